Background: an optimization exercise with open tools, aiming at small area, a short achievable clock period and few clock cycles per item. Do not read the settings as production practice. At most, simulation tests tie the RTL to the original design; equivalence was not proved. Runs are listed by start time; runs that overlapped did not see each other's results, and the first one shown may already differ from the original design. Some runs may be left out. An edit can pass the tests and still lose a function that they never use. For runs 2 to 9, 17 and 18, only the layout was checked, not whether the RTL still works. Power is estimated from default activity; no workload was simulated.

File: design/flow/config.mk
export PLATFORM = sky130hd
export DESIGN_NAME = sliding_window_anagram_match
export DESIGN_NICKNAME = sliding_window_anagram_match
export VERILOG_FILES = /design/flow/design.v
export SDC_FILE = /design/flow/constraint.sdc
export NUM_CORES = 4
export LEC_CHECK = 0
export CAP_MARGIN = 20
export CORE_MARGIN = 2
export CORE_UTILIZATION = 40
export SLEW_MARGIN = 20
File: design/flow/constraint.sdc
create_clock -name core_clock -period 13.0 [get_ports {clk}]
set_input_delay 2.6000 -clock core_clock [delete_from_list [all_inputs] [get_ports {clk}]]
set_output_delay 2.6000 -clock core_clock [all_outputs]
set_load 0.01 [all_outputs]
File: design/flow/design.v
package swam_pkg;
  localparam int LETTER_W = 5;
  localparam int S_TDATA_W = 8;
  localparam int S_TUSER_W = 2;
  localparam int M_TDATA_W = 8;
  typedef enum logic [S_TUSER_W-1:0] {
    OP_CLEAR   = 2'd0,
    OP_PATTERN = 2'd1,
    OP_TEXT    = 2'd2
  } swam_op_t;
endpackage
module sliding_window_anagram_match
#(
  parameter int MAX_PATTERN = 256,
  parameter int ALPHABET    = 26
) (
  input  logic                 clk,
  input  logic                 rst,
  input  logic                 s_tvalid,
  output logic                 s_tready,
  input  logic [swam_pkg::S_TDATA_W-1:0] s_tdata,    
  input  logic [swam_pkg::S_TUSER_W-1:0] s_tuser,    
  input  logic                 s_tlast,
  output logic                 m_tvalid,
  input  logic                 m_tready,
  output logic [swam_pkg::M_TDATA_W-1:0] m_tdata,    
  output logic                 m_tlast
);
  localparam int LW    = swam_pkg::LETTER_W;
  localparam int PTR_W = $clog2(MAX_PATTERN);           
  localparam int CNT_W = PTR_W + 1;                     
  localparam int NSEG  = PTR_W;                         
  localparam int QD    = 4;                             
  logic          rdy_q;
  logic          s_fire, sym_ok;
  logic          clr1, pat1, txt1, last1;
  logic [LW-1:0] let1;
  assign s_tready = rdy_q;
  assign s_fire   = s_tvalid && rdy_q;
  assign sym_ok   = s_tdata[LW-1:0] < LW'(ALPHABET);
  always_ff @(posedge clk) begin
    clr1  <= rst || (s_fire && s_tuser == swam_pkg::OP_CLEAR);
    pat1  <= !rst && s_fire && s_tuser == swam_pkg::OP_PATTERN && sym_ok;
    txt1  <= !rst && s_fire && s_tuser == swam_pkg::OP_TEXT && sym_ok;
    let1  <= s_tdata[LW-1:0];
    last1 <= s_tlast;
  end
  logic [CNT_W-1:0] plen_m1;       
  logic [PTR_W-1:0] tcnt;          
  logic             full;          
  logic             tstart;        
  logic             ovf;
  logic             clr, lnz, lmax, pat_add, pat_drop, txt_win, win_dec;
  logic [LW-1:0]    tap;           
  assign clr      = clr1 || rst;
  assign lnz      = !plen_m1[CNT_W-1];
  assign lmax     = lnz && (&plen_m1[PTR_W-1:0]);
  assign pat_add  = pat1 && !tstart && !lmax;
  assign pat_drop = pat1 && !tstart && lmax;
  assign txt_win  = txt1 && lnz;
  assign win_dec  = txt_win && full;
  always_ff @(posedge clk) begin
    if (clr) begin
      plen_m1 <= '1;
      tcnt    <= '0;
      full    <= 1'b0;
      tstart  <= 1'b0;
      ovf     <= 1'b0;
    end else begin
      if (pat_add) plen_m1 <= plen_m1 + CNT_W'(1);
      if (txt_win && !full) begin
        tcnt <= tcnt + PTR_W'(1);
        if (tcnt == plen_m1[PTR_W-1:0]) full <= 1'b1;
      end
      if (txt1) tstart <= 1'b1;
      if (pat_drop) ovf <= 1'b1;
    end
  end
  logic [LW-1:0] seg_in [NSEG+1];
  assign seg_in[NSEG] = let1;
  for (genvar k = NSEG - 1; k >= 0; k--) begin : g_seg
    localparam int N = 1 << k;
    logic [LW*N-1:0] sr;
    always_ff @(posedge clk) begin
      if (txt_win) begin
        if (N == 1) sr <= seg_in[k+1];
        else        sr <= {sr[LW*N-LW-1:0], seg_in[k+1]};
      end
    end
    assign seg_in[k] = plen_m1[k] ? sr[LW*N-1 -: LW] : seg_in[k+1];
  end
  always_ff @(posedge clk) begin
    if (txt_win) tap <= seg_in[0];
  end
  logic [CNT_W-1:0] diff [ALPHABET];
  logic [ALPHABET-1:0] dz;
  for (genvar i = 0; i < ALPHABET; i++) begin : g_cnt
    logic inc, dec;
    assign inc = txt_win && (let1 == LW'(i));
    assign dec = (pat_add && (let1 == LW'(i))) || (win_dec && (tap == LW'(i)));
    always_ff @(posedge clk) begin
      if (clr)              diff[i] <= '0;
      else if (inc && !dec) diff[i] <= diff[i] + CNT_W'(1);
      else if (dec && !inc) diff[i] <= diff[i] - CNT_W'(1);
    end
    assign dz[i] = (diff[i] == '0);
  end
  logic v2, last2, found, match, found_o;
  always_ff @(posedge clk) begin
    v2    <= txt1 && !rst;
    last2 <= last1;
  end
  assign match   = !lnz || (full && (&dz));
  assign found_o = found || match;
  always_ff @(posedge clk) begin
    if (clr)     found <= 1'b0;
    else if (v2) found <= found_o;
  end
  logic [3:0]        q  [QD];      
  logic [QD-1:0]     qv;           
  logic [3:0]        q_in;
  logic              pop;
  logic [2:0]        n_q, tokens;
  assign q_in = {last2, ovf, found_o, match};
  assign pop  = qv[0] && m_tready;
  always_ff @(posedge clk) begin
    for (int j = 0; j < QD; j++) begin
      if (pop) begin
        if (j + 1 < QD && qv[j+1]) q[j] <= q[j+1];
        else if (v2 && (j == 0 || qv[j]))      q[j] <= q_in;
      end else begin
        if (v2 && !qv[j] && (j == 0 || qv[j-1])) q[j] <= q_in;
      end
    end
    if (rst) begin
      qv <= '0;
    end else begin
      case ({pop, v2})
        2'b10:   qv <= qv >> 1;
        2'b01:   qv <= {qv[QD-2:0], 1'b1};
        default: qv <= qv;
      endcase
    end
  end
  always_comb begin
    n_q = '0;
    for (int j = 0; j < QD; j++) n_q = n_q + 3'(qv[j]);
    tokens = n_q + 3'(v2) + 3'(txt1) + 3'(s_fire) - 3'(pop);
  end
  always_ff @(posedge clk) begin
    if (rst) rdy_q <= 1'b1;
    else     rdy_q <= (tokens <= 3'(QD - 1));
  end
  assign m_tvalid = qv[0];
  assign m_tdata  = {(swam_pkg::M_TDATA_W - 3)'(0), q[0][2:0]};
  assign m_tlast  = q[0][3];
endmodule
File: design/flow/run.sh
#!/bin/bash
# synth_recipe.tcl (not shown) runs the flow's synth.tcl, then flattens the netlist and writes it again
# the make line also repeats each setting of config.mk as NAME=value (left out here)
make -C /OpenROAD-flow-scripts/flow DESIGN_CONFIG=/design/flow/config.mk WORK_HOME=/design/flow/orfs CLKGATE_MAP_FILE= SYNTH_SCRIPT=/design/flow/synth_recipe.tcl finish
==> results of run 1 <==
-- per-layer routing --
| metal | vias to the layer above | part of all wire | GRT usage | wire [microns] |
|---|---|---|---|---|
| met5 | - | 0 | 0 | 0 |
| met1 | 14600 | 0.52 | 0.2000 | 51160 |
| met3 | 162 | 0.042 | 0.02955 | 4177 |
| met4 | 0 | 0.025 | 0.04577 | 2529 |
| met2 | 427 | 0.42 | 0.1829 | 41430 |
| li1 | 14510 | - | - | - |
-- synthesized netlist by cell type, types with 78 or more instances --
library cell	n
nor4_1	78
ha_1	218
nor3_1	95
inv_1	105
edfxtp_1	1296
xor2_1	115
a21oi_1	159
dfxtp_1	271
mux2i_1	86
nand2_1	88
nor2_1	444
clkbuf_1	78
-- power groups by stage --
stage / logic, mW / registers [mW] / clock network (mW)
detailed placement: 0.0693 / 5.47 / 0
CTS: 0.0694 / 5.37 / 4.68
global placement: 0.0682 / 5.47 / 0
floorplan: 0.0428 / 5.47 / 0
global route: 0.0748 / 5.36 / 4.87
finish: 0.0685 / 5.37 / 4.51
-- cell type report --
cell class | instances | share of cell area
multi-input combinational | 2014 | 0.2290
clock buffer | 209 | 0.06270
clock inverter | 84 | 0.01348
tap | 1930 | 0.03520
timing repair buffer | 42 | 0.006292
sequential | 1567 | 0.6463
inverter | 105 | 0.007021
-- state kept, by name (all words and copies together) (netlist names), 4 cells and up --
register / count
g_seg.sr: 1275
diff: 234
q: 16
plen_m1: 9
tcnt: 8
let1: 5
tap: 5
qv: 4
-- through the flow --
| stage | hold WS, ns | area, sq um |
|---|---|---|
| after floorplan | 0.3096 | 61150 |
| after global placement | 0.3963 | 63350 |
| after detailed placement | 0.3996 | 63350 |
| after CTS | 0.3933 | 68580 |
| after global routing | 0.3903 | 68610 |
| final | 0.3833 | 68610 |
-- path summary, 6_finish.rpt --
kind,from,to,cells past startpoint
min reg2reg,last1,last2,0
min,last1,last2,0
max,plen_m1[3],diff[8][8],18
max reg2reg,plen_m1[3],diff[8][8],18
-- critical path: cells and delay by family, from the launching register on --
family                     cells  cell delay, ns
and+or+nand+nor                8            1.16
adders and majority gates      3            0.92
AOI/OAI and AO/OA              3            0.88
muxes                          2            0.87
DFF                            1            0.78
buffers and inverters          2            0.30
-- cells by family (layout without fill, tap and decap cells) --
logic type               after synthesis  after routing  share of synthesized area
AND/OR/NAND/NOR                     1012           1012                    0.08230
adder cells (fa/ha/maj)              248            248                    0.05625
buffers and inverters                206            440                    0.01366
multiplexers                         122            122                    0.02267
flip-flops                          1567           1567                     0.7494
XOR/XNOR                             166            166                    0.02457
AO/OA/AOI/OAI                        461            461                    0.05109
other                                  1              5                 0.00006338
==> flow_metrics.py, run 1 <==
metrics = {
    "outcome": {
        "run_status": "no timing/DRC/antenna violations",
    },
    "floorplan": {
        "io_pins": 26,
        "core.rowCount": 141,
        "die_area_sq_mm": 0.1510,
        "core_area_sq_mm": 0.1473,
        "die_h_microns": 388.6,
        "die_w_microns": 388.6,
        "start_util": 0.4017,
    },
    "synth": {
        "ys_async_sr_fraction": 0,
        "ys_ff_latch": 1567,
        "synth_edf_count": 1296,
        "syn_area_per_cell_sq_um": 15.64,
        "synth_warnings": 6,
        "ys_seq_area_frac": 0.7494,
        "yosys-top-cells-area": "edfxtp_1, dfxtp_1, ha_1, nor2_1, xor2_1",
        "synth_area_sq_mm": 0.05917,
        "yosysTopAreaCell": "edfxtp_1",
        "synth.distinct_cells": 57,
        "synthCells": 3783,
        "ys.flop_type": "edfxtp_1",
        "yosysTopAreaCellShare": 0.6577,
    },
    "setup_path": {
        "startpoint_type": "register",
        "cp.required_ns": 13.71,
        "endpoint_kind": "register",
        "r2r_slack_ns": 7.99,
        "cpPeakStageDelay_ns": 0.78,
        "cp_data_arrival_time_ns": 5.73,
        "slowest_stage": "dfxtp_1",
        "path_cells": "and3_1, nand3_1, nor2_1, ha_1, nor3b_2, buf_4, nand2_1, nor2_1, a22oi_1, ha_2, inv_2, ha_1, nor2b_1, o2111ai_1, nand3_1, o211ai_1, mux2i_1, mux2i_1",
        "path_class": "register to register",
        "critPathMaxFanout": 21,
    },
    "power": {
        "p_clk_frac": 0.454,
        "intPower_mw": 7.981,
        "p_leak_nw": 21.04,
        "p_sw_mw": 1.967,
        "power_frac_comb": 0.007,
        "power_density_mw_per_mm2": 145.0,
        "power_mw": 9.947,
        "power.share.sequential": 0.539,
        "vdd_ir_drop_max_v": 0.0001234,
        "p_sw_frac": 0.1977,
    },
    "global_routing": {
        "grt_pass1_vias": 28560,
        "grt_max_degree": 216,
        "antenna_found_initial": 1,
        "grt_pass1_wl_mm": 157.9,
        "grt_overflow": 0,
        "grt_use_total": 0.1312,
    },
    "sta": {
        "rsz0062_at_grt": "false",
        "skew_ns": 0.03888,
        "tightest_slew_ns": 1.067,
        "drv_slew": 0,
        "period_share": 0.3857,
        "finalCriticalPeriod_ns": 5.014,
        "maxSlewHeadroom": 0.2885,
        "tns_ns": 0,
        "finalSetupViolCount": 0,
        "layout_setup_ws_ns": 7.986,
        "hold_violations": 0,
        "fmax_mhz": 199.5,
    },
    "routing": {
        "routed_wl_mm": 99.30,
        "vias": 29700,
        "first_pass_iters": 5,
        "viasPerCell": 4.991,
        "drtIter0Drc": 2128,
        "drc": 0,
        "post_drt_wl_per_cell_microns": 16.69,
        "drtAntennaViolNets": 0,
    },
    "flow_run": {
        "drv_cap": 0,
    },
    "finish": {
        "fin_cells": 5951,
        "final_common_cell": "edfxtp_1",
        "seqCellArea_sq_mm": 0.04435,
        "fillCellCount": 12490,
        "synthToLayoutAreaGrowth_pct": 15.95,
        "utilization": 0.4657,
        "multi_input_area_sq_mm": 0.01571,
        "drive_gt1_frac": 0.1338,
        "layout_common_cells": "edfxtp_1, nor2_1, dfxtp_1, clkbuf_16, a21oi_1",
        "nets": 4154,
        "num_antenna_cells": 0,
    },
    "cts": {
        "cts-htree-levels": 4,
        "cts_tree": "built",
        "clock_sinks": 1567,
        "postCtsSetupBuffers": 0,
        "postCtsResizedCells": 0,
        "clk_path_buf_depth": 3,
        "hold_buffers": 0,
        "ctsRootBufferMaster": "clkbuf_16",
        "insertion_delay_ns": 0.78,
        "path_clk_slew_ns": 0.06,
        "tritoncts.num_buffers": 161,
    },
    "placement": {
        "gp_congestion": 0.8069,
        "port_buffers": 17,
        "dpl.hpwl_mm": 58.82,
        "dp.cells": 5657,
        "pre_cts_slack_ns": 7.264,
    },
    "min_path": {
        "worstHoldPathType": "register to register",
    },
}
Testbench counts, summed over its fixed seeds: cycles 77,933, items 52,211.
==> run 2, diff against run 1 <==
--- a/design/flow/design.v
+++ b/design/flow/design.v
@@ -50,11 +50,11 @@
   logic             full;          
   logic             tstart;        
   logic             ovf;
-  logic             clr, lnz, lmax, pat_add, pat_drop, txt_win, win_dec;
+  logic             lmax;          
+  logic             clr, lnz, pat_add, pat_drop, txt_win, win_dec;
   logic [LW-1:0]    tap;           
-  assign clr      = clr1 || rst;
+  assign clr      = clr1;          
   assign lnz      = !plen_m1[CNT_W-1];
-  assign lmax     = lnz && (&plen_m1[PTR_W-1:0]);
   assign pat_add  = pat1 && !tstart && !lmax;
   assign pat_drop = pat1 && !tstart && lmax;
   assign txt_win  = txt1 && lnz;
@@ -66,8 +66,12 @@
       full    <= 1'b0;
       tstart  <= 1'b0;
       ovf     <= 1'b0;
+      lmax    <= 1'b0;
     end else begin
-      if (pat_add) plen_m1 <= plen_m1 + CNT_W'(1);
+      if (pat_add) begin
+        plen_m1 <= plen_m1 + CNT_W'(1);
+        lmax    <= (plen_m1 == CNT_W'(MAX_PATTERN - 2));
+      end
       if (txt_win && !full) begin
         tcnt <= tcnt + PTR_W'(1);
         if (tcnt == plen_m1[PTR_W-1:0]) full <= 1'b1;
@@ -95,15 +99,17 @@
   logic [CNT_W-1:0] diff [ALPHABET];
   logic [ALPHABET-1:0] dz;
   for (genvar i = 0; i < ALPHABET; i++) begin : g_cnt
-    logic inc, dec;
-    assign inc = txt_win && (let1 == LW'(i));
-    assign dec = (pat_add && (let1 == LW'(i))) || (win_dec && (tap == LW'(i)));
+    logic hit_new, hit_old, up, dn;
+    assign hit_new = (let1 == LW'(i));
+    assign hit_old = win_dec && (tap == LW'(i));
+    assign up = txt_win && hit_new && !hit_old;
+    assign dn = (pat_add && hit_new) || (hit_old && !hit_new);
     always_ff @(posedge clk) begin
-      if (clr)              diff[i] <= '0;
-      else if (inc && !dec) diff[i] <= diff[i] + CNT_W'(1);
-      else if (dec && !inc) diff[i] <= diff[i] - CNT_W'(1);
+      if (clr)     diff[i] <= CNT_W'(1);
+      else if (up) diff[i] <= {diff[i][CNT_W-2:0], diff[i][8] ^ diff[i][4]};
+      else if (dn) diff[i] <= {diff[i][0] ^ diff[i][5], diff[i][CNT_W-1:1]};
     end
-    assign dz[i] = (diff[i] == '0);
+    assign dz[i] = (diff[i] == CNT_W'(1));
   end
   logic v2, last2, found, match, found_o;
   always_ff @(posedge clk) begin
==> run 2 against run 1 <==
  * Still clean
  * Register-to-register slack better by 0.33 ns
  * Total power shrank 1.1%
  * Maximum frequency grew 0.71%
  * Final area down 9.5%
  * Setup slack better by 0.035 ns
  * Clock skew fell by 0.0059 ns
  * Die area decreased by 7.3%
  * Clock power down 4%
  * Sequential power about the same
  * Critical endpoint is now rdy_q
  * Largest power group unchanged
==> flow_metrics.py, run 2 <==
metrics = {
    "outcome": {
        "run_status": "no timing/DRC/antenna violations",
    },
    "power": {
        "p_sw_frac": 0.2012,
        "vdd_ir_drop_max_v": 0.0001102,
        "power_density_mw_per_mm2": 158.4,
        "p_sw_mw": 1.979,
        "power_mw": 9.834,
        "power.share.sequential": 0.549,
        "p_clk_frac": 0.441,
        "intPower_mw": 7.855,
        "power_frac_comb": 0.010,
        "p_leak_nw": 18.42,
    },
    "finish": {
        "largest_reg_flops": 1275,
        "fin_cells": 5112,
        "final_common_cell": "edfxtp_1",
        "drive_gt1_frac": 0.1105,
        "multi_input_area_sq_mm": 0.009774,
        "layout_common_cells": "edfxtp_1, dfxtp_1, mux2i_1, clkbuf_16, nor2_1",
        "fillCellCount": 11530,
        "regMostFlops": "g_seg.sr",
        "reg_top3": "g_seg.sr x1275, diff x234, q x16",
        "nets": 3221,
        "synthToLayoutAreaGrowth_pct": 13.31,
        "seqCellArea_sq_mm": 0.04437,
    },
    "cts": {
        "clock_sinks": 1568,
        "tritoncts.num_buffers": 156,
        "path_clk_slew_ns": 0.06,
        "cts_tree": "built",
        "insertion_delay_ns": 0.78,
        "cts-htree-levels": 4,
        "hold_buffers": 0,
        "postCtsSetupBuffers": 0,
        "clk_path_buf_depth": 3,
        "postCtsResizedCells": 0,
        "ctsRootBufferMaster": "clkbuf_16",
    },
    "synth": {
        "yosysTopAreaCellShare": 0.7104,
        "yosys-top-cells-area": "edfxtp_1, dfxtp_1, mux2i_1, a211oi_1, o21ai_0",
        "synth_mux_area_frac": 0.04004,
        "ys_ff_latch": 1568,
        "synth_edf_count": 1296,
        "ys_top_cells_by_count": "edfxtp_1, dfxtp_1, mux2i_1, nor2_1, o21ai_0",
        "synth.distinct_cells": 81,
        "synth_most_common_cell": "edfxtp_1",
        "yosysTopAreaCell": "edfxtp_1",
        "synth_xor_area_frac": 0.01183,
        "synth_warnings": 6,
        "synth_compound_area_frac": 0.06715,
        "ys_async_sr_fraction": 0,
        "synth_comb_area_leader": "compound AO/OA/AOI/OAI gates",
        "synthCells": 3117,
        "synthAdderAreaFrac": 0.002832,
        "ys_seq_area_frac": 0.8098,
        "ys.flop_type": "edfxtp_1",
        "synth_area_sq_mm": 0.05478,
        "syn_area_per_cell_sq_um": 17.58,
        "synthSimpleGateAreaFrac": 0.05420,
    },
    "floorplan": {
        "die_w_microns": 374.1,
        "die_h_microns": 374.1,
        "io_pins": 26,
        "core.rowCount": 135,
        "core_area_sq_mm": 0.1356,
        "start_util": 0.4039,
        "die_area_sq_mm": 0.1399,
    },
    "placement": {
        "gp_congestion": 0.8479,
        "port_buffers": 17,
        "dpl.hpwl_mm": 49.16,
        "dp.cells": 4817,
    },
    "sta": {
        "tightest_slew_ns": 1.084,
        "fmax_mhz": 200.9,
        "drv_slew": 0,
        "hold_ws_ns": 0.3287,
        "maxSlewHeadroom": 0.2671,
        "rsz0062_at_grt": "false",
        "period_share": 0.3829,
        "skew_ns": 0.03294,
        "finalCriticalPeriod_ns": 4.978,
        "finalSetupViolCount": 0,
        "hold_violations": 0,
        "tns_ns": 0,
    },
    "setup_path": {
        "cpPeakStageDelay_ns": 0.57,
        "endpoint_kind": "register",
        "cp_data_arrival_time_ns": 5.64,
        "r2r_cells": 6,
        "slowest_stage": "clkdlybuf4s50_1",
        "startpoint": "m_tready",
        "cp.required_ns": 13.66,
        "critPathMaxFanout": 5,
        "r2r_start": "txt1",
        "path_cells": "clkdlybuf4s50_1, nand2_1, inv_1, ha_1, fa_1, fa_1, fa_1, fa_1, xnor2_1, nand2_1",
        "path_class": "input port to register",
        "cp_common_cell": "fa_1",
        "startpoint_type": "input port",
    },
    "global_routing": {
        "grt_overflow": 0,
        "antenna_found_initial": 6,
        "grt_pass1_vias": 24320,
        "grt_pass1_wl_mm": 138.5,
        "grt_use_total": 0.1243,
        "grt_max_degree": 199,
    },
    "routing": {
        "drtAntennaViolNets": 0,
        "viasPerCell": 5.114,
        "routed_wl_mm": 88.22,
        "vias": 26140,
        "drtIter0Drc": 2644,
        "post_drt_wl_per_cell_microns": 17.26,
        "first_pass_iters": 5,
        "drc": 0,
    },
    "flow_run": {
        "drv_cap": 0,
    },
    "min_path": {
        "hold_depth": 0,
        "worstHoldPathType": "register to register",
        "min-delay-start": "last1",
    },
}
-- run 2: logic make-up after synthesis --
logic type / count (synthesis)
compound gates: 522
fa+ha+maj: 10
mux: 211
simple gates: 554
xor+xnor: 74
buf+inv: 177
flops: 1568
other cells: 1
-- run 2: layout make-up --
| type | instances | share of cell area |
|---|---|---|
| tap | 1781 | 0.03590 |
| clock buffer | 188 | 0.06614 |
| timing repair buffer | 59 | 0.008708 |
| sequential | 1568 | 0.7148 |
| clock inverter | 104 | 0.01474 |
| multi-input combinational | 1376 | 0.1575 |
| antenna | 1 | 0.00004032 |
| inverter | 35 | 0.002237 |
-- run 2: per-layer routing --
layer	GRT usage	up-vias	part of all wire
li1	-	12390	-
met1	0.1963	13050	0.51
met2	0.1637	530	0.41
met3	0.02878	164	0.053
met4	0.04744	6	0.025
met5	0	-	0.00040
-- run 2: power by group through the flow --
stage	combinational (mW)	sequential [mW]	clock, mW
after floorplan	0.0720	5.49	0
after global placement	0.0913	5.51	0
after detailed placement	0.0932	5.51	0
after CTS	0.0935	5.40	4.49
after global routing	0.103	5.40	4.69
final	0.0950	5.40	4.34
-- run 2: path summary, 6_finish.rpt --
kind	to	slack [ns]
min	last2	0.33
max reg2reg	g_seg[7].sr[406]	8.32
min reg2reg	last2	0.33
max	rdy_q	8.02
-- run 2: metrics by stage --
step	setup WS (ns)	area (sq um)	utilization
after floorplan	0.5466	54800	-
after global placement	7.276	56990	0.4202
after detailed placement	7.230	57000	0.4203
after CTS	8.069	62020	0.4573
after global routing	7.911	62070	0.4576
final	8.022	62070	0.4576
-- run 2: critical path: cells and delay by family --
| kind | cells | cell delay, ns |
|---|---|---|
| xor gates and xnor gates | 1 | 0.14 |
| buffers and inverters | 2 | 0.70 |
| and+or+nand+nor | 2 | 0.20 |
| adders and majority gates | 5 | 1.99 |
==> run 3, diff against run 2 <==
--- a/design/flow/config.mk
+++ b/design/flow/config.mk
@@ -5,7 +5,7 @@
 export SDC_FILE = /design/flow/constraint.sdc
 export NUM_CORES = 4
 export LEC_CHECK = 0
-export CAP_MARGIN = 20
+export CAP_MARGIN = 50
 export CORE_MARGIN = 2
 export CORE_UTILIZATION = 40
-export SLEW_MARGIN = 20
+export SLEW_MARGIN = 70
==> run 3 against run 2 <==
  * Via count is 0.87% higher
  * Sequential share of layout area is 1.5 points lower
  * Clock power is 4% lower
  * Still clean
  * Synthesized cell count stayed put
  * Largest power group unchanged
  * Critical endpoint unchanged
  * Maximum frequency hardly changed
  * Non-clock buffer count is 80 higher
  * Register-to-register slack better by 1.1 ns
  * Routed wire length is 1.3% higher
==> flow_metrics.py, run 3 <==
metrics = {
    "cts": {
        "clock_sinks": 1568,
        "insertion_delay_ns": 0.76,
        "postCtsResizedCells": 0,
        "ctsRootBufferMaster": "clkbuf_16",
        "postCtsSetupBuffers": 0,
        "cts-htree-levels": 4,
        "clk_path_buf_depth": 3,
        "tritoncts.num_buffers": 156,
        "cts_tree": "built",
        "path_clk_slew_ns": 0.06,
        "hold_buffers": 0,
    },
    "global_routing": {
        "grtUsageMet3": 0.03163,
        "grt_overflow": 0,
        "grt_pass1_vias": 24970,
        "grt_use_met2": 0.1689,
        "grt_use_total": 0.1258,
        "met1_usage": 0.1934,
        "antenna_found_initial": 2,
        "grt-busiest-layer": "met1",
        "grt_max_degree": 68,
        "grt_pass1_wl_mm": 140.7,
    },
    "synth": {
        "synth_xor_area_frac": 0.01183,
        "ys_top_cells_by_count": "edfxtp_1, dfxtp_1, mux2i_1, nor2_1, o21ai_0",
        "synthCells": 3117,
        "synth_compound_area_frac": 0.06715,
        "synth_comb_area_leader": "compound AO/OA/AOI/OAI gates",
        "ys_async_sr_fraction": 0,
        "synth.distinct_cells": 81,
        "yosysTopAreaCell": "edfxtp_1",
        "syn_area_per_cell_sq_um": 17.58,
        "synth_area_sq_mm": 0.05478,
        "synth_mux_area_frac": 0.04004,
        "synthSimpleGateAreaFrac": 0.05420,
        "synthAdderAreaFrac": 0.002832,
        "synth_edf_count": 1296,
        "ys_ff_latch": 1568,
        "yosys-top-cells-area": "edfxtp_1, dfxtp_1, mux2i_1, a211oi_1, o21ai_0",
        "synth_most_common_cell": "edfxtp_1",
        "synth_warnings": 6,
        "ys.flop_type": "edfxtp_1",
        "ys_seq_area_frac": 0.8098,
        "yosysTopAreaCellShare": 0.7104,
    },
    "finish": {
        "nets": 3301,
        "regMostFlops": "g_seg.sr",
        "utilization": 0.4675,
        "stdcell_area_sq_mm": 0.06342,
        "layout_common_cells": "edfxtp_1, dfxtp_1, mux2i_1, clkbuf_16, nor2_1",
        "synthToLayoutAreaGrowth_pct": 15.76,
        "largest_reg_flops": 1275,
        "reg_top3": "g_seg.sr x1275, diff x234, q x16",
        "final_common_cell": "edfxtp_1",
        "drive_gt1_frac": 0.1418,
    },
    "routing": {
        "first_pass_iters": 5,
        "drc": 0,
        "drtIter0Drc": 2383,
        "viasPerCell": 5.086,
        "drtAntennaViolNets": 0,
        "post_drt_wl_per_cell_microns": 17.24,
        "vias": 26370,
        "routed_wl_mm": 89.38,
    },
    "setup_path": {
        "critPathMaxFanout": 5,
        "cp.required_ns": 13.66,
        "path_class": "input port to register",
        "endpoint_kind": "register",
        "startpoint_type": "input port",
        "cp_data_arrival_time_ns": 5.64,
    },
    "sta": {
        "rsz0062_at_grt": "false",
        "fmax_mhz": 200.8,
        "layout_setup_ws_ns": 8.019,
        "drv_slew": 0,
        "hold_violations": 0,
        "period_share": 0.3831,
        "skew_ns": 0.02597,
        "finalSetupViolCount": 0,
        "finalCriticalPeriod_ns": 4.981,
        "tns_ns": 0,
    },
    "placement": {
        "placed_cell_area_sq_mm": 0.05848,
        "pre_cts_slack_ns": 7.258,
        "port_buffers": 17,
        "dpl.hpwl_mm": 52.41,
        "gp_congestion": 0.8479,
    },
    "power": {
        "vdd_ir_drop_max_v": 0.0001427,
        "p_leak_nw": 18.89,
        "power_frac_comb": 0.012,
        "power.share.sequential": 0.558,
        "p_clk_frac": 0.431,
        "intPower_mw": 7.743,
        "p_sw_mw": 1.937,
        "p_sw_frac": 0.2001,
        "power_density_mw_per_mm2": 152.6,
    },
    "floorplan": {
        "die_w_microns": 374.1,
        "io_pins": 26,
        "core_area_sq_mm": 0.1356,
        "start_util": 0.4039,
        "core.rowCount": 135,
        "die_area_sq_mm": 0.1399,
        "die_h_microns": 374.1,
    },
    "min_path": {
        "worstHoldPathType": "register to register",
    },
    "flow_run": {
        "drv_cap": 0,
    },
    "outcome": {
        "run_status": "no timing/DRC/antenna violations",
    },
}
run 3: metal layers:
metal | vias to the layer above | routed length [microns] | part of all wire
met3 | 174 | 4721 | 0.053
met1 | 13100 | 45570 | 0.51
met4 | 2 | 2354 | 0.026
li1 | 12560 | - | -
met5 | - | 13 | 0.00015
met2 | 538 | 36720 | 0.41
run 3: final timing paths:
path | slack, ns | cells past startpoint | to | start
worst min-delay path | 0.33 | 0 | last2 | last1
worst max register to register | 9.42 | 11 | g_seg[6].sr[214] | txt1
worst max-delay path | 8.02 | 10 | rdy_q | m_tready
worst min register to register | 0.33 | 0 | last2 | last1
run 3: area by class of cell:
type | count | area (sq um)
Tap cell | 1781 | 2228
Sequential cell | 1568 | 44400
Inverter | 35 | 147.6
Fill cell | 11350 | 72220
Clock buffer | 205 | 4138
Multi-Input combinational cell | 1376 | 10270
Timing Repair Buffer | 139 | 1599
Clock inverter | 77 | 634.4
Antenna cell | 3 | 7.507
run 3: power groups by stage:
stage / combinational (mW) / clock [mW] / sequential, mW
floorplan: 0.0720 / 0 / 5.49
global placement: 0.0913 / 0 / 5.51
detailed placement: 0.110 / 0 / 5.50
CTS: 0.111 / 4.32 / 5.40
global route: 0.123 / 4.51 / 5.40
finish: 0.113 / 4.17 / 5.40
run 3: logic make-up after synthesis:
kind of cell             after synthesis
flip-flops                          1568
AND/OR/NAND/NOR                      554
AO/OA/AOI/OAI                        522
multiplexers                         211
buffers and inverters                177
XOR/XNOR                              74
adder cells (fa/ha/maj)               10
other                                  1
run 3: through the flow:
stage               instances  hold slack [ns]  power (mW)
floorplan                3121           0.3096       5.565
global placement         4817           0.3119       5.597
detailed placement       4893           0.3198       5.614
CTS                      5175           0.3336       9.829
global route             5181           0.3431       10.03
finish                   5184           0.3301       9.680
run 3: worst max-delay path, stage by stage:
cell and delay (ns):
clkdlybuf4s50_1 0.59, nand2_1 0.15, inv_1 0.12, ha_1 0.24
fa_1 0.50, fa_1 0.43, fa_1 0.39, fa_1 0.39
xnor2_1 0.15, nand2_1 0.07
==> run 4, diff against run 3 <==
--- a/design/flow/design.v
+++ b/design/flow/design.v
@@ -29,7 +29,9 @@
   localparam int LW    = swam_pkg::LETTER_W;
   localparam int PTR_W = $clog2(MAX_PATTERN);           
   localparam int CNT_W = PTR_W + 1;                     
-  localparam int NSEG  = PTR_W;                         
+  localparam int FW    = 4;                             
+  localparam int BL    = 1 << FW;                       
+  localparam int NB    = MAX_PATTERN / BL - 1;          
   localparam int QD    = 4;                             
   logic          rdy_q;
   logic          s_fire, sym_ok;
@@ -80,13 +82,28 @@
       if (pat_drop) ovf <= 1'b1;
     end
   end
-  logic [LW-1:0] seg_in [NSEG+1];
-  assign seg_in[NSEG] = let1;
-  for (genvar k = NSEG - 1; k >= 0; k--) begin : g_seg
+  logic [PTR_W-FW-1:0] nblk;
+  logic [LW-1:0]       blk_out [NB+1];
+  logic [LW-1:0]       seg_in [FW+1];
+  assign nblk       = plen_m1[PTR_W-1:FW];
+  assign blk_out[0] = let1;
+  for (genvar j = 0; j < NB; j++) begin : g_blk
+    logic [LW*BL-1:0] sr;
+    logic             en;
+    assign en = txt_win && (nblk > (PTR_W-FW)'(j));
+    always_ff @(posedge clk) begin
+      if (en) sr <= {sr[LW*BL-LW-1:0], blk_out[j]};
+    end
+    assign blk_out[j+1] = sr[LW*BL-1 -: LW];
+  end
+  assign seg_in[FW] = blk_out[nblk];
+  for (genvar k = FW - 1; k >= 0; k--) begin : g_seg
     localparam int N = 1 << k;
     logic [LW*N-1:0] sr;
+    logic            en;
+    assign en = txt_win && plen_m1[k];
     always_ff @(posedge clk) begin
-      if (txt_win) begin
+      if (en) begin
         if (N == 1) sr <= seg_in[k+1];
         else        sr <= {sr[LW*N-LW-1:0], seg_in[k+1]};
       end
@@ -96,7 +113,7 @@
   always_ff @(posedge clk) begin
     if (txt_win) tap <= seg_in[0];
   end
-  logic [CNT_W-1:0] diff [ALPHABET];
+  logic [CNT_W-1:0]    diff [ALPHABET];
   logic [ALPHABET-1:0] dz;
   for (genvar i = 0; i < ALPHABET; i++) begin : g_cnt
     logic hit_new, hit_old, up, dn;
@@ -125,8 +142,8 @@
   logic [3:0]        q  [QD];      
   logic [QD-1:0]     qv;           
   logic [3:0]        q_in;
-  logic              pop;
-  logic [2:0]        n_q, tokens;
+  logic              pop, rdy_next;
+  logic [2:0]        base;
   assign q_in = {last2, ovf, found_o, match};
   assign pop  = qv[0] && m_tready;
   always_ff @(posedge clk) begin
@@ -149,13 +166,17 @@
     end
   end
   always_comb begin
-    n_q = '0;
-    for (int j = 0; j < QD; j++) n_q = n_q + 3'(qv[j]);
-    tokens = n_q + 3'(v2) + 3'(txt1) + 3'(s_fire) - 3'(pop);
+    base = 3'(v2) + 3'(txt1);
+    for (int j = 0; j < QD; j++) base = base + 3'(qv[j]);
+    case (base)
+      3'd0, 3'd1, 3'd2: rdy_next = 1'b1;
+      3'd3:             rdy_next = !s_fire || pop;
+      default:          rdy_next = pop;
+    endcase
   end
   always_ff @(posedge clk) begin
     if (rst) rdy_q <= 1'b1;
-    else     rdy_q <= (tokens <= 3'(QD - 1));
+    else     rdy_q <= rdy_next;
   end
   assign m_tvalid = qv[0];
   assign m_tdata  = {(swam_pkg::M_TDATA_W - 3)'(0), q[0][2:0]};
--- a/design/flow/config.mk
+++ b/design/flow/config.mk
@@ -5,7 +5,7 @@
 export SDC_FILE = /design/flow/constraint.sdc
 export NUM_CORES = 4
 export LEC_CHECK = 0
-export CAP_MARGIN = 50
+export CAP_MARGIN = 20
 export CORE_MARGIN = 2
 export CORE_UTILIZATION = 40
-export SLEW_MARGIN = 70
+export SLEW_MARGIN = 20
==> run 4 against run 3 <==
  * Still clean on timing, DRC and antenna
  * Critical path depth shrank 9
  * Sequential cell count is the same
  * Synthesized cell count is 0.51% lower
  * Final area down 2.6%
  * Die area down 0.65%
  * Sequential power hardly changed
  * Clock-buffer cell count shrank 8
  * Total power rose by 1.1%
  * Utilization is 1.1 points lower
  * Critical path type is now register to output pin
  * Critical endpoint is now m_tvalid
  * Highest routed layer unchanged
==> flow_metrics.py, run 4 <==
metrics = {
    "placement": {
        "pre_cts_slack_ns": 8.439,
        "dpl.hpwl_mm": 52.50,
        "port_buffers": 17,
        "gp_congestion": 0.8038,
    },
    "synth": {
        "ys.flop_type": "edfxtp_1",
        "ys_ff_latch": 1568,
        "syn_area_per_cell_sq_um": 17.55,
        "ys_async_sr_fraction": 0,
        "yosysTopAreaCell": "edfxtp_1",
        "synth_area_sq_mm": 0.05442,
        "yosysTopAreaCellShare": 0.7151,
        "synthCells": 3101,
        "ys_top_cells_by_count": "edfxtp_1, dfxtp_1, nor2_1, mux2i_1, a211oi_1",
        "ys_seq_area_frac": 0.8152,
        "synth_most_common_cell": "edfxtp_1",
        "yosys-top-cells-area": "edfxtp_1, dfxtp_1, mux2i_1, a211oi_1, nor2_1",
        "synth_warnings": 7,
        "synth_edf_count": 1296,
        "synth.distinct_cells": 77,
    },
    "power": {
        "p_clk_frac": 0.442,
        "power_density_mw_per_mm2": 158.5,
        "p_sw_mw": 1.887,
        "p_leak_nw": 16.44,
        "power_frac_comb": 0.008,
        "p_sw_frac": 0.1928,
        "power_mw": 9.791,
        "vdd_ir_drop_max_v": 0.0001213,
        "power.share.sequential": 0.550,
        "intPower_mw": 7.904,
    },
    "routing": {
        "routed_wl_mm": 89.68,
        "viasPerCell": 5.031,
        "drc": 0,
        "first_pass_iters": 7,
        "vias": 25640,
        "drtIter0Drc": 2699,
        "post_drt_wl_per_cell_microns": 17.60,
        "drtAntennaViolNets": 0,
    },
    "setup_path": {
        "slowest_stage": "clkdlybuf4s50_1",
        "crit_family": "buffers and inverters",
        "path_class": "register to output pin",
        "endpoint_kind": "output pin",
        "critPathMaxFanout": 12,
        "worst_r2r_endpoint": "g_blk[7].sr[67]",
        "r2r_slack_ns": 9.37,
        "path_cells": "clkdlybuf4s50_1",
        "cpPeakStageDelay_ns": 0.61,
        "crit_buf_inv": 1,
        "r2r_start": "txt1",
        "cp_data_arrival_time_ns": 1.93,
        "startpoint_type": "register",
        "r2r_cells": 6,
        "cp.required_ns": 10.40,
    },
    "finish": {
        "layout_common_cells": "edfxtp_1, dfxtp_1, nor2_1, mux2i_1, a211oi_1",
        "largest_reg_flops": 1200,
        "regMostFlops": "g_blk.sr",
        "synthToLayoutAreaGrowth_pct": 13.51,
        "drive_gt1_frac": 0.1071,
        "final_common_cell": "edfxtp_1",
        "utilization": 0.4566,
        "fillCellCount": 11390,
        "reg_top3": "g_blk.sr x1200, diff x234, g_seg.sr x75",
        "num_antenna_cells": 0,
        "nets": 3215,
    },
    "sta": {
        "skew_ns": 0.03153,
        "finalCriticalPeriod_ns": 4.530,
        "tns_ns": 0,
        "layout_setup_ws_ns": 8.470,
        "rsz0062_at_grt": "false",
        "tightest_slew_ns": 1.099,
        "fmax_mhz": 220.7,
        "drv_slew": 0,
        "maxSlewHeadroom": 0.2659,
        "period_share": 0.3485,
        "finalSetupViolCount": 0,
        "hold_violations": 0,
    },
    "cts": {
        "postCtsResizedCells": 0,
        "cts-htree-levels": 4,
        "insertion_delay_ns": 0.76,
        "clk_path_buf_depth": 3,
        "hold_buffers": 0,
        "ctsRootBufferMaster": "clkbuf_16",
        "postCtsSetupBuffers": 0,
        "cts_tree": "built",
        "path_clk_slew_ns": 0.06,
        "tritoncts.num_buffers": 152,
        "clock_sinks": 1568,
    },
    "floorplan": {
        "io_pins": 26,
        "core.rowCount": 135,
        "die_area_sq_mm": 0.1390,
        "core_area_sq_mm": 0.1353,
        "die_h_microns": 372.9,
        "die_w_microns": 372.9,
        "start_util": 0.4022,
    },
    "global_routing": {
        "grt_pass1_wl_mm": 139.3,
        "grt_max_degree": 100,
        "grt_use_total": 0.1276,
        "grt_overflow": 0,
        "grt_pass1_vias": 24000,
        "antenna_found_initial": 7,
    },
    "min_path": {
        "min-delay-start": "last1",
        "hold_depth": 0,
        "worstHoldPathType": "register to register",
        "hold_end": "last2",
    },
    "flow_run": {
        "drv_cap": 0,
    },
    "outcome": {
        "run_status": "no timing/DRC/antenna violations",
    },
}
==> run 4: cell types whose count changed in the layout (fill, tap and decap cells not counted), sizes merged, moves of 35 or more <==
cell / previous run / this run
nand3: 81 / 46
nor2: 132 / 271
o21ai: 120 / 42
o311a: 42 / 1
buf: 121 / 45
a21oi: 89 / 42
mux2i: 170 / 218
a211oi: 113 / 170
==> run 4: worst max-delay path by stage <==
stage          cells past startpoint  startpoint  slack [ns]         endpoint
2_1_floorplan                      8  plen_m1[8]        3.18  g_blk[12].sr[0]
3_3_place_gp                       3    m_tready        8.53          q[3][0]
3_5_place_dp                       3    m_tready        8.44          q[3][2]
4_1_cts                            1       qv[0]        8.40         m_tvalid
5_1_grt                            1       qv[0]        8.39         m_tvalid
6_report                           1       qv[0]        8.47         m_tvalid
==> run 4: logic make-up after synthesis <==
family          count (synthesis)  synth area share
compound gates                373           0.04858
xor+xnor                       72           0.01159
fa+ha+maj                       8          0.002253
buf+inv                       163           0.01262
flops                        1568            0.8152
mux                           262           0.05033
other cells                     1        0.00006891
simple gates                  654           0.05941
==> run 4: cell type report <==
cell class,count,area [sq um],share of cell area
sequential,1568,44370,0.7182
multi-input combinational,1374,9559,0.1547
clock buffer,197,4114,0.06660
tap,1781,2228,0.03607
clock inverter,80,850.8,0.01377
timing repair buffer,62,528.0,0.008547
inverter,34,127.6,0.002066
==> run 4: routing by layer <==
metal,up-vias,track usage,share of wire
li1,12200,-,-
met1,12760,0.1939,0.50
met2,514,0.1765,0.43
met3,158,0.03037,0.051
met4,2,0.04786,0.027
met5,-,0,0.00012
==> run 4: metrics by stage <==
stage / hold WS [ns] / cell area [sq um] / cells
global placement: 0.3126 / 56770 / 4817
floorplan: 0.3096 / 54440 / 3105
detailed placement: 0.3193 / 56780 / 4818
CTS: 0.3296 / 61740 / 5095
global route: 0.3343 / 61780 / 5096
finish: 0.3269 / 61780 / 5096
==> run 4: power groups by stage <==
stage	combinational [mW]	sequential, mW	clock, mW
CTS	0.0822	5.38	4.47
global route	0.0895	5.38	4.67
global placement	0.0809	5.49	0
finish	0.0823	5.38	4.33
detailed placement	0.0818	5.49	0
floorplan	0.0588	5.48	0
==> run 5, diff against run 4 <==
--- a/design/flow/config.mk
+++ b/design/flow/config.mk
@@ -7,5 +7,5 @@
 export LEC_CHECK = 0
 export CAP_MARGIN = 20
 export CORE_MARGIN = 2
-export CORE_UTILIZATION = 40
+export CORE_UTILIZATION = 60
 export SLEW_MARGIN = 20
==> run 5 against run 4 <==
  * Clock power hardly changed
  * Total power is 0.24% lower
  * Critical endpoint unchanged
  * Register-to-register slack worse by 0.23 ns
  * Cell count is 12% lower
  * Clock-buffer cell count down 2
  * Maximum frequency increased by 0.93%
  * Sequential cell count unchanged
  * Sequential share of layout area increased by 0.97 points
  * Critical path type unchanged
==> flow_metrics.py, run 5 <==
metrics = {
    "synth": {
        "ys_ff_latch": 1568,
        "syn_area_per_cell_sq_um": 17.55,
        "ys_top_cells_by_count": "edfxtp_1, dfxtp_1, nor2_1, mux2i_1, a211oi_1",
        "yosysTopAreaCell": "edfxtp_1",
        "synth_warnings": 7,
        "yosysTopAreaCellShare": 0.7151,
        "synth_area_sq_mm": 0.05442,
        "synth_edf_count": 1296,
        "synth_most_common_cell": "edfxtp_1",
        "ys_seq_area_frac": 0.8152,
        "synthCells": 3101,
        "yosys-top-cells-area": "edfxtp_1, dfxtp_1, mux2i_1, a211oi_1, nor2_1",
        "ys.flop_type": "edfxtp_1",
        "ys_async_sr_fraction": 0,
        "synth.distinct_cells": 77,
    },
    "min_path": {
        "worstHoldPathType": "register to register",
    },
    "sta": {
        "fmax_mhz": 222.8,
        "rsz0062_at_grt": "false",
        "finalCriticalPeriod_ns": 4.489,
        "tightest_slew_ns": 1.054,
        "skew_ns": 0.02682,
        "tns_ns": 0,
        "hold_violations": 0,
        "maxSlewHeadroom": 0.2976,
        "period_share": 0.3453,
        "drv_slew": 0,
        "finalSetupViolCount": 0,
    },
    "routing": {
        "viasPerCell": 5.778,
        "drtIter0Drc": 2448,
        "drtAntennaViolNets": 0,
        "drc": 0,
        "first_pass_iters": 5,
        "vias": 25950,
        "routed_wl_mm": 92.92,
        "post_drt_wl_per_cell_microns": 20.69,
    },
    "finish": {
        "drive_gt1_frac": 0.1062,
        "synthToLayoutAreaGrowth_pct": 12.00,
        "nets": 3208,
        "layout_common_cells": "edfxtp_1, dfxtp_1, nor2_1, mux2i_1, a211oi_1",
        "reg_top3": "g_blk.sr x1200, diff x234, g_seg.sr x75",
        "utilization": 0.6772,
        "regMostFlops": "g_blk.sr",
        "final_common_cell": "edfxtp_1",
        "largest_reg_flops": 1200,
    },
    "power": {
        "vdd_ir_drop_max_v": 0.0001300,
        "power_density_mw_per_mm2": 160.3,
        "p_leak_nw": 16.38,
    },
    "setup_path": {
        "cpPeakStageDelay_ns": 0.61,
        "cp.required_ns": 10.40,
        "startpoint_type": "register",
        "crit_buf_inv": 1,
        "path_class": "register to output pin",
        "crit_family": "buffers and inverters",
        "cp_data_arrival_time_ns": 1.89,
        "critPathMaxFanout": 12,
        "slowest_stage": "clkdlybuf4s50_1",
        "endpoint_kind": "output pin",
        "path_cells": "clkdlybuf4s50_1",
    },
    "flow_run": {
        "drv_cap": 0,
    },
    "floorplan": {
        "die_w_microns": 305.2,
        "core.rowCount": 110,
        "die_h_microns": 305.2,
        "die_area_sq_mm": 0.09313,
        "core_area_sq_mm": 0.09001,
        "io_pins": 26,
        "start_util": 0.6046,
    },
    "cts": {
        "insertion_delay_ns": 0.74,
        "postCtsSetupBuffers": 0,
        "clk_path_buf_depth": 3,
        "cts_tree": "built",
        "hold_buffers": 0,
        "tritoncts.num_buffers": 154,
        "cts-htree-levels": 4,
        "postCtsResizedCells": 0,
        "path_clk_slew_ns": 0.06,
        "ctsRootBufferMaster": "clkbuf_16",
        "clock_sinks": 1568,
    },
    "global_routing": {
        "grt_overflow": 0,
        "grt_max_degree": 82,
        "grt_pass1_vias": 24980,
        "grt_pass1_wl_mm": 143.2,
        "antenna_found_initial": 8,
        "grt_use_total": 0.2001,
    },
    "placement": {
        "port_buffers": 17,
        "dpl.hpwl_mm": 55.42,
        "gp_congestion": 0.8111,
    },
    "outcome": {
        "run_status": "no timing/DRC/antenna violations",
    },
}
run 5: final cells by class:
class | count | area (sq um)
Clock inverter | 89 | 825.8
Clock buffer | 195 | 4110
Multi-Input combinational cell | 1374 | 9607
Tap cell | 1176 | 1471
Inverter | 34 | 127.6
Fill cell | 6025 | 29060
Timing Repair Buffer | 53 | 440.4
Sequential cell | 1568 | 44370
Antenna cell | 2 | 5.005
run 5: cells by family after synthesis:
logic type,Yosys count,synth area share
AOI/OAI and AO/OA,373,0.04858
other,1,0.00006891
DFF,1568,0.8152
muxes,262,0.05033
xor gates and xnor gates,72,0.01159
and+or+nand+nor,654,0.05941
buffers and inverters,163,0.01262
adders and majority gates,8,0.002253
run 5: through the flow:
step / worst slack, ns / instances / hold slack (ns) / instance area, sq um / total power [mW]
floorplan: 3.181 / 3105 / 0.3096 / 54440 / 5.540
global placement: 8.593 / 4204 / 0.3123 / 55950 / 5.570
detailed placement: 8.516 / 4204 / 0.3121 / 55970 / 5.573
CTS: 8.439 / 4488 / 0.3266 / 60910 / 9.886
global route: 8.427 / 4489 / 0.3478 / 60950 / 10.09
finish: 8.511 / 4491 / 0.3265 / 60950 / 9.768
run 5: final timing paths:
path         start                to  slack [ns]  cells past startpoint
max          qv[0]          m_tvalid        8.51                      1
min          last1             last2        0.33                      0
max reg2reg   txt1  g_blk[12].sr[50]        9.14                      5
min reg2reg  last1             last2        0.33                      0
run 5: routing by layer:
metal  vias to the layer above  share of wire  global-route usage
met5                         -              0                   0
met4                         0          0.023             0.06392
met3                       170          0.059             0.04416
met2                       639           0.45              0.2944
met1                     12980           0.47              0.3022
li1                      12160              -                   -
run 5: where the power goes:
part | leakage [nW] | internal (mW) | switching [mW]
clock network | 2.42 | 2.49 | 1.81
logic | 3.38 | 0.0258 | 0.0572
registers | 10.6 | 5.37 | 0.0156
==> run 6, diff against run 5 <==
--- a/design/flow/design.v
+++ b/design/flow/design.v
@@ -143,6 +143,7 @@
   logic [QD-1:0]     qv;           
   logic [3:0]        q_in;
   logic              pop, rdy_next;
+  logic              mvld;         
   logic [2:0]        base;
   assign q_in = {last2, ovf, found_o, match};
   assign pop  = qv[0] && m_tready;
@@ -155,6 +156,7 @@
         if (v2 && !qv[j] && (j == 0 || qv[j-1])) q[j] <= q_in;
       end
     end
+    mvld <= !rst && (v2 || (pop ? qv[1] : qv[0]));
     if (rst) begin
       qv <= '0;
     end else begin
@@ -178,7 +180,7 @@
     if (rst) rdy_q <= 1'b1;
     else     rdy_q <= rdy_next;
   end
-  assign m_tvalid = qv[0];
+  assign m_tvalid = mvld;
   assign m_tdata  = {(swam_pkg::M_TDATA_W - 3)'(0), q[0][2:0]};
   assign m_tlast  = q[0][3];
 endmodule
--- a/design/flow/config.mk
+++ b/design/flow/config.mk
@@ -8,4 +8,7 @@
 export CAP_MARGIN = 20
 export CORE_MARGIN = 2
 export CORE_UTILIZATION = 60
+export CTS_BUF_LIST = sky130_fd_sc_hd__clkbuf_16
+export CTS_CLUSTER_DIAMETER = 100
+export CTS_CLUSTER_SIZE = 30
 export SLEW_MARGIN = 20
==> run 6 against run 5 <==
  * Highest routed layer unchanged
  * Largest cell class unchanged
  * Die area is 0.11% higher
  * Synthesized area increased by 0.11%
  * Final area down 5.3%
  * Still clean
==> flow_metrics.py, run 6 <==
metrics = {
    "synth": {
        "synth.distinct_cells": 85,
        "synth_edf_count": 1296,
        "yosys-top-cells-area": "edfxtp_1, dfxtp_1, mux2i_1, a211oi_1, nor2_1",
        "synthAdderAreaFrac": 0.002251,
        "ys_ff_latch": 1569,
        "synthCells": 3088,
        "synth_xor_area_frac": 0.01141,
        "ys_top_cells_by_count": "edfxtp_1, nor2_1, dfxtp_1, mux2i_1, a211oi_1",
        "ys_seq_area_frac": 0.8146,
        "ys.flop_type": "edfxtp_1",
        "synth_mux_area_frac": 0.05418,
        "yosysTopAreaCell": "edfxtp_1",
        "synth_comb_area_leader": "simple AND/OR/NAND/NOR gates",
        "synth_area_sq_mm": 0.05448,
        "synth_warnings": 7,
        "synthSimpleGateAreaFrac": 0.05897,
        "syn_area_per_cell_sq_um": 17.64,
        "synth_most_common_cell": "edfxtp_1",
        "yosysTopAreaCellShare": 0.7143,
        "synth_compound_area_frac": 0.04683,
        "ys_async_sr_fraction": 0,
    },
    "global_routing": {
        "grt_use_total": 0.1917,
        "grt_max_degree": 97,
        "grt_overflow": 0,
        "grt_pass1_wl_mm": 140.1,
        "antenna_found_initial": 3,
        "grt_pass1_vias": 24110,
    },
    "cts": {
        "cts-htree-levels": 2,
        "hold_buffers": 0,
        "path_clk_slew_ns": 0.11,
        "tritoncts.num_buffers": 58,
        "clock_sinks": 1569,
        "ctsRootBufferMaster": "clkbuf_16",
        "postCtsSetupBuffers": 0,
        "postCtsResizedCells": 0,
        "clk_path_buf_depth": 3,
        "insertion_delay_ns": 0.69,
        "cts_tree": "built",
    },
    "finish": {
        "fillCellCount": 6274,
        "nets": 3104,
        "drive_gt1_frac": 0.06902,
        "utilization": 0.6415,
        "largest_reg_flops": 1200,
        "fin_cells": 4291,
        "layout_common_cells": "edfxtp_1, nor2_1, dfxtp_1, mux2i_1, a211oi_1",
        "regMostFlops": "g_blk.sr",
        "final_common_cell": "edfxtp_1",
        "reg_top3": "g_blk.sr x1200, diff x234, g_seg.sr x75",
        "num_antenna_cells": 0,
        "synthToLayoutAreaGrowth_pct": 5.982,
        "stdcell_area_sq_mm": 0.05774,
    },
    "power": {
        "vdd_ir_drop_max_v": 0.0001019,
        "power_frac_comb": 0.013,
        "intPower_mw": 6.270,
        "p_sw_mw": 1.475,
        "p_leak_nw": 15.23,
        "p_sw_frac": 0.1904,
        "p_clk_frac": 0.292,
        "power.share.sequential": 0.695,
        "power_density_mw_per_mm2": 134.1,
    },
    "setup_path": {
        "path_class": "register to output pin",
        "r2r_start": "txt1",
        "cp_data_arrival_time_ns": 1.64,
        "startpoint": "rdy_q",
        "worst_r2r_endpoint": "g_blk[10].sr[1]",
        "path_cells": "clkdlybuf4s50_1",
        "cpPeakStageDelay_ns": 0.56,
        "slowest_stage": "clkdlybuf4s50_1",
        "critPathMaxFanout": 4,
        "r2r_cells": 6,
        "endpoint_kind": "output pin",
        "crit_buf_inv": 1,
        "crit_family": "buffers and inverters",
        "r2r_slack_ns": 8.98,
        "startpoint_type": "register",
        "cp.required_ns": 10.40,
    },
    "floorplan": {
        "start_util": 0.6053,
        "die_area_sq_mm": 0.09323,
        "core.rowCount": 110,
        "core_area_sq_mm": 0.09001,
        "die_w_microns": 305.3,
        "die_h_microns": 305.3,
        "io_pins": 26,
    },
    "routing": {
        "vias": 25190,
        "viasPerCell": 5.871,
        "first_pass_iters": 7,
        "post_drt_wl_per_cell_microns": 21.00,
        "drtIter0Drc": 2021,
        "routed_wl_mm": 90.12,
        "drc": 0,
        "drtAntennaViolNets": 0,
    },
    "sta": {
        "period_share": 0.3262,
        "drv_slew": 0,
        "rsz0062_at_grt": "false",
        "fmax_mhz": 235.8,
        "finalSetupViolCount": 0,
        "maxSlewHeadroom": 0.2647,
        "tightest_slew_ns": 1.101,
        "hold_ws_ns": 0.3400,
        "finalCriticalPeriod_ns": 4.241,
        "skew_ns": 0.03956,
        "hold_violations": 0,
        "tns_ns": 0,
    },
    "min_path": {
        "hold_end": "last2",
        "worstHoldPathType": "register to register",
        "hold_depth": 0,
        "min-delay-start": "last1",
    },
    "placement": {
        "port_buffers": 17,
        "dp.cells": 4197,
        "gp_congestion": 0.8117,
        "dpl.hpwl_mm": 55.28,
        "placed_cell_area_sq_mm": 0.05601,
    },
    "flow_run": {
        "drv_cap": 0,
    },
    "outcome": {
        "run_status": "no timing/DRC/antenna violations",
    },
}
[run 6: how the worst max path moves through the flow]
stage	end	slack, ns	cells past startpoint
floorplan	g_blk[14].sr[0]	5.74	5
global placement	q[3][1]	8.60	3
detailed placement	q[3][2]	8.51	3
CTS	s_tready	8.71	1
global route	s_tready	8.66	1
finish	s_tready	8.76	1
[run 6: cells by family (layout without fill, tap and decap cells)]
group,after synthesis,in the layout
adders and majority gates,8,8
AOI/OAI and AO/OA,353,353
other,1,5
and+or+nand+nor,658,658
buffers and inverters,146,169
muxes,282,282
xor gates and xnor gates,71,71
DFF,1569,1569
[run 6: final cells by class]
class	instances	area (sq um)	area share
repair buffers	50	417.9	0.007237
clock buffers	60	1501	0.02600
multi-input cells	1377	9669	0.1675
flip-flops and latches	1569	44390	0.7687
well taps	1176	1471	0.02548
clock inverters	34	201.4	0.003489
inverters	25	93.84	0.001625
[run 6: through the flow]
stage / setup slack (ns) / total power, mW
after CTS: 8.707 / 7.840
after detailed placement: 8.509 / 5.600
after global routing: 8.663 / 8.004
after floorplan: 5.737 / 5.562
after global placement: 8.604 / 5.597
final: 8.759 / 7.745
[run 6: power by group through the flow]
stage	logic (mW)	registers, mW	clock network [mW]
finish	0.100	5.39	2.26
global route	0.109	5.39	2.51
CTS	0.100	5.39	2.35
detailed placement	0.0998	5.50	0
global placement	0.0968	5.50	0
floorplan	0.0719	5.49	0
[run 6: layer usage]
metal / GRT usage / vias up / routed length, microns
met3: 0.01934 / 95 / 3004
met4: 0.04479 / 0 / 1859
met2: 0.3019 / 460 / 41950
met5: 0 / - / 0
met1: 0.2941 / 12820 / 43310
li1: - / 11820 / -
==> run 7, diff against run 6 <==
==> design/flow/flow/run.sh (new file) <==
#!/bin/bash
set -uo pipefail
bash standard.sh \
  BUFFER_PORTS_ARGS="-buffer_cell sky130_fd_sc_hd__buf_4" \
  SETUP_SLACK_MARGIN=9.2 \
  finish > standard.log 2>&1
==> design/flow/standard.sh (new file) <==
#!/bin/bash
# synth_recipe.tcl (not shown) runs the flow's synth.tcl, then flattens the netlist and writes it again
# the make line also repeats each setting of config.mk as NAME=value (left out here)
make -C /OpenROAD-flow-scripts/flow DESIGN_CONFIG=/design/flow/config.mk WORK_HOME=/design/flow/orfs CLKGATE_MAP_FILE= SYNTH_SCRIPT=/design/flow/synth_recipe.tcl "${@:-finish}"
--- a/design/flow/config.mk
+++ b/design/flow/config.mk
@@ -7,8 +7,5 @@
 export LEC_CHECK = 0
 export CAP_MARGIN = 20
 export CORE_MARGIN = 2
-export CORE_UTILIZATION = 60
-export CTS_BUF_LIST = sky130_fd_sc_hd__clkbuf_16
-export CTS_CLUSTER_DIAMETER = 100
-export CTS_CLUSTER_SIZE = 30
+export CORE_UTILIZATION = 40
 export SLEW_MARGIN = 20
removed: design/flow/run.sh
==> run 7 against run 6 <==
  * Final area is 7.0% higher
  * Combinational power hardly changed
  * Clock skew is 0.018 ns lower
  * Still clean on timing, DRC and antenna
  * Synthesized cell count stayed put
  * Sequential share of layout area is 5.0 points lower
  * Critical path depth stayed put
  * Maximum frequency is 7.9% higher
  * Routed wire length is 0.90% higher
  * Via count is 0.93% higher
  * Highest routed layer unchanged
  * Cell count is 19% higher
==> flow_metrics.py, run 7 <==
metrics = {
    "outcome": {
        "run_status": "no timing/DRC/antenna violations",
    },
    "cts": {
        "cts-htree-levels": 4,
        "clk_path_buf_depth": 3,
        "clock_sinks": 1569,
        "postCtsSetupBuffers": 0,
        "insertion_delay_ns": 0.76,
        "path_clk_slew_ns": 0.06,
        "ctsRootBufferMaster": "clkbuf_16",
        "tritoncts.num_buffers": 156,
        "cts_tree": "built",
    },
    "synth": {
        "yosysTopAreaCellShare": 0.7143,
        "ys_async_sr_fraction": 0,
        "ys_seq_area_frac": 0.8146,
        "yosys-top-cells-area": "edfxtp_1, dfxtp_1, mux2i_1, a211oi_1, nor2_1",
        "syn_area_per_cell_sq_um": 17.64,
        "ys.flop_type": "edfxtp_1",
        "ys_ff_latch": 1569,
        "ys_top_cells_by_count": "edfxtp_1, nor2_1, dfxtp_1, mux2i_1, a211oi_1",
        "synth_warnings": 7,
        "synthCells": 3088,
        "synth_edf_count": 1296,
        "yosysTopAreaCell": "edfxtp_1",
        "synth_most_common_cell": "edfxtp_1",
        "synth_area_sq_mm": 0.05448,
        "synth.distinct_cells": 85,
    },
    "setup_path": {
        "startpoint": "q[0][2]",
        "critPathMaxFanout": 1,
        "path_cells": "buf_6",
        "crit_buf_inv": 1,
        "cp_data_arrival_time_ns": 1.33,
        "endpoint_kind": "output pin",
        "r2r_start": "plen_m1[7]",
        "cp.required_ns": 10.40,
        "crit_family": "flip-flops",
        "path_class": "register to output pin",
        "cpPeakStageDelay_ns": 0.43,
        "slowest_stage": "edfxtp_1",
        "startpoint_type": "register",
    },
    "sta": {
        "finalSetupViolCount": 0,
        "tightest_slew_ns": 1.102,
        "finalCriticalPeriod_ns": 3.932,
        "period_share": 0.3025,
        "fmax_mhz": 254.3,
        "hold_violations": 0,
        "hold_ws_ns": 0.3295,
        "tns_ns": 0,
        "rsz0062_at_grt": "true",
        "skew_ns": 0.02177,
        "drv_slew": 0,
        "maxSlewHeadroom": 0.2637,
    },
    "global_routing": {
        "antenna_found_initial": 8,
        "grt_pass1_vias": 24180,
        "grt_pass1_wl_mm": 141.0,
        "grt_overflow": 0,
        "grt_use_total": 0.1291,
        "grt_max_degree": 81,
    },
    "finish": {
        "layout_common_cells": "edfxtp_1, nor2_1, dfxtp_1, mux2i_1, a211oi_1",
        "final_common_cell": "edfxtp_1",
        "nets": 3207,
        "regMostFlops": "g_blk.sr",
        "num_antenna_cells": 0,
        "synthToLayoutAreaGrowth_pct": 13.39,
        "fin_cells": 5092,
        "utilization": 0.4566,
        "reg_top3": "g_blk.sr x1200, diff x234, g_seg.sr x75",
        "largest_reg_flops": 1200,
        "fillCellCount": 11520,
        "drive_gt1_frac": 0.1142,
    },
    "floorplan": {
        "die_w_microns": 373.1,
        "die_area_sq_mm": 0.1392,
        "core_area_sq_mm": 0.1353,
        "core.rowCount": 135,
        "start_util": 0.4027,
        "die_h_microns": 373.1,
        "io_pins": 26,
    },
    "power": {
        "power_mw": 9.779,
        "vdd_ir_drop_max_v": 0.00009177,
        "power_density_mw_per_mm2": 158.3,
        "p_leak_nw": 16.74,
    },
    "routing": {
        "drtAntennaViolNets": 0,
        "post_drt_wl_per_cell_microns": 17.86,
        "drc": 0,
        "first_pass_iters": 8,
        "drtIter0Drc": 2329,
        "routed_wl_mm": 90.94,
        "viasPerCell": 4.994,
        "vias": 25430,
    },
    "min_path": {
        "worstHoldPathType": "register to register",
        "min-delay-start": "last1",
    },
    "flow_run": {
        "drv_cap": 0,
    },
    "placement": {
        "dpl.hpwl_mm": 54.46,
        "dp.cells": 4807,
        "port_buffers": 17,
        "gp_congestion": 0.7890,
    },
}
## run 7: cell counts after synthesis
Identical to the previous run, type by type.
## run 7: final timing paths
path	depth (start not counted)	slack, ns	to
max reg2reg	5	9.41	tap[2]
max	1	9.07	m_tdata[2]
min reg2reg	0	0.33	last2
min	0	0.33	last2
## run 7: logic make-up after synthesis
| kind of cell | after synthesis | share of synthesized area |
|---|---|---|
| mux | 282 | 0.05418 |
| xor+xnor | 71 | 0.01141 |
| flops | 1569 | 0.8146 |
| compound gates | 353 | 0.04683 |
| other cells | 1 | 0.00006883 |
| buf+inv | 146 | 0.01167 |
| fa+ha+maj | 8 | 0.002251 |
| simple gates | 658 | 0.05898 |
## run 7: area by class of cell
type	count	area [sq um]	share of cell area
well taps	1781	2228	0.03607
flip-flops and latches	1569	44390	0.7186
clock buffers	205	4148	0.06714
repair buffers	55	461.7	0.007474
clock inverters	80	785.8	0.01272
inverters	25	93.84	0.001519
multi-input cells	1377	9667	0.1565
## run 7: routing by layer
layer | GRT usage | vias up | part of all wire
met5 | 0 | - | 0
met4 | 0.04487 | 0 | 0.022
met3 | 0.02498 | 142 | 0.047
met2 | 0.1766 | 532 | 0.42
met1 | 0.2031 | 12590 | 0.51
li1 | - | 12170 | -
## run 7: timing repair
action / in CTS / in global routing
pin swaps: 0 / 0
resized for setup: 8 / 9
setup endpoints to repair: 6 / 573
hold buffers: 0 / 0
## run 7: worst reg2reg max path: stages (launching register included)
cell and delay [ns]:
dfxtp_1 1.03, clkinv_1 0.71, a2111oi_0 0.73, a211oi_1 0.19
a31o_2 0.34, o31ai_1 0.35
## run 7: power by group
part | internal (mW) | leakage [nW] | switching (mW) | total, mW
Combinational | 0.0325 | 3.77 | 0.0683 | 0.101
Sequential | 5.38 | 10.6 | 0.0180 | 5.39
Clock | 2.43 | 2.39 | 1.85 | 4.28
## run 7: metrics by stage
| step | instance area, sq um | setup WS (ns) |
|---|---|---|
| after floorplan | 54580 | 7.875 |
| after global placement | 56760 | 9.276 |
| after detailed placement | 56760 | 9.224 |
| after CTS | 61720 | 8.977 |
| after global routing | 61780 | 9.011 |
| final | 61780 | 9.068 |
==> run 8, diff against run 7 <==
--- a/design/flow/config.mk
+++ b/design/flow/config.mk
@@ -7,5 +7,8 @@
 export LEC_CHECK = 0
 export CAP_MARGIN = 20
 export CORE_MARGIN = 2
-export CORE_UTILIZATION = 40
+export CORE_UTILIZATION = 60
+export CTS_BUF_LIST = sky130_fd_sc_hd__clkbuf_16
+export CTS_CLUSTER_DIAMETER = 100
+export CTS_CLUSTER_SIZE = 30
 export SLEW_MARGIN = 20
==> run 8 against run 7 <==
  * Still clean on timing, DRC and antenna
  * Sequential power hardly changed
  * Register-to-register slack better by 0.10 ns
  * Non-clock buffer count is 1 higher
  * Synthesized cell count stayed put
  * Clock skew is 0.025 ns higher
  * Critical path depth stayed put
  * First-iteration DRC count is 12% lower
  * Critical endpoint is now m_tlast
==> flow_metrics.py, run 8 <==
metrics = {
    "finish": {
        "regMostFlops": "g_blk.sr",
        "reg_top3": "g_blk.sr x1200, diff x234, g_seg.sr x75",
        "nets": 3110,
        "synthToLayoutAreaGrowth_pct": 6.178,
        "seqCellArea_sq_mm": 0.04439,
        "final_common_cell": "edfxtp_1",
        "multi_input_area_sq_mm": 0.009674,
        "layout_common_cells": "edfxtp_1, nor2_1, dfxtp_1, mux2i_1, a211oi_1",
        "drive_gt1_frac": 0.07597,
        "fillCellCount": 6257,
        "largest_reg_flops": 1200,
    },
    "setup_path": {
        "startpoint_type": "register",
        "endpoint_kind": "output pin",
        "path_cells": "buf_6",
        "crit_buf_inv": 1,
        "critPathMaxFanout": 1,
        "slowest_stage": "edfxtp_1",
        "cp_data_arrival_time_ns": 1.22,
        "path_class": "register to output pin",
        "crit_family": "flip-flops",
        "cpPeakStageDelay_ns": 0.41,
        "cp.required_ns": 10.40,
    },
    "sta": {
        "period_share": 0.2937,
        "hold_violations": 0,
        "rsz0062_at_grt": "true",
        "layout_setup_ws_ns": 9.183,
        "maxSlewHeadroom": 0.2873,
        "finalCriticalPeriod_ns": 3.817,
        "drv_slew": 0,
        "fmax_mhz": 262.0,
        "tns_ns": 0,
        "skew_ns": 0.04677,
        "tightest_slew_ns": 1.067,
        "finalSetupViolCount": 0,
    },
    "routing": {
        "post_drt_wl_per_cell_microns": 21.03,
        "vias": 25040,
        "routed_wl_mm": 90.62,
        "drtIter0Drc": 2039,
        "first_pass_iters": 5,
        "drc": 0,
        "drtAntennaViolNets": 0,
        "viasPerCell": 5.811,
    },
    "cts": {
        "path_clk_slew_ns": 0.12,
        "cts_tree": "built",
        "clk_path_buf_depth": 3,
        "clock_sinks": 1569,
        "tritoncts.num_buffers": 58,
        "cts-htree-levels": 2,
        "ctsRootBufferMaster": "clkbuf_16",
        "hold_buffers": 0,
        "insertion_delay_ns": 0.70,
    },
    "synth": {
        "ys_async_sr_fraction": 0,
        "synth.distinct_cells": 85,
        "synth_area_sq_mm": 0.05448,
        "yosysTopAreaCell": "edfxtp_1",
        "syn_area_per_cell_sq_um": 17.64,
        "yosysTopAreaCellShare": 0.7143,
        "yosys-top-cells-area": "edfxtp_1, dfxtp_1, mux2i_1, a211oi_1, nor2_1",
        "synthCells": 3088,
        "ys_seq_area_frac": 0.8146,
        "ys_ff_latch": 1569,
        "synth_warnings": 7,
        "ys.flop_type": "edfxtp_1",
        "synth_most_common_cell": "edfxtp_1",
        "ys_top_cells_by_count": "edfxtp_1, nor2_1, dfxtp_1, mux2i_1, a211oi_1",
        "synth_edf_count": 1296,
    },
    "placement": {
        "gp_congestion": 0.8172,
        "port_buffers": 17,
        "dpl.hpwl_mm": 55.76,
        "pre_cts_slack_ns": 8.961,
    },
    "power": {
        "vdd_ir_drop_max_v": 0.0001193,
        "p_sw_frac": 0.1902,
        "power_frac_comb": 0.013,
        "p_clk_frac": 0.291,
        "p_sw_mw": 1.471,
        "power_density_mw_per_mm2": 133.7,
        "intPower_mw": 6.262,
        "power.share.sequential": 0.696,
        "p_leak_nw": 15.36,
    },
    "global_routing": {
        "grt_max_degree": 83,
        "grt_overflow": 0,
        "antenna_found_initial": 1,
        "grt_use_total": 0.1930,
        "grt_pass1_wl_mm": 140.3,
        "grt_pass1_vias": 24080,
    },
    "min_path": {
        "worstHoldPathType": "register to register",
    },
    "outcome": {
        "run_status": "no timing/DRC/antenna violations",
    },
    "flow_run": {
        "drv_cap": 0,
    },
    "floorplan": {
        "core_area_sq_mm": 0.09001,
        "die_w_microns": 305.3,
        "start_util": 0.6053,
        "die_area_sq_mm": 0.09323,
        "io_pins": 26,
        "core.rowCount": 110,
        "die_h_microns": 305.3,
    },
}
run 8: cell types whose count changed in the layout (fill, tap and decap cells not counted), moves of 7 or more:
cell,delta
clkinv_1,-35
clkbuf_1,-43
inv_1,+42
clkinv_2,-16
bufinv_16,-7
clkbuf_16,-97
run 8: metrics by stage:
stage	instance area (sq um)	power, mW	hold WS [ns]	cells	utilization
finish	57850	7.733	0.3498	4310	0.6427
CTS	57750	7.835	0.3482	4307	0.6415
global route	57850	8.006	0.3573	4309	0.6426
floorplan	54580	5.562	0.3096	3092	-
detailed placement	55990	5.600	0.3204	4200	0.6220
global placement	55990	5.596	0.3135	4200	0.6220
run 8: per-layer routing:
metal | track usage | up-vias | wire length, microns
met3 | 0.02212 | 111 | 2951
met2 | 0.2994 | 406 | 41960
met4 | 0.05041 | 0 | 2087
met1 | 0.2958 | 12670 | 43620
met5 | 0 | - | 0
li1 | - | 11850 | -
run 8: cell type report:
class	count	share of cell area
repair buffers	56	0.008738
inverters	25	0.001622
diodes	1	0.00004326
flip-flops and latches	1569	0.7673
clock inverters	47	0.004088
clock buffers	59	0.02552
well taps	1176	0.02544
multi-input cells	1377	0.1672
run 8: kinds of logic after synthesis:
logic type | Yosys count | share of synthesized area
and+or+nand+nor | 658 | 0.05898
xor gates and xnor gates | 71 | 0.01141
AOI/OAI and AO/OA | 353 | 0.04683
DFF | 1569 | 0.8146
buffers and inverters | 146 | 0.01167
adders and majority gates | 8 | 0.002251
other | 1 | 0.00006883
muxes | 282 | 0.05418
run 8: final timing paths:
path,cells after the start,slack (ns),startpoint,endpoint
worst max-delay path,1,9.18,q[0][3],m_tlast
worst min-delay path,0,0.35,last1,last2
worst max register to register,6,9.51,txt1,g_blk[7].sr[51]
worst min register to register,0,0.35,last1,last2
run 8: power by group through the flow:
stage / Combinational [mW] / Sequential, mW / Clock (mW)
floorplan: 0.0727 / 5.49 / 0
global placement: 0.0986 / 5.50 / 0
detailed placement: 0.102 / 5.50 / 0
CTS: 0.102 / 5.38 / 2.35
global route: 0.111 / 5.39 / 2.51
finish: 0.102 / 5.38 / 2.25
run 8: repair_timing:
action,CTS,global route
cloned,0,0
gates resized for setup,10,4
setup buffers,1,0
setup endpoints to repair,565,80
==> run 9, diff against run 8 <==
--- a/design/flow/config.mk
+++ b/design/flow/config.mk
@@ -9,6 +9,6 @@
 export CORE_MARGIN = 2
 export CORE_UTILIZATION = 60
 export CTS_BUF_LIST = sky130_fd_sc_hd__clkbuf_16
-export CTS_CLUSTER_DIAMETER = 100
-export CTS_CLUSTER_SIZE = 30
+export CTS_CLUSTER_DIAMETER = 80
+export CTS_CLUSTER_SIZE = 24
 export SLEW_MARGIN = 20
==> run 9 against run 8 <==
  * Via count is 0.67% higher
  * Utilization is 0.57 points higher
  * Hold slack worse by 0.0061 ns
  * Combinational power hardly changed
  * Still clean on timing, DRC and antenna
  * Cell count is 0.44% higher
==> flow_metrics.py, run 9 <==
metrics = {
    "synth": {
        "ys.flop_type": "edfxtp_1",
        "synth.distinct_cells": 85,
        "yosysTopAreaCellShare": 0.7143,
        "synthCells": 3088,
        "syn_area_per_cell_sq_um": 17.64,
        "synth_most_common_cell": "edfxtp_1",
        "ys_async_sr_fraction": 0,
        "synth_warnings": 7,
        "yosysTopAreaCell": "edfxtp_1",
        "yosys-top-cells-area": "edfxtp_1, dfxtp_1, mux2i_1, a211oi_1, nor2_1",
        "synth_area_sq_mm": 0.05448,
        "ys_top_cells_by_count": "edfxtp_1, nor2_1, dfxtp_1, mux2i_1, a211oi_1",
        "ys_seq_area_frac": 0.8146,
        "ys_ff_latch": 1569,
        "synth_edf_count": 1296,
    },
    "finish": {
        "reg_top3": "g_blk.sr x1200, diff x234, g_seg.sr x75",
        "utilization": 0.6483,
        "drive_gt1_frac": 0.08376,
        "synthToLayoutAreaGrowth_pct": 7.112,
        "nets": 3129,
        "final_common_cell": "edfxtp_1",
        "layout_common_cells": "edfxtp_1, nor2_1, dfxtp_1, mux2i_1, a211oi_1",
        "fin_cells": 4329,
        "largest_reg_flops": 1200,
        "regMostFlops": "g_blk.sr",
        "stdcell_area_sq_mm": 0.05836,
    },
    "power": {
        "power_frac_comb": 0.013,
        "p_sw_frac": 0.1919,
        "p_sw_mw": 1.550,
        "power_density_mw_per_mm2": 138.5,
        "vdd_ir_drop_max_v": 0.0001008,
        "p_leak_nw": 15.58,
        "power.share.sequential": 0.666,
        "intPower_mw": 6.530,
        "p_clk_frac": 0.321,
        "power_mw": 8.080,
    },
    "floorplan": {
        "die_w_microns": 305.3,
        "die_area_sq_mm": 0.09323,
        "core_area_sq_mm": 0.09001,
        "die_h_microns": 305.3,
        "start_util": 0.6053,
        "core.rowCount": 110,
        "io_pins": 26,
    },
    "min_path": {
        "hold_end": "last2",
        "min-delay-start": "last1",
        "hold_depth": 0,
        "worstHoldPathType": "register to register",
    },
    "cts": {
        "ctsRootBufferMaster": "clkbuf_16",
        "clk_path_buf_depth": 3,
        "cts-htree-levels": 3,
        "clock_sinks": 1569,
        "tritoncts.num_buffers": 77,
        "cts_tree": "built",
        "path_clk_slew_ns": 0.09,
        "insertion_delay_ns": 0.65,
        "hold_buffers": 0,
    },
    "global_routing": {
        "antenna_found_initial": 1,
        "grt_pass1_vias": 24230,
        "grt_max_degree": 83,
        "grt_overflow": 0,
        "grt_pass1_wl_mm": 140.9,
        "grt_use_total": 0.1949,
    },
    "setup_path": {
        "cp_data_arrival_time_ns": 1.18,
        "cpPeakStageDelay_ns": 0.40,
        "crit_family": "flip-flops",
        "r2r_start": "txt1",
        "worst_r2r_endpoint": "g_blk[12].sr[79]",
        "startpoint_type": "register",
        "path_class": "register to output pin",
        "r2r_cells": 6,
        "crit_buf_inv": 1,
        "path_cells": "buf_6",
        "cp.required_ns": 10.40,
        "critPathMaxFanout": 1,
        "r2r_slack_ns": 9.41,
        "endpoint_kind": "output pin",
        "slowest_stage": "edfxtp_1",
    },
    "routing": {
        "drc": 0,
        "drtAntennaViolNets": 0,
        "post_drt_wl_per_cell_microns": 21.00,
        "viasPerCell": 5.824,
        "drtIter0Drc": 2081,
        "first_pass_iters": 5,
        "vias": 25210,
        "routed_wl_mm": 90.90,
    },
    "sta": {
        "layout_setup_ws_ns": 9.216,
        "finalCriticalPeriod_ns": 3.784,
        "period_share": 0.2911,
        "fmax_mhz": 264.2,
        "hold_ws_ns": 0.3436,
        "tightest_slew_ns": 1.069,
        "maxSlewHeadroom": 0.2864,
        "drv_slew": 0,
        "hold_violations": 0,
        "tns_ns": 0,
        "finalSetupViolCount": 0,
        "rsz0062_at_grt": "true",
        "skew_ns": 0.01738,
    },
    "placement": {
        "dpl.hpwl_mm": 55.76,
        "pre_cts_slack_ns": 8.961,
        "dp.cells": 4200,
        "placed_cell_area_sq_mm": 0.05599,
        "port_buffers": 17,
        "gp_congestion": 0.8172,
    },
    "outcome": {
        "run_status": "no timing/DRC/antenna violations",
    },
    "flow_run": {
        "drv_cap": 0,
    },
}
run 9: cell count changes in the layout (fill, tap and decap cells not counted), moves of 2 or more:
cell	previous run	this run
clkbuf_16	59	78
clkinv_1	3	5
buf_6	12	8
buf_4	42	46
inv_1	62	53
inv_6	2	5
run 9: worst max-delay path by stage:
stage                     startpoint         endpoint  slack (ns)  cells after the start
after floorplan                 txt1   g_blk[1].sr[0]        7.87                      5
after global placement          txt1  g_blk[10].sr[0]        9.06                      6
after detailed placement        txt1  g_blk[9].sr[59]        8.96                      6
after CTS                    q[0][3]          m_tlast        9.16                      1
after global routing         q[0][3]          m_tlast        9.15                      1
final                        q[0][3]          m_tlast        9.22                      1
run 9: cell families (layout without fill, tap and decap cells):
group           Yosys count  in the layout  share of synthesized area
fa+ha+maj                 8              8                   0.002251
flops                  1569           1569                     0.8146
mux                     282            282                    0.05418
xor+xnor                 71             71                    0.01141
buf+inv                 146            206                    0.01167
compound gates          353            353                    0.04683
simple gates            658            658                    0.05898
other cells               1              6                 0.00006883
run 9: power by group through the flow:
stage               logic, mW  clock network [mW]  registers, mW
floorplan              0.0727                   0           5.49
global placement       0.0986                   0           5.50
detailed placement      0.102                   0           5.50
CTS                     0.102                2.70           5.38
global route            0.111                2.85           5.38
finish                  0.102                2.60           5.38
run 9: cell type report:
type                       count  area [sq um]
clock inverter                47         282.8
timing repair buffer          56         490.5
fill                        6218         31650
sequential                  1569         44390
antenna                        1         2.502
inverter                      25         93.84
multi-input combinational   1377          9674
clock buffer                  78          1952
tap                         1176          1471
run 9: layer usage:
metal	track usage	routed length (microns)	part of all wire
met5	0	0	0
met4	0.06266	2678	0.029
met3	0.02309	3032	0.033
met2	0.2984	41710	0.46
met1	0.2969	43470	0.48
run 9: what timing repair did:
| action | CTS | global route |
|---|---|---|
| pin swaps | 0 | 0 |
| setup buffers | 0 | 1 |
| gates resized for setup | 9 | 2 |
| setup endpoints to repair | 565 | 5 |
==> run 10, diff against run 9 <==
--- a/design/flow/design.v
+++ b/design/flow/design.v
@@ -147,13 +147,20 @@
   logic [2:0]        base;
   assign q_in = {last2, ovf, found_o, match};
   assign pop  = qv[0] && m_tready;
+  logic       hold0, take1;
+  logic [3:0] q0_next;
+  assign hold0   = !pop && qv[0];
+  assign take1   = pop && qv[1];
+  assign q0_next = ({4{hold0}} & q[0]) | ({4{take1}} & q[1]) |
+                   ({4{!hold0 && !take1}} & q_in);
   always_ff @(posedge clk) begin
-    for (int j = 0; j < QD; j++) begin
+    q[0] <= q0_next;
+    for (int j = 1; j < QD; j++) begin
       if (pop) begin
         if (j + 1 < QD && qv[j+1]) q[j] <= q[j+1];
-        else if (v2 && (j == 0 || qv[j]))      q[j] <= q_in;
+        else if (v2 && qv[j])     q[j] <= q_in;
       end else begin
-        if (v2 && !qv[j] && (j == 0 || qv[j-1])) q[j] <= q_in;
+        if (v2 && !qv[j] && qv[j-1]) q[j] <= q_in;
       end
     end
     mvld <= !rst && (v2 || (pop ? qv[1] : qv[0]));
==> run 10 against run 9 <==
  * Still clean
  * Setup slack better by 0.033 ns
  * Register-to-register slack improved by 0.09 ns
  * Sequential power hardly changed
  * Sequential share of layout area grew 0.22 points
  * Hold slack worse by 0.0075 ns
  * Synthesized area fell by 0.19%
  * Cell count shrank 0.49%
  * Critical path type unchanged
==> flow_metrics.py, run 10 <==
metrics = {
    "sta": {
        "rsz0062_at_grt": "true",
        "tns_ns": 0,
        "layout_setup_ws_ns": 9.249,
        "maxSlewHeadroom": 0.2912,
        "tightest_slew_ns": 1.063,
        "skew_ns": 0.03310,
        "period_share": 0.2886,
        "fmax_mhz": 266.6,
        "finalCriticalPeriod_ns": 3.751,
        "hold_violations": 0,
        "drv_slew": 0,
        "finalSetupViolCount": 0,
    },
    "floorplan": {
        "core_area_sq_mm": 0.08987,
        "die_w_microns": 305.1,
        "core.rowCount": 110,
        "start_util": 0.6051,
        "die_area_sq_mm": 0.09306,
        "io_pins": 26,
        "die_h_microns": 305.1,
    },
    "setup_path": {
        "path_class": "register to output pin",
        "crit_buf_inv": 1,
        "r2r_start": "txt1",
        "cpPeakStageDelay_ns": 0.37,
        "r2r_cells": 7,
        "cp_data_arrival_time_ns": 1.15,
        "startpoint_type": "register",
        "r2r_slack_ns": 9.50,
        "endpoint_kind": "output pin",
        "crit_family": "flip-flops",
        "worst_r2r_endpoint": "g_blk[10].sr[59]",
        "path_cells": "buf_6",
        "cp.required_ns": 10.40,
        "slowest_stage": "dfxtp_4",
        "critPathMaxFanout": 4,
    },
    "placement": {
        "gp_congestion": 0.8169,
        "port_buffers": 17,
        "placed_cell_area_sq_mm": 0.05588,
        "dpl.hpwl_mm": 56.56,
        "pre_cts_slack_ns": 8.968,
    },
    "synth": {
        "ys_top_cells_by_count": "edfxtp_1, dfxtp_1, nor2_1, mux2i_1, a211oi_1",
        "syn_area_per_cell_sq_um": 17.66,
        "ys_async_sr_fraction": 0,
        "synth_warnings": 6,
        "ys.flop_type": "edfxtp_1",
        "synth_area_sq_mm": 0.05438,
        "yosysTopAreaCellShare": 0.7135,
        "synth_most_common_cell": "edfxtp_1",
        "ys_ff_latch": 1569,
        "yosys-top-cells-area": "edfxtp_1, dfxtp_1, mux2i_1, a211oi_1, nor2_1",
        "synthCells": 3080,
        "synth.distinct_cells": 77,
        "ys_seq_area_frac": 0.8154,
        "synth_edf_count": 1292,
        "yosysTopAreaCell": "edfxtp_1",
    },
    "global_routing": {
        "grt_pass1_vias": 24590,
        "grt_max_degree": 94,
        "antenna_found_initial": 7,
        "grt_overflow": 0,
        "grt_use_total": 0.1970,
        "grt_pass1_wl_mm": 142.2,
    },
    "flow_run": {
        "drv_cap": 0,
    },
    "cts": {
        "path_clk_slew_ns": 0.09,
        "ctsRootBufferMaster": "clkbuf_16",
        "postCtsSetupBuffers": 0,
        "clk_path_buf_depth": 3,
        "tritoncts.num_buffers": 76,
        "hold_buffers": 0,
        "cts_tree": "built",
        "cts-htree-levels": 3,
        "clock_sinks": 1569,
        "insertion_delay_ns": 0.67,
        "postCtsResizedCells": 2,
    },
    "routing": {
        "vias": 25250,
        "post_drt_wl_per_cell_microns": 21.20,
        "routed_wl_mm": 91.34,
        "viasPerCell": 5.861,
        "drtIter0Drc": 2371,
        "first_pass_iters": 5,
        "drtAntennaViolNets": 0,
        "drc": 0,
    },
    "finish": {
        "layout_common_cells": "edfxtp_1, dfxtp_1, nor2_1, mux2i_1, a211oi_1",
        "stdcell_area_sq_mm": 0.05815,
        "reg_top3": "g_blk.sr x1200, diff x234, g_seg.sr x75",
        "regMostFlops": "g_blk.sr",
        "fillCellCount": 6151,
        "nets": 3113,
        "largest_reg_flops": 1200,
        "final_common_cell": "edfxtp_1",
        "synthToLayoutAreaGrowth_pct": 6.933,
        "drive_gt1_frac": 0.07506,
        "utilization": 0.6470,
    },
    "power": {
        "vdd_ir_drop_max_v": 0.00009460,
        "power_density_mw_per_mm2": 138.1,
        "p_leak_nw": 15.85,
    },
    "min_path": {
        "worstHoldPathType": "register to register",
        "hold_end": "last2",
        "min-delay-start": "last1",
        "hold_depth": 0,
    },
    "outcome": {
        "run_status": "no timing/DRC/antenna violations",
    },
}
[run 10: cell types whose count changed after synthesis, moves of 19 or more]
cell,before,now
a31oi_1,8,34
clkbuf_1,72,91
mux2_2,58,25
nand2_1,119,87
nand3_1,54,29
nor3_1,18,37
[run 10: worst max path at each step]
stage | startpoint | to | slack, ns | cells past startpoint
floorplan | txt1 | g_blk[2].sr[0] | 7.57 | 4
global placement | m_tready | q[3][0] | 9.09 | 3
detailed placement | m_tready | q[3][1] | 8.97 | 3
CTS | rdy_q | s_tready | 9.20 | 1
global route | rdy_q | s_tready | 9.19 | 1
finish | rdy_q | s_tready | 9.25 | 1
[run 10: area by class of cell]
type | count | area (sq um) | area share
Timing Repair Buffer | 58 | 462.9 | 0.007961
Sequential cell | 1569 | 44360 | 0.7628
Inverter | 23 | 86.33 | 0.001485
Tap cell | 1176 | 1471 | 0.02530
Antenna cell | 1 | 2.502 | 0.00004303
Multi-Input combinational cell | 1362 | 9560 | 0.1644
Clock inverter | 39 | 206.4 | 0.003550
Clock buffer | 80 | 2002 | 0.03443
[run 10: kinds of logic after synthesis]
family          after synthesis  synth area share
simple gates                628           0.05741
other cells                   1        0.00006896
flops                      1569            0.8154
mux                         275           0.05301
compound gates              375           0.04860
buf+inv                     153           0.01178
xor+xnor                     71           0.01144
fa+ha+maj                     8          0.002255
[run 10: layer usage]
layer,up-vias,track usage,part of all wire
li1,11880,-,-
met1,12760,0.3111,0.49
met2,488,0.2867,0.44
met3,126,0.02900,0.041
met4,0,0.06021,0.026
met5,-,0,0
[run 10: power by group]
group / internal (mW) / leakage [nW] / switching, mW
clock network: 1.13 / 1.18 / 1.45
registers: 5.36 / 10.6 / 0.0122
logic: 0.0212 / 4.09 / 0.0568
[run 10: metrics by stage]
step | hold WS, ns | total power [mW] | std cells
floorplan | 0.3096 | 5.535 | 3084
global placement | 0.3161 | 5.563 | 4186
detailed placement | 0.3143 | 5.565 | 4187
CTS | 0.3355 | 8.135 | 4306
global route | 0.3548 | 8.309 | 4307
finish | 0.3362 | 8.029 | 4308
Testbench counts for the RTL of run 10, summed over its fixed seeds: cycles 77,933, items 52,211.
==> run 11, diff against run 10 <==
--- a/design/flow/config.mk
+++ b/design/flow/config.mk
@@ -7,7 +7,7 @@
 export LEC_CHECK = 0
 export CAP_MARGIN = 20
 export CORE_MARGIN = 2
-export CORE_UTILIZATION = 60
+export CORE_UTILIZATION = 70
 export CTS_BUF_LIST = sky130_fd_sc_hd__clkbuf_16
 export CTS_CLUSTER_DIAMETER = 80
 export CTS_CLUSTER_SIZE = 24
==> run 11 against run 10 <==
  * Still clean on timing, DRC and antenna
  * Via count grew 1.8%
  * Clock-buffer cell count decreased by 1
  * Critical path depth stayed put
  * Hold slack better by 0.0039 ns
  * Final area decreased by 0.39%
  * Maximum frequency is 0.63% higher
  * Clock power about the same
  * Critical path type unchanged
  * Critical endpoint unchanged
==> flow_metrics.py, run 11 <==
metrics = {
    "synth": {
        "ys_async_sr_fraction": 0,
        "synth_area_sq_mm": 0.05438,
        "ys.flop_type": "edfxtp_1",
        "ys_top_cells_by_count": "edfxtp_1, dfxtp_1, nor2_1, mux2i_1, a211oi_1",
        "yosysTopAreaCell": "edfxtp_1",
        "synth.distinct_cells": 77,
        "synth_warnings": 6,
        "synth_edf_count": 1292,
        "ys_seq_area_frac": 0.8154,
        "syn_area_per_cell_sq_um": 17.66,
        "synthCells": 3080,
        "ys_ff_latch": 1569,
        "synth_most_common_cell": "edfxtp_1",
        "yosysTopAreaCellShare": 0.7135,
        "yosys-top-cells-area": "edfxtp_1, dfxtp_1, mux2i_1, a211oi_1, nor2_1",
    },
    "finish": {
        "num_antenna_cells": 0,
        "nets": 3110,
        "layout_common_cells": "edfxtp_1, dfxtp_1, nor2_1, mux2i_1, a211oi_1",
        "fin_cells": 4157,
        "reg_top3": "g_blk.sr x1200, diff x234, g_seg.sr x75",
        "fillCellCount": 4315,
        "drive_gt1_frac": 0.07218,
        "synthToLayoutAreaGrowth_pct": 6.512,
        "utilization": 0.7501,
        "multi_input_area_sq_mm": 0.009560,
        "largest_reg_flops": 1200,
        "regMostFlops": "g_blk.sr",
        "final_common_cell": "edfxtp_1",
        "seqCellArea_sq_mm": 0.04435,
    },
    "global_routing": {
        "grt_pass1_vias": 24890,
        "grt_max_degree": 105,
        "antenna_found_initial": 4,
        "grt_overflow": 0,
        "grt_use_total": 0.2389,
        "grt_pass1_wl_mm": 144.7,
    },
    "floorplan": {
        "die_w_microns": 282.7,
        "die_area_sq_mm": 0.07993,
        "io_pins": 26,
        "start_util": 0.7043,
        "core.rowCount": 102,
        "core_area_sq_mm": 0.07721,
        "die_h_microns": 282.7,
    },
    "setup_path": {
        "critPathMaxFanout": 4,
        "endpoint_kind": "output pin",
        "cp_data_arrival_time_ns": 1.13,
        "crit_family": "flip-flops",
        "cp.required_ns": 10.40,
        "path_cells": "buf_4",
        "startpoint_type": "register",
        "path_class": "register to output pin",
        "cpPeakStageDelay_ns": 0.37,
        "slowest_stage": "dfxtp_2",
        "crit_buf_inv": 1,
    },
    "outcome": {
        "run_status": "no timing/DRC/antenna violations",
    },
    "sta": {
        "tns_ns": 0,
        "hold_ws_ns": 0.3400,
        "fmax_mhz": 268.3,
        "hold_violations": 0,
        "drv_slew": 0,
        "period_share": 0.2868,
        "finalCriticalPeriod_ns": 3.728,
        "maxSlewHeadroom": 0.2837,
        "rsz0062_at_grt": "false",
        "tightest_slew_ns": 1.074,
        "finalSetupViolCount": 0,
        "skew_ns": 0.04191,
    },
    "routing": {
        "viasPerCell": 6.182,
        "post_drt_wl_per_cell_microns": 22.76,
        "drtIter0Drc": 2643,
        "drc": 0,
        "drtAntennaViolNets": 0,
        "vias": 25700,
        "routed_wl_mm": 94.62,
        "first_pass_iters": 5,
    },
    "power": {
        "power_density_mw_per_mm2": 138.8,
        "vdd_ir_drop_max_v": 0.0001405,
        "intPower_mw": 6.500,
        "p_clk_frac": 0.322,
        "power_frac_comb": 0.010,
        "power.share.sequential": 0.669,
        "p_leak_nw": 15.78,
        "p_sw_frac": 0.1913,
        "p_sw_mw": 1.537,
    },
    "cts": {
        "postCtsSetupBuffers": 0,
        "insertion_delay_ns": 0.66,
        "hold_buffers": 0,
        "cts_tree": "built",
        "tritoncts.num_buffers": 76,
        "ctsRootBufferMaster": "clkbuf_16",
        "path_clk_slew_ns": 0.08,
        "clock_sinks": 1569,
        "cts-htree-levels": 3,
        "clk_path_buf_depth": 3,
        "postCtsResizedCells": 1,
    },
    "placement": {
        "dp.cells": 4048,
        "gp_congestion": 0.8954,
        "dpl.hpwl_mm": 54.68,
        "port_buffers": 17,
    },
    "flow_run": {
        "drv_cap": 0,
    },
    "min_path": {
        "worstHoldPathType": "register to register",
    },
}
[run 11: cell counts after synthesis]
No cell type changed its count.
[run 11: per-layer routing]
metal | part of all wire | track usage | wire length [microns]
met5 | 0 | 0 | 0
met4 | 0.023 | 0.06770 | 2216
met3 | 0.057 | 0.03483 | 5397
met2 | 0.46 | 0.3643 | 43290
met1 | 0.46 | 0.3676 | 43710
[run 11: kinds of logic after synthesis]
logic type / after synthesis / synth area share
muxes: 275 / 0.05301
xor gates and xnor gates: 71 / 0.01144
DFF: 1569 / 0.8154
other: 1 / 0.00006896
AOI/OAI and AO/OA: 375 / 0.04860
buffers and inverters: 153 / 0.01178
and+or+nand+nor: 628 / 0.05741
adders and majority gates: 8 / 0.002255
[run 11: worst paths after layout]
check | from | to | slack (ns) | cells past startpoint
min reg2reg | last1 | last2 | 0.34 | 0
min | last1 | last2 | 0.34 | 0
max | rdy_q | s_tready | 9.27 | 1
max reg2reg | txt1 | g_blk[7].sr[74] | 9.70 | 6
[run 11: cell type report]
| cell class | count | area share |
|---|---|---|
| flip-flops and latches | 1569 | 0.7657 |
| multi-input cells | 1362 | 0.1651 |
| clock buffers | 79 | 0.03413 |
| well taps | 1040 | 0.02247 |
| repair buffers | 55 | 0.007474 |
| clock inverters | 29 | 0.003672 |
| inverters | 23 | 0.001491 |
[run 11: power by group through the flow]
| stage | Sequential, mW | Combinational (mW) | Clock (mW) |
|---|---|---|---|
| after global routing | 5.37 | 0.0828 | 2.83 |
| after floorplan | 5.48 | 0.0559 | 0 |
| after detailed placement | 5.49 | 0.0736 | 0 |
| after CTS | 5.37 | 0.0746 | 2.67 |
| after global placement | 5.49 | 0.0718 | 0 |
| final | 5.37 | 0.0774 | 2.59 |
[run 11: metrics by stage]
| stage | setup WS, ns | cell area (sq um) | total power [mW] |
|---|---|---|---|
| 4_1_cts | 9.236 | 57880 | 8.112 |
| 2_1_floorplan | 7.573 | 54450 | 5.535 |
| 3_3_place_gp | 9.081 | 55680 | 5.559 |
| 5_1_grt | 9.218 | 57920 | 8.284 |
| 6_report | 9.272 | 57920 | 8.037 |
| 3_5_place_dp | 9.009 | 55680 | 5.562 |
==> run 12, diff against run 11 <==
==> design/flow/flow/run.sh (replaced) <==
#!/bin/bash
set -uo pipefail
bash standard.sh \
  BUFFER_PORTS_ARGS="-buffer_cell sky130_fd_sc_hd__buf_4" \
  SETUP_SLACK_MARGIN=9.45 \
  finish > standard.log 2>&1
--- a/design/flow/config.mk
+++ b/design/flow/config.mk
@@ -7,7 +7,7 @@
 export LEC_CHECK = 0
 export CAP_MARGIN = 20
 export CORE_MARGIN = 2
-export CORE_UTILIZATION = 70
+export CORE_UTILIZATION = 60
 export CTS_BUF_LIST = sky130_fd_sc_hd__clkbuf_16
 export CTS_CLUSTER_DIAMETER = 80
 export CTS_CLUSTER_SIZE = 24
==> run 12 against run 11 <==
  * Clock power about the same
  * Maximum frequency shrank 0.26%
  * Sequential share of layout area shrank 0.29 points
  * Die area increased by 16%
  * Sequential cell count is the same
  * Sequential power about the same
  * Largest power group unchanged
  * Routed wire length down 4.5%
  * Critical path depth unchanged
  * Largest cell class unchanged
  * Critical endpoint is now m_tlast
  * Clock skew shrank 0.012 ns
  * Utilization down 10 points
==> flow_metrics.py, run 12 <==
metrics = {
    "synth": {
        "ys_seq_area_frac": 0.8154,
        "ys_top_cells_by_count": "edfxtp_1, dfxtp_1, nor2_1, mux2i_1, a211oi_1",
        "yosysTopAreaCellShare": 0.7135,
        "synthCells": 3080,
        "ys_async_sr_fraction": 0,
        "syn_area_per_cell_sq_um": 17.66,
        "synth_warnings": 6,
        "ys.flop_type": "edfxtp_1",
        "yosys-top-cells-area": "edfxtp_1, dfxtp_1, mux2i_1, a211oi_1, nor2_1",
        "synth_edf_count": 1292,
        "ys_ff_latch": 1569,
        "yosysTopAreaCell": "edfxtp_1",
        "synth_most_common_cell": "edfxtp_1",
        "synth_area_sq_mm": 0.05438,
        "synth.distinct_cells": 77,
    },
    "sta": {
        "hold_ws_ns": 0.3369,
        "period_share": 0.2875,
        "fmax_mhz": 267.6,
        "finalSetupViolCount": 0,
        "finalCriticalPeriod_ns": 3.738,
        "tns_ns": 0,
        "maxSlewHeadroom": 0.2340,
        "tightest_slew_ns": 1.139,
        "rsz0062_at_grt": "true",
        "hold_violations": 0,
        "skew_ns": 0.03011,
        "layout_setup_ws_ns": 9.263,
        "drv_slew": 0,
    },
    "global_routing": {
        "grt_pass1_vias": 24180,
        "grt_overflow": 0,
        "grt_use_total": 0.1946,
        "grt_max_degree": 114,
        "grt_pass1_wl_mm": 140.6,
        "antenna_found_initial": 2,
    },
    "setup_path": {
        "endpoint_kind": "output pin",
        "cp_data_arrival_time_ns": 1.14,
        "crit_family": "flip-flops",
        "cpPeakStageDelay_ns": 0.36,
        "r2r_start": "let1[0]",
        "critPathMaxFanout": 2,
        "slowest_stage": "dfxtp_2",
        "r2r_slack_ns": 9.71,
        "crit_buf_inv": 1,
        "path_class": "register to output pin",
        "startpoint": "q[0][3]",
        "path_cells": "buf_6",
        "cp.required_ns": 10.40,
        "startpoint_type": "register",
    },
    "finish": {
        "final_common_cell": "edfxtp_1",
        "reg_top3": "g_blk.sr x1200, diff x234, g_seg.sr x75",
        "num_antenna_cells": 0,
        "layout_common_cells": "edfxtp_1, dfxtp_1, nor2_1, mux2i_1, a211oi_1",
        "largest_reg_flops": 1200,
        "drive_gt1_frac": 0.07663,
        "nets": 3114,
        "utilization": 0.6470,
        "fin_cells": 4295,
        "fillCellCount": 6187,
        "stdcell_area_sq_mm": 0.05815,
        "synthToLayoutAreaGrowth_pct": 6.928,
        "regMostFlops": "g_blk.sr",
    },
    "power": {
        "p_leak_nw": 15.81,
        "vdd_ir_drop_max_v": 0.0001065,
        "power_mw": 8.034,
        "power_density_mw_per_mm2": 138.2,
    },
    "placement": {
        "dp.cells": 4186,
        "pre_cts_slack_ns": 9.158,
        "placed_cell_area_sq_mm": 0.05589,
        "gp_congestion": 0.8557,
        "port_buffers": 17,
        "dpl.hpwl_mm": 55.49,
    },
    "routing": {
        "drtIter0Drc": 2521,
        "routed_wl_mm": 90.33,
        "first_pass_iters": 5,
        "vias": 25210,
        "viasPerCell": 5.869,
        "drtAntennaViolNets": 0,
        "drc": 0,
        "post_drt_wl_per_cell_microns": 21.03,
    },
    "cts": {
        "tritoncts.num_buffers": 77,
        "insertion_delay_ns": 0.67,
        "clk_path_buf_depth": 3,
        "path_clk_slew_ns": 0.09,
        "ctsRootBufferMaster": "clkbuf_16",
        "cts_tree": "built",
        "cts-htree-levels": 3,
        "clock_sinks": 1569,
    },
    "floorplan": {
        "core_area_sq_mm": 0.08987,
        "die_area_sq_mm": 0.09306,
        "die_w_microns": 305.1,
        "start_util": 0.6051,
        "io_pins": 26,
        "core.rowCount": 110,
        "die_h_microns": 305.1,
    },
    "outcome": {
        "run_status": "no timing/DRC/antenna violations",
    },
    "min_path": {
        "worstHoldPathType": "register to register",
        "min-delay-start": "last1",
    },
    "flow_run": {
        "drv_cap": 0,
    },
}
-- run 12: cell counts after synthesis --
No cell type changed its count.
-- run 12: area by class of cell --
| type | instances | area (sq um) | share of cell area |
|---|---|---|---|
| inverter | 23 | 86.33 | 0.001485 |
| clock buffer | 80 | 2002 | 0.03443 |
| tap | 1176 | 1471 | 0.02531 |
| sequential | 1569 | 44360 | 0.7628 |
| timing repair buffer | 58 | 461.7 | 0.007940 |
| multi-input combinational | 1362 | 9579 | 0.1647 |
| clock inverter | 27 | 188.9 | 0.003249 |
-- run 12: cells by family (layout without fill, tap and decap cells) --
group | count (synthesis) | after routing | share of synthesized area
other | 1 | 5 | 0.00006896
and+or+nand+nor | 628 | 628 | 0.05741
DFF | 1569 | 1569 | 0.8154
AOI/OAI and AO/OA | 375 | 375 | 0.04860
adders and majority gates | 8 | 8 | 0.002255
buffers and inverters | 153 | 188 | 0.01178
muxes | 275 | 275 | 0.05301
xor gates and xnor gates | 71 | 71 | 0.01144
-- run 12: path summary, 6_finish.rpt --
check	to	cells past startpoint
worst max-delay path	m_tlast	1
worst min-delay path	last2	0
worst max register to register	diff[1][8]	6
worst min register to register	last2	0
-- run 12: timing repair --
item                                    in CTS  in global routing
endpoints found under the setup margin       6                  6
setup buffers                                2                  0
resized for setup                           12                  0
hold buffers                                 0                  0
-- run 12: per-layer routing --
metal	part of all wire	GRT usage	vias to the layer above
met4	0.025	0.05388	0
li1	-	-	11860
met1	0.50	0.3127	12730
met3	0.038	0.02886	153
met2	0.44	0.2799	468
met5	0	0	-
-- run 12: power by group --
group / internal (mW) / switching [mW] / leakage, nW
Sequential: 5.36 / 0.00945 / 10.6
Combinational: 0.0216 / 0.0589 / 4.09
Clock: 1.13 / 1.45 / 1.14
Total: 6.51 / 1.52 / 15.8
==> run 13, diff against run 12 <==
--- a/design/flow/design.v
+++ b/design/flow/design.v
@@ -33,11 +33,11 @@
   localparam int BL    = 1 << FW;                       
   localparam int NB    = MAX_PATTERN / BL - 1;          
   localparam int QD    = 4;                             
-  logic          rdy_q;
+  logic          rdy_q, rdy_o;    
   logic          s_fire, sym_ok;
   logic          clr1, pat1, txt1, last1;
   logic [LW-1:0] let1;
-  assign s_tready = rdy_q;
+  assign s_tready = rdy_o;
   assign s_fire   = s_tvalid && rdy_q;
   assign sym_ok   = s_tdata[LW-1:0] < LW'(ALPHABET);
   always_ff @(posedge clk) begin
@@ -187,6 +187,9 @@
     if (rst) rdy_q <= 1'b1;
     else     rdy_q <= rdy_next;
   end
+  always_ff @(posedge clk) begin
+    rdy_o <= rst || (base + 3'(s_fire) <= 3'(QD - 1) + 3'(pop));
+  end
   assign m_tvalid = mvld;
   assign m_tdata  = {(swam_pkg::M_TDATA_W - 3)'(0), q[0][2:0]};
   assign m_tlast  = q[0][3];
==> design/flow/flow/run.sh (replaced) <==
#!/bin/bash
set -uo pipefail
bash standard.sh \
  BUFFER_PORTS_ARGS="-buffer_cell sky130_fd_sc_hd__buf_4" \
  SETUP_SLACK_MARGIN=9.2 \
  finish > standard.log 2>&1
--- a/design/flow/config.mk
+++ b/design/flow/config.mk
@@ -7,8 +7,8 @@
 export LEC_CHECK = 0
 export CAP_MARGIN = 20
 export CORE_MARGIN = 2
-export CORE_UTILIZATION = 60
-export CTS_BUF_LIST = sky130_fd_sc_hd__clkbuf_16
+export CORE_UTILIZATION = 70
+export CTS_BUF_LIST = sky130_fd_sc_hd__clkbuf_4 sky130_fd_sc_hd__clkbuf_8 sky130_fd_sc_hd__clkbuf_16
 export CTS_CLUSTER_DIAMETER = 80
 export CTS_CLUSTER_SIZE = 24
 export SLEW_MARGIN = 20
==> run 13 against run 12 <==
  * Routed wire length is 6.2% higher
  * Register-to-register slack worse by 0.23 ns
  * First-iteration DRC count is 12% higher
  * Non-clock buffer count is 6 lower
  * Maximum frequency is 1.2% higher
  * Cell count is 2.0% lower
  * Via count is 3.3% higher
  * Critical path type unchanged
  * Largest cell class unchanged
==> flow_metrics.py, run 13 <==
metrics = {
    "finish": {
        "utilization": 0.7542,
        "drive_gt1_frac": 0.08341,
        "nets": 3162,
        "fillCellCount": 4373,
        "multi_input_area_sq_mm": 0.009938,
        "final_common_cell": "edfxtp_1",
        "seqCellArea_sq_mm": 0.04437,
        "synthToLayoutAreaGrowth_pct": 6.707,
        "stdcell_area_sq_mm": 0.05843,
        "largest_reg_flops": 1200,
        "reg_top3": "g_blk.sr x1200, diff x234, g_seg.sr x75",
        "layout_common_cells": "edfxtp_1, nor2_1, dfxtp_1, mux2i_1, a211oi_1",
        "regMostFlops": "g_blk.sr",
    },
    "power": {
        "vdd_ir_drop_max_v": 0.0001656,
        "p_leak_nw": 15.37,
        "power_density_mw_per_mm2": 139.5,
    },
    "synth": {
        "ys_async_sr_fraction": 0,
        "yosysTopAreaCell": "edfxtp_1",
        "ys_ff_latch": 1570,
        "ys_seq_area_frac": 0.8102,
        "synth.distinct_cells": 86,
        "ys_top_cells_by_count": "edfxtp_1, nor2_1, dfxtp_1, mux2i_1, a211oi_1",
        "yosysTopAreaCellShare": 0.7086,
        "ys.flop_type": "edfxtp_1",
        "syn_area_per_cell_sq_um": 17.46,
        "synth_warnings": 6,
        "yosys-top-cells-area": "edfxtp_1, dfxtp_1, mux2i_1, a211oi_1, nor2_1",
        "synth_most_common_cell": "edfxtp_1",
        "synth_area_sq_mm": 0.05476,
        "synthCells": 3136,
        "synth_edf_count": 1292,
    },
    "setup_path": {
        "crit_buf_inv": 1,
        "slowest_stage": "dfxtp_1",
        "cpPeakStageDelay_ns": 0.35,
        "path_cells": "buf_4",
        "startpoint_type": "register",
        "cp.depth": 1,
        "cp_data_arrival_time_ns": 1.09,
        "crit_family": "flip-flops",
        "cp.required_ns": 10.40,
        "endpoint_kind": "output pin",
        "critPathMaxFanout": 2,
        "r2r_cells": 6,
        "path_class": "register to output pin",
    },
    "sta": {
        "rsz0062_at_grt": "false",
        "period_share": 0.2841,
        "drv_slew": 0,
        "tightest_slew_ns": 1.111,
        "layout_setup_ws_ns": 9.306,
        "tns_ns": 0,
        "finalCriticalPeriod_ns": 3.694,
        "finalSetupViolCount": 0,
        "skew_ns": 0.02558,
        "fmax_mhz": 270.7,
        "hold_violations": 0,
        "maxSlewHeadroom": 0.2585,
    },
    "floorplan": {
        "io_pins": 26,
        "start_util": 0.7068,
        "core.rowCount": 102,
        "die_h_microns": 283.7,
        "die_w_microns": 283.7,
        "core_area_sq_mm": 0.07747,
        "die_area_sq_mm": 0.08047,
    },
    "outcome": {
        "run_status": "no timing/DRC/antenna violations",
    },
    "routing": {
        "drc": 0,
        "first_pass_iters": 6,
        "vias": 26050,
        "post_drt_wl_per_cell_microns": 22.80,
        "routed_wl_mm": 95.96,
        "drtIter0Drc": 2811,
        "viasPerCell": 6.188,
        "drtAntennaViolNets": 0,
    },
    "min_path": {
        "hold_depth": 0,
        "worstHoldPathType": "register to register",
    },
    "placement": {
        "placed_cell_area_sq_mm": 0.05605,
        "pre_cts_slack_ns": 8.931,
        "port_buffers": 17,
        "gp_congestion": 0.8890,
        "dpl.hpwl_mm": 56.67,
    },
    "cts": {
        "insertion_delay_ns": 0.64,
        "postCtsResizedCells": 0,
        "clk_path_buf_depth": 3,
        "ctsRootBufferMaster": "clkbuf_16",
        "clock_sinks": 1570,
        "path_clk_slew_ns": 0.09,
        "cts_tree": "built",
        "cts-htree-levels": 3,
        "tritoncts.num_buffers": 77,
        "postCtsSetupBuffers": 0,
    },
    "global_routing": {
        "grt_pass1_vias": 25170,
        "antenna_found_initial": 7,
        "grt_max_degree": 102,
        "grt_overflow": 0,
        "grt_use_total": 0.2380,
        "grt_pass1_wl_mm": 147.2,
    },
    "flow_run": {
        "drv_cap": 0,
    },
}
## run 13: cell types whose count changed in the layout (fill, tap and decap cells not counted), moves of 20 or more
cell	previous run	this run
xnor2_1	16	45
xor2_1	55	26
a211oi_1	178	203
nor2_1	256	278
a21oi_1	29	49
clkbuf_4	0	20
## run 13: routing by layer
layer | track usage | up-vias | wire, microns
met5 | 0 | - | 0
met4 | 0.07024 | 0 | 2318
met3 | 0.02749 | 138 | 4766
met2 | 0.3608 | 714 | 44460
met1 | 0.3729 | 13170 | 44420
li1 | - | 12030 | -
## run 13: final cells by class
type	count	share of cell area
Sequential cell	1570	0.7594
Timing Repair Buffer	52	0.007024
Clock inverter	11	0.002848
Inverter	28	0.001799
Tap cell	1040	0.02227
Clock buffer	99	0.03640
Antenna cell	4	0.0001713
Multi-Input combinational cell	1405	0.1701
## run 13: stage by stage
step	hold WS (ns)	power, mW	instances
floorplan	0.3096	5.561	3140
global placement	0.3173	5.588	4093
detailed placement	0.3193	5.592	4093
CTS	0.3414	8.230	4203
global route	0.3497	8.387	4205
finish	0.3359	8.151	4209
## run 13: worst register-to-register path, delay by kind of cell, from the launching register on
family | cells | cell delay, ns
buffers and inverters | 2 | 0.91
flip-flops | 1 | 0.54
AND/OR/NAND/NOR | 4 | 1.67
## run 13: kinds of logic (layout without fill, tap and decap cells)
group | count (synthesis) | after routing | share of synthesized area
AND/OR/NAND/NOR | 649 | 650 | 0.05893
XOR/XNOR | 71 | 71 | 0.01136
AO/OA/AOI/OAI | 416 | 416 | 0.05445
multiplexers | 250 | 250 | 0.04796
other | 1 | 9 | 0.00006849
buffers and inverters | 166 | 190 | 0.01364
adder cells (fa/ha/maj) | 13 | 13 | 0.003382
flip-flops | 1570 | 1570 | 0.8102
## run 13: power by group
part,switching (mW),internal [mW],leakage [nW]
Sequential,0.0184,5.37,10.6
Combinational,0.0622,0.0314,3.63
Clock,1.46,1.21,1.14
## run 13: path summary, 6_finish.rpt
check | start | end | slack [ns]
setup / recovery | q[0][1] | m_tdata[1] | 9.31
hold / removal | last1 | last2 | 0.34
setup reg to reg | plen_m1[8] | g_blk[12].sr[18] | 9.48
hold reg to reg | last1 | last2 | 0.34
## run 13: repair_timing
item | in CTS | in global routing
hold endpoints to repair | 0 | 0
endpoints found under the setup margin | 0 | 66
hold buffers | 0 | 0
Testbench counts for the RTL of run 13, summed over its fixed seeds: cycles 77,933, items 52,211.
==> run 14, diff against run 13 <==
--- a/design/flow/config.mk
+++ b/design/flow/config.mk
@@ -8,7 +8,7 @@
 export CAP_MARGIN = 20
 export CORE_MARGIN = 2
 export CORE_UTILIZATION = 70
-export CTS_BUF_LIST = sky130_fd_sc_hd__clkbuf_4 sky130_fd_sc_hd__clkbuf_8 sky130_fd_sc_hd__clkbuf_16
+export CTS_BUF_LIST = sky130_fd_sc_hd__clkbuf_16
 export CTS_CLUSTER_DIAMETER = 80
 export CTS_CLUSTER_SIZE = 24
 export SLEW_MARGIN = 20
==> run 14 against run 13 <==
  * Clock power decreased by 2%
  * Combinational power about the same
  * Via count is essentially flat
  * Sequential cell count unchanged
  * Maximum frequency about the same
  * Largest power group unchanged
  * First-iteration DRC count shrank 3.0%
  * Clock skew is 0.0027 ns higher
  * Sequential share of layout area grew 0.11 points
  * Non-clock buffer count unchanged
  * Critical path depth stayed put
  * Register-to-register slack got worse by 0.06 ns
==> flow_metrics.py, run 14 <==
metrics = {
    "outcome": {
        "run_status": "no timing/DRC/antenna violations",
    },
    "finish": {
        "nets": 3161,
        "regMostFlops": "g_blk.sr",
        "utilization": 0.7531,
        "final_common_cell": "edfxtp_1",
        "fillCellCount": 4360,
        "synthToLayoutAreaGrowth_pct": 6.547,
        "reg_top3": "g_blk.sr x1200, diff x234, g_seg.sr x75",
        "largest_reg_flops": 1200,
        "multi_input_area_sq_mm": 0.009931,
        "drive_gt1_frac": 0.07680,
        "layout_common_cells": "edfxtp_1, nor2_1, dfxtp_1, mux2i_1, a211oi_1",
        "seqCellArea_sq_mm": 0.04437,
    },
    "routing": {
        "routed_wl_mm": 96.36,
        "drc": 0,
        "viasPerCell": 6.191,
        "first_pass_iters": 6,
        "post_drt_wl_per_cell_microns": 22.91,
        "drtIter0Drc": 2727,
        "vias": 26040,
        "drtAntennaViolNets": 0,
    },
    "sta": {
        "period_share": 0.2841,
        "fmax_mhz": 270.8,
        "hold_violations": 0,
        "drv_slew": 0,
        "skew_ns": 0.02833,
        "tightest_slew_ns": 1.090,
        "tns_ns": 0,
        "finalSetupViolCount": 0,
        "finalCriticalPeriod_ns": 3.693,
        "rsz0062_at_grt": "false",
        "maxSlewHeadroom": 0.2720,
    },
    "placement": {
        "dpl.hpwl_mm": 56.67,
        "port_buffers": 17,
        "gp_congestion": 0.8890,
    },
    "floorplan": {
        "die_h_microns": 283.7,
        "core.rowCount": 102,
        "core_area_sq_mm": 0.07747,
        "die_area_sq_mm": 0.08047,
        "io_pins": 26,
        "start_util": 0.7068,
        "die_w_microns": 283.7,
    },
    "synth": {
        "synthCells": 3136,
        "synth_warnings": 6,
        "ys_top_cells_by_count": "edfxtp_1, nor2_1, dfxtp_1, mux2i_1, a211oi_1",
        "yosysTopAreaCellShare": 0.7086,
        "ys_ff_latch": 1570,
        "synth_edf_count": 1292,
        "ys.flop_type": "edfxtp_1",
        "ys_seq_area_frac": 0.8102,
        "synth.distinct_cells": 86,
        "ys_async_sr_fraction": 0,
        "synth_area_sq_mm": 0.05476,
        "yosys-top-cells-area": "edfxtp_1, dfxtp_1, mux2i_1, a211oi_1, nor2_1",
        "synth_most_common_cell": "edfxtp_1",
        "yosysTopAreaCell": "edfxtp_1",
        "syn_area_per_cell_sq_um": 17.46,
    },
    "cts": {
        "insertion_delay_ns": 0.64,
        "clk_path_buf_depth": 3,
        "path_clk_slew_ns": 0.09,
        "ctsRootBufferMaster": "clkbuf_16",
        "tritoncts.num_buffers": 77,
        "cts_tree": "built",
        "postCtsSetupBuffers": 0,
        "cts-htree-levels": 3,
        "clock_sinks": 1570,
    },
    "global_routing": {
        "grt_max_degree": 102,
        "antenna_found_initial": 7,
        "grt_overflow": 0,
        "grt_pass1_wl_mm": 147.6,
        "grt_use_total": 0.2389,
        "grt_pass1_vias": 25230,
    },
    "flow_run": {
        "drv_cap": 0,
    },
    "setup_path": {
        "endpoint_kind": "output pin",
        "path_class": "register to output pin",
        "cp_data_arrival_time_ns": 1.09,
        "slowest_stage": "dfxtp_1",
        "critPathMaxFanout": 2,
        "r2r_cells": 6,
        "cp.required_ns": 10.40,
        "crit_family": "flip-flops",
        "cp.depth": 1,
        "cpPeakStageDelay_ns": 0.35,
        "crit_buf_inv": 1,
        "startpoint_type": "register",
        "path_cells": "buf_4",
    },
    "power": {
        "vdd_ir_drop_max_v": 0.0001649,
        "p_leak_nw": 15.38,
        "power_density_mw_per_mm2": 138.8,
    },
    "min_path": {
        "worstHoldPathType": "register to register",
        "hold_depth": 0,
    },
}
run 14: cell counts after synthesis:
Identical to the previous run, type by type.
run 14: timing repair:
item	CTS	global route
setup endpoints to repair	0	62
resized for setup	0	0
hold buffers	0	0
run 14: where the power goes:
| part | switching [mW] | internal (mW) | total [mW] |
|---|---|---|---|
| Sequential | 0.0185 | 5.37 | 5.39 |
| Combinational | 0.0622 | 0.0314 | 0.0935 |
| Clock | 1.46 | 1.16 | 2.62 |
| Total | 1.54 | 6.56 | 8.10 |
run 14: final timing paths:
kind,end,startpoint,slack [ns]
min reg2reg,last2,last1,0.34
max,m_tdata[1],q[0][1],9.31
min,last2,last1,0.34
max reg2reg,g_blk[12].sr[58],plen_m1[8],9.42
run 14: layout make-up:
type	instances	share of cell area
inverter	28	0.001802
antenna	2	0.00008579
clock inverter	31	0.004139
sequential	1570	0.7605
multi-input combinational	1404	0.1702
timing repair buffer	52	0.007035
clock buffer	79	0.03389
tap	1040	0.02230
run 14: metrics by stage:
| step | cell area [sq um] | hold WS, ns | std cells | setup WS [ns] | total power, mW |
|---|---|---|---|---|---|
| after global placement | 56040 | 0.3173 | 4093 | 9.015 | 5.588 |
| after global routing | 58330 | 0.3497 | 4204 | 9.204 | 8.329 |
| after floorplan | 54870 | 0.3096 | 3140 | 8.184 | 5.561 |
| final | 58340 | 0.3357 | 4206 | 9.307 | 8.098 |
| after detailed placement | 56050 | 0.3193 | 4093 | 8.931 | 5.592 |
| after CTS | 58270 | 0.3415 | 4203 | 9.265 | 8.175 |
run 14: kinds of logic (layout without fill, tap and decap cells):
group / count (synthesis) / in the layout / share of synthesized area
AND/OR/NAND/NOR: 649 / 649 / 0.05893
buffers and inverters: 166 / 190 / 0.01364
XOR/XNOR: 71 / 71 / 0.01136
other: 1 / 7 / 0.00006849
multiplexers: 250 / 250 / 0.04796
AO/OA/AOI/OAI: 416 / 416 / 0.05445
adder cells (fa/ha/maj): 13 / 13 / 0.003382
flip-flops: 1570 / 1570 / 0.8102
run 14: per-layer routing:
metal / global-route usage / routed length [microns]
met1: 0.3717 / 44480
met5: 0 / 0
met3: 0.02838 / 4627
met4: 0.07222 / 2507
met2: 0.3637 / 44740
==> run 15, diff against run 14 <==
--- a/design/flow/config.mk
+++ b/design/flow/config.mk
@@ -8,7 +8,7 @@
 export CAP_MARGIN = 20
 export CORE_MARGIN = 2
 export CORE_UTILIZATION = 70
-export CTS_BUF_LIST = sky130_fd_sc_hd__clkbuf_16
-export CTS_CLUSTER_DIAMETER = 80
-export CTS_CLUSTER_SIZE = 24
+export CTS_BUF_LIST = sky130_fd_sc_hd__clkbuf_8
+export CTS_CLUSTER_DIAMETER = 50
+export CTS_CLUSTER_SIZE = 18
 export SLEW_MARGIN = 20
==> run 15 against run 14 <==
  * Die area unchanged
  * Still clean on timing, DRC and antenna
  * Cell count up 3.1%
  * Highest routed layer is now met5
  * Total power up 4.0%
  * First-iteration DRC count down 1.9%
  * Register-to-register slack better by 0.11 ns
  * Utilization up 0.94 points
  * Largest power group unchanged
  * Routed wire length down 4.4%
  * Clock power up 12%
==> flow_metrics.py, run 15 <==
metrics = {
    "outcome": {
        "run_status": "no timing/DRC/antenna violations",
    },
    "setup_path": {
        "slowest_stage": "dfxtp_2",
        "critPathMaxFanout": 2,
        "path_cells": "buf_6",
        "r2r_start": "plen_m1[8]",
        "path_class": "register to output pin",
        "cp_data_arrival_time_ns": 1.24,
        "cpPeakStageDelay_ns": 0.34,
        "startpoint": "q[0][2]",
        "startpoint_type": "register",
        "cp.required_ns": 10.40,
        "endpoint_kind": "output pin",
        "crit_buf_inv": 1,
        "crit_family": "flip-flops",
    },
    "placement": {
        "dp.cells": 4093,
        "gp_congestion": 0.8890,
        "port_buffers": 17,
        "dpl.hpwl_mm": 56.67,
        "placed_cell_area_sq_mm": 0.05605,
    },
    "min_path": {
        "min-delay-start": "last1",
        "worstHoldPathType": "register to register",
    },
    "synth": {
        "synthSimpleGateAreaFrac": 0.05893,
        "synth_most_common_cell": "edfxtp_1",
        "synthCells": 3136,
        "ys_async_sr_fraction": 0,
        "synth_mux_area_frac": 0.04796,
        "synth_area_sq_mm": 0.05476,
        "synthAdderAreaFrac": 0.003382,
        "synth_edf_count": 1292,
        "synth_compound_area_frac": 0.05445,
        "synth_comb_area_leader": "simple AND/OR/NAND/NOR gates",
        "ys_seq_area_frac": 0.8102,
        "ys_top_cells_by_count": "edfxtp_1, nor2_1, dfxtp_1, mux2i_1, a211oi_1",
        "yosysTopAreaCell": "edfxtp_1",
        "ys.flop_type": "edfxtp_1",
        "ys_ff_latch": 1570,
        "yosys-top-cells-area": "edfxtp_1, dfxtp_1, mux2i_1, a211oi_1, nor2_1",
        "synth_xor_area_frac": 0.01136,
        "syn_area_per_cell_sq_um": 17.46,
        "synth.distinct_cells": 86,
        "yosysTopAreaCellShare": 0.7086,
        "synth_warnings": 6,
    },
    "cts": {
        "clock_sinks": 1570,
        "cts-htree-levels": 4,
        "tritoncts.num_buffers": 131,
        "insertion_delay_ns": 0.79,
        "path_clk_slew_ns": 0.09,
        "cts_tree": "built",
        "ctsRootBufferMaster": "clkbuf_8",
        "clk_path_buf_depth": 3,
    },
    "flow_run": {
        "drv_cap": 0,
    },
    "floorplan": {
        "die_area_sq_mm": 0.08047,
        "die_h_microns": 283.7,
        "core_area_sq_mm": 0.07747,
        "die_w_microns": 283.7,
        "start_util": 0.7068,
        "core.rowCount": 102,
        "io_pins": 26,
    },
    "finish": {
        "layout_common_cells": "edfxtp_1, nor2_1, dfxtp_1, mux2i_1, a211oi_1",
        "reg_top3": "g_blk.sr x1200, diff x234, g_seg.sr x75",
        "drive_gt1_frac": 0.1139,
        "largest_reg_flops": 1200,
        "stdcell_area_sq_mm": 0.05907,
        "fin_cells": 4335,
        "final_common_cell": "edfxtp_1",
        "synthToLayoutAreaGrowth_pct": 7.872,
        "regMostFlops": "g_blk.sr",
        "nets": 3216,
    },
    "sta": {
        "fmax_mhz": 260.2,
        "tightest_slew_ns": 1.144,
        "finalSetupViolCount": 0,
        "maxSlewHeadroom": 0.2362,
        "hold_violations": 0,
        "skew_ns": 0.03675,
        "drv_slew": 0,
        "period_share": 0.2957,
        "finalCriticalPeriod_ns": 3.844,
        "tns_ns": 0,
        "rsz0062_at_grt": "true",
        "hold_ws_ns": 0.3393,
    },
    "global_routing": {
        "antenna_found_initial": 8,
        "grt_pass1_vias": 25210,
        "grt_use_total": 0.2294,
        "grt_overflow": 0,
        "grt_max_degree": 102,
        "grt_pass1_wl_mm": 142.1,
    },
    "routing": {
        "route.met2.wl_mm": 41.41,
        "viasPerCell": 6.049,
        "vias": 26220,
        "top_layer": "met5",
        "routed_wl_mm": 92.16,
        "drc": 0,
        "drtIter0Drc": 2674,
        "post_drt_wl_per_cell_microns": 21.26,
        "drtAntennaViolNets": 0,
        "wl_met3_mm": 4.283,
        "first_pass_iters": 5,
        "drt-met1-wl_mm": 44.06,
    },
    "power": {
        "vdd_ir_drop_max_v": 0.0001155,
        "p_leak_nw": 15.74,
        "power_mw": 8.424,
        "power_density_mw_per_mm2": 142.6,
    },
}
## run 15: cell counts after synthesis
No cell type changed its count.
## run 15: routing by layer
layer  global-route usage  vias to the layer above
li1                     -                    12210
met1               0.3601                    13130
met2               0.3364                      713
met3              0.03432                      165
met4              0.07831                        8
met5                    0                        -
## run 15: final cells by class
cell class	count	area (sq um)
clock inverter	98	1021
multi-input combinational	1404	9921
sequential	1570	44380
clock buffer	139	1913
fill	4290	18400
tap	1040	1301
timing repair buffer	53	420.4
inverter	28	105.1
antenna	3	7.507
## run 15: final timing paths
path	cells after the start	end	slack, ns
min reg2reg	0	last2	0.34
max	1	m_tdata[2]	9.16
min	0	last2	0.34
max reg2reg	6	g_blk[12].sr[74]	9.53
## run 15: report_power, final
group          switching (mW)  leakage (nW)  internal [mW]
logic                  0.0619          3.63         0.0317
registers              0.0185          10.6           5.37
clock network            1.61          1.52           1.34
## run 15: cell families after synthesis
group | Yosys count
AO/OA/AOI/OAI | 416
buffers and inverters | 166
XOR/XNOR | 71
other | 1
multiplexers | 250
AND/OR/NAND/NOR | 649
flip-flops | 1570
adder cells (fa/ha/maj) | 13
## run 15: stage by stage
step | util | worst slack [ns]
final | 0.7625 | 9.156
after global routing | 0.7624 | 9.067
after CTS | 0.7618 | 9.078
after floorplan | - | 8.184
after detailed placement | 0.7235 | 8.931
after global placement | 0.7234 | 9.015
## run 15: what timing repair did
item                       4_1_cts  5_1_grt
pin swaps                        0        0
setup buffers                    0        2
setup endpoints to repair        6        6
hold buffers                     0        0
resized for setup               12        0
==> run 16, diff against run 15 <==
--- a/design/flow/config.mk
+++ b/design/flow/config.mk
@@ -9,6 +9,6 @@
 export CORE_MARGIN = 2
 export CORE_UTILIZATION = 70
 export CTS_BUF_LIST = sky130_fd_sc_hd__clkbuf_8
-export CTS_CLUSTER_DIAMETER = 50
-export CTS_CLUSTER_SIZE = 18
+export CTS_CLUSTER_DIAMETER = 40
+export CTS_CLUSTER_SIZE = 14
 export SLEW_MARGIN = 20
==> run 16 against run 15 <==
  * Die area is the same
  * Critical endpoint unchanged
  * Critical path depth is the same
  * Clock power rose by 12%
  * Largest cell class unchanged
  * Synthesized cell count stayed put
==> flow_metrics.py, run 16 <==
metrics = {
    "outcome": {
        "run_status": "no timing/DRC/antenna violations",
    },
    "finish": {
        "drive_gt1_frac": 0.1236,
        "seqCellArea_sq_mm": 0.04438,
        "final_common_cell": "edfxtp_1",
        "fillCellCount": 4197,
        "layout_common_cells": "edfxtp_1, nor2_1, dfxtp_1, mux2i_1, a211oi_1",
        "synthToLayoutAreaGrowth_pct": 8.912,
        "utilization": 0.7698,
        "largest_reg_flops": 1200,
        "nets": 3249,
        "reg_top3": "g_blk.sr x1200, diff x234, g_seg.sr x75",
        "regMostFlops": "g_blk.sr",
        "multi_input_area_sq_mm": 0.009931,
    },
    "floorplan": {
        "core.rowCount": 102,
        "die_h_microns": 283.7,
        "core_area_sq_mm": 0.07747,
        "io_pins": 26,
        "die_area_sq_mm": 0.08047,
        "die_w_microns": 283.7,
        "start_util": 0.7068,
    },
    "synth": {
        "ys_top_cells_by_count": "edfxtp_1, nor2_1, dfxtp_1, mux2i_1, a211oi_1",
        "synth_area_sq_mm": 0.05476,
        "synthCells": 3136,
        "ys.flop_type": "edfxtp_1",
        "syn_area_per_cell_sq_um": 17.46,
        "synth_edf_count": 1292,
        "ys_async_sr_fraction": 0,
        "ys_seq_area_frac": 0.8102,
        "yosysTopAreaCellShare": 0.7086,
        "ys_ff_latch": 1570,
        "synth_most_common_cell": "edfxtp_1",
        "synth_warnings": 6,
        "synth.distinct_cells": 86,
        "yosys-top-cells-area": "edfxtp_1, dfxtp_1, mux2i_1, a211oi_1, nor2_1",
        "yosysTopAreaCell": "edfxtp_1",
    },
    "sta": {
        "drv_slew": 0,
        "period_share": 0.2961,
        "finalSetupViolCount": 0,
        "rsz0062_at_grt": "true",
        "tns_ns": 0,
        "finalCriticalPeriod_ns": 3.849,
        "skew_ns": 0.03293,
        "hold_violations": 0,
        "tightest_slew_ns": 1.095,
        "maxSlewHeadroom": 0.2690,
        "fmax_mhz": 259.8,
    },
    "placement": {
        "gp_congestion": 0.8890,
        "dpl.hpwl_mm": 56.67,
        "port_buffers": 17,
    },
    "global_routing": {
        "grt_use_total": 0.2310,
        "grt_pass1_wl_mm": 142.7,
        "grt_overflow": 0,
        "antenna_found_initial": 9,
        "grt_max_degree": 102,
        "grt_pass1_vias": 25490,
    },
    "power": {
        "p_sw_frac": 0.2029,
        "p_sw_mw": 1.779,
        "vdd_ir_drop_max_v": 0.0001499,
        "power_frac_comb": 0.011,
        "intPower_mw": 6.989,
        "power_mw": 8.768,
        "power.share.sequential": 0.614,
        "p_clk_frac": 0.375,
        "power_density_mw_per_mm2": 147.0,
        "p_leak_nw": 16.04,
    },
    "routing": {
        "first_pass_iters": 7,
        "drtIter0Drc": 2741,
        "vias": 26330,
        "drtAntennaViolNets": 0,
        "post_drt_wl_per_cell_microns": 21.12,
        "routed_wl_mm": 92.55,
        "viasPerCell": 6.007,
        "drc": 0,
    },
    "setup_path": {
        "crit_buf_inv": 1,
        "cpPeakStageDelay_ns": 0.33,
        "critPathMaxFanout": 2,
        "startpoint_type": "register",
        "cp_data_arrival_time_ns": 1.25,
        "path_class": "register to output pin",
        "crit_family": "flip-flops",
        "path_cells": "buf_6",
        "cp.required_ns": 10.40,
        "endpoint_kind": "output pin",
        "slowest_stage": "dfxtp_2",
    },
    "cts": {
        "tritoncts.num_buffers": 165,
        "insertion_delay_ns": 0.83,
        "cts-htree-levels": 4,
        "ctsRootBufferMaster": "clkbuf_8",
        "cts_tree": "built",
        "path_clk_slew_ns": 0.07,
        "clock_sinks": 1570,
        "clk_path_buf_depth": 3,
    },
    "flow_run": {
        "drv_cap": 0,
    },
    "min_path": {
        "worstHoldPathType": "register to register",
    },
}
-- run 16: cell counts after synthesis --
Identical to the previous run, type by type.
-- run 16: worst paths after layout --
check | slack (ns) | from | cells past startpoint | end
worst min register to register | 0.32 | last1 | 0 | last2
worst max register to register | 9.52 | plen_m1[8] | 6 | g_blk[12].sr[71]
worst min-delay path | 0.32 | last1 | 0 | last2
worst max-delay path | 9.15 | q[0][2] | 1 | m_tdata[2]
-- run 16: metal layers --
metal | vias to the layer above | GRT usage | share of wire | routed length, microns
met2 | 739 | 0.3370 | 0.45 | 41710
met1 | 13120 | 0.3605 | 0.47 | 43790
met3 | 176 | 0.04035 | 0.052 | 4847
li1 | 12290 | - | - | -
met5 | - | 0 | 0.00044 | 41
met4 | 6 | 0.07778 | 0.023 | 2160
-- run 16: metrics by stage --
| step | hold WS (ns) | instances | area, sq um | worst slack [ns] |
|---|---|---|---|---|
| floorplan | 0.3096 | 3140 | 54870 | 8.184 |
| global placement | 0.3173 | 4093 | 56040 | 9.015 |
| detailed placement | 0.3193 | 4093 | 56050 | 8.931 |
| CTS | 0.3262 | 4380 | 59580 | 9.061 |
| global route | 0.3286 | 4382 | 59630 | 9.080 |
| finish | 0.3228 | 4383 | 59630 | 9.151 |
-- run 16: cell families (layout without fill, tap and decap cells) --
group / after synthesis / count (layout) / synth area share
AOI/OAI and AO/OA: 416 / 416 / 0.05445
xor gates and xnor gates: 71 / 71 / 0.01136
adders and majority gates: 13 / 13 / 0.003382
buffers and inverters: 166 / 367 / 0.01364
DFF: 1570 / 1570 / 0.8102
muxes: 250 / 250 / 0.04796
other: 1 / 7 / 0.00006849
and+or+nand+nor: 649 / 649 / 0.05893
-- run 16: final cells by class --
class	instances	share of cell area
Antenna cell	2	0.00008392
Clock buffer	174	0.04016
Clock inverter	113	0.01859
Inverter	28	0.001762
Multi-Input combinational cell	1404	0.1665
Sequential cell	1570	0.7441
Tap cell	1040	0.02182
Timing Repair Buffer	52	0.006924
-- run 16: power by group through the flow --
| stage | Combinational, mW | Sequential [mW] | Clock (mW) |
|---|---|---|---|
| floorplan | 0.0728 | 5.49 | 0 |
| global placement | 0.0880 | 5.50 | 0 |
| detailed placement | 0.0914 | 5.50 | 0 |
| CTS | 0.0922 | 5.39 | 3.39 |
| global route | 0.101 | 5.39 | 3.58 |
| finish | 0.0938 | 5.39 | 3.29 |
-- run 16: repair_timing --
action | 4_1_cts | 5_1_grt
endpoints found under the setup margin | 6 | 6
endpoints found under the hold margin | 0 | 0
setup buffers | 0 | 1
hold buffers | 0 | 0
resized for setup | 12 | 0
==> run 17, diff against run 16 <==
--- a/design/flow/design.v
+++ b/design/flow/design.v
@@ -122,11 +122,11 @@
     assign up = txt_win && hit_new && !hit_old;
     assign dn = (pat_add && hit_new) || (hit_old && !hit_new);
     always_ff @(posedge clk) begin
-      if (clr)     diff[i] <= CNT_W'(1);
-      else if (up) diff[i] <= {diff[i][CNT_W-2:0], diff[i][8] ^ diff[i][4]};
-      else if (dn) diff[i] <= {diff[i][0] ^ diff[i][5], diff[i][CNT_W-1:1]};
+      if (clr)     diff[i] <= '0;
+      else if (up) diff[i] <= {diff[i][CNT_W-2:0], diff[i][8] ~^ diff[i][4]};
+      else if (dn) diff[i] <= {diff[i][0] ~^ diff[i][5], diff[i][CNT_W-1:1]};
     end
-    assign dz[i] = (diff[i] == CNT_W'(1));
+    assign dz[i] = (diff[i] == '0);
   end
   logic v2, last2, found, match, found_o;
   always_ff @(posedge clk) begin
--- a/design/flow/config.mk
+++ b/design/flow/config.mk
@@ -8,7 +8,7 @@
 export CAP_MARGIN = 20
 export CORE_MARGIN = 2
 export CORE_UTILIZATION = 70
-export CTS_BUF_LIST = sky130_fd_sc_hd__clkbuf_8
-export CTS_CLUSTER_DIAMETER = 40
-export CTS_CLUSTER_SIZE = 14
+export CTS_BUF_LIST = sky130_fd_sc_hd__clkbuf_16
+export CTS_CLUSTER_DIAMETER = 90
+export CTS_CLUSTER_SIZE = 28
 export SLEW_MARGIN = 20
==> run 17 against run 16 <==
  * Still clean
  * Utilization decreased by 2.3 points
  * Non-clock buffer count fell by 7
  * Sequential power hardly changed
  * Sequential cell count stayed put
  * Synthesized area down 0.12%
  * Cell count fell by 5.6%
  * Critical path type unchanged
==> flow_metrics.py, run 17 <==
metrics = {
    "floorplan": {
        "io_pins": 26,
        "core.rowCount": 102,
        "start_util": 0.7071,
        "core_area_sq_mm": 0.07734,
        "die_w_microns": 283.5,
        "die_h_microns": 283.5,
        "die_area_sq_mm": 0.08038,
    },
    "setup_path": {
        "worst_r2r_endpoint": "rdy_o",
        "crit_buf_inv": 1,
        "cp.depth": 1,
        "endpoint_kind": "output pin",
        "path_class": "register to output pin",
        "crit_end": "m_tdata[1]",
        "critPathMaxFanout": 2,
        "r2r_start": "txt1",
        "startpoint_type": "register",
        "r2r_cells": 11,
        "startpoint": "q[0][1]",
        "cp_data_arrival_time_ns": 1.15,
        "cpPeakStageDelay_ns": 0.37,
        "cp.required_ns": 10.40,
        "slowest_stage": "dfxtp_1",
        "path_cells": "buf_4",
        "crit_family": "flip-flops",
        "r2r_slack_ns": 9.77,
    },
    "cts": {
        "clock_sinks": 1570,
        "postCtsSetupBuffers": 0,
        "tritoncts.num_buffers": 66,
        "hold_buffers": 0,
        "clk_path_buf_depth": 3,
        "path_clk_slew_ns": 0.11,
        "postCtsResizedCells": 0,
        "cts_tree": "built",
        "insertion_delay_ns": 0.66,
        "cts-htree-levels": 3,
        "ctsRootBufferMaster": "clkbuf_16",
    },
    "sta": {
        "tightest_slew_ns": 1.089,
        "drv_slew": 0,
        "period_share": 0.2887,
        "skew_ns": 0.03020,
        "finalCriticalPeriod_ns": 3.752,
        "fmax_mhz": 266.5,
        "hold_violations": 0,
        "maxSlewHeadroom": 0.2672,
        "rsz0062_at_grt": "false",
        "finalSetupViolCount": 0,
        "tns_ns": 0,
        "hold_ws_ns": 0.3566,
    },
    "global_routing": {
        "grt_pass1_wl_mm": 138.5,
        "grt_overflow": 0,
        "grt_use_total": 0.2229,
        "antenna_found_initial": 6,
        "grt_max_degree": 111,
        "grt_pass1_vias": 24080,
    },
    "synth": {
        "synth_warnings": 6,
        "syn_area_per_cell_sq_um": 17.79,
        "synth_area_sq_mm": 0.05469,
        "synth_edf_count": 1292,
        "ys.flop_type": "edfxtp_1",
        "yosysTopAreaCell": "edfxtp_1",
        "yosysTopAreaCellShare": 0.7094,
        "ys_async_sr_fraction": 0,
        "synth.distinct_cells": 77,
        "ys_seq_area_frac": 0.8112,
        "synth_most_common_cell": "edfxtp_1",
        "ys_ff_latch": 1570,
        "ys_top_cells_by_count": "edfxtp_1, nor2_1, dfxtp_1, mux2i_1, a211oi_1",
        "synthCells": 3075,
        "yosys-top-cells-area": "edfxtp_1, dfxtp_1, mux2i_1, a211oi_1, nor2_1",
    },
    "routing": {
        "drtAntennaViolNets": 0,
        "routed_wl_mm": 89.75,
        "drtIter0Drc": 2391,
        "vias": 25050,
        "first_pass_iters": 6,
        "viasPerCell": 6.055,
        "post_drt_wl_per_cell_microns": 21.69,
        "drc": 0,
    },
    "placement": {
        "dpl.hpwl_mm": 54.04,
        "port_buffers": 17,
        "gp_congestion": 0.8878,
    },
    "power": {
        "p_sw_frac": 0.1884,
        "power_density_mw_per_mm2": 136.2,
        "intPower_mw": 6.381,
        "p_clk_frac": 0.305,
        "power.share.sequential": 0.684,
        "p_leak_nw": 15.43,
        "vdd_ir_drop_max_v": 0.0002138,
        "power_frac_comb": 0.011,
        "power_mw": 7.862,
        "p_sw_mw": 1.481,
    },
    "finish": {
        "final_common_cell": "edfxtp_1",
        "fillCellCount": 4514,
        "drive_gt1_frac": 0.07297,
        "regMostFlops": "g_blk.sr",
        "largest_reg_flops": 1200,
        "layout_common_cells": "edfxtp_1, nor2_1, dfxtp_1, mux2i_1, a211oi_1",
        "nets": 3093,
        "synthToLayoutAreaGrowth_pct": 5.557,
        "reg_top3": "g_blk.sr x1200, diff x234, g_seg.sr x75",
    },
    "outcome": {
        "run_status": "no timing/DRC/antenna violations",
    },
    "min_path": {
        "worstHoldPathType": "register to register",
    },
    "flow_run": {
        "drv_cap": 0,
    },
}
run 17: cell families (layout without fill, tap and decap cells):
logic type      count (synthesis)  in the layout  synth area share
mux                           259            259           0.05264
simple gates                  609            609           0.05367
xor+xnor                       71             71           0.01137
fa+ha+maj                      13             13          0.003386
flops                        1570           1570            0.8112
compound gates                399            399           0.05310
buf+inv                       153            171           0.01460
other cells                     1              6        0.00006857
run 17: cell type report:
cell class                      instances  area (sq um)  share of cell area
Antenna cell                            1         2.502          0.00004335
Clock inverter                         32         206.4            0.003576
Sequential cell                      1570         44370              0.7685
Inverter                               26         97.59            0.001691
Clock buffer                           68          1702             0.02948
Timing Repair Buffer                   45         341.6            0.005917
Multi-Input combinational cell       1356          9711              0.1682
Tap cell                             1040          1301             0.02254
run 17: layer usage:
metal / global-route usage / vias to the layer above / routed length, microns
met1: 0.3500 / 12590 / 42380
li1: - / 11750 / -
met3: 0.02838 / 128 / 4054
met5: 0 / - / 0
met4: 0.06032 / 0 / 2163
met2: 0.3382 / 588 / 41160
run 17: worst min-delay path by stage:
stage | start | to | cells past startpoint
3_3_place_gp | last1 | last2 | 0
3_5_place_dp | last1 | last2 | 0
6_report | last1 | last2 | 0
4_1_cts | last1 | last2 | 0
2_1_floorplan | last1 | last2 | 0
5_1_grt | last1 | last2 | 0
run 17: worst reg2reg max path: stages (launching register included):
cell and delay, ns:
dfxtp_1 0.43, fa_1 0.57, inv_1 0.05, fa_1 0.47
inv_1 0.04, ha_1 0.18, fa_1 0.56, ha_4 0.15
xor2_1 0.16, ha_1 0.27, a31oi_1 0.17, o21ai_1 0.08
run 17: power by group through the flow:
stage	clock network, mW	registers, mW	logic (mW)
3_3_place_gp	0	5.49	0.0794
4_1_cts	2.48	5.38	0.0823
2_1_floorplan	0	5.49	0.0635
3_5_place_dp	0	5.49	0.0818
5_1_grt	2.62	5.38	0.0898
6_report	2.40	5.38	0.0829
run 17: stage by stage:
| step | setup WS, ns | std cells | util | cell area (sq um) |
|---|---|---|---|---|
| floorplan | 8.053 | 3079 | - | 54810 |
| global placement | 8.989 | 4037 | 0.7217 | 55810 |
| detailed placement | 8.989 | 4037 | 0.7217 | 55810 |
| CTS | 9.212 | 4137 | 0.7464 | 57720 |
| global route | 9.201 | 4137 | 0.7464 | 57730 |
| finish | 9.248 | 4138 | 0.7464 | 57730 |
==> run 18, diff against run 17 <==
--- a/design/flow/config.mk
+++ b/design/flow/config.mk
@@ -9,6 +9,6 @@
 export CORE_MARGIN = 2
 export CORE_UTILIZATION = 70
 export CTS_BUF_LIST = sky130_fd_sc_hd__clkbuf_16
-export CTS_CLUSTER_DIAMETER = 90
-export CTS_CLUSTER_SIZE = 28
+export CTS_CLUSTER_DIAMETER = 80
+export CTS_CLUSTER_SIZE = 24
 export SLEW_MARGIN = 20
==> run 18 against run 17 <==
  * Still clean
  * Sequential share of layout area shrank 0.39 points
  * Routed wire length grew 0.90%
  * Via count grew 0.81%
  * Maximum frequency grew 0.11%
  * Global-route usage grew 0.21 points
  * Die area is the same
  * Non-clock buffer count is the same
  * Total power grew 2.4%
==> flow_metrics.py, run 18 <==
metrics = {
    "sta": {
        "finalSetupViolCount": 0,
        "tightest_slew_ns": 1.080,
        "hold_violations": 0,
        "maxSlewHeadroom": 0.2737,
        "rsz0062_at_grt": "false",
        "finalCriticalPeriod_ns": 3.748,
        "period_share": 0.2883,
        "drv_slew": 0,
        "skew_ns": 0.03155,
        "tns_ns": 0,
        "fmax_mhz": 266.8,
    },
    "setup_path": {
        "crit_buf_inv": 1,
        "slowest_stage": "dfxtp_1",
        "startpoint": "q[0][2]",
        "cpPeakStageDelay_ns": 0.36,
        "path_class": "register to output pin",
        "path_cells": "buf_4",
        "endpoint_kind": "output pin",
        "cp_data_arrival_time_ns": 1.15,
        "critPathMaxFanout": 2,
        "r2r_start": "txt1",
        "crit_family": "flip-flops",
        "startpoint_type": "register",
        "cp.required_ns": 10.40,
    },
    "outcome": {
        "run_status": "no timing/DRC/antenna violations",
    },
    "synth": {
        "yosysTopAreaCellShare": 0.7094,
        "ys_seq_area_frac": 0.8112,
        "yosys-top-cells-area": "edfxtp_1, dfxtp_1, mux2i_1, a211oi_1, nor2_1",
        "syn_area_per_cell_sq_um": 17.79,
        "synthCells": 3075,
        "ys_top_cells_by_count": "edfxtp_1, nor2_1, dfxtp_1, mux2i_1, a211oi_1",
        "synth_edf_count": 1292,
        "synth_most_common_cell": "edfxtp_1",
        "synth.distinct_cells": 77,
        "ys.flop_type": "edfxtp_1",
        "synth_area_sq_mm": 0.05469,
        "ys_ff_latch": 1570,
        "ys_async_sr_fraction": 0,
        "yosysTopAreaCell": "edfxtp_1",
        "synth_warnings": 6,
    },
    "routing": {
        "routed_wl_mm": 90.56,
        "first_pass_iters": 8,
        "post_drt_wl_per_cell_microns": 21.82,
        "drtAntennaViolNets": 0,
        "viasPerCell": 6.086,
        "vias": 25260,
        "drc": 0,
        "drtIter0Drc": 2529,
    },
    "finish": {
        "layout_common_cells": "edfxtp_1, nor2_1, dfxtp_1, mux2i_1, a211oi_1",
        "drive_gt1_frac": 0.07717,
        "num_antenna_cells": 0,
        "synthToLayoutAreaGrowth_pct": 6.104,
        "final_common_cell": "edfxtp_1",
        "reg_top3": "g_blk.sr x1200, diff x234, g_seg.sr x75",
        "largest_reg_flops": 1200,
        "nets": 3103,
        "regMostFlops": "g_blk.sr",
        "utilization": 0.7503,
        "fin_cells": 4150,
    },
    "power": {
        "vdd_ir_drop_max_v": 0.0001065,
        "p_leak_nw": 15.58,
        "power_mw": 8.047,
        "power_density_mw_per_mm2": 138.7,
    },
    "placement": {
        "port_buffers": 17,
        "dp.cells": 4037,
        "gp_congestion": 0.8878,
        "dpl.hpwl_mm": 54.04,
    },
    "floorplan": {
        "die_w_microns": 283.5,
        "die_h_microns": 283.5,
        "io_pins": 26,
        "start_util": 0.7071,
        "core.rowCount": 102,
        "die_area_sq_mm": 0.08038,
        "core_area_sq_mm": 0.07734,
    },
    "cts": {
        "path_clk_slew_ns": 0.09,
        "clk_path_buf_depth": 3,
        "insertion_delay_ns": 0.66,
        "tritoncts.num_buffers": 76,
        "cts_tree": "built",
        "clock_sinks": 1570,
        "hold_buffers": 0,
        "cts-htree-levels": 3,
        "ctsRootBufferMaster": "clkbuf_16",
    },
    "global_routing": {
        "grt_use_total": 0.2250,
        "grt_max_degree": 111,
        "grt_overflow": 0,
        "antenna_found_initial": 7,
        "grt_pass1_wl_mm": 140.2,
        "grt_pass1_vias": 24310,
    },
    "min_path": {
        "worstHoldPathType": "register to register",
        "min-delay-start": "last1",
    },
    "flow_run": {
        "drv_cap": 0,
    },
}
-- run 18: cell count changes in the layout (fill, tap and decap cells not counted), sizes merged --
cell,change
bufinv,-1
clkbuf,+9
clkinv,+4
clkinvlp,-1
diode,-1
inv,+2
-- run 18: final cells by class --
| class | count | area, sq um |
|---|---|---|
| inverter | 26 | 97.59 |
| multi-input combinational | 1356 | 9711 |
| fill | 4459 | 19310 |
| timing repair buffer | 45 | 341.6 |
| clock buffer | 77 | 1927 |
| tap | 1040 | 1301 |
| clock inverter | 36 | 280.3 |
| sequential | 1570 | 44370 |
-- run 18: path summary, 6_finish.rpt --
check	endpoint	slack, ns	cells after the start
setup reg to reg	rdy_o	9.77	11
setup / recovery	m_tdata[2]	9.25	1
hold / removal	last2	0.35	0
hold reg to reg	last2	0.35	0
-- run 18: layer usage --
metal,track usage,part of all wire,vias up
li1,-,-,11780
met1,0.3563,0.48,12770
met2,0.3389,0.46,609
met3,0.03272,0.050,104
met4,0.05291,0.017,0
met5,0,0,-
-- run 18: cells by family (layout without fill, tap and decap cells) --
| logic type | count (synthesis) | after routing | share of synthesized area |
|---|---|---|---|
| other | 1 | 5 | 0.00006857 |
| buffers and inverters | 153 | 184 | 0.01460 |
| adders and majority gates | 13 | 13 | 0.003386 |
| xor gates and xnor gates | 71 | 71 | 0.01137 |
| muxes | 259 | 259 | 0.05264 |
| AOI/OAI and AO/OA | 399 | 399 | 0.05310 |
| and+or+nand+nor | 609 | 609 | 0.05367 |
| DFF | 1570 | 1570 | 0.8112 |
-- run 18: power by group --
group	internal (mW)	switching (mW)	total, mW
registers	5.37	0.0135	5.38
clock network	1.10	1.48	2.58
logic	0.0257	0.0576	0.0833
total	6.49	1.55	8.05
-- run 18: worst register-to-register path: cells and delay by family (launching register included) --
kind	cells	cell delay, ns
buffers and inverters	2	0.09
flip-flops	1	0.42
XOR/XNOR	1	0.16
AO/OA/AOI/OAI	2	0.24
adder cells (fa/ha/maj)	6	2.20
-- run 18: repair_timing --
item / 4_1_cts / 5_1_grt
resized for setup: 0 / 2
setup buffers: 0 / 0
endpoints found under the hold margin: 0 / 0
setup endpoints to repair: 0 / 2
-- run 18: stage by stage --
step	hold WS (ns)	cell area, sq um	worst slack (ns)
after global routing	0.3529	58030	9.214
after CTS	0.3503	58020	9.201
after detailed placement	0.3275	55810	8.989
final	0.3485	58030	9.252
after global placement	0.3139	55810	8.989
after floorplan	0.3096	54810	8.053

-- what the ideal ports hide --
Ports are ideal in the flow. The routed layouts listed here were re-timed in OpenROAD. Step 1 (the two cells are an assumption about what drives the block):
set clk [get_ports {clk}]
set_driving_cell -lib_cell sky130_fd_sc_hd__clkbuf_16 $clk
set_driving_cell -lib_cell sky130_fd_sc_hd__buf_2 [delete_from_list [all_inputs] $clk]
Step 2 also shifts input and output timing later by t, the mid clock arrival at the registers, as if the neighbouring blocks saw the same clock. Three values: ideal, step 1, step 2; two values: the first two.
run	t (ns)	setup slack, ns	worst hold slack (ns)	worst slew at a driven data input, ns	pins driven straight from the clock port
run 1	0.837	7.986 / 7.986 / 7.226	0.383 / 0.383 / 0.383	0.05	1
run 2	0.829	8.022 / 8.065 / 7.236	0.329 / 0.329 / 0.329	0.06	1
run 3	0.820	8.019 / 8.067 / 7.247	0.330 / 0.330 / 0.330	0.06	1
run 4	0.812	8.470 / 8.404 / 8.471	0.327 / 0.327 / 0.327	0.03	1
run 5	0.794	8.511 / 8.448 / 8.518	0.327 / 0.327 / 0.327	0.03	1
run 6	0.732	8.759 / 8.695 / 8.535	0.340 / 0.340 / 0.340	0.04	1
run 7	0.827	9.068 / 8.998 / 9.130	0.330 / 0.330 / 0.330	0.10	1
run 8	0.748	9.183 / 9.112 / 9.246	0.350 / 0.350 / 0.350	0.03	1
run 9	0.718	9.216 / 9.145 / 9.231	0.344 / 0.344 / 0.344	0.03	1
run 10	0.724	9.249 / 9.185 / 8.980	0.336 / 0.336 / 0.336	0.03	1
run 11	0.709	9.272 / 9.202 / 8.982	0.340 / 0.340 / 0.340	0.03	1
run 12	0.733	9.262 / 9.189 / 9.158	0.337 / 0.337 / 0.337	0.03	1
run 13	0.694	9.306 / 9.239 / 8.881	0.336 / 0.336 / 0.336	0.04	1
run 14	0.698	9.307 / 9.238 / 8.877	0.336 / 0.336 / 0.336	0.04	1
run 15	0.830	9.156 / 9.099 / 8.882	0.339 / 0.339 / 0.339	0.04	1
run 16	0.869	9.151 / 9.093 / 8.900	0.323 / 0.323 / 0.323	0.04	1
run 17	0.717	9.248 / 9.176 / 8.999	0.357 / 0.357 / 0.357	0.05	1
run 18	0.722	9.252 / 9.181 / 9.006	0.348 / 0.348 / 0.348	0.04	1
After both steps setup and hold are still met in every run listed. For run 2, which loses most, drivers alone change the setup slack by +0.043 ns; drivers and shift together by -0.786 ns.
